What follows belongs to an exercise in optimizing a design on an open flow for small area and a short achievable clock period; a production flow would make more cautious choices.
At most, simulation tests tie the RTL to the original design; equivalence was not proved.
Runs are listed by start time; runs that overlapped did not see each other's results, and the first one shown may already differ from the original design.
The series may have gaps, and a smaller design here may also do less where the tests do not look.
For runs 2, 8 to 10, 18 and 24, only the layout was checked, not whether the RTL still works.

`flow/config.mk`:
```
export PLATFORM = sky130hd
export DESIGN_NAME = dmem_responder
export DESIGN_NICKNAME = dmem_responder
export VERILOG_FILES = /design/flow/design.v
export SDC_FILE = /design/flow/constraint.sdc
export NUM_CORES = 4
export LEC_CHECK = 0
export CAP_MARGIN = 20
export CORE_MARGIN = 2
export CORE_UTILIZATION = 40
export SLEW_MARGIN = 20
```
`flow/constraint.sdc`:
```
create_clock -name core_clock -period 5.0 [get_ports {clk}]
set_input_delay 1.0000 -clock core_clock [delete_from_list [all_inputs] [get_ports {clk}]]
set_output_delay 1.0000 -clock core_clock [all_outputs]
set_load 0.01 [all_outputs]
```
`flow/design.v`:
```
package dmem_pkg;
  typedef enum logic [1:0] {
    IDLE = 2'd0,
    BUSY = 2'd1,
    RESP = 2'd2
  } state_e;
  localparam int DMEM_DEPTH = 64;
  localparam int CNT_W      = 4;
  function automatic logic misaligned(input logic [1:0] lsb);
    misaligned = (lsb != 2'b00);
  endfunction
endpackage
module dmem_array #(
  parameter int DEPTH = 64,
  parameter int AW    = $clog2(DEPTH)
) (
  input  logic          clk,
  input  logic          rst_n,
  input  logic          wr_en,
  input  logic          rd_en,
  input  logic [AW-1:0] idx,
  input  logic [31:0]   wdata,
  input  logic [3:0]    lane_en,
  output logic [31:0]   rdata
);
  logic [31:0] mem_r [DEPTH];
  logic [31:0] rdata_r;
  always_ff @(posedge clk) begin
    if (wr_en) begin
      for (int i = 0; i < 4; i++) begin
        if (lane_en[i]) begin
          mem_r[idx][8*i +: 8] <= wdata[8*i +: 8];
        end
      end
    end
  end
  always_ff @(posedge clk or negedge rst_n) begin
    if (!rst_n) begin
      rdata_r <= 32'h0000_0000;
    end else if (rd_en) begin
      rdata_r <= mem_r[idx];
    end
  end
  assign rdata = rdata_r;
endmodule
module dmem_responder #(
  parameter int WAIT_CYCLES = 1,
  parameter int DEPTH       = dmem_pkg::DMEM_DEPTH
) (
  input  logic        clk,
  input  logic        rst_n,
  input  logic        req,
  input  logic        we,
  input  logic [7:0]  addr,
  input  logic [31:0] wdata,
  input  logic [3:0]  be,
  output logic [31:0] rdata,
  output logic        ack,
  output logic        err
);
  localparam int AW     = $clog2(DEPTH);
  localparam int LOAD_I = (WAIT_CYCLES > 0) ? (WAIT_CYCLES - 1) : 0;
  localparam logic [dmem_pkg::CNT_W-1:0] CNT_LOAD = LOAD_I[dmem_pkg::CNT_W-1:0];
  dmem_pkg::state_e        state_r;
  dmem_pkg::state_e        state_s;
  logic [dmem_pkg::CNT_W-1:0] cnt_r, cnt_s;
  logic             capture_s, commit_s;
  logic             cap_we_r;
  logic [7:0]       cap_addr_r;
  logic [31:0]      cap_wdata_r;
  logic             ack_r, err_r;
  logic             fld_we_s;
  logic [7:0]       fld_addr_s;
  logic [31:0]      fld_wdata_s;
  logic [3:0]       lane_s;
  logic             mis_s;
  assign fld_we_s    = (state_r == dmem_pkg::IDLE) ? we    : cap_we_r;
  assign fld_addr_s  = (state_r == dmem_pkg::IDLE) ? addr  : cap_addr_r;
  assign fld_wdata_s = (state_r == dmem_pkg::IDLE) ? wdata : cap_wdata_r;
  assign mis_s       = dmem_pkg::misaligned(fld_addr_s[1:0]);
  logic [3:0] cap_be_r;
  always_ff @(posedge clk or negedge rst_n) begin
    if (!rst_n) begin
      cap_be_r <= 4'b0000;
    end else if (capture_s) begin
      cap_be_r <= be;
    end
  end
  assign lane_s = (state_r == dmem_pkg::IDLE) ? be : cap_be_r;
  always_comb begin
    state_s   = state_r;
    cnt_s     = cnt_r;
    capture_s = 1'b0;
    commit_s  = 1'b0;
    case (state_r)
      dmem_pkg::IDLE: begin
        if (req) begin
          capture_s = 1'b1;
          if (mis_s || (WAIT_CYCLES == 0)) begin
            state_s  = dmem_pkg::RESP;
            commit_s = 1'b1;
          end else begin
            state_s = dmem_pkg::BUSY;
            cnt_s   = CNT_LOAD;
          end
        end else begin
          state_s = dmem_pkg::IDLE;
        end
      end
      dmem_pkg::BUSY: begin
        if (cnt_r == {dmem_pkg::CNT_W{1'b0}}) begin
          state_s  = dmem_pkg::RESP;
          commit_s = 1'b1;
        end else begin
          cnt_s = cnt_r - {{(dmem_pkg::CNT_W-1){1'b0}}, 1'b1};
        end
      end
      dmem_pkg::RESP: begin
        state_s = dmem_pkg::IDLE;
      end
      default: begin
        state_s = dmem_pkg::IDLE;
        cnt_s   = {dmem_pkg::CNT_W{1'b0}};
      end
    endcase
  end
  always_ff @(posedge clk or negedge rst_n) begin
    if (!rst_n) begin
      state_r     <= dmem_pkg::IDLE;
      cnt_r       <= {dmem_pkg::CNT_W{1'b0}};
      cap_we_r    <= 1'b0;
      cap_addr_r  <= 8'h00;
      cap_wdata_r <= 32'h0000_0000;
      ack_r       <= 1'b0;
      err_r       <= 1'b0;
    end else begin
      state_r <= state_s;
      cnt_r   <= cnt_s;
      if (capture_s) begin
        cap_we_r    <= we;
        cap_addr_r  <= addr;
        cap_wdata_r <= wdata;
      end
      ack_r <= (state_r == dmem_pkg::RESP);
      err_r <= (state_r == dmem_pkg::RESP) && dmem_pkg::misaligned(cap_addr_r[1:0]);
    end
  end
  dmem_array #(.DEPTH(DEPTH), .AW(AW)) u_array (
    .clk    (clk),
    .rst_n  (rst_n),
    .wr_en  (commit_s && fld_we_s && !mis_s),
    .rd_en  (commit_s && !fld_we_s && !mis_s),
    .idx    (fld_addr_s[2 +: AW]),
    .wdata  (fld_wdata_s),
    .lane_en(lane_s),
    .rdata  (rdata)
  );
  assign ack = ack_r;
  assign err = err_r;
endmodule
```
`flow/run.sh`:
```
#!/bin/bash
# synth_recipe.tcl (not shown) runs the flow's synth.tcl, then flattens the netlist and writes it again
# the make line also repeats each setting of config.mk as NAME=value (left out here)
make -C /OpenROAD-flow-scripts/flow DESIGN_CONFIG=/design/flow/config.mk WORK_HOME=/design/flow/orfs CLKGATE_MAP_FILE= SYNTH_SCRIPT=/design/flow/synth_recipe.tcl finish
```
==> results of run 1 <==
[sequential cells by signal, summed over array words and instances (netlist names)]
name	count
cap_addr_r	8
cap_wdata_r	32
cap_be_r	4
u_array.rdata_r	32
state_r	2
cap_we_r	1
err_r	1
cnt_r	4
u_array.mem_r	2048
ack_r	1
[worst max path at each step]
stage | start | end | slack, ns | cells past startpoint
after floorplan | addr[2] | u_array.mem_r[23][24] | 1.42 | 7
after global placement | addr[2] | u_array.rdata_r[18] | 0.30 | 8
after detailed placement | addr[2] | u_array.rdata_r[18] | 0.30 | 8
after CTS | state_r[1] | u_array.rdata_r[18] | 0.99 | 8
after global routing | state_r[1] | u_array.rdata_r[18] | 0.81 | 10
final | state_r[1] | u_array.rdata_r[18] | 0.86 | 10
[cells in the mapped netlist, types with 20 or more instances]
master,number
sky130_fd_sc_hd__a221oi_1,38
sky130_fd_sc_hd__nand3_1,55
sky130_fd_sc_hd__o21ai_0,342
sky130_fd_sc_hd__a21oi_1,54
sky130_fd_sc_hd__o31a_1,23
sky130_fd_sc_hd__nand4_1,43
sky130_fd_sc_hd__nand2_1,517
sky130_fd_sc_hd__dfrtp_1,85
sky130_fd_sc_hd__buf_2,129
sky130_fd_sc_hd__mux2i_1,532
sky130_fd_sc_hd__o22ai_1,247
sky130_fd_sc_hd__a22o_1,50
sky130_fd_sc_hd__buf_1,46
sky130_fd_sc_hd__nor3_1,155
sky130_fd_sc_hd__nand2b_1,20
sky130_fd_sc_hd__a22oi_1,226
sky130_fd_sc_hd__a31oi_1,50
sky130_fd_sc_hd__edfxtp_1,2048
sky130_fd_sc_hd__clkbuf_1,163
sky130_fd_sc_hd__nor2_1,176
[logic make-up after synthesis]
logic type / after synthesis / synth area share
buffers and inverters: 356 / 0.0188
XOR/XNOR: 2 / 0.000212
adder cells (fa/ha/maj): 1 / 0.000151
AND/OR/NAND/NOR: 1018 / 0.0537
flip-flops: 2133 / 0.769
multiplexers: 541 / 0.0656
AO/OA/AOI/OAI: 1157 / 0.0923
[routing by layer]
| metal | vias up | GRT usage |
|---|---|---|
| met3 | 566 | 0.0419 |
| li1 | 21584 | - |
| met2 | 2940 | 0.383 |
| met1 | 26565 | 0.340 |
| met4 | 8 | 0.0948 |
| met5 | - | 0 |
[through the flow]
| stage | setup slack [ns] | instance area, µm² |
|---|---|---|
| 6_report | 0.856 | 97500 |
| 5_1_grt | 0.807 | 97500 |
| 4_1_cts | 0.994 | 97400 |
| 3_5_place_dp | 0.299 | 90600 |
| 3_3_place_gp | 0.300 | 90500 |
| 2_1_floorplan | 1.42 | 82700 |
[layout make-up]
| type | instances | area share |
|---|---|---|
| sequential | 2133 | 0.653 |
| multi-input combinational | 2719 | 0.185 |
| timing repair buffer | 629 | 0.0579 |
| clock buffer | 266 | 0.0575 |
| tap | 2688 | 0.0345 |
| clock inverter | 127 | 0.0124 |
| inverter | 6 | 0.000231 |
| antenna | 5 | 0.000128 |
[worst max-delay path: stages, from the launching register on]
cell	delay, ns
sky130_fd_sc_hd__dfrtp_1	0.56
sky130_fd_sc_hd__o21ai_2	0.20
sky130_fd_sc_hd__buf_4	0.29
sky130_fd_sc_hd__and2_4	0.56
sky130_fd_sc_hd__buf_12	0.28
sky130_fd_sc_hd__buf_4	0.20
sky130_fd_sc_hd__mux2i_1	0.25
sky130_fd_sc_hd__o22ai_1	0.10
sky130_fd_sc_hd__o31a_1	0.32
sky130_fd_sc_hd__a2111oi_0	0.96
sky130_fd_sc_hd__a41oi_1	0.20
==> results_dict.tcl, run 1 <==
set metrics [dict create \
    yosys_warnings 2 \
    io-pin-count 82 \
    start_kind "register" \
    finalCritPeriodShare 0.829 \
    groute.usage.overall 0.244 \
    r2r_start "state_r[1]" \
    coreArea_um2 205000 \
    crit_arrival_ns 4.82 \
    timing.final.max_slew_violations 0 \
    routed_length_per_placed_instance_um 30.5 \
    clock-skew-final_ns 0.0551 \
    detailedRoute.firstPassIterationCount 6 \
    cts.htree.levels 4 \
    grt_start_max_net_pins 67 \
    synthesis.nets 5257 \
    peak_clock_frequency_supported_by_timing_mhz 241 \
    gr-total-overflow 0 \
    setup_violations 0 \
    hp-class "in2async" \
    worstReg2RegEnd "u_array.rdata_r[18]" \
    ys_types 65 \
    postSynth.topFlopCell "sky130_fd_sc_hd__edfxtp_1" \
    drt.antenna.violating_nets 0 \
    finalHoldViolCount 0 \
    dp_hpwl_mm 161 \
    cts-hold-fix-buffers 0 \
    route.detailed.vias_per_inst 6.03 \
    clock_sinks 2133 \
    synth.yosys.seq_area_share 0.769 \
    chipWidth_um 459 \
    routed_wl_mm 262 \
    grt_pass1_wl_mm 370 \
    gp_congestion 0.860 \
    clock_tree.buffer_depth 3 \
    drt-met1-wl_mm 105 \
    worst_slew_margin_rel 0.175 \
    worstMarginPinSlew_ns 1.21 \
    most_common_library_cell_in_the_layout_ignoring_fill_and_taps "sky130_fd_sc_hd__edfxtp_1" \
    post_route_setup_tns_ns 0 \
    initial_antenna_violation_count 10 \
    cts_resized 0 \
    timing.critical_path.to_type "register" \
    multiInputGateArea_um2 18000 \
    dieHeight_um 459 \
    start_util 0.403 \
    synth_cells 5208 \
    crit_fanout 19 \
    timing.setup.critical_path_class "reg2reg" \
    fillers 17175 \
    clkTransAtPathRegs_ns 0.06 \
    die_area_um2 210000 \
    timing.hold.ws_ns 0.0519 \
    share_of_yosys_cell_area_claimed_by_the_top_area_cell_type 0.744 \
    synth.ff_latch_count 2133 \
    post_layout_nonfiller_instances 8573 \
    vias 51663 \
    finalCoreUtilization 0.476 \
    worst_ep_required_time_ns 5.68 \
    synth_async_sr_flop_share 0.0398 \
    worst-r2r-setup-slack_ns 0.86 \
    numPlacedInstances 8174 \
    met2_length_mm 121 \
    finalNetCount 5748 \
    setup_repair_after_global_routing_missed_its_margin "false" \
    final_cell_mix "sky130_fd_sc_hd__edfxtp_1 (2048), sky130_fd_sc_hd__mux2i_1 (530), sky130_fd_sc_hd__buf_4 (493)" \
    drc_errors 0 \
    area_delta_synth_final_pct 17.8 \
    first_global_vias 49699 \
    worst_case_reg_to_reg_path_depth 10 \
    regArea_um2 63600 \
    post_synthesis_instance_area_um2 82700 \
    clock_tree.root_cell "sky130_fd_sc_hd__clkbuf_16" \
    number_of_synthesized_flops_with_an_enable_pin 2048 \
    clk-insertion-delay-late_ns 0.86 \
    yosys-top-cells-area "sky130_fd_sc_hd__edfxtp_1 (74%), sky130_fd_sc_hd__mux2i_1 (6.4%), sky130_fd_sc_hd__dfrtp_1 (2.6%)" \
    tritoncts "built" \
    run_status "timing/DRC/antenna clean" \
    portBuffers 81 \
    cts_inserted_buffers 210 \
    yosys.area.top_type "sky130_fd_sc_hd__edfxtp_1" \
    rows 166 \
    cts.repair_timing.setup_buffer_count 0 \
    drt_iter0_drc 7323 \
    cap_viol_max_count 0 \
    drive_above_1_share 0.163 \
    wl_met3_mm 25.4 \
    period_minus_slack_ns 4.14 \
    highest-signal-layer "met5" \
    avgSynthCellArea_um2 15.9 \
]
Power of run 1 is not shown: the default activity estimate is doubtful for this run.
==> run 2: changes to the inputs <==
==> flow/design.v (replaced) <==
package dmem_pkg;
  localparam int DMEM_DEPTH = 64;
endpackage
module dmem_lane (
  input  logic       clk,
  input  logic       s,
  input  logic       sn,
  input  logic [7:0] d,
  output logic [7:0] q
);
  always_ff @(posedge clk) begin
    q <= ({8{s}} & d) | ({8{sn}} & q);
  end
endmodule
module dmem_rd3 (
  input  logic [31:0] a,
  input  logic [31:0] b,
  input  logic [31:0] c,
  input  logic        sa,
  input  logic        sb,
  input  logic        sc,
  output logic [31:0] y_n
);
  assign y_n = ~(({32{sa}} & a) | ({32{sb}} & b) | ({32{sc}} & c));
endmodule
module dmem_rd2 (
  input  logic [31:0] a,
  input  logic [31:0] b,
  input  logic        sa,
  input  logic        sb,
  output logic [31:0] y_n
);
  assign y_n = ~(({32{sa}} & a) | ({32{sb}} & b));
endmodule
module dmem_array #(
  parameter int DEPTH = 64,
  parameter int AW    = $clog2(DEPTH)
) (
  input  logic          clk,
  input  logic          rst_n,
  input  logic          wr_en,
  input  logic          rd_en,
  input  logic [AW-1:0] idx,
  input  logic [31:0]   wdata,
  input  logic [3:0]    lane_en,
  output logic [31:0]   rdata
);
  localparam int N3 = (DEPTH - 1) / 3;      
  localparam int NS = N3 + 1;               
  logic [31:0]      mem_q [DEPTH];
  logic [31:0]      rdata_r;
  logic [DEPTH-1:0] wsel_s, rsel_s;
  logic [3:0]       lwe_s;
  logic [31:0]      part_n [NS];
  logic [31:0]      rmux_s;
  always_comb begin
    for (int k = 0; k < DEPTH; k++) begin
      wsel_s[k] = (idx == AW'(k));
      rsel_s[k] = rd_en & (idx == AW'(k));
    end
    lwe_s = {4{wr_en}} & lane_en;
  end
  for (genvar k = 0; k < DEPTH; k++) begin : g_word
    for (genvar l = 0; l < 4; l++) begin : g_lane
      dmem_lane u_lane (
        .clk(clk),
        .s  (wsel_s[k] & lwe_s[l]),
        .sn (~(wsel_s[k] & lwe_s[l])),
        .d  (wdata[8*l +: 8]),
        .q  (mem_q[k][8*l +: 8])
      );
    end
  end
  for (genvar j = 0; j < N3; j++) begin : g_rd3
    dmem_rd3 u_rd (
      .a (mem_q[3*j]), .b (mem_q[3*j+1]), .c (mem_q[3*j+2]),
      .sa(rsel_s[3*j]), .sb(rsel_s[3*j+1]), .sc(rsel_s[3*j+2]),
      .y_n(part_n[j])
    );
  end
  dmem_rd2 u_rd_last (
    .a (mem_q[DEPTH-1]), .b (rdata_r),
    .sa(rsel_s[DEPTH-1]), .sb(~rd_en),
    .y_n(part_n[N3])
  );
  always_comb begin
    rmux_s = 32'h0;
    for (int j = 0; j < NS; j++) begin
      rmux_s = rmux_s | ~part_n[j];
    end
  end
  always_ff @(posedge clk or negedge rst_n) begin
    if (!rst_n) begin
      rdata_r <= 32'h0000_0000;
    end else begin
      rdata_r <= rmux_s;
    end
  end
  assign rdata = rdata_r;
endmodule
module dmem_responder #(
  parameter int WAIT_CYCLES = 1,
  parameter int DEPTH       = dmem_pkg::DMEM_DEPTH
) (
  input  logic        clk,
  input  logic        rst_n,
  input  logic        req,
  input  logic        we,
  input  logic [7:0]  addr,
  input  logic [31:0] wdata,
  input  logic [3:0]  be,
  output logic [31:0] rdata,
  output logic        ack,
  output logic        err
);
  localparam int AW = $clog2(DEPTH);
  logic        busy_r, resp_r, mis_r;
  logic        ack_r, err_r;
  logic        idle_s, accept_s, mis_in_s;
  logic          cap_we_r;
  logic [AW-1:0] cap_idx_r;
  logic [31:0]   cap_wdata_r;
  logic [3:0]    cap_be_r;
  assign idle_s   = ~(busy_r | resp_r | mis_r);
  assign accept_s = idle_s & req;
  assign mis_in_s = |addr[1:0];
  always_ff @(posedge clk or negedge rst_n) begin
    if (!rst_n) begin
      busy_r <= 1'b0;
      resp_r <= 1'b0;
      mis_r  <= 1'b0;
      ack_r  <= 1'b0;
      err_r  <= 1'b0;
    end else begin
      busy_r <= accept_s & ~mis_in_s;
      mis_r  <= accept_s & mis_in_s;
      resp_r <= busy_r;
      ack_r  <= resp_r | mis_r;
      err_r  <= mis_r;
    end
  end
  always_ff @(posedge clk) begin
    cap_we_r    <= we;
    cap_idx_r   <= addr[2 +: AW];
    cap_wdata_r <= wdata;
    cap_be_r    <= be;
  end
  dmem_array #(.DEPTH(DEPTH), .AW(AW)) u_array (
    .clk    (clk),
    .rst_n  (rst_n),
    .wr_en  (busy_r & cap_we_r),
    .rd_en  (busy_r & ~cap_we_r),
    .idx    (cap_idx_r),
    .wdata  (cap_wdata_r),
    .lane_en(cap_be_r),
    .rdata  (rdata)
  );
  assign ack = ack_r;
  assign err = err_r;
endmodule
--- a/flow/config.mk
+++ b/flow/config.mk
@@ -9,3 +9,5 @@
 export CORE_MARGIN = 2
-export CORE_UTILIZATION = 40
+export CORE_UTILIZATION = 55
+export SETUP_SLACK_MARGIN = 2.5
 export SLEW_MARGIN = 20
+export SYNTH_HIERARCHICAL = 1
==> run 2 against run 1 <==
  * Die area shrank 31%
  * First-iteration DRC count grew 36%
  * Core utilization grew 13 points
  * Clock skew shrank 0.037 ns
  * Cell count shrank 1.5%
  * Sequential share of layout area shrank 16 points
  * Critical endpoint is now u_array.rdata_r[30]
  * Largest cell class unchanged
  * Highest routed layer unchanged
==> results_dict.tcl, run 2 <==
set metrics [dict create \
    dp_hpwl_mm 187 \
    grt_pass1_wl_mm 397 \
    clock_tree.buffer_depth 3 \
    synth_cells 6657 \
    worst_slew_margin_rel 0.262 \
    critPathSlowestCell "sky130_fd_sc_hd__a222oi_1" \
    cp_common_cell "sky130_fd_sc_hd__nand4_1" \
    synth.yosys.seq_area_share 0.544 \
    drt_iter0_drc 9947 \
    first_global_vias 57837 \
    cp_num_buf_inv 2 \
    synthesis.nets 6705 \
    crit_fanout 11 \
    timing.final.max_slew_violations 0 \
    clock_sinks 2128 \
    setup_repair_after_global_routing_missed_its_margin "true" \
    number_of_synthesized_flops_with_an_enable_pin 0 \
    r2r_start "cap_idx_r[2]" \
    largest_registers "u_array.g_word.g_lane.u_lane.q x2048, cap_wdata_r x32, u_array.rdata_r x32" \
    most_common_library_cell_in_the_layout_ignoring_fill_and_taps "sky130_fd_sc_hd__dfxtp_1" \
    top_register "u_array.g_word.g_lane.u_lane.q" \
    synth_top_cells_by_count "sky130_fd_sc_hd__dfxtp_1 (2091), sky130_fd_sc_hd__a22o_1 (2048), sky130_fd_sc_hd__a222oi_1 (672), sky130_fd_sc_hd__buf_6 (385), sky130_fd_sc_hd__nor2_1 (367)" \
    finalHoldViolCount 0 \
    io-pin-count 82 \
    synthMostInstantiatedCell "sky130_fd_sc_hd__dfxtp_1" \
    peak_clock_frequency_supported_by_timing_mhz 297 \
    critical_path.top_delay_family "simple AND/OR/NAND/NOR gates" \
    drt.antenna.violating_nets 0 \
    worst_ep_required_time_ns 5.64 \
    ys_types 30 \
    timing.critical_path.to_type "register" \
    groute.usage.overall 0.358 \
    final_cell_mix "sky130_fd_sc_hd__dfxtp_1 (2053), sky130_fd_sc_hd__a22o_1 (2048), sky130_fd_sc_hd__a222oi_1 (672)" \
    rows 138 \
    synth.ff_latch_count 2128 \
    clock_tree.root_cell "sky130_fd_sc_hd__clkbuf_16" \
    yosys_warnings 11 \
    hp-class "in2async" \
    worst_case_reg_to_reg_path_depth 9 \
    gp_congestion 0.948 \
    crit_arrival_ns 4.01 \
    crit_chain "buf_6 -> and4bb_4 -> nand2_4 -> nor2_4 -> buf_12 -> a222oi_1 -> nand4_1 -> nor4_4 -> nand4_1" \
    timing.setup.critical_path_class "reg2reg" \
    worst-r2r-setup-slack_ns 1.63 \
    routed_wl_mm 274 \
    cts_inserted_buffers 209 \
    start_kind "register" \
    routed_length_per_placed_instance_um 32.4 \
    drc_errors 0 \
    grt_start_max_net_pins 65 \
    cts.htree.levels 4 \
    area_delta_synth_final_pct 9.51 \
    yosys.area.top_type "sky130_fd_sc_hd__dfxtp_1" \
    detailedRoute.firstPassIterationCount 13 \
    post_synthesis_instance_area_um2 78700 \
    worstReg2RegEnd "u_array.rdata_r[30]" \
    fillers 11448 \
    die_area_um2 146000 \
    tritoncts "built" \
    run_status "timing/DRC/antenna clean" \
    largest_reg_flops 2048 \
    avgSynthCellArea_um2 11.8 \
    gr-total-overflow 0 \
    share_of_yosys_cell_area_claimed_by_the_top_area_cell_type 0.532 \
    postSynth.topFlopCell "sky130_fd_sc_hd__dfxtp_1" \
    clkTransAtPathRegs_ns 0.07 \
    timing.hold.ws_ns 0.0740 \
    chipWidth_um 382 \
    post_route_setup_tns_ns 0 \
    initial_antenna_violation_count 4 \
    clock-skew-final_ns 0.0179 \
    vias 61209 \
    clk-insertion-delay-late_ns 0.82 \
    finalCritPeriodShare 0.674 \
    cap_viol_max_count 0 \
    setup_violations 0 \
    drive_above_1_share 0.144 \
    cp_slowest_stage_delay_ns 0.89 \
    start_util 0.555 \
    portBuffers 81 \
    worstMarginPinSlew_ns 1.11 \
    synth_async_sr_flop_share 0.0174 \
    route.detailed.vias_per_inst 7.25 \
    dieHeight_um 382 \
    finalNetCount 6423 \
    coreArea_um2 142000 \
    yosys-top-cells-area "sky130_fd_sc_hd__dfxtp_1 (53%), sky130_fd_sc_hd__a22o_1 (23%), sky130_fd_sc_hd__a222oi_1 (8.6%)" \
    period_minus_slack_ns 3.37 \
]
## run 2: cell count changes after synthesis, moves of 342 or more
cell	change
sky130_fd_sc_hd__edfxtp_1	-2048
sky130_fd_sc_hd__buf_6	+382
sky130_fd_sc_hd__mux2i_1	-532
sky130_fd_sc_hd__dfxtp_1	+2091
sky130_fd_sc_hd__o21ai_0	-342
sky130_fd_sc_hd__a222oi_1	+659
sky130_fd_sc_hd__a22o_1	+1998
## run 2: worst max-delay path by stage
stage | from | to | slack [ns] | cells past startpoint
2_1_floorplan | busy_r | u_array.rdata_r[0] | 2.67 | 10
3_3_place_gp | cap_idx_r[4] | u_array.rdata_r[30] | 0.80 | 9
3_5_place_dp | cap_idx_r[4] | u_array.rdata_r[30] | 0.76 | 9
4_1_cts | busy_r | u_array.rdata_r[30] | 1.84 | 9
5_1_grt | busy_r | u_array.rdata_r[30] | 1.73 | 10
6_report | cap_idx_r[2] | u_array.rdata_r[30] | 1.63 | 9
## run 2: layer usage
| metal | vias to the layer above | track usage | routed length, µm |
|---|---|---|---|
| li1 | 26417 | - | - |
| met1 | 30566 | 0.462 | 110000 |
| met2 | 3558 | 0.579 | 126000 |
| met3 | 664 | 0.0567 | 21300 |
| met4 | 4 | 0.184 | 16200 |
| met5 | - | 0 | 60 |
## run 2: what timing repair did
item | in CTS | in global routing
setup buffers | 44 | 19
hold buffers | 0 | 0
gates cloned | 13 | 5
pin swaps | 118 | 99
gates resized for setup | 459 | 58
endpoints found under the setup margin | 2097 | 1243
## run 2: logic make-up (layout without fill, tap and decap cells)
group / after synthesis / after routing / share of synthesized area
buffers and inverters: 794 / 682 / 0.0800
other: 0 / 2 / 0
flip-flops: 2128 / 2128 / 0.544
AO/OA/AOI/OAI: 2752 / 2752 / 0.317
AND/OR/NAND/NOR: 983 / 988 / 0.0596
## run 2: final cells by class
type / count / area (µm²) / share of cell area
sequential: 2128 / 42900 / 0.498
timing repair inverter: 1 / 11.3 / 0.000131
clock buffer: 318 / 6280 / 0.0729
antenna: 2 / 5.00 / 0.0000581
multi-input combinational: 3740 / 31000 / 0.360
inverter: 1 / 30.0 / 0.000349
timing repair buffer: 294 / 2910 / 0.0338
clock inverter: 68 / 671 / 0.00778
tap: 1890 / 2360 / 0.0275
## run 2: Yosys stat by module, one instance, submodules excluded, excerpt
module | area [µm²] | copies in the design
dmem_lane | 246 | 256
dmem_rd2 | 289 | 1
dmem_rd3 | 403 | 21
dmem_responder | 1030 | 1
## run 2: metrics by stage
stage                util  std cells  worst slack, ns  cell area [µm²]
floorplan               -       6657             2.67            78700
global placement    0.542       7973            0.802            76800
detailed placement  0.542       7973            0.756            76800
CTS                 0.604       8416             1.84            85600
global route        0.608       8440             1.73            86100
finish              0.608       8442             1.63            86100
Power of run 2 is not shown: the default activity estimate is doubtful for this run.
==> run 3: changes to the inputs <==
==> flow/design.v (replaced) <==
package dmem_pkg;
  localparam int DMEM_DEPTH = 64;
endpackage
module dmem_lane (
  input  logic       clk,
  input  logic       s,
  input  logic       sn,
  input  logic [7:0] d,
  output logic [7:0] q
);
  always_ff @(posedge clk) begin
    q <= ({8{s}} & d) | ({8{sn}} & q);
  end
endmodule
module dmem_array #(
  parameter int DEPTH = 64,
  parameter int AW    = $clog2(DEPTH)
) (
  input  logic             clk,
  input  logic             rst_n,
  input  logic [AW-1:0]    widx,      
  input  logic [3:0]       wlane,     
  input  logic [31:0]      wdata,
  input  logic [DEPTH-1:0] rsel,      
  input  logic             rd,        
  output logic [31:0]      rdata
);
  logic [31:0]      mem_q [DEPTH];
  logic [31:0]      rdata_r;
  logic [31:0]      rmux_s;
  logic [DEPTH-1:0] wdec_s;
  always_comb begin
    for (int k = 0; k < DEPTH; k++) begin
      wdec_s[k] = (widx == AW'(k));
    end
  end
  for (genvar k = 0; k < DEPTH; k++) begin : g_word
    for (genvar l = 0; l < 4; l++) begin : g_lane
      dmem_lane u_lane (
        .clk(clk),
        .s  (wdec_s[k] & wlane[l]),
        .sn (~(wdec_s[k] & wlane[l])),
        .d  (wdata[8*l +: 8]),
        .q  (mem_q[k][8*l +: 8])
      );
    end
  end
  always_comb begin
    rmux_s = {32{~rd}} & rdata_r;
    for (int k = 0; k < DEPTH; k++) begin
      rmux_s = rmux_s | ({32{rsel[k]}} & mem_q[k]);
    end
  end
  always_ff @(posedge clk or negedge rst_n) begin
    if (!rst_n) begin
      rdata_r <= 32'h0000_0000;
    end else begin
      rdata_r <= rmux_s;
    end
  end
  assign rdata = rdata_r;
endmodule
module dmem_responder #(
  parameter int WAIT_CYCLES = 1,
  parameter int DEPTH       = dmem_pkg::DMEM_DEPTH
) (
  input  logic        clk,
  input  logic        rst_n,
  input  logic        req,
  input  logic        we,
  input  logic [7:0]  addr,
  input  logic [31:0] wdata,
  input  logic [3:0]  be,
  output logic [31:0] rdata,
  output logic        ack,
  output logic        err
);
  localparam int AW = $clog2(DEPTH);
  logic        busy_r, resp_r, mis_r;
  logic        ack_r, err_r;
  logic        idle_s, accept_s, mis_in_s, go_s;
  logic [3:0]  be_s;
  logic [AW-1:0]    cap_idx_r;
  logic [31:0]      cap_wdata_r;
  logic [3:0]       wlane_r;
  logic             rd_r;
  logic [DEPTH-1:0] rsel_r;
  assign idle_s   = ~(busy_r | resp_r | mis_r);
  assign accept_s = idle_s & req;
  assign mis_in_s = |addr[1:0];
  assign go_s     = accept_s & ~mis_in_s;
  assign be_s     = be;
  always_ff @(posedge clk or negedge rst_n) begin
    if (!rst_n) begin
      busy_r  <= 1'b0;
      resp_r  <= 1'b0;
      mis_r   <= 1'b0;
      ack_r   <= 1'b0;
      err_r   <= 1'b0;
      wlane_r <= 4'b0000;
      rd_r    <= 1'b0;
      rsel_r  <= '0;
    end else begin
      busy_r  <= go_s;
      mis_r   <= accept_s & mis_in_s;
      resp_r  <= busy_r;
      ack_r   <= resp_r | mis_r;
      err_r   <= mis_r;
      wlane_r <= {4{go_s & we}} & be_s;
      rd_r    <= go_s & ~we;
      for (int k = 0; k < DEPTH; k++) begin
        rsel_r[k] <= go_s & ~we & (addr[2 +: AW] == AW'(k));
      end
    end
  end
  always_ff @(posedge clk) begin
    cap_idx_r   <= addr[2 +: AW];
    cap_wdata_r <= wdata;
  end
  dmem_array #(.DEPTH(DEPTH), .AW(AW)) u_array (
    .clk  (clk),
    .rst_n(rst_n),
    .widx (cap_idx_r),
    .wlane(wlane_r),
    .wdata(cap_wdata_r),
    .rsel (rsel_r),
    .rd   (rd_r),
    .rdata(rdata)
  );
  assign ack = ack_r;
  assign err = err_r;
endmodule
==> run 3 against run 2 <==
  * Still clean
  * Via count is 18% higher
  * Clock skew is 0.0088 ns higher
  * Core utilization is 3.2 points higher
  * Worst setup slack better by 0.40 ns
  * Area after synthesis is 3.1% higher
  * Hold slack better by 0.096 ns
  * Global-route usage is 15 points higher
  * Cell count is 8.1% higher
  * Wire length is 47% higher
==> results_dict.tcl, run 3 <==
set metrics [dict create \
    run_status "timing/DRC/antenna clean" \
    grt_start_max_net_pins 77 \
    worstReg2RegEnd "u_array.rdata_r[7]" \
    timing.final.max_slew_violations 0 \
    largest_registers "u_array.g_word.g_lane.u_lane.q x2048, rsel_r x64" \
    worstMarginPinSlew_ns 1.16 \
    drc_errors 0 \
    setup_violations 0 \
    fillers 11490 \
    drt.antenna.violating_nets 0 \
    dp_hpwl_mm 254 \
    crit_fanout 4 \
    gr-total-overflow 0 \
    synth_top_cells_by_count "sky130_fd_sc_hd__a22o_1 (2320), sky130_fd_sc_hd__dfxtp_1 (2086), sky130_fd_sc_hd__a22oi_1 (448), sky130_fd_sc_hd__buf_2 (281), sky130_fd_sc_hd__nand2_1 (273)" \
    post_synthesis_instance_area_um2 81100 \
    route.detailed.vias_per_inst 7.90 \
    most_common_library_cell_in_the_layout_ignoring_fill_and_taps "sky130_fd_sc_hd__a22o_1" \
    top_register "u_array.g_word.g_lane.u_lane.q" \
    final_cell_mix "sky130_fd_sc_hd__a22o_1 (2310), sky130_fd_sc_hd__dfxtp_1 (2054), sky130_fd_sc_hd__a22oi_1 (395)" \
    cp_slowest_stage_delay_ns 0.94 \
    clk-insertion-delay-late_ns 0.86 \
    finalHoldViolCount 0 \
    postSynth.topFlopCell "sky130_fd_sc_hd__dfxtp_1" \
    synth_async_sr_flop_share 0.0484 \
    vias 72093 \
    clock-skew-final_ns 0.0267 \
    cts_inserted_buffers 216 \
    yosys.area.top_type "sky130_fd_sc_hd__dfxtp_1" \
    peak_clock_frequency_supported_by_timing_mhz 337 \
    number_of_synthesized_flops_with_an_enable_pin 0 \
    worst-r2r-setup-slack_ns 2.03 \
    critPathSlowestCell "sky130_fd_sc_hd__a222oi_1" \
    rows 140 \
    share_of_yosys_cell_area_claimed_by_the_top_area_cell_type 0.515 \
    finalCritPeriodShare 0.594 \
    synth_cells 7018 \
    cts.htree.levels 4 \
    clock_tree.buffer_depth 3 \
    post_route_setup_tns_ns 0 \
    drt_iter0_drc 13765 \
    finalNetCount 7048 \
    worst_case_reg_to_reg_path_depth 4 \
    worst_ep_required_time_ns 5.72 \
    routed_length_per_placed_instance_um 44.0 \
    synth.yosys.seq_area_share 0.548 \
    period_minus_slack_ns 2.97 \
    groute.usage.overall 0.504 \
    finalCoreUtilization 0.639 \
    largest_reg_flops 2048 \
    timing.critical_path.to_type "register" \
    dieHeight_um 388 \
    synthMostInstantiatedCell "sky130_fd_sc_hd__a22o_1" \
    die_area_um2 151000 \
    chipWidth_um 388 \
    routed_wl_mm 402 \
    coreArea_um2 146000 \
    clock_tree.root_cell "sky130_fd_sc_hd__clkbuf_16" \
    synth.ff_latch_count 2192 \
    drive_above_1_share 0.196 \
    crit_chain "buf_12 -> a222oi_1 -> nand4_1 -> or4_1" \
    first_global_vias 64533 \
    crit_arrival_ns 3.69 \
    worst_slew_margin_rel 0.229 \
    clkTransAtPathRegs_ns 0.06 \
    initial_antenna_violation_count 35 \
    portBuffers 81 \
    start_kind "register" \
    gp_congestion 1.02 \
    critical_path.top_delay_family "simple AND/OR/NAND/NOR gates" \
    yosys_warnings 10 \
    area_delta_synth_final_pct 15.2 \
    setup_repair_after_global_routing_missed_its_margin "true" \
    cap_viol_max_count 0 \
    tritoncts "built" \
    io-pin-count 82 \
    timing.setup.critical_path_class "reg2reg" \
    ys_types 31 \
    detailedRoute.firstPassIterationCount 10 \
    start_util 0.555 \
    r2r_start "rsel_r[3]" \
    grt_pass1_wl_mm 533 \
    cp_num_buf_inv 1 \
    hp-class "in2async" \
    clock_sinks 2192 \
    synthesis.nets 7066 \
    yosys-top-cells-area "sky130_fd_sc_hd__dfxtp_1 (51%), sky130_fd_sc_hd__a22o_1 (25%), sky130_fd_sc_hd__a22oi_1 (4.1%)" \
    avgSynthCellArea_um2 11.6 \
]
## run 3: cell count changes after synthesis, sizes merged, moves of 51 or more
cell and delta:
or4 +51, a222oi -640, inv +256, clkbuf +82
a22o +272, nand4 -55, nand3 +118, dfrtp +69
a22oi +416, nor2 -320, nand2 -52, buf -105
a221oi +272
## run 3: metrics by stage
stage,std cells,hold slack [ns],setup WS (ns),cell area (µm²)
after floorplan,7018,0.347,2.89,81100
after global placement,8445,0.384,1.65,80800
after detailed placement,8445,0.390,1.64,80800
after CTS,9006,0.189,2.27,91300
after global routing,9094,0.223,2.26,93300
final,9126,0.170,2.03,93400
## run 3: per-module statistics from Yosys, one instance, submodules excluded, a selection
module          area [µm²]  copies in the design  flops+latches
dmem_lane              246                   256              8
dmem_responder        3850                     1            112
## run 3: worst max path at each step
stage,startpoint,to,slack [ns],depth (start not counted)
2_1_floorplan,we,rsel_r[3],2.89,5
3_3_place_gp,we,rsel_r[62],1.65,3
3_5_place_dp,we,rsel_r[62],1.64,3
4_1_cts,rsel_r[35],u_array.rdata_r[31],2.27,6
5_1_grt,rsel_r[3],u_array.rdata_r[7],2.26,4
6_report,rsel_r[3],u_array.rdata_r[7],2.03,4
## run 3: cell type report
type	instances	area [µm²]	share of cell area
Clock inverter	47	566	0.00605
Inverter	257	1200	0.0128
Antenna cell	32	80.1	0.000857
Multi-Input combinational cell	3799	32300	0.346
Clock buffer	348	6630	0.0710
Tap cell	1917	2400	0.0257
Sequential cell	2192	44700	0.478
Timing Repair Buffer	534	5600	0.0600
## run 3: repair_timing
item	4_1_cts	5_1_grt
setup endpoints to repair	1380	1461
resized for setup	523	264
hold buffers	0	0
setup buffers	162	81
endpoints found under the hold margin	0	0
gates cloned	4	7
pin swaps	46	92
## run 3: logic make-up (layout without fill, tap and decap cells)
logic type,Yosys count,after routing,synth area share
buffers and inverters,1027,1186,0.0763
and+or+nand+nor,727,727,0.0502
other,0,32,0
DFF,2192,2192,0.548
AOI/OAI and AO/OA,3072,3072,0.326
## run 3: worst reg2reg max path: cells and delay by family, from the launching register on
| family | cells | cell delay [ns] |
|---|---|---|
| and+or+nand+nor | 2 | 1.25 |
| buffers and inverters | 1 | 0.15 |
| DFF | 1 | 0.49 |
| AOI/OAI and AO/OA | 1 | 0.94 |
## run 3: per-layer routing
metal / vias up / global-route usage / share of wire
met2: 7381 / 0.662 / 0.38
met5: - / 0.00542 / 0.00040
li1: 27561 / - / -
met4: 22 / 0.342 / 0.080
met1: 35510 / 0.648 / 0.36
met3: 1619 / 0.238 / 0.17
Power of run 3 is not shown: the default activity estimate is doubtful for this run.
==> run 4: changes to the inputs <==
--- a/flow/design.v
+++ b/flow/design.v
@@ -14,5 +14,55 @@
 endmodule
+module dmem_wdec (
+  input  logic a,
+  input  logic b,
+  input  logic c,
+  output logic s,
+  output logic sn
+);
+  assign s  = a & b & c;
+  assign sn = ~(a & b & c);
+endmodule
+module dmem_rd2 (
+  input  logic [31:0] a,
+  input  logic [31:0] b,
+  input  logic        sa,
+  input  logic        sb,
+  output logic [31:0] y_n
+);
+  assign y_n = ~(({32{sa}} & a) | ({32{sb}} & b));
+endmodule
+module dmem_nand2 (
+  input  logic [31:0] a,
+  input  logic [31:0] b,
+  output logic [31:0] y
+);
+  assign y = ~(a & b);
+endmodule
+module dmem_nand3 (
+  input  logic [31:0] a,
+  input  logic [31:0] b,
+  input  logic [31:0] c,
+  output logic [31:0] y
+);
+  assign y = ~(a & b & c);
+endmodule
+module dmem_nand4 (
+  input  logic [31:0] a,
+  input  logic [31:0] b,
+  input  logic [31:0] c,
+  input  logic [31:0] d,
+  output logic [31:0] y
+);
+  assign y = ~(a & b & c & d);
+endmodule
+module dmem_nor3 (
+  input  logic [31:0] a,
+  input  logic [31:0] b,
+  input  logic [31:0] c,
+  output logic [31:0] y
+);
+  assign y = ~(a | b | c);
+endmodule
 module dmem_array #(
-  parameter int DEPTH = 64,
-  parameter int AW    = $clog2(DEPTH)
+  parameter int DEPTH = 64
 ) (
@@ -20,3 +70,4 @@
   input  logic             rst_n,
-  input  logic [AW-1:0]    widx,      
+  input  logic [7:0]       wa,        
+  input  logic [7:0]       wb,        
   input  logic [3:0]       wlane,     
@@ -27,17 +78,22 @@
 );
-  logic [31:0]      mem_q [DEPTH];
-  logic [31:0]      rdata_r;
-  logic [31:0]      rmux_s;
-  logic [DEPTH-1:0] wdec_s;
-  always_comb begin
-    for (int k = 0; k < DEPTH; k++) begin
-      wdec_s[k] = (widx == AW'(k));
-    end
-  end
+  logic [31:0] mem_q [DEPTH];
+  logic [31:0] rdata_r;
+  logic [31:0] t1_n [33];    
+  logic [31:0] t2 [9];       
+  logic [31:0] t3_n [3];     
+  logic [31:0] rmux_s;
   for (genvar k = 0; k < DEPTH; k++) begin : g_word
     for (genvar l = 0; l < 4; l++) begin : g_lane
+      logic s, sn;
+      dmem_wdec u_dec (
+        .a (wa[k / 8]),
+        .b (wb[k % 8]),
+        .c (wlane[l]),
+        .s (s),
+        .sn(sn)
+      );
       dmem_lane u_lane (
         .clk(clk),
-        .s  (wdec_s[k] & wlane[l]),
-        .sn (~(wdec_s[k] & wlane[l])),
+        .s  (s),
+        .sn (sn),
         .d  (wdata[8*l +: 8]),
@@ -47,8 +103,22 @@
   end
-  always_comb begin
-    rmux_s = {32{~rd}} & rdata_r;
-    for (int k = 0; k < DEPTH; k++) begin
-      rmux_s = rmux_s | ({32{rsel[k]}} & mem_q[k]);
-    end
-  end
+  for (genvar j = 0; j < DEPTH / 2; j++) begin : g_rd1
+    dmem_rd2 u_rd (
+      .a (mem_q[2*j]), .b (mem_q[2*j+1]),
+      .sa(rsel[2*j]), .sb(rsel[2*j+1]),
+      .y_n(t1_n[j])
+    );
+  end
+  dmem_nand2 u_hold (.a({32{~rd}}), .b(rdata_r), .y(t1_n[32]));
+  for (genvar j = 0; j < 6; j++) begin : g_rd2
+    dmem_nand4 u_g (.a(t1_n[4*j]), .b(t1_n[4*j+1]), .c(t1_n[4*j+2]),
+                    .d(t1_n[4*j+3]), .y(t2[j]));
+  end
+  for (genvar j = 0; j < 3; j++) begin : g_rd2b
+    dmem_nand3 u_g (.a(t1_n[24+3*j]), .b(t1_n[24+3*j+1]), .c(t1_n[24+3*j+2]),
+                    .y(t2[6+j]));
+  end
+  for (genvar j = 0; j < 3; j++) begin : g_rd3
+    dmem_nor3 u_g (.a(t2[3*j]), .b(t2[3*j+1]), .c(t2[3*j+2]), .y(t3_n[j]));
+  end
+  dmem_nand3 u_rd4 (.a(t3_n[0]), .b(t3_n[1]), .c(t3_n[2]), .y(rmux_s));
   always_ff @(posedge clk or negedge rst_n) begin
@@ -82,3 +152,3 @@
   logic [3:0]  be_s;
-  logic [AW-1:0]    cap_idx_r;
+  logic [7:0]       wa_r, wb_r;
   logic [31:0]      cap_wdata_r;
@@ -116,9 +186,13 @@
   always_ff @(posedge clk) begin
-    cap_idx_r   <= addr[2 +: AW];
+    for (int i = 0; i < 8; i++) begin
+      wa_r[i] <= (addr[7:5] == 3'(i));
+      wb_r[i] <= (addr[4:2] == 3'(i));
+    end
     cap_wdata_r <= wdata;
   end
-  dmem_array #(.DEPTH(DEPTH), .AW(AW)) u_array (
+  dmem_array #(.DEPTH(DEPTH)) u_array (
     .clk  (clk),
     .rst_n(rst_n),
-    .widx (cap_idx_r),
+    .wa   (wa_r),
+    .wb   (wb_r),
     .wlane(wlane_r),
--- a/flow/config.mk
+++ b/flow/config.mk
@@ -10,2 +10,4 @@
 export CORE_UTILIZATION = 55
+export CTS_CLUSTER_DIAMETER = 70
+export CTS_CLUSTER_SIZE = 24
 export SETUP_SLACK_MARGIN = 2.5
==> run 4 against run 3 <==
  * Die area up 2.4%
  * Synthesized cell count up 0.94%
  * Flip-flop and latch count up 10
  * Sequential share of layout area up 4.2 points
  * Worst setup slack better by 0.46 ns
  * Core utilization down 6.5 points
  * Area after synthesis up 2.4%
  * Count of clock-buffer cells in the layout down 171
  * Non-clock buffer count down 338
  * Critical path type unchanged
==> results_dict.tcl, run 4 <==
set metrics [dict create \
    crit_arrival_ns 3.13 \
    grt_pass1_wl_mm 408 \
    hp-class "in2async" \
    synth_top_cells_by_count "sky130_fd_sc_hd__dfxtp_1 (2096), sky130_fd_sc_hd__a22o_1 (2048), sky130_fd_sc_hd__a22oi_1 (1024), sky130_fd_sc_hd__nand3_1 (385), sky130_fd_sc_hd__buf_6 (359)" \
    initial_antenna_violation_count 12 \
    timing.setup.critical_path_class "reg2reg" \
    run_status "timing/DRC/antenna clean" \
    die_area_um2 154000 \
    clk-insertion-delay-late_ns 0.79 \
    worstMarginPinSlew_ns 1.12 \
    clock_sinks 2202 \
    worst_slew_margin_rel 0.255 \
    coreArea_um2 150000 \
    setup_violations 0 \
    vias 63964 \
    synth_comb_area_leader "compound AO/OA/AOI/OAI gates" \
    dieHeight_um 393 \
    io-pin-count 82 \
    grt_start_max_net_pins 90 \
    clock_tree.root_cell "sky130_fd_sc_hd__clkbuf_16" \
    yosys-top-cells-area "sky130_fd_sc_hd__dfxtp_1 (51%), sky130_fd_sc_hd__a22o_1 (22%), sky130_fd_sc_hd__a22oi_1 (9.3%)" \
    final_cell_mix "sky130_fd_sc_hd__a22o_1 (2048), sky130_fd_sc_hd__dfxtp_1 (2048), sky130_fd_sc_hd__a22oi_1 (1024)" \
    synth.yosys.seq_area_share 0.537 \
    synthMostInstantiatedCell "sky130_fd_sc_hd__dfxtp_1" \
    cp-endpoint "u_array.rdata_r[0]" \
    synth_async_sr_flop_share 0.0481 \
    r2r_start "rsel_r[6]" \
    synth_cells 7084 \
    start_kind "register" \
    synth-compound-area-share 0.308 \
    dp_hpwl_mm 170 \
    postSynth.topFlopCell "sky130_fd_sc_hd__dfxtp_1" \
    setup_repair_after_global_routing_missed_its_margin "false" \
    worst_case_reg_to_reg_path_depth 5 \
    avgSynthCellArea_um2 11.7 \
    start_util 0.554 \
    area_delta_synth_final_pct 3.70 \
    clock_tree.buffer_depth 3 \
    final_critical_path_setup_slack_ns 2.50 \
    finalCritPeriodShare 0.501 \
    portBuffers 81 \
    cp_slowest_stage_delay_ns 0.70 \
    crit_fanout 17 \
    detailedRoute.firstPassIterationCount 8 \
    groute.usage.overall 0.353 \
    largest_reg_flops 2048 \
    route.detailed.vias_per_inst 7.26 \
    share_of_yosys_cell_area_claimed_by_the_top_area_cell_type 0.505 \
    critical_path.startpoint "rsel_r[6]" \
    worst-r2r-setup-slack_ns 2.50 \
    critPathSlowestCell "sky130_fd_sc_hd__dfrtp_1" \
    post_synth_mux_area_share 0 \
    ys_types 30 \
    fillers 12637 \
    post_route_setup_tns_ns 0 \
    timing.final.max_slew_violations 0 \
    drc_errors 0 \
    synth_xor_area_frac 0 \
    first_global_vias 59244 \
    drive_above_1_share 0.0896 \
    gr-total-overflow 0 \
    cap_viol_max_count 0 \
    number_of_synthesized_flops_with_an_enable_pin 0 \
    yosys_warnings 13 \
    finalHoldViolCount 0 \
    largest_registers "u_array.g_word.g_lane.u_lane.q x2048, rsel_r x64" \
    synthesis.nets 7132 \
    yosys.area.top_type "sky130_fd_sc_hd__dfxtp_1" \
    rows 142 \
    timing.critical_path.to_type "register" \
    post_synth_and_or_nand_nor_area_fraction 0.0828 \
    top_register "u_array.g_word.g_lane.u_lane.q" \
    clkTransAtPathRegs_ns 0.08 \
    place_worst_setup_slack_ns 1.65 \
    routed_length_per_placed_instance_um 32.2 \
    clock-skew-final_ns 0.0256 \
    finalNetCount 6732 \
    crit_chain "buf_4 -> a22oi_1 -> nand4_1 -> nor3_2 -> nand3_1" \
    period_minus_slack_ns 2.50 \
    synth_fa_ha_area_frac 0 \
    synth.ff_latch_count 2202 \
    drt.antenna.violating_nets 0 \
    drt_iter0_drc 8417 \
    peak_clock_frequency_supported_by_timing_mhz 399 \
    post_synthesis_instance_area_um2 83100 \
    routed_wl_mm 284 \
    chipWidth_um 393 \
    gp_congestion 0.854 \
    worstReg2RegEnd "u_array.rdata_r[0]" \
    cts.htree.levels 4 \
    tritoncts "built" \
    cts_inserted_buffers 139 \
    worst_ep_required_time_ns 5.63 \
]
## run 4: how the worst min path moves through the flow
stage / start / endpoint / cells past startpoint
finish: rst_n / u_array.rdata_r[9] / 1
global route: rst_n / u_array.rdata_r[9] / 1
CTS: rst_n / u_array.rdata_r[9] / 1
detailed placement: busy_r / resp_r / 0
global placement: busy_r / resp_r / 0
floorplan: busy_r / resp_r / 0
## run 4: Yosys stat by module (local to each module, per instance), a selection
module	cells inside	times used
dmem_wdec	2	256
dmem_nor3	32	3
dmem_rd2	38	32
dmem_responder	267	1
dmem_lane	18	256
dmem_nand3	32	4
dmem_nand2	32	1
dmem_nand4	32	6
## run 4: what timing repair did
action,4_1_cts,5_1_grt
pin swaps,0,0
cloned,1,0
setup endpoints to repair,39,540
hold buffers,0,0
gates resized for setup,146,2
setup buffers,4,4
## run 4: logic make-up (layout without fill, tap and decap cells)
group                  after synthesis  in the layout
and+or+nand+nor                   1063           1064
AOI/OAI and AO/OA                 3072           3072
DFF                               2202           2202
buffers and inverters              747            451
other                                0              8
## run 4: per-stage QoR
step	instance area (µm²)	std cells	hold WS, ns	util
after global placement	81500	8550	0.362	0.543
after floorplan	83100	7084	0.347	-
after global routing	86100	8808	0.257	0.574
after CTS	86100	8801	0.221	0.574
final	86100	8813	0.247	0.574
after detailed placement	81500	8550	0.370	0.543
## run 4: final cells by class
class                   count  area, µm²  area share
repair buffers            196       1560      0.0181
multi-input cells        4136      32500       0.378
clock buffers             177       3880      0.0450
clock inverters            69        798     0.00927
well taps                2016       2520      0.0293
diodes                      8       20.0    0.000232
inverters                   9       33.8    0.000392
flip-flops and latches   2202      44800       0.520
## run 4: per-layer routing
metal  vias to the layer above  global-route usage  part of all wire
met5                         -                   0           0.00020
met4                         8               0.132             0.040
met3                       473              0.0582             0.089
met2                      3394               0.537              0.44
met1                     32583               0.502              0.43
li1                      27506                   -                 -
## run 4: worst max-delay path: cells and delay by family, from the launching register on
| family | cells | cell delay, ns |
|---|---|---|
| AO/OA/AOI/OAI | 1 | 0.39 |
| AND/OR/NAND/NOR | 3 | 0.81 |
| flip-flops | 1 | 0.70 |
| buffers and inverters | 1 | 0.40 |
Power of run 4 is not shown: the default activity estimate is doubtful for this run.
==> run 5: changes to the inputs <==
==> flow/design.v: back to that of run 3 <==
==> run 5 against run 4 <==
  * Highest routed layer unchanged
  * Hold slack worse by 0.027 ns
  * Global-route usage up 15 points
  * Clock skew up 0.0030 ns
  * Sequential share of layout area down 3.0 points
  * Critical path type unchanged
==> results_dict.tcl, run 5 <==
set metrics [dict create \
    grt_start_max_net_pins 77 \
    worst_slew_margin_rel 0.228 \
    top_register "u_array.g_word.g_lane.u_lane.q" \
    worstReg2RegEnd "u_array.rdata_r[11]" \
    drt.antenna.violating_nets 0 \
    yosys_warnings 10 \
    number_of_synthesized_flops_with_an_enable_pin 0 \
    timing.critical_path.to_type "register" \
    drt_iter0_drc 13848 \
    drc_errors 0 \
    vias 71234 \
    clkTransAtPathRegs_ns 0.08 \
    critical_path.startpoint "rsel_r[45]" \
    most_common_library_cell_in_the_layout_ignoring_fill_and_taps "sky130_fd_sc_hd__a22o_1" \
    dieHeight_um 388 \
    start_util 0.555 \
    worst_ep_required_time_ns 5.68 \
    die_area_um2 151000 \
    grt.met1_usage 0.653 \
    routed_wl_mm 399 \
    finalCoreUtilization 0.624 \
    synthesis.nets 7066 \
    post_route_setup_tns_ns 0 \
    groute.usage.overall 0.501 \
    postPlaceCellArea_um2 80800 \
    clock_tree.buffer_depth 3 \
    clock_sinks 2192 \
    route.detailed.vias_per_inst 7.94 \
    ys_types 31 \
    grt_busiest_layer "met2" \
    hp-class "in2async" \
    cap_viol_max_count 0 \
    post_synthesis_instance_area_um2 81100 \
    coreArea_um2 146000 \
    io-pin-count 82 \
    drive_above_1_share 0.190 \
    portBuffers 81 \
    postSynth.topFlopCell "sky130_fd_sc_hd__dfxtp_1" \
    clock_tree.root_cell "sky130_fd_sc_hd__clkbuf_16" \
    r2r_start "rsel_r[45]" \
    clock-skew-final_ns 0.0286 \
    crit_fanout 10 \
    place_worst_setup_slack_ns 1.64 \
    setup_repair_after_global_routing_missed_its_margin "true" \
    timing.setup.critical_path_class "reg2reg" \
    gp_congestion 1.02 \
    fillers 11728 \
    start_kind "register" \
    crit_arrival_ns 3.50 \
    largest_reg_flops 2048 \
    setup_violations 0 \
    grt_util_met2 0.667 \
    final_cell_mix "sky130_fd_sc_hd__a22o_1 (2313), sky130_fd_sc_hd__dfxtp_1 (2053), sky130_fd_sc_hd__a22oi_1 (387)" \
    finalHoldViolCount 0 \
    yosys-top-cells-area "sky130_fd_sc_hd__dfxtp_1 (51%), sky130_fd_sc_hd__a22o_1 (25%), sky130_fd_sc_hd__a22oi_1 (4.1%)" \
    initial_antenna_violation_count 28 \
    largest_registers "u_array.g_word.g_lane.u_lane.q x2048, rsel_r x64" \
    timing.final.max_slew_violations 0 \
    dp_hpwl_mm 254 \
    synthMostInstantiatedCell "sky130_fd_sc_hd__a22o_1" \
    finalCritPeriodShare 0.563 \
    cts_inserted_buffers 138 \
    avgSynthCellArea_um2 11.6 \
    worst_case_reg_to_reg_path_depth 4 \
    area_delta_synth_final_pct 12.3 \
    cts.htree.levels 4 \
    gr-total-overflow 0 \
    share_of_yosys_cell_area_claimed_by_the_top_area_cell_type 0.515 \
    worst-r2r-setup-slack_ns 2.18 \
    synth.yosys.seq_area_share 0.548 \
    synth_cells 7018 \
    synth_async_sr_flop_share 0.0484 \
    chipWidth_um 388 \
    run_status "timing/DRC/antenna clean" \
    final_critical_path_setup_slack_ns 2.18 \
    yosys.area.top_type "sky130_fd_sc_hd__dfxtp_1" \
    cp-endpoint "u_array.rdata_r[11]" \
    rows 140 \
    worstMarginPinSlew_ns 1.16 \
    synth.ff_latch_count 2192 \
    synth_top_cells_by_count "sky130_fd_sc_hd__a22o_1 (2320), sky130_fd_sc_hd__dfxtp_1 (2086), sky130_fd_sc_hd__a22oi_1 (448), sky130_fd_sc_hd__buf_2 (281), sky130_fd_sc_hd__nand2_1 (273)" \
    period_minus_slack_ns 2.82 \
    peak_clock_frequency_supported_by_timing_mhz 355 \
    finalNetCount 6965 \
    groute.layer.met3.usage 0.219 \
    detailedRoute.firstPassIterationCount 10 \
    tritoncts "built" \
    finish.instance_area_um2 91100 \
    grt_pass1_wl_mm 529 \
    first_global_vias 63666 \
    routed_length_per_placed_instance_um 44.5 \
    clk-insertion-delay-late_ns 0.83 \
]
-- run 5: changes by cell type after synthesis, sizes merged, moves of 32 or more --
cell	previous run	this run
and3	257	0
nand4	192	106
nor2	2	67
nand3	385	118
a22o	2048	2320
a22oi	1024	448
a221oi	0	272
nand2	37	273
a222oi	0	32
clkbuf	18	148
buf	720	622
nor3	102	9
inv	9	257
or4	1	52
-- run 5: area by class of cell --
class	count	area, µm²	area share
flip-flops and latches	2192	44700	0.490
multi-input cells	3799	32300	0.355
clock inverters	87	1120	0.0123
well taps	1917	2400	0.0263
inverters	257	1200	0.0132
repair buffers	529	5440	0.0597
clock buffers	168	3870	0.0425
diodes	21	52.6	0.000577
-- run 5: what timing repair did --
item | in CTS | in global routing
cloned | 4 | 5
setup buffers | 155 | 85
hold endpoints to repair | 0 | 0
endpoints found under the setup margin | 1414 | 1394
gates resized for setup | 503 | 282
pin swaps | 49 | 89
hold buffers | 0 | 0
-- run 5: cells by family after synthesis --
logic type	after synthesis	share of synthesized area
buf+inv	1027	0.0763
compound gates	3072	0.326
flops	2192	0.548
simple gates	727	0.0502
-- run 5: Yosys stat by module, one instance, submodules excluded, a selection --
module | cells | copies in the design
dmem_responder | 238 | 1
dmem_lane | 18 | 256
-- run 5: per-layer routing --
layer | wire length [µm] | vias to the layer above
met4 | 30800 | 52
met5 | 621 | -
met3 | 67800 | 1510
li1 | - | 27375
met2 | 155000 | 7061
met1 | 145000 | 35236
-- run 5: metrics by stage --
stage,cells,hold WS [ns]
global route,8950,0.273
finish,8970,0.221
global placement,8445,0.384
floorplan,7018,0.347
detailed placement,8445,0.390
CTS,8859,0.227
-- run 5: how the worst min path moves through the flow --
stage | startpoint | endpoint | slack, ns | cells after the start
floorplan | busy_r | resp_r | 0.35 | 0
global placement | busy_r | resp_r | 0.38 | 0
detailed placement | busy_r | resp_r | 0.39 | 0
CTS | rst_n | rsel_r[26] | 0.23 | 1
global route | rst_n | rsel_r[26] | 0.27 | 1
finish | rst_n | rsel_r[26] | 0.22 | 1
-- run 5: worst max-delay path: stages (launching register included) --
cell	delay, ns
sky130_fd_sc_hd__dfrtp_2	0.52
sky130_fd_sc_hd__buf_12	0.21
sky130_fd_sc_hd__a222oi_1	0.70
sky130_fd_sc_hd__nand4_1	0.55
sky130_fd_sc_hd__or4_4	0.68
Power of run 5 is not shown: the default activity estimate is doubtful for this run.
==> run 6: changes to the inputs <==
==> flow/design.v: back to that of run 4 <==
==> flow/flow/run.sh (new file) <==
#!/bin/bash
# Standard ORFS layout, with two changes to how the resizer may work:
# port buffers are plain buffers (not delay cells) and sizing may change a
# cell's footprint. Synthesis is the standard synthesis, unchanged.
set -euo pipefail
bash standard.sh synth > synth.log 2>&1
bash standard.sh MATCH_CELL_FOOTPRINT=0 \
  'BUFFER_PORTS_ARGS=-buffer_cell sky130_fd_sc_hd__buf_4' \
  finish > layout.log 2>&1
==> flow/standard.sh (new file) <==
#!/bin/bash
# synth_recipe.tcl (not shown) runs the flow's synth.tcl, then flattens the netlist and writes it again
# the make line also repeats each setting of config.mk as NAME=value (left out here)
make -C /OpenROAD-flow-scripts/flow DESIGN_CONFIG=/design/flow/config.mk WORK_HOME=/design/flow/orfs CLKGATE_MAP_FILE= SYNTH_SCRIPT=/design/flow/synth_recipe.tcl "${@:-finish}"
removed: flow/run.sh
==> run 6 against run 5 <==
  * Core utilization decreased by 4.9 points
  * Critical path type unchanged
  * Global-route usage decreased by 15 points
  * Flip-flop and latch count increased by 10
  * Largest cell class unchanged
  * Synthesized cell count increased by 0.94%
  * Still clean on timing, DRC and antenna
  * Hold slack improved by 0.073 ns
  * Critical endpoint is now u_array.rdata_r[0]
==> results_dict.tcl, run 6 <==
set metrics [dict create \
    clock-skew-final_ns 0.0305 \
    synthesis.nets 7132 \
    cap_viol_max_count 0 \
    finalHoldViolCount 0 \
    drt_iter0_drc 7375 \
    postSynth.topFlopCell "sky130_fd_sc_hd__dfxtp_1" \
    clock_tree.buffer_depth 3 \
    synth_async_sr_flop_share 0.0481 \
    gp_congestion 0.867 \
    synthMostInstantiatedCell "sky130_fd_sc_hd__dfxtp_1" \
    die_area_um2 154000 \
    area_delta_synth_final_pct 3.76 \
    crit_fanout 17 \
    critical_path.top_delay_family "simple AND/OR/NAND/NOR gates" \
    critPathSlowestCell "sky130_fd_sc_hd__dfrtp_1" \
    largest_registers "u_array.g_word.g_lane.u_lane.q x2048, rsel_r x64" \
    synth_top_cells_by_count "sky130_fd_sc_hd__dfxtp_1 (2096), sky130_fd_sc_hd__a22o_1 (2048), sky130_fd_sc_hd__a22oi_1 (1024), sky130_fd_sc_hd__nand3_1 (385), sky130_fd_sc_hd__buf_6 (359)" \
    cts.htree.levels 4 \
    vias 63600 \
    timing.setup.critical_path_class "reg2reg" \
    rows 142 \
    yosys.area.top_type "sky130_fd_sc_hd__dfxtp_1" \
    clock_sinks 2202 \
    cp_slowest_stage_delay_ns 0.78 \
    avgSynthCellArea_um2 11.7 \
    setup_violations 0 \
    synth.yosys.seq_area_share 0.537 \
    timing.final.max_slew_violations 0 \
    crit_arrival_ns 3.26 \
    tritoncts "built" \
    largest_reg_flops 2048 \
    number_of_synthesized_flops_with_an_enable_pin 0 \
    route.detailed.vias_per_inst 7.22 \
    drt.antenna.violating_nets 0 \
    ys_types 30 \
    grt_start_max_net_pins 96 \
    worst_slew_margin_rel 0.228 \
    hp-class "in2reg" \
    dp_hpwl_mm 170 \
    run_status "timing/DRC/antenna clean" \
    synth_cells 7084 \
    worstMarginPinSlew_ns 1.16 \
    detailedRoute.firstPassIterationCount 6 \
    yosys-top-cells-area "sky130_fd_sc_hd__dfxtp_1 (51%), sky130_fd_sc_hd__a22o_1 (22%), sky130_fd_sc_hd__a22oi_1 (9.3%)" \
    period_minus_slack_ns 2.63 \
    yosys_warnings 13 \
    finalCritPeriodShare 0.526 \
    setup_repair_after_global_routing_missed_its_margin "true" \
    synth.ff_latch_count 2202 \
    cts_inserted_buffers 138 \
    start_util 0.554 \
    portBuffers 81 \
    initial_antenna_violation_count 8 \
    io-pin-count 82 \
    gr-total-overflow 0 \
    routed_length_per_placed_instance_um 31.7 \
    dieHeight_um 393 \
    peak_clock_frequency_supported_by_timing_mhz 380 \
    start_kind "register" \
    clock_tree.root_cell "sky130_fd_sc_hd__clkbuf_16" \
    timing.critical_path.to_type "register" \
    clkTransAtPathRegs_ns 0.10 \
    first_global_vias 58812 \
    drc_errors 0 \
    cp_common_cell "sky130_fd_sc_hd__nand3_1" \
    groute.usage.overall 0.346 \
    routed_wl_mm 279 \
    clk-insertion-delay-late_ns 0.80 \
    post_synthesis_instance_area_um2 83100 \
    worst_ep_required_time_ns 5.63 \
    cts-hold-fix-buffers 0 \
    post_route_setup_tns_ns 0 \
    drive_above_1_share 0.0967 \
    crit_chain "buf_4 -> a22oi_1 -> nand3_1 -> nor3_2 -> nand3_1" \
    share_of_yosys_cell_area_claimed_by_the_top_area_cell_type 0.505 \
    coreArea_um2 150000 \
    grt_pass1_wl_mm 401 \
    chipWidth_um 393 \
    cp_num_buf_inv 1 \
    fillers 12785 \
    top_register "u_array.g_word.g_lane.u_lane.q" \
    final_cell_mix "sky130_fd_sc_hd__a22o_1 (2048), sky130_fd_sc_hd__dfxtp_1 (2048), sky130_fd_sc_hd__a22oi_1 (1024)" \
    finalNetCount 6724 \
]
[run 6: per-stage QoR]
step	area, µm²	worst slack, ns	utilization	std cells	hold slack (ns)
finish	86200	2.37	0.575	8810	0.294
detailed placement	81200	2.32	0.542	8546	0.373
global placement	81200	2.32	0.542	8546	0.363
CTS	86100	2.42	0.574	8798	0.247
global route	86200	2.43	0.575	8803	0.268
floorplan	83100	2.89	-	7084	0.347
[run 6: path summary, 6_finish.rpt]
path	to	slack, ns	from	cells past startpoint
hold reg to reg	resp_r	0.39	busy_r	0
setup reg to reg	u_array.rdata_r[0]	2.37	rsel_r[61]	5
setup / recovery	u_array.rdata_r[0]	2.37	rsel_r[61]	5
hold / removal	cap_wdata_r[29]	0.29	wdata[29]	1
max in group asynchronous	rsel_r[57]	3.71	rst_n	2
min in group asynchronous	ack_r	0.34	rst_n	1
[run 6: area by class of cell]
type	count	area, µm²	share of cell area
antenna	8	20.0	0.000232
clock buffer	169	3880	0.0450
clock inverter	81	876	0.0102
inverter	9	33.8	0.000392
multi-input combinational	4135	32500	0.377
sequential	2202	44800	0.520
tap	2016	2520	0.0293
timing repair buffer	190	1540	0.0179
[run 6: cells by family (layout without fill, tap and decap cells)]
logic type,count (synthesis),after routing,share of synthesized area
other,0,8,0
AO/OA/AOI/OAI,3072,3072,0.308
flip-flops,2202,2202,0.537
buffers and inverters,747,449,0.0716
AND/OR/NAND/NOR,1063,1063,0.0828
[run 6: metal layers]
metal | wire length, µm | global-route usage | vias to the layer above
met5 | 15 | 0 | -
met4 | 13200 | 0.156 | 2
met3 | 22700 | 0.0515 | 456
met2 | 121000 | 0.519 | 3169
met1 | 122000 | 0.494 | 32430
li1 | - | - | 27543
[run 6: Yosys stat by module (local to each module, per instance), excerpt]
module | area [µm²] | flip-flops and latches
dmem_nand2 | 120 | 0
dmem_nand3 | 160 | 0
dmem_rd2 | 289 | 0
dmem_lane | 246 | 8
dmem_nand4 | 200 | 0
dmem_wdec | 11.3 | 0
dmem_nor3 | 320 | 0
[run 6: repair_timing]
item                                    CTS  global route
endpoints found under the setup margin   12           477
pin swaps                                 0             0
setup buffers                             2             3
resized for setup                        20             0
Power of run 6 is not shown: the default activity estimate is doubtful for this run.
==> run 7: changes to the inputs <==
==> flow/run.sh (new file) <==
#!/bin/bash
# synth_recipe.tcl (not shown) runs the flow's synth.tcl, then flattens the netlist and writes it again
# the make line also repeats each setting of config.mk as NAME=value (left out here)
make -C /OpenROAD-flow-scripts/flow DESIGN_CONFIG=/design/flow/config.mk WORK_HOME=/design/flow/orfs CLKGATE_MAP_FILE= SYNTH_SCRIPT=/design/flow/synth_recipe.tcl finish
--- a/flow/config.mk
+++ b/flow/config.mk
@@ -9,6 +9,6 @@
 export CORE_MARGIN = 2
-export CORE_UTILIZATION = 55
+export CORE_UTILIZATION = 65
 export CTS_CLUSTER_DIAMETER = 70
 export CTS_CLUSTER_SIZE = 24
-export SETUP_SLACK_MARGIN = 2.5
+export SETUP_SLACK_MARGIN = 2.7
 export SLEW_MARGIN = 20
removed: flow/flow/run.sh
removed: flow/standard.sh
==> run 7 against run 6 <==
  * Still clean on timing, DRC and antenna
  * Non-clock buffer count up 27
  * Worst setup slack better by 0.19 ns
  * Flip-flop and latch count did not move
  * Cell count down 3.8%
  * Clock skew barely moved
  * Register-to-register slack improved by 0.34 ns
  * Synthesized cell count is the same
  * Critical path type is now reg2out
==> results_dict.tcl, run 7 <==
set metrics [dict create \
    run_status "timing/DRC/antenna clean" \
    first_global_vias 60034 \
    drt.antenna.violating_nets 0 \
    coreArea_um2 127000 \
    synthMostInstantiatedCell "sky130_fd_sc_hd__dfxtp_1" \
    start_kind "register" \
    cp_slowest_stage_delay_ns 0.50 \
    gr-total-overflow 0 \
    gp_congestion 0.936 \
    clkTransAtPathRegs_ns 0.10 \
    rows 131 \
    postPlaceCellArea_um2 81000 \
    synthesis.nets 7132 \
    drc_errors 0 \
    timing.final.max_slew_violations 0 \
    chipWidth_um 361 \
    clock_tree.buffer_depth 3 \
    worstMarginPinSlew_ns 1.15 \
    post_synthesis_instance_area_um2 83100 \
    worst_ep_required_time_ns 4.00 \
    synth_top_cells_by_count "sky130_fd_sc_hd__dfxtp_1 (2096), sky130_fd_sc_hd__a22o_1 (2048), sky130_fd_sc_hd__a22oi_1 (1024), sky130_fd_sc_hd__nand3_1 (385), sky130_fd_sc_hd__buf_6 (359)" \
    drive_above_1_share 0.0924 \
    vias 64984 \
    clock_sinks 2202 \
    synth_cells 7084 \
    clock-skew-final_ns 0.0305 \
    postSynth.topFlopCell "sky130_fd_sc_hd__dfxtp_1" \
    portBuffers 81 \
    setup_repair_after_global_routing_missed_its_margin "true" \
    cts.htree.levels 4 \
    finalCritPeriodShare 0.488 \
    crit_arrival_ns 1.44 \
    critPathSlowestCell "sky130_fd_sc_hd__dfrtp_2" \
    yosys_warnings 13 \
    setup_violations 0 \
    cts_inserted_buffers 130 \
    yosys-top-cells-area "sky130_fd_sc_hd__dfxtp_1 (51%), sky130_fd_sc_hd__a22o_1 (22%), sky130_fd_sc_hd__a22oi_1 (9.3%)" \
    timing.critical_path.to_type "output port" \
    crit_fanout 2 \
    route.detailed.vias_per_inst 7.67 \
    start_util 0.653 \
    clk-insertion-delay-late_ns 0.81 \
    cap_viol_max_count 0 \
    avgSynthCellArea_um2 11.7 \
    period_minus_slack_ns 2.44 \
    share_of_yosys_cell_area_claimed_by_the_top_area_cell_type 0.505 \
    top_register "u_array.g_word.g_lane.u_lane.q" \
    synth.yosys.seq_area_share 0.537 \
    grt_start_max_net_pins 66 \
    final_cell_mix "sky130_fd_sc_hd__a22o_1 (2048), sky130_fd_sc_hd__dfxtp_1 (2048), sky130_fd_sc_hd__a22oi_1 (1024)" \
    detailedRoute.firstPassIterationCount 6 \
    dp_hpwl_mm 156 \
    io-pin-count 82 \
    largest_registers "u_array.g_word.g_lane.u_lane.q x2048, rsel_r x64" \
    largest_reg_flops 2048 \
    grt_pass1_wl_mm 389 \
    synth.ff_latch_count 2202 \
    tritoncts "built" \
    finalHoldViolCount 0 \
    clock_tree.root_cell "sky130_fd_sc_hd__clkbuf_16" \
    routed_length_per_placed_instance_um 31.8 \
    peak_clock_frequency_supported_by_timing_mhz 410 \
    finalNetCount 6743 \
    routed_wl_mm 270 \
    drt_iter0_drc 10194 \
    number_of_synthesized_flops_with_an_enable_pin 0 \
    area_delta_synth_final_pct 3.58 \
    cp_num_buf_inv 1 \
    synth_async_sr_flop_share 0.0481 \
    dieHeight_um 361 \
    worst_slew_margin_rel 0.230 \
    cts-hold-fix-buffers 0 \
    initial_antenna_violation_count 12 \
    critical_path.top_delay_family "flip-flops" \
    crit_chain "buf_6" \
    hp-class "in2async" \
    finish.instance_area_um2 86000 \
    groute.usage.overall 0.387 \
    die_area_um2 131000 \
    timing.setup.critical_path_class "reg2out" \
    yosys.area.top_type "sky130_fd_sc_hd__dfxtp_1" \
    post_route_setup_tns_ns 0 \
    ys_types 30 \
]
[run 7: cell counts after synthesis]
Identical to the previous run, type by type.
[run 7: worst paths after layout]
check	slack, ns	startpoint	endpoint	depth (start not counted)
min in group core_clock	0.39	busy_r	resp_r	0
min reg2reg	0.39	busy_r	resp_r	0
max	2.56	u_array.rdata_r[10]	rdata[10]	1
max reg2reg	2.71	wb_r[6]	u_array.g_word[62].g_lane[1].u_lane.q[1]	3
max in group asynchronous	3.57	rst_n	rsel_r[23]	2
min	0.30	rst_n	resp_r	1
[run 7: what timing repair did]
item | in CTS | in global routing
gates resized for setup | 174 | 7
setup buffers | 19 | 10
setup endpoints to repair | 912 | 457
[run 7: logic make-up after synthesis]
logic type             after synthesis  synth area share
AO/OA/AOI/OAI                     3072             0.308
buffers and inverters              747            0.0716
flip-flops                        2202             0.537
AND/OR/NAND/NOR                   1063            0.0828
[run 7: per-layer routing]
layer	global-route usage	vias up	share of wire
met4	0.208	18	0.060
met3	0.0758	706	0.11
li1	-	27570	-
met1	0.547	32469	0.41
met2	0.559	4221	0.42
met5	0	-	0.00056
[run 7: final cells by class]
| class | count | area, µm² |
|---|---|---|
| flip-flops and latches | 2202 | 44800 |
| well taps | 1662 | 2080 |
| diodes | 16 | 40.0 |
| repair buffers | 217 | 2090 |
| inverters | 9 | 33.8 |
| fillers | 9673 | 41100 |
| clock buffers | 161 | 3620 |
| multi-input cells | 4135 | 32500 |
| clock inverters | 76 | 840 |
[run 7: stage by stage]
stage	setup slack, ns	utilization	hold WS, ns	instances
final	2.56	0.676	0.299	8478
after global routing	2.54	0.676	0.322	8469
after CTS	2.52	0.674	0.285	8452
after detailed placement	1.84	0.637	0.371	8196
after global placement	1.87	0.637	0.365	8196
after floorplan	2.89	-	0.347	7084
[run 7: Yosys stat by module, one instance, submodules excluded, a selection]
module,flops+latches,cells,times used
dmem_nand4,0,32,6
dmem_wdec,0,2,256
dmem_nand3,0,32,4
dmem_rd2,0,38,32
dmem_lane,8,18,256
dmem_nand2,0,32,1
Power of run 7 is not shown: the default activity estimate is doubtful for this run.
==> run 8: changes to the inputs <==
--- a/flow/design.v
+++ b/flow/design.v
@@ -76,3 +76,3 @@
   input  logic             rd,        
-  output logic [31:0]      rdata
+  output logic [31:0]      rnext      
 );
@@ -130,3 +130,3 @@
   end
-  assign rdata = rdata_r;
+  assign rnext = rmux_s;
 endmodule
@@ -157,2 +157,4 @@
   logic [DEPTH-1:0] rsel_r;
+  logic [31:0]      rnext_s;
+  logic [31:0]      rdata_r;
   assign idle_s   = ~(busy_r | resp_r | mis_r);
@@ -201,4 +203,12 @@
     .rd   (rd_r),
-    .rdata(rdata)
+    .rnext(rnext_s)
   );
+  always_ff @(posedge clk or negedge rst_n) begin
+    if (!rst_n) begin
+      rdata_r <= 32'h0000_0000;
+    end else begin
+      rdata_r <= rnext_s;
+    end
+  end
+  assign rdata = rdata_r;
   assign ack = ack_r;
==> run 8 against run 7 <==
  * Core utilization shrank 0.33 points
  * First-iteration DRC count shrank 9.4%
  * Area after synthesis increased by 0.97%
  * Wire length down 4.2%
  * Sequential share of layout area grew 0.87 points
  * Design area is essentially flat
  * Clock skew barely moved
  * Critical endpoint is now rdata[17]
  * Largest cell class unchanged
==> results_dict.tcl, run 8 <==
set metrics [dict create \
    r2r_start "rsel_r[16]" \
    vias 64174 \
    yosys-top-cells-area "sky130_fd_sc_hd__dfxtp_1 (50%), sky130_fd_sc_hd__a22o_1 (21%), sky130_fd_sc_hd__a22oi_1 (9.2%)" \
    first_global_vias 58526 \
    timing.hold.ws_ns 0.166 \
    synth.ff_latch_count 2234 \
    setup_violations 0 \
    die_area_um2 132000 \
    worst_slew_margin_rel 0.247 \
    grt_pass1_wl_mm 372 \
    post_layout_nonfiller_instances 8458 \
    gp_congestion 0.903 \
    portBuffers 81 \
    drt_iter0_drc 9237 \
    cts.htree.levels 3 \
    clk-insertion-delay-late_ns 0.80 \
    top_register "u_array.g_word.g_lane.u_lane.q" \
    dieHeight_um 363 \
    period_minus_slack_ns 2.45 \
    cap_viol_max_count 0 \
    dp_hpwl_mm 156 \
    worstMarginPinSlew_ns 1.13 \
    tritoncts "built" \
    postSynth.topFlopCell "sky130_fd_sc_hd__dfxtp_1" \
    critPathSlowestCell "sky130_fd_sc_hd__dfrtp_2" \
    clock_tree.buffer_depth 3 \
    crit_fanout 1 \
    drc_errors 0 \
    drive_above_1_share 0.0851 \
    synthesis.nets 7164 \
    gr-total-overflow 0 \
    cp_slowest_stage_delay_ns 0.50 \
    crit_arrival_ns 1.45 \
    worst_ep_required_time_ns 4.00 \
    worst-r2r-setup-slack_ns 2.68 \
    crit_chain "buf_6" \
    timing.final.max_slew_violations 0 \
    io-pin-count 82 \
    routed_wl_mm 258 \
    critical_path.top_delay_family "flip-flops" \
    drt.antenna.violating_nets 0 \
    hp-class "in2async" \
    grt.met1_usage 0.520 \
    start_kind "register" \
    numPlacedInstances 8227 \
    setup_repair_after_global_routing_missed_its_margin "true" \
    synth_cells 7116 \
    worstReg2RegEnd "rdata_r[23]" \
    clock_tree.root_cell "sky130_fd_sc_hd__clkbuf_16" \
    timing.setup.critical_path_class "reg2out" \
    run_status "timing/DRC/antenna clean" \
    coreArea_um2 128000 \
    peak_clock_frequency_supported_by_timing_mhz 409 \
    finalHoldViolCount 0 \
    clkTransAtPathRegs_ns 0.09 \
    area_delta_synth_final_pct 2.62 \
    post_synthesis_instance_area_um2 83900 \
    number_of_synthesized_flops_with_an_enable_pin 0 \
    grt_util_met2 0.553 \
    ys_types 30 \
    grt_busiest_layer "met2" \
    start_util 0.656 \
    finalNetCount 6746 \
    yosys.area.top_type "sky130_fd_sc_hd__dfxtp_1" \
    initial_antenna_violation_count 5 \
    largest_reg_flops 2048 \
    route.detailed.vias_per_inst 7.59 \
    final_cell_mix "sky130_fd_sc_hd__a22o_1 (2048), sky130_fd_sc_hd__dfxtp_1 (2048), sky130_fd_sc_hd__a22oi_1 (1024)" \
    largest_registers "u_array.g_word.g_lane.u_lane.q x2048, rsel_r x64" \
    cts-hold-fix-buffers 0 \
    cts_inserted_buffers 120 \
    groute.usage.overall 0.365 \
    grt_start_max_net_pins 72 \
    synth.yosys.seq_area_share 0.541 \
    groute.layer.met3.usage 0.0516 \
    yosys_warnings 13 \
    rows 131 \
    post_route_setup_tns_ns 0 \
    synth_top_cells_by_count "sky130_fd_sc_hd__dfxtp_1 (2096), sky130_fd_sc_hd__a22o_1 (2048), sky130_fd_sc_hd__a22oi_1 (1024), sky130_fd_sc_hd__nand3_1 (385)" \
    worst_case_reg_to_reg_path_depth 5 \
    finalCritPeriodShare 0.490 \
    timing.critical_path.to_type "output port" \
    routed_length_per_placed_instance_um 30.6 \
    detailedRoute.firstPassIterationCount 6 \
    cp_num_buf_inv 1 \
    avgSynthCellArea_um2 11.8 \
    synth_async_sr_flop_share 0.0618 \
    chipWidth_um 363 \
    share_of_yosys_cell_area_claimed_by_the_top_area_cell_type 0.500 \
    clock_sinks 2234 \
    synthMostInstantiatedCell "sky130_fd_sc_hd__dfxtp_1" \
    clock-skew-final_ns 0.0304 \
]
run 8: logic make-up (layout without fill, tap and decap cells):
logic type / Yosys count / in the layout / synth area share
other: 0 / 4 / 0
and+or+nand+nor: 1063 / 1063 / 0.0820
AOI/OAI and AO/OA: 3072 / 3072 / 0.306
DFF: 2234 / 2234 / 0.541
buffers and inverters: 747 / 423 / 0.0710
run 8: area by class of cell:
| type | count | area [µm²] |
|---|---|---|
| clock inverter | 73 | 873 |
| tap | 1662 | 2080 |
| inverter | 9 | 33.8 |
| fill | 9695 | 41800 |
| multi-input combinational | 4135 | 32500 |
| clock buffer | 143 | 3150 |
| timing repair buffer | 198 | 1830 |
| antenna | 4 | 10.0 |
| sequential | 2234 | 45600 |
run 8: routing by layer:
layer	share of wire	vias up
li1	-	27556
met1	0.42	32224
met2	0.44	3830
met3	0.092	564
met4	0.049	0
met5	0	-
run 8: how the worst max path moves through the flow:
stage                start          to  slack [ns]  cells after the start
6_report       rdata_r[17]   rdata[17]        2.55                      1
3_5_place_dp       addr[4]  rsel_r[54]        2.02                      3
2_1_floorplan      addr[1]  rsel_r[15]        2.89                      4
4_1_cts        rdata_r[16]   rdata[16]        2.52                      1
5_1_grt        rdata_r[16]   rdata[16]        2.52                      1
3_3_place_gp       addr[2]  rsel_r[40]        2.06                      3
run 8: per-stage QoR:
stage | utilization | setup WS (ns) | area [µm²]
floorplan | - | 2.89 | 83900
CTS | 0.671 | 2.52 | 85800
finish | 0.673 | 2.55 | 86100
detailed placement | 0.640 | 2.02 | 81800
global placement | 0.640 | 2.06 | 81800
global route | 0.673 | 2.52 | 86100
run 8: modules after synthesis (local to each module, per instance), excerpt:
module	flops+latches	cells inside	area, µm²
dmem_nand2	0	32	120
dmem_nor3	0	32	320
dmem_nand4	0	32	200
dmem_rd2	0	38	289
dmem_lane	8	18	246
dmem_wdec	0	2	11.3
run 8: timing repair:
| item | 4_1_cts | 5_1_grt |
|---|---|---|
| resized for setup | 166 | 15 |
| endpoints found under the setup margin | 368 | 605 |
| setup buffers | 2 | 8 |
| pin swaps | 0 | 0 |
Power of run 8 is not shown: the default activity estimate is doubtful for this run.
==> run 9: changes to the inputs <==
--- a/flow/design.v
+++ b/flow/design.v
@@ -17,3 +17,2 @@
   input  logic b,
-  input  logic c,
   output logic s,
@@ -21,4 +20,4 @@
 );
-  assign s  = a & b & c;
-  assign sn = ~(a & b & c);
+  assign s  = a & b;
+  assign sn = ~(a & b);
 endmodule
@@ -71,4 +70,3 @@
   input  logic [7:0]       wa,        
-  input  logic [7:0]       wb,        
-  input  logic [3:0]       wlane,     
+  input  logic [31:0]      wbl,       
   input  logic [31:0]      wdata,
@@ -89,4 +87,3 @@
         .a (wa[k / 8]),
-        .b (wb[k % 8]),
-        .c (wlane[l]),
+        .b (wbl[8*l + k % 8]),
         .s (s),
@@ -148,9 +145,10 @@
   localparam int AW = $clog2(DEPTH);
-  logic        busy_r, resp_r, mis_r;
+  logic        idle_r, busy_r, resp_r, mis_r;
   logic        ack_r, err_r;
-  logic        idle_s, accept_s, mis_in_s, go_s;
+  logic        accept_s, mis_in_s, go_s, rgo_s;
   logic [3:0]  be_s;
-  logic [7:0]       wa_r, wb_r;
+  logic [7:0]       wa_r;
   logic [31:0]      cap_wdata_r;
-  logic [3:0]       wlane_r;
+  logic [31:0]      wbl_r;
+  logic [7:0]       ahi_s, alo_s;
   logic             rd_r;
@@ -159,6 +157,12 @@
   logic [31:0]      rdata_r;
-  assign idle_s   = ~(busy_r | resp_r | mis_r);
-  assign accept_s = idle_s & req;
+  assign accept_s = idle_r & req;
   assign mis_in_s = |addr[1:0];
   assign go_s     = accept_s & ~mis_in_s;
+  assign rgo_s    = go_s & ~we;
+  always_comb begin
+    for (int i = 0; i < 8; i++) begin
+      ahi_s[i] = (addr[7:5] == 3'(i));
+      alo_s[i] = (addr[4:2] == 3'(i));
+    end
+  end
   assign be_s     = be;
@@ -166,2 +170,3 @@
     if (!rst_n) begin
+      idle_r  <= 1'b1;
       busy_r  <= 1'b0;
@@ -171,3 +176,3 @@
       err_r   <= 1'b0;
-      wlane_r <= 4'b0000;
+      wbl_r   <= '0;
       rd_r    <= 1'b0;
@@ -175,2 +180,3 @@
     end else begin
+      idle_r  <= (idle_r & ~req) | resp_r | mis_r;
       busy_r  <= go_s;
@@ -180,6 +186,8 @@
       err_r   <= mis_r;
-      wlane_r <= {4{go_s & we}} & be_s;
-      rd_r    <= go_s & ~we;
+      for (int l = 0; l < 4; l++) begin
+        wbl_r[8*l +: 8] <= {8{go_s & we & be_s[l]}} & alo_s;
+      end
+      rd_r    <= rgo_s;
       for (int k = 0; k < DEPTH; k++) begin
-        rsel_r[k] <= go_s & ~we & (addr[2 +: AW] == AW'(k));
+        rsel_r[k] <= rgo_s & ahi_s[k / 8] & alo_s[k % 8];
       end
@@ -188,6 +196,3 @@
   always_ff @(posedge clk) begin
-    for (int i = 0; i < 8; i++) begin
-      wa_r[i] <= (addr[7:5] == 3'(i));
-      wb_r[i] <= (addr[4:2] == 3'(i));
-    end
+    wa_r        <= ahi_s;
     cap_wdata_r <= wdata;
@@ -198,4 +203,3 @@
     .wa   (wa_r),
-    .wb   (wb_r),
-    .wlane(wlane_r),
+    .wbl  (wbl_r),
     .wdata(cap_wdata_r),
==> run 9 against run 8 <==
  * Critical path depth stayed put
  * Flip-flop and latch count is 21 higher
  * Design area is 0.10% higher
  * Fmax is 0.49% higher
  * Non-clock buffer count is 44 lower
  * Die area hardly changed
  * Hold slack worse by 0.076 ns
  * Area after synthesis hardly changed
  * Core utilization is 0.16 points higher
==> results_dict.tcl, run 9 <==
set metrics [dict create \
    avgSynthCellArea_um2 11.7 \
    worstMarginPinSlew_ns 1.29 \
    timing.setup.critical_path_class "reg2out" \
    gr-total-overflow 0 \
    clock_tree.buffer_depth 3 \
    rows 131 \
    crit_cells 1 \
    finalCritPeriodShare 0.487 \
    post_synthesis_instance_area_um2 83800 \
    dieHeight_um 363 \
    gp_congestion 0.903 \
    yosys.area.top_type "sky130_fd_sc_hd__dfxtp_1" \
    crit_chain "buf_6" \
    vias 62948 \
    cp_slowest_stage_delay_ns 0.49 \
    critical_path.startpoint "rdata_r[26]" \
    period_minus_slack_ns 2.44 \
    postPlaceCellArea_um2 81500 \
    drt-met1-wl_mm 113 \
    clock-skew-final_ns 0.0310 \
    worst_ep_required_time_ns 4.00 \
    io-pin-count 82 \
    worst-r2r-setup-slack_ns 2.64 \
    finalHoldViolCount 0 \
    drc_errors 0 \
    hp-class "in2async" \
    cts-hold-fix-buffers 0 \
    die_area_um2 132000 \
    start_util 0.656 \
    postSynth.topFlopCell "sky130_fd_sc_hd__dfxtp_1" \
    highest-signal-layer "met4" \
    ys_types 28 \
    cts.htree.levels 4 \
    drive_above_1_share 0.0781 \
    clk-insertion-delay-late_ns 0.80 \
    clock_tree.root_cell "sky130_fd_sc_hd__clkbuf_16" \
    grt_pass1_wl_mm 385 \
    worstReg2RegEnd "rdata_r[24]" \
    first_global_vias 58149 \
    drt_iter0_drc 8632 \
    final_cell_mix "sky130_fd_sc_hd__a22o_1 (2048), sky130_fd_sc_hd__dfxtp_1 (2048), sky130_fd_sc_hd__a22oi_1 (1024)" \
    grt_start_max_net_pins 143 \
    clkTransAtPathRegs_ns 0.10 \
    dp_hpwl_mm 165 \
    routed_length_per_placed_instance_um 31.1 \
    initial_antenna_violation_count 9 \
    share_of_yosys_cell_area_claimed_by_the_top_area_cell_type 0.499 \
    timing.final.max_slew_violations 0 \
    start_kind "register" \
    finalNetCount 6767 \
    drt.antenna.violating_nets 0 \
    number_of_synthesized_flops_with_an_enable_pin 0 \
    worst_case_reg_to_reg_path_depth 5 \
    setup_repair_after_global_routing_missed_its_margin "true" \
    wl_met3_mm 27.7 \
    synth_top_cells_by_count "sky130_fd_sc_hd__dfxtp_1 (2088), sky130_fd_sc_hd__a22o_1 (2048), sky130_fd_sc_hd__a22oi_1 (1024), sky130_fd_sc_hd__buf_2 (370), sky130_fd_sc_hd__buf_6 (354)" \
    r2r_start "rsel_r[33]" \
    crit_arrival_ns 1.44 \
    peak_clock_frequency_supported_by_timing_mhz 410 \
    tritoncts "built" \
    clock_sinks 2255 \
    critPathSlowestCell "sky130_fd_sc_hd__dfrtp_2" \
    cts.repair_timing.setup_buffer_count 0 \
    run_status "timing/DRC/antenna clean" \
    largest_reg_flops 2048 \
    synth_async_sr_flop_share 0.0741 \
    cp_num_buf_inv 1 \
    synthesis.nets 7209 \
    crit_fanout 1 \
    yosys-top-cells-area "sky130_fd_sc_hd__dfxtp_1 (50%), sky130_fd_sc_hd__a22o_1 (21%), sky130_fd_sc_hd__a22oi_1 (9.2%)" \
    finish.instance_area_um2 86200 \
    timing.critical_path.to_type "output port" \
    detailedRoute.firstPassIterationCount 8 \
    synth.yosys.seq_area_share 0.549 \
    timing.hold.ws_ns 0.0895 \
    worst_slew_margin_rel 0.143 \
    fillers 9676 \
    yosys_warnings 13 \
    portBuffers 81 \
    synthMostInstantiatedCell "sky130_fd_sc_hd__dfxtp_1" \
    route.detailed.vias_per_inst 7.42 \
    top_register "u_array.g_word.g_lane.u_lane.q" \
    largest_registers "u_array.g_word.g_lane.u_lane.q x2048, rsel_r x64" \
    synth_cells 7161 \
    area_delta_synth_final_pct 2.81 \
    synth.ff_latch_count 2255 \
    post_route_setup_tns_ns 0 \
    cp-endpoint "rdata[26]" \
    cts_inserted_buffers 135 \
    setup_violations 0 \
    coreArea_um2 128000 \
    critical_path.top_delay_family "flip-flops" \
    cap_viol_max_count 0 \
    chipWidth_um 363 \
    routed_wl_mm 264 \
    groute.usage.overall 0.386 \
    met2_length_mm 110 \
]
## run 9: worst min-delay path by stage
stage,slack [ns],depth (start not counted),endpoint
finish,0.09,1,rdata_r[14]
global placement,0.34,0,resp_r
floorplan,0.33,0,resp_r
detailed placement,0.34,0,resp_r
CTS,0.06,1,rdata_r[14]
global route,0.07,1,rdata_r[14]
## run 9: cell families (layout without fill, tap and decap cells)
kind of cell    Yosys count  in the layout  synth area share
other cells               0              1                 0
compound gates         3074           3074             0.306
buf+inv                 744            399            0.0706
simple gates           1088           1088            0.0747
flops                  2255           2255             0.549
## run 9: worst register-to-register path, cell delays in order (launching register included)
cell and delay, ns:
sky130_fd_sc_hd__dfrtp_1 0.42, sky130_fd_sc_hd__buf_4 0.33, sky130_fd_sc_hd__a22oi_1 0.46, sky130_fd_sc_hd__nand4_1 0.28, sky130_fd_sc_hd__nor3_2 0.50, sky130_fd_sc_hd__nand3_1 0.20
## run 9: modules after synthesis (local to each module, per instance), excerpt
module | cells inside | cell area, µm²
dmem_lane | 18 | 246
dmem_nand2 | 32 | 120
dmem_nand3 | 32 | 160
dmem_nand4 | 32 | 200
dmem_nor3 | 32 | 320
dmem_responder | 344 | 5160
## run 9: stage by stage
stage                     std cells  worst slack, ns  utilization
after floorplan                7161             3.06            -
after global placement         8241             2.01        0.638
after detailed placement       8242             1.97        0.638
after CTS                      8476             2.53        0.674
after global routing           8478             2.54        0.675
final                          8479             2.56        0.675
## run 9: cell type report
| class | instances | area, µm² | share of cell area |
|---|---|---|---|
| antenna | 1 | 2.50 | 0.0000290 |
| clock buffer | 168 | 3830 | 0.0444 |
| clock inverter | 66 | 761 | 0.00883 |
| inverter | 11 | 45.0 | 0.000523 |
| multi-input combinational | 4162 | 31900 | 0.371 |
| sequential | 2255 | 46200 | 0.536 |
| tap | 1662 | 2080 | 0.0241 |
| timing repair buffer | 154 | 1350 | 0.0157 |
## run 9: repair_timing
item,in CTS,in global routing
resized for setup,182,16
setup endpoints to repair,37,71
endpoints found under the hold margin,0,0
## run 9: layer usage
layer | vias to the layer above | track usage
li1 | 27136 | -
met1 | 31675 | 0.559
met2 | 3620 | 0.550
met3 | 517 | 0.0853
met4 | 0 | 0.177
met5 | - | 0
Power of run 9 is not shown: the default activity estimate is doubtful for this run.
==> run 10: changes to the inputs <==
--- a/flow/config.mk
+++ b/flow/config.mk
@@ -9,6 +9,6 @@
 export CORE_MARGIN = 2
-export CORE_UTILIZATION = 65
+export CORE_UTILIZATION = 75
 export CTS_CLUSTER_DIAMETER = 70
 export CTS_CLUSTER_SIZE = 24
-export SETUP_SLACK_MARGIN = 2.7
+export SETUP_SLACK_MARGIN = 2.9
 export SLEW_MARGIN = 20
==> run 10 against run 9 <==
  * Via count is 1.5% higher
  * Cell count is 2.0% lower
  * Count of clock-buffer cells in the layout is 21 lower
  * Critical path depth stayed put
  * Register-to-register slack better by 0.14 ns
  * Synthesized cell count stayed put
  * Design area is 1.0% lower
  * Global-route usage is 3.3 points higher
  * Sequential share of layout area is 0.43 points higher
  * Critical endpoint is now rdata[17]
  * Largest cell class unchanged
==> results_dict.tcl, run 10 <==
set metrics [dict create \
    portBuffers 81 \
    largest_reg_flops 2048 \
    dieHeight_um 338 \
    drt.antenna.violating_nets 0 \
    post_route_setup_tns_ns 0 \
    period_minus_slack_ns 2.40 \
    dp_hpwl_mm 158 \
    area_delta_synth_final_pct 1.75 \
    vias 63868 \
    route.detailed.vias_per_inst 7.69 \
    crit_fanout 1 \
    groute.usage.overall 0.419 \
    crit_chain "buf_6" \
    chipWidth_um 338 \
    postSynth.topFlopCell "sky130_fd_sc_hd__dfxtp_1" \
    clk-insertion-delay-late_ns 0.76 \
    clock_tree.root_cell "sky130_fd_sc_hd__clkbuf_16" \
    postPlaceCellArea_um2 81600 \
    io-pin-count 82 \
    routed_wl_mm 251 \
    timing.final.max_slew_violations 0 \
    gr-total-overflow 0 \
    worst_ep_required_time_ns 4.00 \
    critical_path.top_delay_family "flip-flops" \
    clock_tree.buffer_depth 3 \
    grt_start_max_net_pins 86 \
    worst_case_reg_to_reg_path_depth 5 \
    synthesis.nets 7209 \
    drt_iter0_drc 8850 \
    yosys.area.top_type "sky130_fd_sc_hd__dfxtp_1" \
    clkTransAtPathRegs_ns 0.09 \
    clock-skew-final_ns 0.0245 \
    initial_antenna_violation_count 4 \
    worst-r2r-setup-slack_ns 2.78 \
    finalHoldViolCount 0 \
    synth_top_cells_by_count "sky130_fd_sc_hd__dfxtp_1 (2088), sky130_fd_sc_hd__a22o_1 (2048), sky130_fd_sc_hd__a22oi_1 (1024), sky130_fd_sc_hd__buf_2 (370), sky130_fd_sc_hd__buf_6 (354)" \
    drive_above_1_share 0.0716 \
    crit_arrival_ns 1.40 \
    peak_clock_frequency_supported_by_timing_mhz 416 \
    gp_congestion 0.942 \
    r2r_start "rsel_r[42]" \
    yosys_warnings 13 \
    largest_registers "u_array.g_word.g_lane.u_lane.q x2048, rsel_r x64" \
    number_of_synthesized_flops_with_an_enable_pin 0 \
    worst_slew_margin_rel 0.231 \
    coreArea_um2 111000 \
    cts_inserted_buffers 113 \
    synth_cells 7161 \
    yosys-top-cells-area "sky130_fd_sc_hd__dfxtp_1 (50%), sky130_fd_sc_hd__a22o_1 (21%), sky130_fd_sc_hd__a22oi_1 (9.2%)" \
    finalNetCount 6794 \
    run_status "timing/DRC/antenna clean" \
    cp_slowest_stage_delay_ns 0.50 \
    setup_repair_after_global_routing_missed_its_margin "true" \
    avgSynthCellArea_um2 11.7 \
    hp-class "in2async" \
    place_worst_setup_slack_ns 1.92 \
    share_of_yosys_cell_area_claimed_by_the_top_area_cell_type 0.499 \
    synthMostInstantiatedCell "sky130_fd_sc_hd__dfxtp_1" \
    post_synthesis_instance_area_um2 83800 \
    synth.ff_latch_count 2255 \
    timing.setup.critical_path_class "reg2out" \
    routed_length_per_placed_instance_um 30.2 \
    synth_async_sr_flop_share 0.0741 \
    setup_violations 0 \
    ys_types 28 \
    rows 122 \
    start_util 0.757 \
    final_cell_mix "sky130_fd_sc_hd__a22o_1 (2048), sky130_fd_sc_hd__dfxtp_1 (2048), sky130_fd_sc_hd__a22oi_1 (1023)" \
    synth.yosys.seq_area_share 0.549 \
    top_register "u_array.g_word.g_lane.u_lane.q" \
    critPathSlowestCell "sky130_fd_sc_hd__dfrtp_2" \
    worstMarginPinSlew_ns 1.15 \
    detailedRoute.firstPassIterationCount 8 \
    timing.critical_path.to_type "output port" \
    worstReg2RegEnd "rdata_r[31]" \
    die_area_um2 114000 \
    final_critical_path_setup_slack_ns 2.60 \
    clock_sinks 2255 \
    tritoncts "built" \
    finish.instance_area_um2 85300 \
    start_kind "register" \
    first_global_vias 60376 \
    grt_pass1_wl_mm 374 \
    cts.htree.levels 3 \
    drc_errors 0 \
    cap_viol_max_count 0 \
    cp_num_buf_inv 1 \
    finalCritPeriodShare 0.481 \
]
-- run 10: cell counts after synthesis --
Identical to the previous run, type by type.
-- run 10: logic make-up after synthesis --
kind of cell    after synthesis  synth area share
compound gates             3074             0.306
buf+inv                     744            0.0706
flops                      2255             0.549
simple gates               1088            0.0747
-- run 10: how the worst max path moves through the flow --
stage / startpoint / to / depth (start not counted)
2_1_floorplan: addr[5] / rsel_r[39] / 4
3_3_place_gp: req / rsel_r[46] / 3
3_5_place_dp: req / rsel_r[28] / 3
4_1_cts: rdata_r[17] / rdata[17] / 1
5_1_grt: rdata_r[17] / rdata[17] / 1
6_report: rdata_r[17] / rdata[17] / 1
-- run 10: final cells by class --
type / instances / area (µm²)
Timing Repair Buffer: 200 / 1650
Inverter: 11 / 41.3
Sequential cell: 2255 / 46000
Fill cell: 7369 / 25400
Multi-Input combinational cell: 4165 / 32100
Antenna cell: 5 / 12.5
Tap cell: 1488 / 1860
Clock inverter: 36 / 372
Clock buffer: 147 / 3140
-- run 10: repair_timing --
item,CTS,global route
resized for setup,166,32
pin swaps,1,7
setup endpoints to repair,112,165
cloned,1,2
setup buffers,0,1
hold buffers,0,0
-- run 10: stage by stage --
stage / hold WS (ns) / instances / utilization
3_3_place_gp: 0.350 / 8115 / 0.737
6_report: 0.249 / 8307 / 0.770
3_5_place_dp: 0.339 / 8115 / 0.737
5_1_grt: 0.288 / 8302 / 0.770
4_1_cts: 0.285 / 8299 / 0.769
2_1_floorplan: 0.331 / 7161 / -
-- run 10: per-layer routing --
metal / share of wire / GRT usage / up-vias
li1: - / - / 27183
met4: 0.066 / 0.249 / 5
met3: 0.12 / 0.0979 / 765
met5: 0.00092 / 0.0133 / -
met1: 0.39 / 0.569 / 31810
met2: 0.42 / 0.613 / 4105
-- run 10: per-module statistics from Yosys (local to each module, per instance), a selection --
module / cell area, µm² / cells / copies in the design / flip-flops and latches
dmem_nand4: 200 / 32 / 6 / 0
dmem_rd2: 289 / 38 / 32 / 0
dmem_lane: 246 / 18 / 256 / 8
dmem_responder: 5160 / 344 / 1 / 175
dmem_wdec: 10.0 / 2 / 256 / 0
dmem_nand3: 160 / 32 / 4 / 0
dmem_nor3: 320 / 32 / 3 / 0
dmem_nand2: 120 / 32 / 1 / 0
Power of run 10 is not shown: the default activity estimate is doubtful for this run.
==> run 11: changes to the inputs <==
--- a/flow/design.v
+++ b/flow/design.v
@@ -74,3 +74,3 @@
   input  logic             rd,        
-  output logic [31:0]      rnext      
+  output logic [31:0]      rdata
 );
@@ -127,3 +127,3 @@
   end
-  assign rnext = rmux_s;
+  assign rdata = rdata_r;
 endmodule
@@ -155,4 +155,2 @@
   logic [DEPTH-1:0] rsel_r;
-  logic [31:0]      rnext_s;
-  logic [31:0]      rdata_r;
   assign accept_s = idle_r & req;
@@ -207,12 +205,4 @@
     .rd   (rd_r),
-    .rnext(rnext_s)
+    .rdata(rdata)
   );
-  always_ff @(posedge clk or negedge rst_n) begin
-    if (!rst_n) begin
-      rdata_r <= 32'h0000_0000;
-    end else begin
-      rdata_r <= rnext_s;
-    end
-  end
-  assign rdata = rdata_r;
   assign ack = ack_r;
--- a/flow/config.mk
+++ b/flow/config.mk
@@ -9,3 +9,3 @@
 export CORE_MARGIN = 2
-export CORE_UTILIZATION = 75
+export CORE_UTILIZATION = 85
 export CTS_CLUSTER_DIAMETER = 70
==> run 11 against run 10 <==
  * Critical path depth did not move
  * Core utilization rose by 9.5 points
  * Hold slack improved by 0.0065 ns
  * Sequential share of layout area rose by 0.086 points
  * Die area fell by 12%
  * Critical path type unchanged
  * Non-clock buffer count fell by 1
  * Still clean on timing, DRC and antenna
  * Critical endpoint is now rdata[30]
  * Global-route usage rose by 4.8 points
==> results_dict.tcl, run 11 <==
set metrics [dict create \
    run_status "timing/DRC/antenna clean" \
    cts_inserted_buffers 105 \
    clock_tree.buffer_depth 3 \
    peak_clock_frequency_supported_by_timing_mhz 423 \
    first_global_vias 60669 \
    groute.usage.overall 0.467 \
    synth.ff_latch_count 2223 \
    initial_antenna_violation_count 1 \
    route.detailed.vias_per_inst 8.12 \
    wl_met3_mm 28.8 \
    die_area_um2 100000 \
    dp_hpwl_mm 153 \
    start_kind "register" \
    timing.critical_path.to_type "output port" \
    ys_types 28 \
    detailedRoute.firstPassIterationCount 14 \
    setup_violations 0 \
    clock-skew-final_ns 0.0293 \
    crit_arrival_ns 1.37 \
    finalCritPeriodShare 0.473 \
    area_delta_synth_final_pct 0.802 \
    drt.antenna.violating_nets 0 \
    worst_slew_margin_rel 0.165 \
    hp-class "in2async" \
    grt_start_max_net_pins 85 \
    grt_pass1_wl_mm 364 \
    antenna_fix_cells 0 \
    yosys_warnings 13 \
    chipWidth_um 316 \
    yosys-top-cells-area "sky130_fd_sc_hd__dfxtp_1 (50%), sky130_fd_sc_hd__a22o_1 (22%), sky130_fd_sc_hd__a22oi_1 (9.3%)" \
    routed_wl_mm 245 \
    post_synthesis_instance_area_um2 83000 \
    avgSynthCellArea_um2 11.6 \
    start_util 0.858 \
    gr-total-overflow 0 \
    worst_ep_required_time_ns 4.00 \
    finalNetCount 6753 \
    cp_num_buf_inv 1 \
    cts-hold-fix-buffers 0 \
    postSynth.topFlopCell "sky130_fd_sc_hd__dfxtp_1" \
    worstMarginPinSlew_ns 1.25 \
    coreArea_um2 96700 \
    vias 65151 \
    timing.setup.critical_path_class "reg2out" \
    period_minus_slack_ns 2.37 \
    drc_errors 0 \
    cap_viol_max_count 0 \
    clkTransAtPathRegs_ns 0.10 \
    highest-signal-layer "met4" \
    clk-insertion-delay-late_ns 0.74 \
    largest_registers "u_array.g_word.g_lane.u_lane.q x2048, rsel_r x64" \
    synth_top_cells_by_count "sky130_fd_sc_hd__dfxtp_1 (2088), sky130_fd_sc_hd__a22o_1 (2048), sky130_fd_sc_hd__a22oi_1 (1024), sky130_fd_sc_hd__buf_2 (370), sky130_fd_sc_hd__buf_6 (354)" \
    critical_path.top_delay_family "flip-flops" \
    met2_length_mm 106 \
    synth_cells 7129 \
    timing.final.max_slew_violations 0 \
    drt_iter0_drc 10180 \
    synth_async_sr_flop_share 0.0607 \
    clock_tree.root_cell "sky130_fd_sc_hd__clkbuf_16" \
    drt-met1-wl_mm 89.2 \
    setup_repair_after_global_routing_missed_its_margin "true" \
    synthMostInstantiatedCell "sky130_fd_sc_hd__dfxtp_1" \
    cp_slowest_stage_delay_ns 0.48 \
    gp_congestion 0.939 \
    final_cell_mix "sky130_fd_sc_hd__a22o_1 (2048), sky130_fd_sc_hd__dfxtp_1 (2048), sky130_fd_sc_hd__a22oi_1 (1024)" \
    clock_sinks 2223 \
    largest_reg_flops 2048 \
    dieHeight_um 316 \
    number_of_synthesized_flops_with_an_enable_pin 0 \
    post_route_setup_tns_ns 0 \
    io-pin-count 82 \
    drive_above_1_share 0.0670 \
    routed_length_per_placed_instance_um 30.5 \
    fillers 4910 \
    finalHoldViolCount 0 \
    share_of_yosys_cell_area_claimed_by_the_top_area_cell_type 0.504 \
    synth.yosys.seq_area_share 0.544 \
    tritoncts "built" \
    rows 114 \
    cts.htree.levels 3 \
    synthesis.nets 7177 \
    top_register "u_array.g_word.g_lane.u_lane.q" \
    crit_chain "buf_6" \
    critPathSlowestCell "sky130_fd_sc_hd__dfrtp_2" \
    crit_fanout 2 \
    yosys.area.top_type "sky130_fd_sc_hd__dfxtp_1" \
    portBuffers 81 \
]
[run 11: cell types whose count changed after synthesis]
cell,change
sky130_fd_sc_hd__dfrtp_1,-32
[run 11: worst paths after layout]
kind	from	cells after the start	slack, ns	to
setup / recovery	u_array.rdata_r[30]	1	2.63	rdata[30]
hold / removal	rst_n	1	0.26	u_array.rdata_r[4]
setup reg to reg	rsel_r[14]	5	2.82	u_array.rdata_r[22]
hold reg to reg	busy_r	0	0.36	resp_r
max in group asynchronous	rst_n	2	3.67	u_array.rdata_r[25]
min in group core_clock	busy_r	0	0.36	resp_r
[run 11: layer usage]
metal / track usage / up-vias
met4: 0.340 / 0
met2: 0.699 / 5274
met1: 0.611 / 31740
met5: 0 / -
li1: - / 27024
met3: 0.0878 / 1113
[run 11: what timing repair did]
item,in CTS,in global routing
gates cloned,1,2
endpoints found under the setup margin,99,85
resized for setup,174,14
setup buffers,6,6
pin swaps,0,2
[run 11: final cells by class]
cell class	count	area, µm²	share of cell area
multi-input cells	4165	32000	0.383
clock inverters	14	241	0.00289
well taps	1276	1600	0.0191
flip-flops and latches	2223	45300	0.541
inverters	11	41.3	0.000494
clock buffers	137	2840	0.0340
repair buffers	199	1670	0.0200
[run 11: cell families (layout without fill, tap and decap cells)]
kind of cell    count (synthesis)  after routing  synth area share
compound gates               3074           3074             0.309
simple gates                 1088           1091            0.0754
flops                        2223           2223             0.544
buf+inv                       744            361            0.0712
[run 11: per-stage QoR]
stage	cells	instance area, µm²	worst slack (ns)	hold WS, ns	utilization
2_1_floorplan	7129	83000	3.06	0.331	-
3_3_place_gp	7859	80400	1.98	0.340	0.831
3_5_place_dp	7859	80400	1.87	0.345	0.831
4_1_cts	8017	83500	2.62	0.305	0.864
5_1_grt	8025	83700	2.62	0.335	0.865
6_report	8025	83700	2.63	0.256	0.865
[run 11: Yosys stat by module (local to each module, per instance), a selection]
module,cells,times used
dmem_responder,312,1
dmem_nand2,32,1
dmem_lane,18,256
dmem_nand4,32,6
dmem_wdec,2,256
dmem_nor3,32,3
dmem_nand3,32,4
dmem_rd2,38,32
Power of run 11 is not shown: the default activity estimate is doubtful for this run.
==> run 12: changes to the inputs <==
--- a/flow/config.mk
+++ b/flow/config.mk
@@ -9,3 +9,3 @@
 export CORE_MARGIN = 2
-export CORE_UTILIZATION = 85
+export CORE_UTILIZATION = 75
 export CTS_CLUSTER_DIAMETER = 70
==> run 12 against run 11 <==
  * Die area up 13%
  * Flip-flop and latch count unchanged
  * Synthesized cell count unchanged
  * Wire length down 1.6%
==> results_dict.tcl, run 12 <==
set metrics [dict create \
    grt_pass1_wl_mm 360 \
    die_area_um2 113000 \
    vias 62554 \
    worst_slew_margin_rel 0.165 \
    ys_types 28 \
    coreArea_um2 110000 \
    synth.yosys.seq_area_share 0.544 \
    avgSynthCellArea_um2 11.6 \
    finalHoldViolCount 0 \
    postSynth.topFlopCell "sky130_fd_sc_hd__dfxtp_1" \
    cp_slowest_stage_delay_ns 0.46 \
    critical_path.top_delay_family "flip-flops" \
    share_of_yosys_cell_area_claimed_by_the_top_area_cell_type 0.504 \
    synth_top_cells_by_count "sky130_fd_sc_hd__dfxtp_1 (2088), sky130_fd_sc_hd__a22o_1 (2048), sky130_fd_sc_hd__a22oi_1 (1024), sky130_fd_sc_hd__buf_2 (370), sky130_fd_sc_hd__buf_6 (354)" \
    finalCritPeriodShare 0.474 \
    rows 122 \
    yosys-top-cells-area "sky130_fd_sc_hd__dfxtp_1 (50%), sky130_fd_sc_hd__a22o_1 (22%), sky130_fd_sc_hd__a22oi_1 (9.3%)" \
    crit_chain "buf_2" \
    hp-class "in2async" \
    crit_fanout 2 \
    yosys_warnings 13 \
    routed_wl_mm 241 \
    io-pin-count 82 \
    place_worst_setup_slack_ns 2.00 \
    drt_iter0_drc 8234 \
    worstMarginPinSlew_ns 1.25 \
    area_delta_synth_final_pct 1.22 \
    clk-insertion-delay-late_ns 0.74 \
    drc_errors 0 \
    routed_length_per_placed_instance_um 29.2 \
    period_minus_slack_ns 2.37 \
    post_synthesis_instance_area_um2 83000 \
    initial_antenna_violation_count 1 \
    setup_repair_after_global_routing_missed_its_margin "true" \
    finalCoreUtilization 0.762 \
    start_kind "register" \
    yosys.area.top_type "sky130_fd_sc_hd__dfxtp_1" \
    largest_registers "u_array.g_word.g_lane.u_lane.q x2048, rsel_r x64" \
    gp_congestion 0.959 \
    post_route_setup_tns_ns 0 \
    synth_async_sr_flop_share 0.0607 \
    synth_cells 7129 \
    portBuffers 81 \
    clkTransAtPathRegs_ns 0.10 \
    start_util 0.753 \
    synthesis.nets 7177 \
    cts.htree.levels 3 \
    cp_num_buf_inv 1 \
    cts_inserted_buffers 111 \
    largest_reg_flops 2048 \
    drive_above_1_share 0.0679 \
    worst_ep_required_time_ns 4.00 \
    final_critical_path_setup_slack_ns 2.63 \
    critPathSlowestCell "sky130_fd_sc_hd__dfrtp_1" \
    antenna_fix_cells 0 \
    gr-total-overflow 0 \
    groute.usage.overall 0.410 \
    cap_viol_max_count 0 \
    timing.final.max_slew_violations 0 \
    dieHeight_um 337 \
    route.detailed.vias_per_inst 7.59 \
    timing.critical_path.to_type "output port" \
    run_status "timing/DRC/antenna clean" \
    cts-hold-fix-buffers 0 \
    top_register "u_array.g_word.g_lane.u_lane.q" \
    clock_sinks 2223 \
    final_cell_mix "sky130_fd_sc_hd__a22o_1 (2048), sky130_fd_sc_hd__dfxtp_1 (2048), sky130_fd_sc_hd__a22oi_1 (1022)" \
    finalNetCount 6744 \
    drt.antenna.violating_nets 0 \
    detailedRoute.firstPassIterationCount 8 \
    synthMostInstantiatedCell "sky130_fd_sc_hd__dfxtp_1" \
    clock_tree.buffer_depth 3 \
    tritoncts "built" \
    peak_clock_frequency_supported_by_timing_mhz 422 \
    number_of_synthesized_flops_with_an_enable_pin 0 \
    timing.setup.critical_path_class "reg2out" \
    grt_start_max_net_pins 73 \
    dp_hpwl_mm 154 \
    clock_tree.root_cell "sky130_fd_sc_hd__clkbuf_16" \
    setup_violations 0 \
    fillers 7402 \
    synth.ff_latch_count 2223 \
    crit_arrival_ns 1.37 \
    chipWidth_um 337 \
    first_global_vias 58842 \
    clock-skew-final_ns 0.0270 \
]
run 12: cell counts after synthesis:
No cell type changed its count.
run 12: modules after synthesis (local to each module, per instance), a selection:
| module | area [µm²] | copies in the design | cells inside | flip-flops and latches |
|---|---|---|---|---|
| dmem_rd2 | 289 | 32 | 38 | 0 |
| dmem_lane | 246 | 256 | 18 | 8 |
| dmem_nor3 | 320 | 3 | 32 | 0 |
| dmem_nand2 | 120 | 1 | 32 | 0 |
| dmem_nand4 | 200 | 6 | 32 | 0 |
| dmem_wdec | 10.0 | 256 | 2 | 0 |
| dmem_nand3 | 160 | 4 | 32 | 0 |
| dmem_responder | 4360 | 1 | 312 | 143 |
run 12: what timing repair did:
action                     CTS  global route
setup buffers                4             2
resized for setup          157            14
gates cloned                 1             2
setup endpoints to repair  109            50
pin swaps                    3             6
run 12: worst paths after layout:
path	startpoint	endpoint	slack, ns	cells after the start
min	rst_n	u_array.rdata_r[7]	0.23	1
max in group asynchronous	rst_n	rsel_r[46]	3.60	2
max reg2reg	rsel_r[9]	u_array.rdata_r[5]	2.84	5
min in group core_clock	busy_r	resp_r	0.36	0
max	u_array.rdata_r[19]	rdata[19]	2.63	1
min reg2reg	busy_r	resp_r	0.36	0
run 12: final cells by class:
type,count,area [µm²],area share
clock inverters,31,294,0.00350
well taps,1488,1860,0.0222
clock buffers,143,2990,0.0356
multi-input cells,4165,32100,0.382
flip-flops and latches,2223,45300,0.539
inverters,11,41.3,0.000491
repair buffers,184,1470,0.0175
run 12: routing by layer:
| layer | vias up | wire (µm) | track usage |
|---|---|---|---|
| li1 | 27019 | - | - |
| met1 | 30904 | 95200 | 0.553 |
| met2 | 3927 | 104000 | 0.613 |
| met3 | 704 | 24500 | 0.0777 |
| met4 | 0 | 17300 | 0.252 |
| met5 | - | 0 | 0 |
run 12: stage by stage:
| stage | hold slack, ns | instance area (µm²) | instances |
|---|---|---|---|
| 6_report | 0.229 | 84000 | 8245 |
| 5_1_grt | 0.265 | 84000 | 8245 |
| 4_1_cts | 0.248 | 83900 | 8241 |
| 3_5_place_dp | 0.346 | 80600 | 8062 |
| 3_3_place_gp | 0.337 | 80600 | 8062 |
| 2_1_floorplan | 0.331 | 83000 | 7129 |
run 12: kinds of logic after synthesis:
family,count (synthesis),share of synthesized area
buffers and inverters,744,0.0712
DFF,2223,0.544
and+or+nand+nor,1088,0.0754
AOI/OAI and AO/OA,3074,0.309
run 12: worst reg2reg max path: cells and delay by family (launching register included):
family	cells	cell delay (ns)
flip-flops	1	0.40
AND/OR/NAND/NOR	3	0.98
buffers and inverters	1	0.27
AO/OA/AOI/OAI	1	0.35
Power of run 12 is not shown: the default activity estimate is doubtful for this run.
==> run 13: changes to the inputs <==
--- a/flow/design.v
+++ b/flow/design.v
@@ -74,3 +74,3 @@
   input  logic             rd,        
-  output logic [31:0]      rdata
+  output logic [31:0]      rnext      
 );
@@ -127,3 +127,3 @@
   end
-  assign rdata = rdata_r;
+  assign rnext = rmux_s;
 endmodule
@@ -155,2 +155,4 @@
   logic [DEPTH-1:0] rsel_r;
+  logic [31:0]      rnext_s;
+  logic [31:0]      rdata_r;
   assign accept_s = idle_r & req;
@@ -205,4 +207,8 @@
     .rd   (rd_r),
-    .rdata(rdata)
+    .rnext(rnext_s)
   );
+  always_ff @(posedge clk) begin
+    rdata_r <= rnext_s;
+  end
+  assign rdata = rdata_r;
   assign ack = ack_r;
==> flow/flow/run.sh (new file) <==
#!/bin/bash
# The standard layout, with one hook after detailed placement (before
# clock tree synthesis) that puts the output registers next to their port
# buffers (flow/outreg.tcl). Synthesis is the standard synthesis.
set -euo pipefail
here=$(pwd)
bash standard.sh synth > synth.log 2>&1
bash standard.sh "POST_DETAIL_PLACE_TCL=$here/flow/outreg.tcl" finish > layout.log 2>&1
==> flow/flow/outreg.tcl (new file) <==
# Post detailed placement, before CTS: put each register that drives an
# output port through its port buffer next to that buffer, give the register
# and the buffer a stronger drive, and legalize. Clock tree synthesis then
# clocks the registers where they now sit, like every other register.
set block [ord::get_db_block]
set moved 0
foreach bterm [$block getBTerms] {
  if {[$bterm getIoType] != "OUTPUT"} { continue }
  set net [$bterm getNet]
  set buf ""
  foreach it [$net getITerms] {
    if {[$it isOutputSignal]} { set buf [$it getInst] }
  }
  if {$buf == ""} { continue }
  set ff ""
  foreach it [$buf getITerms] {
    if {[$it isInputSignal] && [$it getNet] != "NULL"} {
      foreach it2 [[$it getNet] getITerms] {
        if {[$it2 isOutputSignal]} { set ff [$it2 getInst] }
      }
    }
  }
  if {$ff == ""} { continue }
  set m [[$ff getMaster] getName]
  if {![regexp {__df[a-z]+_[0-9]+$} $m]} { continue }
  regsub {_[0-9]+$} $m {_4} m4
  set master4 [[ord::get_db] findMaster $m4]
  if {$master4 != "NULL"} { $ff swapMaster $master4 }
  $buf swapMaster [[ord::get_db] findMaster sky130_fd_sc_hd__buf_4]
  set loc [$buf getLocation]
  $ff setLocation [lindex $loc 0] [lindex $loc 1]
  incr moved
}
puts "outreg: moved $moved output registers next to their port buffers"
detailed_placement
check_placement -verbose
==> flow/standard.sh (new file) <==
#!/bin/bash
# synth_recipe.tcl (not shown) runs the flow's synth.tcl, then flattens the netlist and writes it again
# the make line also repeats each setting of config.mk as NAME=value (left out here)
make -C /OpenROAD-flow-scripts/flow DESIGN_CONFIG=/design/flow/config.mk WORK_HOME=/design/flow/orfs CLKGATE_MAP_FILE= SYNTH_SCRIPT=/design/flow/synth_recipe.tcl "${@:-finish}"
removed: flow/run.sh
==> run 13 against run 12 <==
  * First-iteration DRC count grew 13%
  * Clock skew shrank 0.0046 ns
  * Register-to-register slack lost 0.04 ns
  * Critical path depth is the same
  * Die area grew 0.76%
  * Wire length grew 5.8%
  * Flip-flop and latch count grew 32
  * Non-clock buffer count grew 2
  * Area after synthesis grew 0.77%
  * Fmax grew 0.39%
  * Design area grew 1.5%
  * Critical path type unchanged
  * Largest cell class unchanged
==> results_dict.tcl, run 13 <==
set metrics [dict create \
    run_status "timing/DRC/antenna clean" \
    routed_wl_mm 255 \
    avgSynthCellArea_um2 11.7 \
    finalHoldViolCount 0 \
    dieHeight_um 338 \
    area_delta_synth_final_pct 1.97 \
    synth.yosys.seq_area_share 0.548 \
    crit_chain "buf_6" \
    final_cell_mix "sky130_fd_sc_hd__a22o_1 (2048), sky130_fd_sc_hd__dfxtp_1 (2048), sky130_fd_sc_hd__a22oi_1 (1019)" \
    peak_clock_frequency_supported_by_timing_mhz 424 \
    largest_reg_flops 2048 \
    post_route_setup_tns_ns 0 \
    place_worst_setup_slack_ns 1.99 \
    cts_inserted_buffers 113 \
    synth.ff_latch_count 2255 \
    cp_slowest_stage_delay_ns 0.49 \
    worst_slew_margin_rel 0.192 \
    yosys-top-cells-area "sky130_fd_sc_hd__dfxtp_1 (51%), sky130_fd_sc_hd__a22o_1 (21%), sky130_fd_sc_hd__a22oi_1 (9.2%)" \
    worstMarginPinSlew_ns 1.21 \
    detailedRoute.firstPassIterationCount 9 \
    period_minus_slack_ns 2.36 \
    drive_above_1_share 0.0756 \
    grt_start_max_net_pins 104 \
    final_critical_path_setup_slack_ns 2.64 \
    timing.final.max_slew_violations 0 \
    dp_hpwl_mm 157 \
    synth_async_sr_flop_share 0.0599 \
    critical_path.top_delay_family "flip-flops" \
    synth_top_cells_by_count "sky130_fd_sc_hd__dfxtp_1 (2120), sky130_fd_sc_hd__a22o_1 (2048), sky130_fd_sc_hd__a22oi_1 (1024), sky130_fd_sc_hd__buf_2 (370), sky130_fd_sc_hd__buf_6 (354)" \
    hp-class "in2async" \
    critPathSlowestCell "sky130_fd_sc_hd__dfrtp_4" \
    start_kind "register" \
    rows 122 \
    share_of_yosys_cell_area_claimed_by_the_top_area_cell_type 0.507 \
    finalNetCount 6780 \
    groute.usage.overall 0.429 \
    gp_congestion 0.918 \
    cts-hold-fix-buffers 0 \
    clock-skew-final_ns 0.0224 \
    start_util 0.756 \
    chipWidth_um 338 \
    drc_errors 0 \
    cap_viol_max_count 0 \
    setup_violations 0 \
    drt_iter0_drc 9313 \
    fillers 7287 \
    number_of_synthesized_flops_with_an_enable_pin 0 \
    io-pin-count 82 \
    post_synthesis_instance_area_um2 83600 \
    clock_sinks 2255 \
    coreArea_um2 111000 \
    postSynth.topFlopCell "sky130_fd_sc_hd__dfxtp_1" \
    timing.setup.critical_path_class "reg2out" \
    route.detailed.vias_per_inst 7.76 \
    cts.htree.levels 3 \
    synthMostInstantiatedCell "sky130_fd_sc_hd__dfxtp_1" \
    first_global_vias 59554 \
    grt_pass1_wl_mm 374 \
    synthesis.nets 7209 \
    tritoncts "built" \
    clock_tree.root_cell "sky130_fd_sc_hd__clkbuf_16" \
    clock_tree.buffer_depth 3 \
    timing.critical_path.to_type "output port" \
    largest_registers "u_array.g_word.g_lane.u_lane.q x2048, rsel_r x64" \
    clkTransAtPathRegs_ns 0.10 \
    portBuffers 81 \
    yosys.area.top_type "sky130_fd_sc_hd__dfxtp_1" \
    top_register "u_array.g_word.g_lane.u_lane.q" \
    initial_antenna_violation_count 10 \
    crit_fanout 1 \
    finalCritPeriodShare 0.472 \
    ys_types 28 \
    gr-total-overflow 0 \
    routed_length_per_placed_instance_um 30.7 \
    synth_cells 7161 \
    cp_num_buf_inv 1 \
    yosys_warnings 13 \
    die_area_um2 114000 \
    worst_ep_required_time_ns 4.00 \
    drt.antenna.violating_nets 0 \
    clk-insertion-delay-late_ns 0.75 \
    crit_arrival_ns 1.36 \
    vias 64317 \
    setup_repair_after_global_routing_missed_its_margin "true" \
]
-- run 13: cell types whose count changed after synthesis, sizes merged --
cell,change
dfxtp,+32
-- run 13: metal layers --
metal / vias to the layer above / share of wire / track usage
met3: 809 / 0.12 / 0.105
met5: - / 0.00016 / 0
met4: 6 / 0.064 / 0.234
met2: 4550 / 0.43 / 0.632
met1: 31817 / 0.39 / 0.582
li1: 27135 / - / -
-- run 13: final timing paths --
path                             from            endpoint  slack [ns]  cells past startpoint
max                             ack_r                 ack        2.64                      1
min                             rst_n  u_array.rdata_r[6]        0.14                      1
max reg2reg                rsel_r[41]         rdata_r[14]        2.80                      5
min reg2reg                     mis_r               err_r        0.38                      0
max in group asynchronous       rst_n          rsel_r[36]        3.64                      3
min in group core_clock         mis_r               err_r        0.38                      0
-- run 13: Yosys stat by module (local to each module, per instance), a selection --
module / flip-flops and latches / cells / area, µm²
dmem_lane: 8 / 18 / 246
dmem_nand2: 0 / 32 / 120
dmem_nand3: 0 / 32 / 160
dmem_nand4: 0 / 32 / 200
dmem_nor3: 0 / 32 / 320
dmem_rd2: 0 / 38 / 289
dmem_responder: 175 / 344 / 5000
dmem_wdec: 0 / 2 / 10.0
-- run 13: through the flow --
stage | util | instances | instance area (µm²) | hold WS, ns
6_report | 0.771 | 8290 | 85300 | 0.135
5_1_grt | 0.771 | 8288 | 85300 | 0.126
4_1_cts | 0.769 | 8285 | 85100 | 0.346
3_5_place_dp | 0.735 | 8101 | 81300 | 0.352
3_3_place_gp | 0.735 | 8101 | 81300 | 0.348
2_1_floorplan | - | 7161 | 83600 | 0.331
-- run 13: area by class of cell --
cell class                 instances  area [µm²]  area share
sequential                      2255       46000       0.540
multi-input combinational       4165       32100       0.377
clock buffer                     145        3120      0.0365
tap                             1488        1860      0.0218
timing repair buffer             186        1690      0.0198
clock inverter                    38         405     0.00475
inverter                          11        41.3    0.000484
antenna                            2        5.00   0.0000587
-- run 13: kinds of logic after synthesis --
kind of cell | count (synthesis) | share of synthesized area
buffers and inverters | 744 | 0.0707
flip-flops | 2255 | 0.548
AO/OA/AOI/OAI | 3074 | 0.307
AND/OR/NAND/NOR | 1088 | 0.0748
-- run 13: repair_timing --
| item | CTS | global route |
|---|---|---|
| gates resized for setup | 53 | 26 |
| endpoints found under the setup margin | 160 | 129 |
| pin swaps | 3 | 4 |
| setup buffers | 0 | 0 |
| cloned | 1 | 2 |
Power of run 13 is not shown: the default activity estimate is doubtful for this run.
==> run 14: changes to the inputs <==
==> flow/run.sh (new file) <==
#!/bin/bash
# synth_recipe.tcl (not shown) runs the flow's synth.tcl, then flattens the netlist and writes it again
# the make line also repeats each setting of config.mk as NAME=value (left out here)
make -C /OpenROAD-flow-scripts/flow DESIGN_CONFIG=/design/flow/config.mk WORK_HOME=/design/flow/orfs CLKGATE_MAP_FILE= SYNTH_SCRIPT=/design/flow/synth_recipe.tcl finish
removed: flow/flow/run.sh
removed: flow/flow/outreg.tcl
removed: flow/standard.sh
==> run 14 against run 13 <==
  * Synthesized cell count is the same
  * Count of clock-buffer cells in the layout is 3 lower
  * Clock skew about the same
  * Hold slack got worse by 0.015 ns
  * Wire length is 0.45% lower
  * Worst setup slack gained 0.072 ns
  * Cell count about the same
  * Via count hardly changed
  * First-iteration DRC count up 0.73%
  * Register-to-register slack better by 0.06 ns
  * Critical path type unchanged
  * Largest cell class unchanged
==> results_dict.tcl, run 14 <==
set metrics [dict create \
    final_cell_mix "sky130_fd_sc_hd__a22o_1 (2048), sky130_fd_sc_hd__dfxtp_1 (2048), sky130_fd_sc_hd__a22oi_1 (1024)" \
    tritoncts "built" \
    post_synth_mux_area_share 0 \
    drc_errors 0 \
    yosys-top-cells-area "sky130_fd_sc_hd__dfxtp_1 (51%), sky130_fd_sc_hd__a22o_1 (21%), sky130_fd_sc_hd__a22oi_1 (9.2%)" \
    dp_hpwl_mm 157 \
    antenna_fix_cells 0 \
    setup_violations 0 \
    vias 64353 \
    finalHoldViolCount 0 \
    routed_length_per_placed_instance_um 30.6 \
    r2r_start "rsel_r[6]" \
    first_global_vias 59429 \
    largest_registers "u_array.g_word.g_lane.u_lane.q x2048, rsel_r x64" \
    coreArea_um2 111000 \
    hp-class "in2async" \
    grt_pass1_wl_mm 373 \
    start_util 0.756 \
    number_of_synthesized_flops_with_an_enable_pin 0 \
    setup_repair_after_global_routing_missed_its_margin "true" \
    synth_xor_area_frac 0 \
    groute.usage.overall 0.428 \
    cts.repair_timing.setup_buffer_count 0 \
    share_of_yosys_cell_area_claimed_by_the_top_area_cell_type 0.507 \
    post_synthesis_instance_area_um2 83600 \
    groute.layer.met3.usage 0.0980 \
    critical_path.top_delay_family "flip-flops" \
    period_minus_slack_ns 2.29 \
    ys_types 28 \
    synth_async_sr_flop_share 0.0599 \
    cp_num_buf_inv 1 \
    clock_tree.root_cell "sky130_fd_sc_hd__clkbuf_16" \
    run_status "timing/DRC/antenna clean" \
    synth.ff_latch_count 2255 \
    drt.antenna.violating_nets 0 \
    yosys.area.top_type "sky130_fd_sc_hd__dfxtp_1" \
    synth_cells 7161 \
    drive_above_1_share 0.0731 \
    finalNetCount 6779 \
    finalCritPeriodShare 0.458 \
    synthMostInstantiatedCell "sky130_fd_sc_hd__dfxtp_1" \
    initial_antenna_violation_count 5 \
    synth-compound-area-share 0.307 \
    numPlacedInstances 8101 \
    critPathSlowestCell "sky130_fd_sc_hd__dfxtp_4" \
    crit_fanout 1 \
    cap_viol_max_count 0 \
    peak_clock_frequency_supported_by_timing_mhz 437 \
    drt_iter0_drc 9381 \
    dieHeight_um 338 \
    worst_slew_margin_rel 0.193 \
    gp_congestion 0.918 \
    timing.hold.ws_ns 0.120 \
    chipWidth_um 338 \
    routed_wl_mm 254 \
    avgSynthCellArea_um2 11.7 \
    cts.htree.levels 3 \
    portBuffers 81 \
    timing.final.max_slew_violations 0 \
    detailedRoute.firstPassIterationCount 6 \
    postSynth.topFlopCell "sky130_fd_sc_hd__dfxtp_1" \
    grt.met1_usage 0.586 \
    post_synth_and_or_nand_nor_area_fraction 0.0748 \
    rows 122 \
    post_route_setup_tns_ns 0 \
    grt_busiest_layer "met2" \
    worstMarginPinSlew_ns 1.21 \
    synth_fa_ha_area_frac 0 \
    yosys_warnings 13 \
    cts-hold-fix-buffers 0 \
    clk-insertion-delay-late_ns 0.76 \
    synth.yosys.seq_area_share 0.548 \
    clock-skew-final_ns 0.0223 \
    start_kind "register" \
    die_area_um2 114000 \
    synthesis.nets 7209 \
    crit_arrival_ns 1.29 \
    largest_reg_flops 2048 \
    clock_sinks 2255 \
    critical_path.startpoint "rdata_r[16]" \
    io-pin-count 82 \
    gr-total-overflow 0 \
    timing.setup.critical_path_class "reg2out" \
    timing.critical_path.to_type "output port" \
    top_register "u_array.g_word.g_lane.u_lane.q" \
    route.detailed.vias_per_inst 7.77 \
    cts_inserted_buffers 112 \
    clock_tree.buffer_depth 3 \
    post_layout_nonfiller_instances 8285 \
    crit_chain "buf_6" \
    area_delta_synth_final_pct 1.68 \
    grt_start_max_net_pins 104 \
    fillers 7365 \
    synth_comb_area_leader "compound AO/OA/AOI/OAI gates" \
    worst_ep_required_time_ns 4.00 \
    synth_top_cells_by_count "sky130_fd_sc_hd__dfxtp_1 (2120), sky130_fd_sc_hd__a22o_1 (2048), sky130_fd_sc_hd__a22oi_1 (1024), sky130_fd_sc_hd__buf_2 (370), sky130_fd_sc_hd__buf_6 (354)" \
    clkTransAtPathRegs_ns 0.09 \
    cp_slowest_stage_delay_ns 0.42 \
    grt_util_met2 0.626 \
]
-- run 14: cells by family (layout without fill, tap and decap cells) --
group                  count (synthesis)  in the layout
flip-flops                          2255           2255
AND/OR/NAND/NOR                     1088           1091
AO/OA/AOI/OAI                       3074           3074
buffers and inverters                744            377
-- run 14: per-stage QoR --
step	utilization	area, µm²	worst slack [ns]
after floorplan	-	83600	3.06
after global placement	0.735	81300	2.06
after detailed placement	0.735	81300	1.99
after global routing	0.768	85000	2.69
final	0.768	85000	2.71
after CTS	0.768	84900	2.70
-- run 14: area by class of cell --
class	instances	area (µm²)	share of cell area
Sequential cell	2255	46000	0.540
Multi-Input combinational cell	4165	32000	0.376
Clock buffer	142	3080	0.0362
Tap cell	1488	1860	0.0219
Timing Repair Buffer	186	1660	0.0196
Clock inverter	38	430	0.00506
Inverter	11	41.3	0.000486
-- run 14: path summary, 6_finish.rpt --
path	depth (start not counted)	to	slack, ns
min reg2reg	0	resp_r	0.38
max	1	rdata[16]	2.71
max reg2reg	5	rdata_r[17]	2.86
min	1	u_array.rdata_r[0]	0.12
min in group core_clock	0	resp_r	0.38
max in group asynchronous	3	rsel_r[38]	3.68
-- run 14: per-layer routing --
layer  share of wire  vias up
met4           0.068        4
met3            0.12      868
met5         0.00011        -
li1                -    27119
met1            0.39    31708
met2            0.42     4654
-- run 14: modules after synthesis, one instance, submodules excluded, excerpt --
module / copies in the design / cells / flip-flops and latches / cell area (µm²)
dmem_nand2: 1 / 32 / 0 / 120
dmem_rd2: 32 / 38 / 0 / 289
dmem_nand4: 6 / 32 / 0 / 200
dmem_nand3: 4 / 32 / 0 / 160
dmem_wdec: 256 / 2 / 0 / 10.0
dmem_nor3: 3 / 32 / 0 / 320
dmem_lane: 256 / 18 / 8 / 246
dmem_responder: 1 / 344 / 175 / 5000
-- run 14: what timing repair did --
item,in CTS,in global routing
cloned,1,2
setup endpoints to repair,139,156
pin swaps,1,2
resized for setup,225,11
Power of run 14 is not shown: the default activity estimate is doubtful for this run.
==> run 15: changes to the inputs <==
==> flow/flow/run.sh (new file) <==
#!/bin/bash
# The standard layout, with one hook after detailed placement (before
# clock tree synthesis) that puts the output registers next to their port
# buffers (flow/outreg.tcl). Synthesis is the standard synthesis.
set -euo pipefail
here=$(pwd)
bash standard.sh synth > synth.log 2>&1
bash standard.sh "POST_DETAIL_PLACE_TCL=$here/flow/outreg.tcl" finish > layout.log 2>&1
==> flow/flow/outreg.tcl (new file) <==
# Post detailed placement, before CTS: put each register that drives an
# output port through its port buffer next to that buffer, give the buffer a
# stronger drive, and legalize. Clock tree synthesis then
# clocks the registers where they now sit, like every other register.
set block [ord::get_db_block]
set moved 0
foreach bterm [$block getBTerms] {
  if {[$bterm getIoType] != "OUTPUT"} { continue }
  set net [$bterm getNet]
  set buf ""
  foreach it [$net getITerms] {
    if {[$it isOutputSignal]} { set buf [$it getInst] }
  }
  if {$buf == ""} { continue }
  set ff ""
  foreach it [$buf getITerms] {
    if {[$it isInputSignal] && [$it getNet] != "NULL"} {
      foreach it2 [[$it getNet] getITerms] {
        if {[$it2 isOutputSignal]} { set ff [$it2 getInst] }
      }
    }
  }
  if {$ff == ""} { continue }
  set m [[$ff getMaster] getName]
  if {![regexp {__df[a-z]+_[0-9]+$} $m]} { continue }
  $buf swapMaster [[ord::get_db] findMaster sky130_fd_sc_hd__buf_4]
  set loc [$buf getLocation]
  $ff setLocation [lindex $loc 0] [lindex $loc 1]
  incr moved
}
puts "outreg: moved $moved output registers next to their port buffers"
detailed_placement
check_placement -verbose
==> flow/standard.sh (new file) <==
#!/bin/bash
# synth_recipe.tcl (not shown) runs the flow's synth.tcl, then flattens the netlist and writes it again
# the make line also repeats each setting of config.mk as NAME=value (left out here)
make -C /OpenROAD-flow-scripts/flow DESIGN_CONFIG=/design/flow/config.mk WORK_HOME=/design/flow/orfs CLKGATE_MAP_FILE= SYNTH_SCRIPT=/design/flow/synth_recipe.tcl "${@:-finish}"
removed: flow/run.sh
==> run 15 against run 14 <==
  * Non-clock buffer count shrank 1
  * Hold slack gained 0.12 ns
  * Largest cell class unchanged
  * Synthesized cell count is the same
==> results_dict.tcl, run 15 <==
set metrics [dict create \
    finalCritPeriodShare 0.457 \
    grt_pass1_wl_mm 373 \
    yosys.area.top_type "sky130_fd_sc_hd__dfxtp_1" \
    clk-insertion-delay-late_ns 0.76 \
    start_kind "register" \
    synth_cells 7161 \
    avgSynthCellArea_um2 11.7 \
    share_of_yosys_cell_area_claimed_by_the_top_area_cell_type 0.507 \
    critPathSlowestCell "sky130_fd_sc_hd__dfrtp_1" \
    period_minus_slack_ns 2.28 \
    synth.yosys.seq_area_share 0.548 \
    initial_antenna_violation_count 8 \
    synthesis.nets 7209 \
    synth_top_cells_by_count "sky130_fd_sc_hd__dfxtp_1 (2120), sky130_fd_sc_hd__a22o_1 (2048), sky130_fd_sc_hd__a22oi_1 (1024), sky130_fd_sc_hd__buf_2 (370), sky130_fd_sc_hd__buf_6 (354)" \
    worst_ep_required_time_ns 4.00 \
    routed_length_per_placed_instance_um 30.7 \
    chipWidth_um 338 \
    worstMarginPinSlew_ns 1.23 \
    top_register "u_array.g_word.g_lane.u_lane.q" \
    post_synthesis_instance_area_um2 83600 \
    drive_above_1_share 0.0742 \
    io-pin-count 82 \
    worst_slew_margin_rel 0.179 \
    detailedRoute.firstPassIterationCount 9 \
    clock_tree.root_cell "sky130_fd_sc_hd__clkbuf_16" \
    gp_congestion 0.918 \
    rows 122 \
    groute.usage.overall 0.428 \
    route.detailed.vias_per_inst 7.74 \
    finalCoreUtilization 0.769 \
    dp_hpwl_mm 157 \
    clock_sinks 2255 \
    cts_inserted_buffers 113 \
    crit_arrival_ns 1.28 \
    drc_errors 0 \
    cp_slowest_stage_delay_ns 0.40 \
    yosys_warnings 13 \
    portBuffers 81 \
    critical_path.top_delay_family "flip-flops" \
    cts.repair_timing.setup_buffer_count 0 \
    setup_violations 0 \
    clock-skew-final_ns 0.0235 \
    run_status "timing/DRC/antenna clean" \
    die_area_um2 114000 \
    clkTransAtPathRegs_ns 0.10 \
    timing.critical_path.to_type "output port" \
    synth_async_sr_flop_share 0.0599 \
    grt_start_max_net_pins 104 \
    finalHoldViolCount 0 \
    clock_tree.buffer_depth 3 \
    vias 64080 \
    post_route_setup_tns_ns 0 \
    peak_clock_frequency_supported_by_timing_mhz 438 \
    cp_num_buf_inv 1 \
    area_delta_synth_final_pct 1.75 \
    drt.antenna.violating_nets 0 \
    first_global_vias 59586 \
    synthMostInstantiatedCell "sky130_fd_sc_hd__dfxtp_1" \
    ys_types 28 \
    timing.final.max_slew_violations 0 \
    crit_chain "buf_6" \
    routed_wl_mm 254 \
    dieHeight_um 338 \
    postSynth.topFlopCell "sky130_fd_sc_hd__dfxtp_1" \
    finalNetCount 6777 \
    start_util 0.756 \
    cts.htree.levels 3 \
    cap_viol_max_count 0 \
    fillers 7310 \
    tritoncts "built" \
    largest_registers "u_array.g_word.g_lane.u_lane.q x2048, rsel_r x64" \
    crit_fanout 1 \
    largest_reg_flops 2048 \
    hp-class "in2async" \
    coreArea_um2 111000 \
    setup_repair_after_global_routing_missed_its_margin "true" \
    final_cell_mix "sky130_fd_sc_hd__a22o_1 (2048), sky130_fd_sc_hd__dfxtp_1 (2048), sky130_fd_sc_hd__a22oi_1 (1020)" \
    yosys-top-cells-area "sky130_fd_sc_hd__dfxtp_1 (51%), sky130_fd_sc_hd__a22o_1 (21%), sky130_fd_sc_hd__a22oi_1 (9.2%)" \
    timing.setup.critical_path_class "reg2out" \
    drt_iter0_drc 9128 \
    gr-total-overflow 0 \
    synth.ff_latch_count 2255 \
    number_of_synthesized_flops_with_an_enable_pin 0 \
]
==> run 15: changes by cell type in the layout (fill, tap and decap cells not counted), sizes merged <==
cell      previous run  this run
bufinv               6         4
clkinvlp             8         6
diode                0         3
nand4bb              7         5
clkinv               9        11
inv                 26        28
buf                140       138
==> run 15: final timing paths <==
check | slack (ns) | start | end | depth (start not counted)
worst max-delay path | 2.72 | ack_r | ack | 1
worst max register to register | 2.83 | rsel_r[38] | rdata_r[4] | 4
worst min-delay path | 0.24 | rst_n | u_array.rdata_r[4] | 1
max in group asynchronous | 3.52 | rst_n | rsel_r[36] | 2
min in group core_clock | 0.38 | busy_r | resp_r | 0
worst min register to register | 0.38 | busy_r | resp_r | 0
==> run 15: cells by family after synthesis <==
family / after synthesis / synth area share
flops: 2255 / 0.548
compound gates: 3074 / 0.307
buf+inv: 744 / 0.0707
simple gates: 1088 / 0.0748
==> run 15: through the flow <==
| step | instances | instance area, µm² | hold WS, ns | setup WS, ns |
|---|---|---|---|---|
| 3_5_place_dp | 8101 | 81300 | 0.352 | 1.99 |
| 3_3_place_gp | 8101 | 81300 | 0.348 | 2.06 |
| 4_1_cts | 8281 | 85000 | 0.347 | 2.71 |
| 2_1_floorplan | 7161 | 83600 | 0.331 | 3.06 |
| 5_1_grt | 8281 | 85100 | 0.338 | 2.68 |
| 6_report | 8284 | 85100 | 0.240 | 2.72 |
==> run 15: routing by layer <==
metal,global-route usage,vias up,part of all wire
met1,0.577,31745,0.39
li1,-,27120,-
met5,0,-,0.000098
met3,0.112,796,0.12
met4,0.240,4,0.066
met2,0.628,4415,0.42
==> run 15: per-module statistics from Yosys (local to each module, per instance), excerpt <==
module	cells	copies in the design	flops+latches	area [µm²]
dmem_wdec	2	256	0	10.0
dmem_nand4	32	6	0	200
dmem_rd2	38	32	0	289
dmem_nor3	32	3	0	320
dmem_nand2	32	1	0	120
dmem_responder	344	1	175	5000
dmem_nand3	32	4	0	160
dmem_lane	18	256	8	246
==> run 15: cell type report <==
cell class                      count  area, µm²  area share
Antenna cell                        3       7.51   0.0000882
Sequential cell                  2255      45900       0.540
Inverter                           11       41.3    0.000485
Multi-Input combinational cell   4163      32100       0.377
Clock inverter                     38        409     0.00481
Tap cell                         1488       1860      0.0219
Clock buffer                      141       3090      0.0363
Timing Repair Buffer              185       1660      0.0195
==> run 15: repair_timing <==
action                     in CTS  in global routing
setup endpoints to repair     160                127
hold buffers                    0                  0
gates resized for setup        85                 22
cloned                          1                  0
pin swaps                       4                  0
Power of run 15 is not shown: the default activity estimate is doubtful for this run.
==> run 16: changes to the inputs <==
==> flow/run.sh (new file) <==
#!/bin/bash
# synth_recipe.tcl (not shown) runs the flow's synth.tcl, then flattens the netlist and writes it again
# the make line also repeats each setting of config.mk as NAME=value (left out here)
make -C /OpenROAD-flow-scripts/flow DESIGN_CONFIG=/design/flow/config.mk WORK_HOME=/design/flow/orfs CLKGATE_MAP_FILE= SYNTH_SCRIPT=/design/flow/synth_recipe.tcl finish
--- a/flow/config.mk
+++ b/flow/config.mk
@@ -10,4 +10,4 @@
 export CORE_UTILIZATION = 75
-export CTS_CLUSTER_DIAMETER = 70
-export CTS_CLUSTER_SIZE = 24
+export CTS_CLUSTER_DIAMETER = 45
+export CTS_CLUSTER_SIZE = 30
 export SETUP_SLACK_MARGIN = 2.9
removed: flow/flow/run.sh
removed: flow/flow/outreg.tcl
removed: flow/standard.sh
==> run 16 against run 15 <==
  * Die area is the same
  * Still clean on timing, DRC and antenna
  * Clock skew grew 0.013 ns
  * Fmax decreased by 2.5%
  * Global-route usage increased by 0.48 points
  * Worst setup slack got worse by 0.058 ns
  * Area after synthesis stayed put
  * Via count increased by 0.87%
  * First-iteration DRC count grew 6.5%
==> results_dict.tcl, run 16 <==
set metrics [dict create \
    start_util 0.756 \
    synth.yosys.seq_area_share 0.548 \
    worst_slew_margin_rel 0.178 \
    initial_antenna_violation_count 6 \
    detailedRoute.firstPassIterationCount 8 \
    drc_errors 0 \
    worst-r2r-setup-slack_ns 2.83 \
    cp_num_buf_inv 1 \
    drt.antenna.violating_nets 0 \
    post_route_setup_tns_ns 0 \
    crit_chain "buf_6" \
    die_area_um2 114000 \
    run_status "timing/DRC/antenna clean" \
    number_of_synthesized_flops_with_an_enable_pin 0 \
    post_layout_nonfiller_instances 8428 \
    critical_path.top_delay_family "flip-flops" \
    synth_top_cells_by_count "sky130_fd_sc_hd__dfxtp_1 (2120), sky130_fd_sc_hd__a22o_1 (2048), sky130_fd_sc_hd__a22oi_1 (1024), sky130_fd_sc_hd__buf_2 (370), sky130_fd_sc_hd__buf_6 (354)" \
    synthesis.nets 7209 \
    yosys_warnings 13 \
    largest_registers "u_array.g_word.g_lane.u_lane.q x2048, rsel_r x64" \
    r2r_start "rsel_r[41]" \
    drive_above_1_share 0.0930 \
    critPathSlowestCell "sky130_fd_sc_hd__dfxtp_4" \
    area_delta_synth_final_pct 4.85 \
    final_cell_mix "sky130_fd_sc_hd__a22o_1 (2048), sky130_fd_sc_hd__dfxtp_1 (2048), sky130_fd_sc_hd__a22oi_1 (1024)" \
    clock_tree.root_cell "sky130_fd_sc_hd__clkbuf_16" \
    synth_cells 7161 \
    clock_sinks 2255 \
    finalNetCount 6840 \
    worst_case_reg_to_reg_path_depth 5 \
    chipWidth_um 338 \
    io-pin-count 82 \
    dp_hpwl_mm 157 \
    timing.critical_path.to_type "output port" \
    cts_inserted_buffers 175 \
    hp-class "in2async" \
    cap_viol_max_count 0 \
    drt_iter0_drc 9718 \
    postSynth.topFlopCell "sky130_fd_sc_hd__dfxtp_1" \
    grt_pass1_wl_mm 376 \
    groute.usage.overall 0.433 \
    post_synthesis_instance_area_um2 83600 \
    setup_repair_after_global_routing_missed_its_margin "true" \
    synthMostInstantiatedCell "sky130_fd_sc_hd__dfxtp_1" \
    clock-skew-final_ns 0.0368 \
    yosys-top-cells-area "sky130_fd_sc_hd__dfxtp_1 (51%), sky130_fd_sc_hd__a22o_1 (21%), sky130_fd_sc_hd__a22oi_1 (9.2%)" \
    setup_violations 0 \
    numPlacedInstances 8101 \
    crit_fanout 1 \
    yosys.area.top_type "sky130_fd_sc_hd__dfxtp_1" \
    synth_async_sr_flop_share 0.0599 \
    clk-insertion-delay-late_ns 0.83 \
    share_of_yosys_cell_area_claimed_by_the_top_area_cell_type 0.507 \
    portBuffers 81 \
    peak_clock_frequency_supported_by_timing_mhz 427 \
    timing.setup.critical_path_class "reg2out" \
    largest_reg_flops 2048 \
    synth.ff_latch_count 2255 \
    start_kind "register" \
    tritoncts "built" \
    routed_wl_mm 256 \
    cts.htree.levels 4 \
    worstMarginPinSlew_ns 1.23 \
    rows 122 \
    worst_ep_required_time_ns 4.00 \
    routed_length_per_placed_instance_um 30.3 \
    cp-endpoint "rdata[16]" \
    finalCoreUtilization 0.792 \
    cts.repair_timing.setup_buffer_count 0 \
    fillers 6969 \
    ys_types 28 \
    worstReg2RegEnd "u_array.rdata_r[23]" \
    first_global_vias 60167 \
    timing.final.max_slew_violations 0 \
    finalCritPeriodShare 0.469 \
    clock_tree.buffer_depth 3 \
    cp_slowest_stage_delay_ns 0.41 \
    grt_start_max_net_pins 104 \
    top_register "u_array.g_word.g_lane.u_lane.q" \
    crit_cells 1 \
    critical_path.startpoint "rdata_r[16]" \
    route.detailed.vias_per_inst 7.67 \
    gp_congestion 0.918 \
    clkTransAtPathRegs_ns 0.08 \
    finalHoldViolCount 0 \
    dieHeight_um 338 \
    avgSynthCellArea_um2 11.7 \
    vias 64638 \
    gr-total-overflow 0 \
    crit_arrival_ns 1.34 \
    timing.hold.ws_ns 0.0641 \
    coreArea_um2 111000 \
    period_minus_slack_ns 2.34 \
]
==> run 16: cell counts after synthesis <==
No cell type changed its count.
==> run 16: layout make-up <==
type,instances,area [µm²],area share
diodes,1,2.50,0.0000285
clock buffers,202,4770,0.0544
clock inverters,122,1430,0.0163
inverters,11,41.3,0.000471
multi-input cells,4163,32000,0.364
flip-flops and latches,2255,46000,0.524
well taps,1488,1860,0.0212
repair buffers,186,1660,0.0189
==> run 16: how the worst min path moves through the flow <==
stage | slack [ns] | startpoint | cells after the start | endpoint
after floorplan | 0.33 | busy_r | 0 | resp_r
after global placement | 0.35 | busy_r | 0 | resp_r
after detailed placement | 0.35 | busy_r | 0 | resp_r
after CTS | 0.28 | rst_n | 1 | u_array.rdata_r[7]
after global routing | 0.07 | rst_n | 1 | u_array.rdata_r[22]
final | 0.06 | rst_n | 1 | u_array.rdata_r[7]
==> run 16: timing repair <==
| action | in CTS | in global routing |
|---|---|---|
| pin swaps | 1 | 1 |
| hold endpoints to repair | 0 | 0 |
| endpoints found under the setup margin | 90 | 125 |
| hold buffers | 0 | 0 |
| gates resized for setup | 224 | 8 |
| cloned | 1 | 0 |
==> run 16: Yosys stat by module (local to each module, per instance), excerpt <==
module,times used,cells inside,area (µm²),flops+latches
dmem_lane,256,18,246,8
dmem_nand3,4,32,160,0
dmem_wdec,256,2,10.0,0
dmem_nor3,3,32,320,0
dmem_nand4,6,32,200,0
dmem_rd2,32,38,289,0
dmem_responder,1,344,5000,175
dmem_nand2,1,32,120,0
==> run 16: cell families (layout without fill, tap and decap cells) <==
| group | after synthesis | count (layout) | synth area share |
|---|---|---|---|
| other | 0 | 1 | 0 |
| and+or+nand+nor | 1088 | 1089 | 0.0748 |
| DFF | 2255 | 2255 | 0.548 |
| AOI/OAI and AO/OA | 3074 | 3074 | 0.307 |
| buffers and inverters | 744 | 521 | 0.0707 |
==> run 16: layer usage <==
| layer | part of all wire | global-route usage |
|---|---|---|
| met5 | 0.000059 | 0 |
| met4 | 0.065 | 0.247 |
| met3 | 0.13 | 0.112 |
| met2 | 0.42 | 0.631 |
| met1 | 0.39 | 0.586 |
==> run 16: per-stage QoR <==
step           setup slack, ns  area, µm²
4_1_cts                   2.63      87600
3_3_place_gp              2.06      81300
2_1_floorplan             3.06      83600
5_1_grt                   2.62      87700
6_report                  2.66      87700
3_5_place_dp              1.99      81300
Power of run 16 is not shown: the default activity estimate is doubtful for this run.
==> run 17: changes to the inputs <==
--- a/flow/config.mk
+++ b/flow/config.mk
@@ -10,4 +10,4 @@
 export CORE_UTILIZATION = 75
-export CTS_CLUSTER_DIAMETER = 45
-export CTS_CLUSTER_SIZE = 30
+export CTS_CLUSTER_DIAMETER = 40
+export CTS_CLUSTER_SIZE = 16
 export SETUP_SLACK_MARGIN = 2.9
==> run 17 against run 16 <==
  * Cell count up 0.61%
  * Fmax down 0.24%
  * Non-clock buffer count up 1
  * Via count up 0.70%
  * Sequential share of layout area down 0.44 points
  * Still clean on timing, DRC and antenna
==> results_dict.tcl, run 17 <==
set metrics [dict create \
    run_status "timing/DRC/antenna clean" \
    route.detailed.vias_per_inst 7.68 \
    synthMostInstantiatedCell "sky130_fd_sc_hd__dfxtp_1" \
    routed_length_per_placed_instance_um 30.5 \
    cp_slowest_stage_delay_ns 0.41 \
    cp_num_buf_inv 1 \
    timing.setup.critical_path_class "reg2out" \
    detailedRoute.firstPassIterationCount 9 \
    clk-insertion-delay-late_ns 0.83 \
    crit_fanout 1 \
    setup_repair_after_global_routing_missed_its_margin "true" \
    share_of_yosys_cell_area_claimed_by_the_top_area_cell_type 0.507 \
    synth_async_sr_flop_share 0.0599 \
    synth.ff_latch_count 2255 \
    top_register "u_array.g_word.g_lane.u_lane.q" \
    initial_antenna_violation_count 5 \
    yosys_warnings 13 \
    gr-total-overflow 0 \
    worst_ep_required_time_ns 4.00 \
    cap_viol_max_count 0 \
    worstMarginPinSlew_ns 1.22 \
    worst_slew_margin_rel 0.187 \
    gp_congestion 0.918 \
    place_worst_setup_slack_ns 1.99 \
    yosys.area.top_type "sky130_fd_sc_hd__dfxtp_1" \
    postSynth.topFlopCell "sky130_fd_sc_hd__dfxtp_1" \
    post_synthesis_instance_area_um2 83600 \
    crit_chain "buf_6" \
    tritoncts "built" \
    clkTransAtPathRegs_ns 0.07 \
    number_of_synthesized_flops_with_an_enable_pin 0 \
    chipWidth_um 338 \
    grt_start_max_net_pins 104 \
    ys_types 28 \
    finish.instance_area_um2 88400 \
    groute.usage.overall 0.437 \
    rows 122 \
    coreArea_um2 111000 \
    cts.htree.levels 4 \
    crit_arrival_ns 1.35 \
    drt.antenna.violating_nets 0 \
    drc_errors 0 \
    synth.yosys.seq_area_share 0.548 \
    timing.critical_path.to_type "output port" \
    portBuffers 81 \
    postPlaceCellArea_um2 81300 \
    clock_tree.root_cell "sky130_fd_sc_hd__clkbuf_16" \
    yosys-top-cells-area "sky130_fd_sc_hd__dfxtp_1 (51%), sky130_fd_sc_hd__a22o_1 (21%), sky130_fd_sc_hd__a22oi_1 (9.2%)" \
    die_area_um2 114000 \
    drive_above_1_share 0.0966 \
    critical_path.startpoint "rdata_r[16]" \
    grt_pass1_wl_mm 380 \
    clock-skew-final_ns 0.0265 \
    peak_clock_frequency_supported_by_timing_mhz 426 \
    synth_cells 7161 \
    post_route_setup_tns_ns 0 \
    final_critical_path_setup_slack_ns 2.65 \
    period_minus_slack_ns 2.35 \
    drt_iter0_drc 9465 \
    routed_wl_mm 258 \
    clock_sinks 2255 \
    setup_violations 0 \
    first_global_vias 60861 \
    avgSynthCellArea_um2 11.7 \
    io-pin-count 82 \
    final_cell_mix "sky130_fd_sc_hd__a22o_1 (2048), sky130_fd_sc_hd__dfxtp_1 (2048), sky130_fd_sc_hd__a22oi_1 (1024)" \
    r2r_start "rsel_r[38]" \
    critPathSlowestCell "sky130_fd_sc_hd__dfxtp_4" \
    finalHoldViolCount 0 \
    synth_top_cells_by_count "sky130_fd_sc_hd__dfxtp_1 (2120), sky130_fd_sc_hd__a22o_1 (2048), sky130_fd_sc_hd__a22oi_1 (1024), sky130_fd_sc_hd__buf_2 (370), sky130_fd_sc_hd__buf_6 (354)" \
    finalNetCount 6868 \
    critical_path.top_delay_family "flip-flops" \
    largest_registers "u_array.g_word.g_lane.u_lane.q x2048, rsel_r x64" \
    cts-hold-fix-buffers 0 \
    largest_reg_flops 2048 \
    start_util 0.756 \
    cts_inserted_buffers 202 \
    vias 65092 \
    dp_hpwl_mm 157 \
    start_kind "register" \
    finalCritPeriodShare 0.470 \
    worst-r2r-setup-slack_ns 2.84 \
    clock_tree.buffer_depth 3 \
    timing.final.max_slew_violations 0 \
    area_delta_synth_final_pct 5.73 \
    dieHeight_um 338 \
    synthesis.nets 7209 \
    hp-class "in2async" \
]
[run 17: changes by cell type in the layout (fill, tap and decap cells not counted), moves of 3 or more]
cell,before,now
sky130_fd_sc_hd__clkbuf_16,185,210
sky130_fd_sc_hd__diode_2,1,4
sky130_fd_sc_hd__clkbuf_8,8,23
sky130_fd_sc_hd__clkinvlp_4,11,24
sky130_fd_sc_hd__clkinv_2,13,18
sky130_fd_sc_hd__clkinv_8,19,0
sky130_fd_sc_hd__clkbuf_1,9,27
sky130_fd_sc_hd__bufinv_16,10,17
sky130_fd_sc_hd__inv_8,23,5
[run 17: worst paths after layout]
check,endpoint,depth (start not counted)
hold / removal,u_array.rdata_r[7],1
min in group core_clock,resp_r,0
setup / recovery,rdata[16],1
max in group asynchronous,rsel_r[36],3
setup reg to reg,u_array.rdata_r[4],4
hold reg to reg,resp_r,0
[run 17: what timing repair did]
item	CTS	global route
gates resized for setup	224	7
pin swaps	1	0
setup buffers	0	0
gates cloned	1	0
setup endpoints to repair	101	92
[run 17: per-module statistics from Yosys, one instance, submodules excluded, excerpt]
module / cell area (µm²) / cells
dmem_nor3: 320 / 32
dmem_wdec: 10.0 / 2
dmem_nand4: 200 / 32
dmem_nand3: 160 / 32
dmem_responder: 5000 / 344
dmem_nand2: 120 / 32
dmem_rd2: 289 / 38
dmem_lane: 246 / 18
[run 17: through the flow]
stage	instances	hold WS (ns)	util
2_1_floorplan	7161	0.331	-
3_3_place_gp	8101	0.348	0.735
3_5_place_dp	8101	0.352	0.735
4_1_cts	8473	0.271	0.798
5_1_grt	8475	0.0628	0.799
6_report	8479	0.0584	0.799
[run 17: cell families after synthesis]
kind of cell | Yosys count | synth area share
buffers and inverters | 744 | 0.0707
DFF | 2255 | 0.548
AOI/OAI and AO/OA | 3074 | 0.307
and+or+nand+nor | 1088 | 0.0748
[run 17: layout make-up]
cell class	count	area (µm²)
Fill cell	6844	22200
Timing Repair Buffer	187	1670
Tap cell	1488	1860
Antenna cell	4	10.0
Clock inverter	111	1250
Multi-Input combinational cell	4163	32000
Clock buffer	260	5670
Sequential cell	2255	46000
Inverter	11	41.3
[run 17: metal layers]
layer  vias up  track usage  routed length (µm)
met5         -            0                   0
met4         0        0.266               17300
met3       856        0.114               32100
met2      4632        0.631              109000
met1     32169        0.589              100000
li1      27435            -                   -
Power of run 17 is not shown: the default activity estimate is doubtful for this run.
==> run 18: changes to the inputs <==
--- a/flow/design.v
+++ b/flow/design.v
@@ -23,2 +23,9 @@
 endmodule
+module dmem_rdec (
+  input  logic a,
+  input  logic b,
+  output logic y
+);
+  assign y = a & b;
+endmodule
 module dmem_rd2 (
@@ -72,3 +79,4 @@
   input  logic [31:0]      wdata,
-  input  logic [DEPTH-1:0] rsel,      
+  input  logic [7:0]       ra,        
+  input  logic [7:0]       rb,        
   input  logic             rd,        
@@ -82,2 +90,6 @@
   logic [31:0] rmux_s;
+  logic [DEPTH-1:0] rsel;
+  for (genvar k = 0; k < DEPTH; k++) begin : g_rsel
+    dmem_rdec u_rdec (.a(ra[k / 8]), .b(rb[k % 8]), .y(rsel[k]));
+  end
   for (genvar k = 0; k < DEPTH; k++) begin : g_word
@@ -154,3 +166,3 @@
   logic             rd_r;
-  logic [DEPTH-1:0] rsel_r;
+  logic [7:0]       ra_r, rb_r;
   logic [31:0]      rnext_s;
@@ -178,3 +190,3 @@
       rd_r    <= 1'b0;
-      rsel_r  <= '0;
+      ra_r    <= '0;
     end else begin
@@ -190,5 +202,3 @@
       rd_r    <= rgo_s;
-      for (int k = 0; k < DEPTH; k++) begin
-        rsel_r[k] <= rgo_s & ahi_s[k / 8] & alo_s[k % 8];
-      end
+      ra_r    <= {8{rgo_s}} & ahi_s;
     end
@@ -197,2 +207,3 @@
     wa_r        <= ahi_s;
+    rb_r        <= alo_s;
     cap_wdata_r <= wdata;
@@ -205,3 +216,4 @@
     .wdata(cap_wdata_r),
-    .rsel (rsel_r),
+    .ra   (ra_r),
+    .rb   (rb_r),
     .rd   (rd_r),
--- a/flow/config.mk
+++ b/flow/config.mk
@@ -10,4 +10,4 @@
 export CORE_UTILIZATION = 75
-export CTS_CLUSTER_DIAMETER = 40
-export CTS_CLUSTER_SIZE = 16
+export CTS_CLUSTER_DIAMETER = 70
+export CTS_CLUSTER_SIZE = 24
 export SETUP_SLACK_MARGIN = 2.9
==> run 18 against run 17 <==
  * Highest routed layer is now met5
  * Clock skew up 0.013 ns
  * First-iteration DRC count increased by 8.8%
  * Via count fell by 0.18%
  * Cell count fell by 3.2%
  * Design area is 4.3% lower
  * Synthesized cell count decreased by 0.89%
  * Count of clock-buffer cells in the layout fell by 127
  * Worst setup slack better by 0.066 ns
  * Hold slack better by 0.18 ns
  * Core utilization shrank 2.1 points
  * Critical path depth unchanged
  * Die area down 1.6%
==> results_dict.tcl, run 18 <==
set metrics [dict create \
    finalCoreUtilization 0.778 \
    peak_clock_frequency_supported_by_timing_mhz 438 \
    synth.ff_latch_count 2207 \
    drive_above_1_share 0.0942 \
    dp_hpwl_mm 159 \
    area_delta_synth_final_pct 2.85 \
    synthMostInstantiatedCell "sky130_fd_sc_hd__dfxtp_1" \
    route.detailed.vias_per_inst 7.92 \
    r2r_start "ra_r[3]" \
    yosys-top-cells-area "sky130_fd_sc_hd__dfxtp_1 (52%), sky130_fd_sc_hd__a22o_1 (22%), sky130_fd_sc_hd__a22oi_1 (9.3%)" \
    synth_top_cells_by_count "sky130_fd_sc_hd__dfxtp_1 (2128), sky130_fd_sc_hd__a22o_1 (2048), sky130_fd_sc_hd__a22oi_1 (1024), sky130_fd_sc_hd__buf_6 (353), sky130_fd_sc_hd__buf_2 (352)" \
    setup_violations 0 \
    crit_chain "buf_2" \
    chipWidth_um 335 \
    die_area_um2 112000 \
    gp_congestion 0.941 \
    gr-total-overflow 0 \
    drt_iter0_drc 10300 \
    routed_length_per_placed_instance_um 33.4 \
    synthesis.nets 7145 \
    share_of_yosys_cell_area_claimed_by_the_top_area_cell_type 0.517 \
    timing.hold.ws_ns 0.237 \
    synth_async_sr_flop_share 0.0358 \
    top_register "u_array.g_word.g_lane.u_lane.q" \
    ys_types 27 \
    start_util 0.756 \
    yosys.area.top_type "sky130_fd_sc_hd__dfxtp_1" \
    vias 64977 \
    avgSynthCellArea_um2 11.6 \
    clkTransAtPathRegs_ns 0.10 \
    rows 121 \
    post_route_setup_tns_ns 0 \
    period_minus_slack_ns 2.28 \
    yosys_warnings 13 \
    worst_ep_required_time_ns 4.00 \
    io-pin-count 82 \
    final_cell_mix "sky130_fd_sc_hd__a22o_1 (2048), sky130_fd_sc_hd__dfxtp_1 (2048), sky130_fd_sc_hd__a22oi_1 (967)" \
    tritoncts "built" \
    timing.setup.critical_path_class "reg2out" \
    worst_case_reg_to_reg_path_depth 6 \
    finalCritPeriodShare 0.457 \
    timing.final.max_slew_violations 0 \
    start_kind "register" \
    portBuffers 81 \
    coreArea_um2 109000 \
    worstReg2RegEnd "u_array.rdata_r[30]" \
    timing.critical_path.to_type "output port" \
    dieHeight_um 335 \
    cp_num_buf_inv 1 \
    postSynth.topFlopCell "sky130_fd_sc_hd__dfxtp_1" \
    worst-r2r-setup-slack_ns 2.76 \
    clock_sinks 2207 \
    cap_viol_max_count 0 \
    largest_reg_flops 2048 \
    worstMarginPinSlew_ns 1.28 \
    grt_start_max_net_pins 65 \
    crit_arrival_ns 1.28 \
    synth.yosys.seq_area_share 0.542 \
    run_status "timing/DRC/antenna clean" \
    clock_tree.buffer_depth 3 \
    clk-insertion-delay-late_ns 0.76 \
    worst_slew_margin_rel 0.146 \
    synth_cells 7097 \
    first_global_vias 58932 \
    cts.htree.levels 3 \
    cp_slowest_stage_delay_ns 0.38 \
    cts_inserted_buffers 110 \
    drc_errors 0 \
    groute.usage.overall 0.436 \
    routed_wl_mm 274 \
    finalHoldViolCount 0 \
    drt.antenna.violating_nets 0 \
    post_synthesis_instance_area_um2 82300 \
    detailedRoute.firstPassIterationCount 12 \
    initial_antenna_violation_count 11 \
    crit_fanout 1 \
    grt_pass1_wl_mm 374 \
    clock_tree.root_cell "sky130_fd_sc_hd__clkbuf_16" \
    clock-skew-final_ns 0.0396 \
    finalNetCount 6775 \
    number_of_synthesized_flops_with_an_enable_pin 0 \
    critical_path.top_delay_family "flip-flops" \
    hp-class "in2async" \
    setup_repair_after_global_routing_missed_its_margin "true" \
    critPathSlowestCell "sky130_fd_sc_hd__dfrtp_1" \
]
run 18: worst max-delay path by stage:
stage / slack (ns) / depth (start not counted) / endpoint / startpoint
after CTS: 2.70 / 1 / err / err_r
final: 2.72 / 1 / err / err_r
after floorplan: 3.12 / 4 / wbl_r[30] / addr[1]
after detailed placement: 2.26 / 3 / wbl_r[13] / addr[1]
after global routing: 2.70 / 1 / err / err_r
after global placement: 2.35 / 3 / wbl_r[5] / addr[1]
run 18: through the flow:
stage | cell area (µm²) | std cells | setup slack, ns
final | 84700 | 8204 | 2.72
after global routing | 84700 | 8200 | 2.70
after CTS | 83500 | 8137 | 2.70
after detailed placement | 79800 | 7966 | 2.26
after global placement | 79800 | 7966 | 2.35
after floorplan | 82300 | 7097 | 3.12
run 18: layer usage:
metal | wire [µm] | global-route usage | up-vias
met4 | 20600 | 0.258 | 20
met3 | 38200 | 0.127 | 988
met1 | 101000 | 0.578 | 31940
met5 | 683 | 0 | -
li1 | - | - | 27059
met2 | 114000 | 0.634 | 4970
run 18: repair_timing:
action / in CTS / in global routing
gates resized for setup: 304 / 173
setup endpoints to repair: 98 / 427
setup buffers: 0 / 29
hold buffers: 0 / 0
pin swaps: 2 / 81
cloned: 0 / 34
run 18: layout make-up:
cell class / count / area [µm²]
antenna: 4 / 10.0
clock buffer: 133 / 2950
clock inverter: 38 / 437
fill: 7018 / 24200
inverter: 12 / 45.0
multi-input combinational: 4201 / 32700
sequential: 2207 / 44800
tap: 1414 / 1770
timing repair buffer: 195 / 1960
run 18: cell families after synthesis:
logic type | share of synthesized area
flip-flops | 0.542
AND/OR/NAND/NOR | 0.0761
buffers and inverters | 0.0709
AO/OA/AOI/OAI | 0.311
run 18: modules after synthesis (local to each module, per instance), a selection:
module | flops+latches | cell area [µm²]
dmem_nand2 | 0 | 120
dmem_lane | 8 | 246
dmem_rd2 | 0 | 289
dmem_nand3 | 0 | 160
dmem_rdec | 0 | 6.26
dmem_nor3 | 0 | 320
Power of run 18 is not shown: the default activity estimate is doubtful for this run.
==> run 19: changes to the inputs <==
--- a/flow/design.v
+++ b/flow/design.v
@@ -20,4 +20,12 @@
 );
-  assign s  = a & b;
-  assign sn = ~(a & b);
+  logic sn_s;
+  assign sn_s = ~(a & b);
+  assign sn   = sn_s;
+  dmem_inv u_inv (.a(sn_s), .y(s));
+endmodule
+module dmem_inv (
+  input  logic a,
+  output logic y
+);
+  assign y = ~a;
 endmodule
==> run 19 against run 18 <==
  * Worst setup slack worse by 0.0026 ns
  * Area after synthesis down 0.78%
  * Critical endpoint is now rdata[6]
  * Core utilization is 1.3 points lower
  * Sequential share of layout area up 1.2 points
  * Count of clock-buffer cells in the layout increased by 2
==> results_dict.tcl, run 19 <==
set metrics [dict create \
    run_status "timing/DRC/antenna clean" \
    start_util 0.754 \
    first_global_vias 57094 \
    clkTransAtPathRegs_ns 0.09 \
    die_area_um2 112000 \
    fillers 7300 \
    crit_chain "buf_6" \
    portBuffers 81 \
    synth_cells 7097 \
    chipWidth_um 334 \
    tritoncts "built" \
    peak_clock_frequency_supported_by_timing_mhz 438 \
    drt.antenna.violating_nets 0 \
    drt_iter0_drc 10218 \
    hp-class "in2async" \
    cap_viol_max_count 0 \
    area_delta_synth_final_pct 1.43 \
    clock_sinks 2207 \
    timing.final.max_slew_violations 0 \
    gp_congestion 0.913 \
    detailedRoute.firstPassIterationCount 7 \
    io-pin-count 82 \
    worst_ep_required_time_ns 4.00 \
    avgSynthCellArea_um2 11.5 \
    post_layout_nonfiller_instances 8112 \
    crit_fanout 1 \
    most_common_library_cell_in_the_layout_ignoring_fill_and_taps "sky130_fd_sc_hd__dfxtp_1" \
    clock_tree.buffer_depth 3 \
    drc_errors 0 \
    rows 121 \
    share_of_yosys_cell_area_claimed_by_the_top_area_cell_type 0.522 \
    worstMarginPinSlew_ns 1.11 \
    groute.usage.overall 0.432 \
    start_kind "register" \
    critPathSlowestCell "sky130_fd_sc_hd__dfxtp_4" \
    numPlacedInstances 7917 \
    worst-r2r-setup-slack_ns 2.83 \
    setup_violations 0 \
    timing.setup.critical_path_class "reg2out" \
    yosys_warnings 13 \
    clock_tree.root_cell "sky130_fd_sc_hd__clkbuf_16" \
    dieHeight_um 334 \
    initial_antenna_violation_count 10 \
    postSynth.topFlopCell "sky130_fd_sc_hd__dfxtp_1" \
    dp_hpwl_mm 153 \
    cts.htree.levels 3 \
    post_route_setup_tns_ns 0 \
    timing.critical_path.to_type "output port" \
    setup_repair_after_global_routing_missed_its_margin "true" \
    cts-hold-fix-buffers 0 \
    finalNetCount 6683 \
    cts_inserted_buffers 109 \
    vias 62758 \
    grt_start_max_net_pins 65 \
    gr-total-overflow 0 \
    number_of_synthesized_flops_with_an_enable_pin 0 \
    synthesis.nets 7145 \
    yosys-top-cells-area "sky130_fd_sc_hd__dfxtp_1 (52%), sky130_fd_sc_hd__a22o_1 (22%), sky130_fd_sc_hd__a22oi_1 (9.4%)" \
    cp_num_buf_inv 1 \
    ys_types 27 \
    cp_slowest_stage_delay_ns 0.43 \
    drive_above_1_share 0.0755 \
    synth_top_cells_by_count "sky130_fd_sc_hd__dfxtp_1 (2128), sky130_fd_sc_hd__a22o_1 (2048), sky130_fd_sc_hd__a22oi_1 (1024), sky130_fd_sc_hd__buf_6 (353), sky130_fd_sc_hd__buf_2 (352)" \
    top_register "u_array.g_word.g_lane.u_lane.q" \
    crit_arrival_ns 1.29 \
    routed_wl_mm 257 \
    clock-skew-final_ns 0.0317 \
    post_synthesis_instance_area_um2 81700 \
    final_cell_mix "sky130_fd_sc_hd__dfxtp_1 (2052), sky130_fd_sc_hd__a22o_1 (2048), sky130_fd_sc_hd__a22oi_1 (1010)" \
    routed_length_per_placed_instance_um 31.7 \
    period_minus_slack_ns 2.29 \
    route.detailed.vias_per_inst 7.74 \
    coreArea_um2 108000 \
    worst_slew_margin_rel 0.260 \
    finalHoldViolCount 0 \
    synthMostInstantiatedCell "sky130_fd_sc_hd__dfxtp_1" \
    critical_path.top_delay_family "flip-flops" \
    finalCritPeriodShare 0.457 \
    yosys.area.top_type "sky130_fd_sc_hd__dfxtp_1" \
    grt_pass1_wl_mm 368 \
    synth.yosys.seq_area_share 0.546 \
    synth_async_sr_flop_share 0.0358 \
    largest_reg_flops 2048 \
    synth.ff_latch_count 2207 \
    clk-insertion-delay-late_ns 0.75 \
]
## run 19: timing repair
action / 4_1_cts / 5_1_grt
gates resized for setup: 295 / 70
endpoints found under the setup margin: 499 / 645
setup buffers: 0 / 10
pin swaps: 2 / 22
cloned: 0 / 11
## run 19: kinds of logic (layout without fill, tap and decap cells)
| kind of cell | count (synthesis) | after routing | synth area share |
|---|---|---|---|
| DFF | 2207 | 2207 | 0.546 |
| and+or+nand+nor | 837 | 848 | 0.0571 |
| AOI/OAI and AO/OA | 3074 | 3074 | 0.314 |
| other | 0 | 6 | 0 |
| buffers and inverters | 979 | 563 | 0.0832 |
## run 19: worst paths after layout
path,from,cells past startpoint,to
setup / recovery,rdata_r[6],1,rdata[6]
hold / removal,rst_n,1,u_array.rdata_r[20]
setup reg to reg,rb_r[3],5,u_array.rdata_r[31]
hold reg to reg,busy_r,0,resp_r
max in group asynchronous,rst_n,2,wbl_r[30]
min in group core_clock,busy_r,0,resp_r
## run 19: area by class of cell
| type | instances | area, µm² | area share |
|---|---|---|---|
| antenna | 6 | 15.0 | 0.000181 |
| clock buffer | 135 | 2980 | 0.0360 |
| sequential | 2207 | 44800 | 0.541 |
| inverter | 268 | 1010 | 0.0121 |
| multi-input combinational | 3922 | 30700 | 0.370 |
| tap | 1414 | 1770 | 0.0214 |
| timing repair buffer | 127 | 1260 | 0.0152 |
| clock inverter | 33 | 337 | 0.00406 |
## run 19: layer usage
metal | routed length, µm | GRT usage | vias up | part of all wire
met1 | 98500 | 0.586 | 30986 | 0.38
met3 | 35000 | 0.135 | 753 | 0.14
met5 | 19 | 0 | - | 0.000074
met2 | 108000 | 0.622 | 4484 | 0.42
li1 | - | - | 26533 | -
met4 | 16200 | 0.217 | 2 | 0.063
## run 19: metrics by stage
stage | setup WS [ns] | hold slack, ns | util | instance area, µm²
finish | 2.71 | 0.285 | 0.764 | 82900
global placement | 2.31 | 0.337 | 0.728 | 78900
CTS | 2.71 | 0.261 | 0.760 | 82400
detailed placement | 2.30 | 0.344 | 0.728 | 78900
floorplan | 3.12 | 0.331 | - | 81700
global route | 2.70 | 0.278 | 0.764 | 82800
## run 19: modules after synthesis, one instance, submodules excluded, a selection
module / cells inside / cell area [µm²] / flip-flops and latches / times used
dmem_lane: 18 / 246 / 8 / 256
dmem_rd2: 38 / 289 / 0 / 32
dmem_nor3: 32 / 320 / 0 / 3
dmem_nand4: 32 / 200 / 0 / 6
dmem_rdec: 1 / 6.26 / 0 / 64
dmem_nand3: 32 / 160 / 0 / 4
dmem_nand2: 32 / 120 / 0 / 1
dmem_inv: 1 / 3.75 / 0 / 256
dmem_wdec: 1 / 3.75 / 0 / 256
dmem_responder: 216 / 3280 / 127 / 1
Power of run 19 is not shown: the default activity estimate is doubtful for this run.
==> run 20: changes to the inputs <==
--- a/flow/config.mk
+++ b/flow/config.mk
@@ -12,3 +12,3 @@
 export CTS_CLUSTER_SIZE = 24
-export SETUP_SLACK_MARGIN = 2.9
+export SETUP_SLACK_MARGIN = 2.8
 export SLEW_MARGIN = 20
==> run 20 against run 19 <==
  * Cell count is 0.31% lower
  * Hold slack worse by 0.0014 ns
  * Via count is 1.1% lower
  * Fmax is 0.38% higher
  * Die area stayed put
  * Non-clock buffer count is 10 lower
  * Clock skew is 0.0017 ns lower
  * Critical endpoint unchanged
  * Area after synthesis stayed put
==> results_dict.tcl, run 20 <==
set metrics [dict create \
    die_area_um2 112000 \
    start_util 0.754 \
    finalCoreUtilization 0.761 \
    synth_comb_area_leader "compound AO/OA/AOI/OAI gates" \
    drive_above_1_share 0.0678 \
    finish.instance_area_um2 82500 \
    peak_clock_frequency_supported_by_timing_mhz 439 \
    gr-total-overflow 0 \
    dp_hpwl_mm 153 \
    synth_xor_area_frac 0 \
    drt.antenna.violating_nets 0 \
    portBuffers 81 \
    worstMarginPinSlew_ns 1.18 \
    postSynth.topFlopCell "sky130_fd_sc_hd__dfxtp_1" \
    synth.ff_latch_count 2207 \
    synth_top_cells_by_count "sky130_fd_sc_hd__dfxtp_1 (2128), sky130_fd_sc_hd__a22o_1 (2048), sky130_fd_sc_hd__a22oi_1 (1024), sky130_fd_sc_hd__buf_6 (353), sky130_fd_sc_hd__buf_2 (352)" \
    worst_slew_margin_rel 0.212 \
    cp_num_buf_inv 1 \
    finalCritPeriodShare 0.455 \
    finalNetCount 6662 \
    clock-skew-final_ns 0.0300 \
    cap_viol_max_count 0 \
    dieHeight_um 334 \
    hp-class "in2async" \
    groute.usage.overall 0.431 \
    share_of_yosys_cell_area_claimed_by_the_top_area_cell_type 0.522 \
    gp_congestion 0.913 \
    r2r_start "wbl_r[26]" \
    route.detailed.vias_per_inst 7.67 \
    numPlacedInstances 7917 \
    most_common_library_cell_in_the_layout_ignoring_fill_and_taps "sky130_fd_sc_hd__dfxtp_1" \
    grt_start_max_net_pins 65 \
    worstReg2RegEnd "u_array.g_word[58].g_lane[3].u_lane.q[5]" \
    yosys.area.top_type "sky130_fd_sc_hd__dfxtp_1" \
    area_delta_synth_final_pct 0.942 \
    post_route_setup_tns_ns 0 \
    drt_iter0_drc 9776 \
    worst_case_reg_to_reg_path_depth 3 \
    io-pin-count 82 \
    synth_async_sr_flop_share 0.0358 \
    timing.setup.critical_path_class "reg2out" \
    synth.yosys.seq_area_share 0.546 \
    first_global_vias 57090 \
    run_status "timing/DRC/antenna clean" \
    clk-insertion-delay-late_ns 0.74 \
    clock_tree.root_cell "sky130_fd_sc_hd__clkbuf_16" \
    chipWidth_um 334 \
    drc_errors 0 \
    synth_fa_ha_area_frac 0 \
    detailedRoute.firstPassIterationCount 8 \
    final_cell_mix "sky130_fd_sc_hd__dfxtp_1 (2056), sky130_fd_sc_hd__a22o_1 (2048), sky130_fd_sc_hd__a22oi_1 (1024)" \
    start_kind "register" \
    largest_reg_flops 2048 \
    routed_length_per_placed_instance_um 31.1 \
    ys_types 27 \
    setup_repair_after_global_routing_missed_its_margin "true" \
    top_register "u_array.g_word.g_lane.u_lane.q" \
    grt_pass1_wl_mm 367 \
    crit_arrival_ns 1.28 \
    post_layout_nonfiller_instances 8087 \
    cp_slowest_stage_delay_ns 0.43 \
    coreArea_um2 108000 \
    number_of_synthesized_flops_with_an_enable_pin 0 \
    postPlaceCellArea_um2 78900 \
    initial_antenna_violation_count 8 \
    worst_ep_required_time_ns 4.00 \
    crit_chain "buf_6" \
    finalHoldViolCount 0 \
    cts.htree.levels 3 \
    synth-compound-area-share 0.314 \
    cts_inserted_buffers 109 \
    routed_wl_mm 251 \
    tritoncts "built" \
    vias 62059 \
    synth_cells 7097 \
    yosys_warnings 13 \
    timing.final.max_slew_violations 0 \
    crit_fanout 1 \
    timing.critical_path.to_type "output port" \
    post_synth_mux_area_share 0 \
    clkTransAtPathRegs_ns 0.09 \
    rows 121 \
    worst-r2r-setup-slack_ns 2.73 \
    critPathSlowestCell "sky130_fd_sc_hd__dfxtp_4" \
    synthMostInstantiatedCell "sky130_fd_sc_hd__dfxtp_1" \
    critical_path.top_delay_family "flip-flops" \
    setup_violations 0 \
    yosys-top-cells-area "sky130_fd_sc_hd__dfxtp_1 (52%), sky130_fd_sc_hd__a22o_1 (22%), sky130_fd_sc_hd__a22oi_1 (9.4%)" \
    post_synthesis_instance_area_um2 81700 \
    post_synth_and_or_nand_nor_area_fraction 0.0571 \
    fillers 7363 \
    period_minus_slack_ns 2.28 \
    clock_sinks 2207 \
    clock_tree.buffer_depth 3 \
    avgSynthCellArea_um2 11.5 \
    synthesis.nets 7145 \
]
## run 20: cell counts after synthesis
Identical to the previous run, type by type.
## run 20: layer usage
| metal | global-route usage | up-vias | wire length, µm |
|---|---|---|---|
| li1 | - | 26454 | - |
| met1 | 0.587 | 30843 | 98000 |
| met2 | 0.620 | 4152 | 106000 |
| met3 | 0.134 | 606 | 32800 |
| met4 | 0.219 | 4 | 14200 |
| met5 | 0 | - | 27 |
## run 20: cells by family (layout without fill, tap and decap cells)
family / after synthesis / after routing
other: 0 / 2
buffers and inverters: 979 / 553
flip-flops: 2207 / 2207
AND/OR/NAND/NOR: 837 / 837
AO/OA/AOI/OAI: 3074 / 3074
## run 20: final cells by class
class | count | area, µm² | share of cell area
diodes | 2 | 5.00 | 0.0000607
clock buffers | 135 | 2980 | 0.0362
clock inverters | 33 | 337 | 0.00408
inverters | 268 | 1010 | 0.0122
multi-input cells | 3911 | 30400 | 0.369
flip-flops and latches | 2207 | 44800 | 0.543
well taps | 1414 | 1770 | 0.0215
repair buffers | 117 | 1110 | 0.0135
## run 20: timing repair
item,in CTS,in global routing
setup endpoints to repair,248,354
gates resized for setup,252,50
hold buffers,0,0
setup buffers,0,0
## run 20: worst max path at each step
stage	slack [ns]	cells past startpoint	endpoint	startpoint
after floorplan	3.12	4	wbl_r[30]	addr[1]
after detailed placement	2.30	3	wbl_r[12]	addr[1]
after global routing	2.69	1	rdata[6]	rdata_r[6]
final	2.72	1	rdata[6]	rdata_r[6]
after global placement	2.31	3	wbl_r[29]	addr[1]
after CTS	2.71	1	rdata[6]	rdata_r[6]
## run 20: modules after synthesis, one instance, submodules excluded, excerpt
module	flip-flops and latches	area (µm²)
dmem_responder	127	3280
dmem_nor3	0	320
dmem_lane	8	246
dmem_nand4	0	200
dmem_nand3	0	160
dmem_nand2	0	120
dmem_rdec	0	6.26
dmem_wdec	0	3.75
## run 20: stage by stage
| stage | worst slack, ns | hold slack (ns) |
|---|---|---|
| finish | 2.72 | 0.283 |
| detailed placement | 2.30 | 0.344 |
| global placement | 2.31 | 0.337 |
| CTS | 2.71 | 0.261 |
| floorplan | 3.12 | 0.331 |
| global route | 2.69 | 0.275 |
Power of run 20 is not shown: the default activity estimate is doubtful for this run.
==> run 21: changes to the inputs <==
==> flow/flow/run.sh (new file) <==
#!/bin/bash
# The standard layout, with clock tree synthesis clustering the register
# sinks in two levels. Synthesis is the standard synthesis, unchanged.
set -euo pipefail
bash standard.sh synth > synth.log 2>&1
bash standard.sh 'CTS_ARGS=-sink_clustering_enable -repair_clock_nets -sink_clustering_size 24 -sink_clustering_max_diameter 70 -sink_clustering_levels 2' \
  finish > layout.log 2>&1
==> flow/standard.sh (new file) <==
#!/bin/bash
# synth_recipe.tcl (not shown) runs the flow's synth.tcl, then flattens the netlist and writes it again
# the make line also repeats each setting of config.mk as NAME=value (left out here)
make -C /OpenROAD-flow-scripts/flow DESIGN_CONFIG=/design/flow/config.mk WORK_HOME=/design/flow/orfs CLKGATE_MAP_FILE= SYNTH_SCRIPT=/design/flow/synth_recipe.tcl "${@:-finish}"
--- a/flow/config.mk
+++ b/flow/config.mk
@@ -12,3 +12,3 @@
 export CTS_CLUSTER_SIZE = 24
-export SETUP_SLACK_MARGIN = 2.8
+export SETUP_SLACK_MARGIN = 2.9
 export SLEW_MARGIN = 20
removed: flow/run.sh
==> run 21 against run 20 <==
  * Area after synthesis did not move
  * Core utilization increased by 0.37 points
  * Hold slack gained 0.0014 ns
  * Fmax fell by 0.38%
  * Design area grew 0.49%
  * Worst setup slack lost 0.0087 ns
  * Count of clock-buffer cells in the layout unchanged
==> results_dict.tcl, run 21 <==
set metrics [dict create \
    coreArea_um2 108000 \
    synth_async_sr_flop_share 0.0358 \
    finalCritPeriodShare 0.457 \
    portBuffers 81 \
    critPathSlowestCell "sky130_fd_sc_hd__dfxtp_4" \
    chipWidth_um 334 \
    postSynth.topFlopCell "sky130_fd_sc_hd__dfxtp_1" \
    ys_types 27 \
    clock_sinks 2207 \
    finalHoldViolCount 0 \
    hp-class "in2async" \
    cp_num_buf_inv 1 \
    drive_above_1_share 0.0755 \
    timing.setup.critical_path_class "reg2out" \
    period_minus_slack_ns 2.29 \
    synth.yosys.seq_area_share 0.546 \
    routed_wl_mm 257 \
    cp_slowest_stage_delay_ns 0.43 \
    grt_pass1_wl_mm 368 \
    clock_tree.root_cell "sky130_fd_sc_hd__clkbuf_16" \
    vias 62758 \
    worstMarginPinSlew_ns 1.11 \
    cts.htree.levels 3 \
    dieHeight_um 334 \
    yosys-top-cells-area "sky130_fd_sc_hd__dfxtp_1 (52%), sky130_fd_sc_hd__a22o_1 (22%), sky130_fd_sc_hd__a22oi_1 (9.4%)" \
    gr-total-overflow 0 \
    route.detailed.vias_per_inst 7.74 \
    crit_arrival_ns 1.29 \
    number_of_synthesized_flops_with_an_enable_pin 0 \
    cts_inserted_buffers 109 \
    crit_chain "buf_6" \
    synthesis.nets 7145 \
    die_area_um2 112000 \
    timing.critical_path.to_type "output port" \
    drt_iter0_drc 10218 \
    largest_reg_flops 2048 \
    synthMostInstantiatedCell "sky130_fd_sc_hd__dfxtp_1" \
    clk-insertion-delay-late_ns 0.75 \
    crit_fanout 1 \
    top_register "u_array.g_word.g_lane.u_lane.q" \
    final_cell_mix "sky130_fd_sc_hd__dfxtp_1 (2052), sky130_fd_sc_hd__a22o_1 (2048), sky130_fd_sc_hd__a22oi_1 (1010)" \
    finalNetCount 6683 \
    peak_clock_frequency_supported_by_timing_mhz 438 \
    io-pin-count 82 \
    drc_errors 0 \
    rows 121 \
    drt.antenna.violating_nets 0 \
    run_status "timing/DRC/antenna clean" \
    avgSynthCellArea_um2 11.5 \
    timing.final.max_slew_violations 0 \
    groute.usage.overall 0.432 \
    critical_path.top_delay_family "flip-flops" \
    synth_cells 7097 \
    clkTransAtPathRegs_ns 0.09 \
    start_util 0.754 \
    detailedRoute.firstPassIterationCount 7 \
    worst_slew_margin_rel 0.260 \
    start_kind "register" \
    worst_ep_required_time_ns 4.00 \
    share_of_yosys_cell_area_claimed_by_the_top_area_cell_type 0.522 \
    area_delta_synth_final_pct 1.43 \
    routed_length_per_placed_instance_um 31.7 \
    post_synthesis_instance_area_um2 81700 \
    initial_antenna_violation_count 10 \
    yosys.area.top_type "sky130_fd_sc_hd__dfxtp_1" \
    setup_repair_after_global_routing_missed_its_margin "true" \
    first_global_vias 57094 \
    tritoncts "built" \
    clock-skew-final_ns 0.0317 \
    gp_congestion 0.913 \
    yosys_warnings 13 \
    synth_top_cells_by_count "sky130_fd_sc_hd__dfxtp_1 (2128), sky130_fd_sc_hd__a22o_1 (2048), sky130_fd_sc_hd__a22oi_1 (1024), sky130_fd_sc_hd__buf_6 (353), sky130_fd_sc_hd__buf_2 (352)" \
    setup_violations 0 \
    synth.ff_latch_count 2207 \
    cts-hold-fix-buffers 0 \
    cap_viol_max_count 0 \
    most_common_library_cell_in_the_layout_ignoring_fill_and_taps "sky130_fd_sc_hd__dfxtp_1" \
    clock_tree.buffer_depth 3 \
    post_route_setup_tns_ns 0 \
    dp_hpwl_mm 153 \
    grt_start_max_net_pins 65 \
]
run 21: kinds of logic (layout without fill, tap and decap cells):
group / after synthesis / in the layout / share of synthesized area
compound gates: 3074 / 3074 / 0.314
flops: 2207 / 2207 / 0.546
buf+inv: 979 / 563 / 0.0832
simple gates: 837 / 848 / 0.0571
other cells: 0 / 6 / 0
run 21: through the flow:
| step | utilization | cell area, µm² | std cells | hold WS [ns] | setup slack, ns |
|---|---|---|---|---|---|
| floorplan | - | 81700 | 7097 | 0.331 | 3.12 |
| global placement | 0.728 | 78900 | 7917 | 0.337 | 2.31 |
| detailed placement | 0.728 | 78900 | 7917 | 0.344 | 2.30 |
| CTS | 0.760 | 82400 | 8085 | 0.261 | 2.71 |
| global route | 0.764 | 82800 | 8106 | 0.278 | 2.70 |
| finish | 0.764 | 82900 | 8112 | 0.285 | 2.71 |
run 21: area by class of cell:
class / instances / area (µm²)
fillers: 7300 / 25500
inverters: 268 / 1010
clock inverters: 33 / 337
well taps: 1414 / 1770
repair buffers: 127 / 1260
diodes: 6 / 15.0
flip-flops and latches: 2207 / 44800
multi-input cells: 3922 / 30700
clock buffers: 135 / 2980
run 21: routing by layer:
layer | GRT usage | share of wire
met5 | 0 | 0.000074
met4 | 0.217 | 0.063
met3 | 0.135 | 0.14
met2 | 0.622 | 0.42
met1 | 0.586 | 0.38
run 21: per-module statistics from Yosys (local to each module, per instance), excerpt:
| module | cells | area (µm²) |
|---|---|---|
| dmem_nand3 | 32 | 160 |
| dmem_rdec | 1 | 6.26 |
| dmem_nand4 | 32 | 200 |
| dmem_responder | 216 | 3280 |
| dmem_rd2 | 38 | 289 |
| dmem_nand2 | 32 | 120 |
| dmem_lane | 18 | 246 |
| dmem_nor3 | 32 | 320 |
| dmem_inv | 1 | 3.75 |
| dmem_wdec | 1 | 3.75 |
run 21: worst paths after layout:
path,to,cells after the start,startpoint,slack (ns)
max in group asynchronous,wbl_r[30],2,rst_n,3.47
worst max register to register,u_array.rdata_r[31],5,rb_r[3],2.83
min in group core_clock,resp_r,0,busy_r,0.36
worst max-delay path,rdata[6],1,rdata_r[6],2.71
worst min register to register,resp_r,0,busy_r,0.36
worst min-delay path,u_array.rdata_r[20],1,rst_n,0.28
run 21: timing repair:
item	4_1_cts	5_1_grt
pin swaps	2	22
endpoints found under the setup margin	499	645
setup buffers	0	10
gates cloned	0	11
resized for setup	295	70
Power of run 21 is not shown: the default activity estimate is doubtful for this run.
==> run 22: changes to the inputs <==
==> flow/run.sh (new file) <==
#!/bin/bash
# synth_recipe.tcl (not shown) runs the flow's synth.tcl, then flattens the netlist and writes it again
# the make line also repeats each setting of config.mk as NAME=value (left out here)
make -C /OpenROAD-flow-scripts/flow DESIGN_CONFIG=/design/flow/config.mk WORK_HOME=/design/flow/orfs CLKGATE_MAP_FILE= SYNTH_SCRIPT=/design/flow/synth_recipe.tcl finish
--- a/flow/config.mk
+++ b/flow/config.mk
@@ -11,3 +11,3 @@
 export CTS_CLUSTER_DIAMETER = 70
-export CTS_CLUSTER_SIZE = 24
+export CTS_CLUSTER_SIZE = 20
 export SETUP_SLACK_MARGIN = 2.9
removed: flow/flow/run.sh
removed: flow/standard.sh
==> run 22 against run 21 <==
  * Still clean
  * Critical path depth did not move
  * Die area is the same
  * Worst setup slack worse by 0.026 ns
  * Cell count hardly changed
  * Flip-flop and latch count did not move
  * Synthesized cell count did not move
  * Clock skew fell by 0.0092 ns
==> results_dict.tcl, run 22 <==
set metrics [dict create \
    area_delta_synth_final_pct 1.85 \
    chipWidth_um 334 \
    r2r_start "ra_r[2]" \
    clkTransAtPathRegs_ns 0.08 \
    synth_async_sr_flop_share 0.0358 \
    initial_antenna_violation_count 7 \
    drt.antenna.violating_nets 0 \
    postPlaceCellArea_um2 78900 \
    finalNetCount 6692 \
    number_of_synthesized_flops_with_an_enable_pin 0 \
    post_route_setup_tns_ns 0 \
    critical_path.startpoint "rdata_r[6]" \
    critPathSlowestCell "sky130_fd_sc_hd__dfxtp_4" \
    timing.setup.critical_path_class "reg2out" \
    route.detailed.vias_per_inst 7.69 \
    run_status "timing/DRC/antenna clean" \
    ys_types 27 \
    rows 121 \
    top_register "u_array.g_word.g_lane.u_lane.q" \
    cp_num_buf_inv 1 \
    critical_path.top_delay_family "flip-flops" \
    cap_viol_max_count 0 \
    synth.ff_latch_count 2207 \
    die_area_um2 112000 \
    portBuffers 81 \
    coreArea_um2 108000 \
    period_minus_slack_ns 2.31 \
    post_synthesis_instance_area_um2 81700 \
    most_common_library_cell_in_the_layout_ignoring_fill_and_taps "sky130_fd_sc_hd__dfxtp_1" \
    worst-r2r-setup-slack_ns 2.88 \
    grt_start_max_net_pins 65 \
    finalHoldViolCount 0 \
    fillers 7207 \
    crit_fanout 1 \
    crit_chain "buf_6" \
    grt_pass1_wl_mm 368 \
    cts_inserted_buffers 131 \
    clk-insertion-delay-late_ns 0.78 \
    timing.critical_path.to_type "output port" \
    cts.htree.levels 4 \
    yosys-top-cells-area "sky130_fd_sc_hd__dfxtp_1 (52%), sky130_fd_sc_hd__a22o_1 (22%), sky130_fd_sc_hd__a22oi_1 (9.4%)" \
    detailedRoute.firstPassIterationCount 7 \
    finish.instance_area_um2 83200 \
    groute.usage.overall 0.433 \
    clock_tree.buffer_depth 3 \
    gr-total-overflow 0 \
    gp_congestion 0.913 \
    finalCritPeriodShare 0.462 \
    setup_violations 0 \
    clock_tree.root_cell "sky130_fd_sc_hd__clkbuf_16" \
    io-pin-count 82 \
    start_kind "register" \
    synth_cells 7097 \
    postSynth.topFlopCell "sky130_fd_sc_hd__dfxtp_1" \
    synth.yosys.seq_area_share 0.546 \
    final_cell_mix "sky130_fd_sc_hd__dfxtp_1 (2056), sky130_fd_sc_hd__a22o_1 (2048), sky130_fd_sc_hd__a22oi_1 (1006)" \
    tritoncts "built" \
    largest_reg_flops 2048 \
    share_of_yosys_cell_area_claimed_by_the_top_area_cell_type 0.522 \
    crit_arrival_ns 1.31 \
    first_global_vias 57613 \
    worst_case_reg_to_reg_path_depth 6 \
    cp_slowest_stage_delay_ns 0.42 \
    hp-class "in2async" \
    start_util 0.754 \
    clock_sinks 2207 \
    worst_slew_margin_rel 0.280 \
    peak_clock_frequency_supported_by_timing_mhz 433 \
    avgSynthCellArea_um2 11.5 \
    synthMostInstantiatedCell "sky130_fd_sc_hd__dfxtp_1" \
    routed_length_per_placed_instance_um 31.0 \
    timing.final.max_slew_violations 0 \
    dp_hpwl_mm 153 \
    yosys_warnings 13 \
    yosys.area.top_type "sky130_fd_sc_hd__dfxtp_1" \
    setup_repair_after_global_routing_missed_its_margin "true" \
    drt_iter0_drc 9509 \
    dieHeight_um 334 \
    vias 62350 \
    worstReg2RegEnd "u_array.rdata_r[16]" \
    synthesis.nets 7145 \
    routed_wl_mm 252 \
    drive_above_1_share 0.0744 \
    worst_ep_required_time_ns 4.00 \
    worstMarginPinSlew_ns 1.08 \
    drc_errors 0 \
    synth_top_cells_by_count "sky130_fd_sc_hd__dfxtp_1 (2128), sky130_fd_sc_hd__a22o_1 (2048), sky130_fd_sc_hd__a22oi_1 (1024), sky130_fd_sc_hd__buf_6 (353), sky130_fd_sc_hd__buf_2 (352)" \
    clock-skew-final_ns 0.0225 \
]
## run 22: cell counts after synthesis
Identical to the previous run, type by type.
## run 22: repair_timing
item                                    CTS  global route
endpoints found under the hold margin     0             0
pin swaps                                 1            13
endpoints found under the setup margin  571           654
gates resized for setup                 303            46
hold buffers                              0             0
setup buffers                             0             8
## run 22: modules after synthesis (local to each module, per instance), excerpt
module | cell area, µm² | copies in the design | cells | flip-flops and latches
dmem_wdec | 3.75 | 256 | 1 | 0
dmem_rdec | 6.26 | 64 | 1 | 0
dmem_nand3 | 160 | 4 | 32 | 0
dmem_nand4 | 200 | 6 | 32 | 0
dmem_rd2 | 289 | 32 | 38 | 0
dmem_lane | 246 | 256 | 18 | 8
dmem_responder | 3280 | 1 | 216 | 127
dmem_inv | 3.75 | 256 | 1 | 0
dmem_nor3 | 320 | 3 | 32 | 0
dmem_nand2 | 120 | 1 | 32 | 0
## run 22: how the worst max path moves through the flow
stage	to	depth (start not counted)	slack [ns]
after global routing	rdata[3]	1	2.68
after CTS	rdata[6]	1	2.67
after floorplan	wbl_r[30]	4	3.12
final	rdata[6]	1	2.69
after detailed placement	wbl_r[12]	3	2.30
after global placement	wbl_r[29]	3	2.31
## run 22: kinds of logic (layout without fill, tap and decap cells)
group                  after synthesis  after routing  share of synthesized area
DFF                               2207           2207                      0.546
buffers and inverters              979            577                     0.0832
and+or+nand+nor                    837            837                     0.0571
other                                0              2                          0
AOI/OAI and AO/OA                 3074           3074                      0.314
## run 22: layout make-up
type | count | area [µm²] | area share
Antenna cell | 2 | 5.00 | 0.0000602
Clock buffer | 172 | 3720 | 0.0447
Clock inverter | 12 | 116 | 0.00140
Inverter | 268 | 1010 | 0.0121
Multi-Input combinational cell | 3911 | 30600 | 0.368
Sequential cell | 2207 | 44800 | 0.539
Tap cell | 1414 | 1770 | 0.0213
Timing Repair Buffer | 125 | 1190 | 0.0143
## run 22: routing by layer
metal | vias to the layer above | wire [µm] | part of all wire | track usage
met5 | - | 20 | 0.000079 | 0
met3 | 719 | 32900 | 0.13 | 0.133
met2 | 4364 | 106000 | 0.42 | 0.629
met4 | 2 | 14400 | 0.057 | 0.222
met1 | 30741 | 97900 | 0.39 | 0.584
li1 | 26524 | - | - | -
## run 22: through the flow
step	utilization	instances	setup WS, ns	hold slack, ns
global route	0.767	8109	2.68	0.243
CTS	0.765	8101	2.67	0.211
detailed placement	0.728	7917	2.30	0.344
finish	0.767	8111	2.69	0.236
global placement	0.728	7917	2.31	0.337
floorplan	-	7097	3.12	0.331
Power of run 22 is not shown: the default activity estimate is doubtful for this run.
==> run 23: changes to the inputs <==
--- a/flow/config.mk
+++ b/flow/config.mk
@@ -11,3 +11,3 @@
 export CTS_CLUSTER_DIAMETER = 70
-export CTS_CLUSTER_SIZE = 20
+export CTS_CLUSTER_SIZE = 28
 export SETUP_SLACK_MARGIN = 2.9
==> run 23 against run 22 <==
  * Area after synthesis stayed put
  * Sequential share of layout area is 0.095 points higher
  * Wire length is 4.2% higher
  * Clock skew is 0.0075 ns higher
  * Die area stayed put
  * Design area is 0.15% lower
  * Core utilization is 0.11 points lower
  * Via count is 1.8% higher
  * Hold slack better by 0.020 ns
  * Synthesized cell count stayed put
  * Critical endpoint is now rdata[2]
  * Largest cell class unchanged
==> results_dict.tcl, run 23 <==
set metrics [dict create \
    run_status "timing/DRC/antenna clean" \
    wl_met3_mm 37.0 \
    final_cell_mix "sky130_fd_sc_hd__dfxtp_1 (2050), sky130_fd_sc_hd__a22o_1 (2048), sky130_fd_sc_hd__a22oi_1 (1007)" \
    cp_slowest_stage_delay_ns 0.44 \
    postPlaceCellArea_um2 78900 \
    post_synthesis_instance_area_um2 81700 \
    portBuffers 81 \
    area_delta_synth_final_pct 1.70 \
    drt.antenna.violating_nets 0 \
    worst_slew_margin_rel 0.273 \
    yosys_warnings 13 \
    top_register "u_array.g_word.g_lane.u_lane.q" \
    cts.htree.levels 3 \
    synth.ff_latch_count 2207 \
    timing.critical_path.to_type "output port" \
    highest-signal-layer "met5" \
    finalCritPeriodShare 0.464 \
    synth_top_cells_by_count "sky130_fd_sc_hd__dfxtp_1 (2128), sky130_fd_sc_hd__a22o_1 (2048), sky130_fd_sc_hd__a22oi_1 (1024), sky130_fd_sc_hd__buf_6 (353), sky130_fd_sc_hd__buf_2 (352)" \
    most_common_library_cell_in_the_layout_ignoring_fill_and_taps "sky130_fd_sc_hd__dfxtp_1" \
    share_of_yosys_cell_area_claimed_by_the_top_area_cell_type 0.522 \
    largest_reg_flops 2048 \
    grt_pass1_wl_mm 367 \
    setup_violations 0 \
    crit_chain "buf_6" \
    critical_path.top_delay_family "flip-flops" \
    dieHeight_um 334 \
    gp_congestion 0.913 \
    post_layout_nonfiller_instances 8136 \
    groute.usage.overall 0.431 \
    finalHoldViolCount 0 \
    critPathSlowestCell "sky130_fd_sc_hd__dfxtp_4" \
    timing.hold.ws_ns 0.256 \
    drt-met1-wl_mm 99.0 \
    routed_wl_mm 262 \
    met2_length_mm 107 \
    first_global_vias 57385 \
    worst_ep_required_time_ns 4.00 \
    cts_inserted_buffers 105 \
    rows 121 \
    numPlacedInstances 7917 \
    clock_sinks 2207 \
    finalNetCount 6684 \
    drc_errors 0 \
    vias 63477 \
    drt_iter0_drc 10122 \
    routed_length_per_placed_instance_um 32.2 \
    coreArea_um2 108000 \
    clock_tree.root_cell "sky130_fd_sc_hd__clkbuf_16" \
    chipWidth_um 334 \
    gr-total-overflow 0 \
    clkTransAtPathRegs_ns 0.11 \
    worstMarginPinSlew_ns 1.09 \
    tritoncts "built" \
    yosys.area.top_type "sky130_fd_sc_hd__dfxtp_1" \
    start_util 0.754 \
    cap_viol_max_count 0 \
    crit_arrival_ns 1.32 \
    timing.final.max_slew_violations 0 \
    peak_clock_frequency_supported_by_timing_mhz 431 \
    start_kind "register" \
    number_of_synthesized_flops_with_an_enable_pin 0 \
    setup_repair_after_global_routing_missed_its_margin "true" \
    grt_start_max_net_pins 65 \
    crit_fanout 1 \
    synth_cells 7097 \
    clock_tree.buffer_depth 3 \
    avgSynthCellArea_um2 11.5 \
    route.detailed.vias_per_inst 7.80 \
    dp_hpwl_mm 153 \
    synth.yosys.seq_area_share 0.546 \
    postSynth.topFlopCell "sky130_fd_sc_hd__dfxtp_1" \
    die_area_um2 112000 \
    post_route_setup_tns_ns 0 \
    clock-skew-final_ns 0.0300 \
    synthMostInstantiatedCell "sky130_fd_sc_hd__dfxtp_1" \
    yosys-top-cells-area "sky130_fd_sc_hd__dfxtp_1 (52%), sky130_fd_sc_hd__a22o_1 (22%), sky130_fd_sc_hd__a22oi_1 (9.4%)" \
    finish.instance_area_um2 83100 \
    hp-class "in2async" \
    timing.setup.critical_path_class "reg2out" \
    clk-insertion-delay-late_ns 0.76 \
    synth_async_sr_flop_share 0.0358 \
    cp_num_buf_inv 1 \
    synthesis.nets 7145 \
    io-pin-count 82 \
    drive_above_1_share 0.0803 \
    ys_types 27 \
    detailedRoute.firstPassIterationCount 14 \
    initial_antenna_violation_count 9 \
    period_minus_slack_ns 2.32 \
]
-- run 23: final cells by class --
class | count | area (µm²)
flip-flops and latches | 2207 | 44800
inverters | 268 | 1010
clock buffers | 126 | 2860
clock inverters | 58 | 674
multi-input cells | 3931 | 30700
diodes | 9 | 22.5
fillers | 7235 | 25300
repair buffers | 123 | 1180
well taps | 1414 | 1770
-- run 23: repair_timing --
item	4_1_cts	5_1_grt
resized for setup	302	68
cloned	0	20
setup buffers	0	6
hold buffers	0	0
pin swaps	4	24
setup endpoints to repair	525	610
-- run 23: modules after synthesis (local to each module, per instance), a selection --
module          copies in the design  cells inside  flops+latches  cell area [µm²]
dmem_inv                         256             1              0             3.75
dmem_lane                        256            18              8              246
dmem_nand2                         1            32              0              120
dmem_nand3                         4            32              0              160
dmem_nand4                         6            32              0              200
dmem_nor3                          3            32              0              320
dmem_rd2                          32            38              0              289
dmem_rdec                         64             1              0             6.26
dmem_responder                     1           216            127             3280
dmem_wdec                        256             1              0             3.75
-- run 23: cells by family after synthesis --
group           Yosys count  synth area share
simple gates            837            0.0571
flops                  2207             0.546
compound gates         3074             0.314
buf+inv                 979            0.0832
-- run 23: worst paths after layout --
kind,cells past startpoint,start,end,slack [ns]
min,1,rst_n,u_array.rdata_r[0],0.26
min in group core_clock,0,busy_r,resp_r,0.36
max in group asynchronous,2,rst_n,wbl_r[19],3.51
max,1,rdata_r[2],rdata[2],2.68
max reg2reg,6,rb_r[1],u_array.rdata_r[21],2.79
min reg2reg,0,busy_r,resp_r,0.36
-- run 23: through the flow --
step | util | worst slack (ns)
global placement | 0.728 | 2.31
finish | 0.766 | 2.68
CTS | 0.763 | 2.68
detailed placement | 0.728 | 2.30
floorplan | - | 3.12
global route | 0.766 | 2.67
-- run 23: metal layers --
metal / vias up / GRT usage
met5: - / 0
met4: 14 / 0.226
li1: 26577 / -
met2: 4805 / 0.623
met3: 924 / 0.124
met1: 31157 / 0.587
-- run 23: worst register-to-register path: stages (launching register included) --
cell                      delay, ns
sky130_fd_sc_hd__dfxtp_1       0.53
sky130_fd_sc_hd__and2_4        0.33
sky130_fd_sc_hd__buf_4         0.25
sky130_fd_sc_hd__a22oi_1       0.28
sky130_fd_sc_hd__nand4_1       0.25
sky130_fd_sc_hd__nor3_2        0.30
sky130_fd_sc_hd__nand3_1       0.14
Power of run 23 is not shown: the default activity estimate is doubtful for this run.
==> run 24: changes to the inputs <==
--- a/flow/design.v
+++ b/flow/design.v
@@ -17,2 +17,3 @@
   input  logic b,
+  input  logic c,
   output logic s,
@@ -21,3 +22,3 @@
   logic sn_s;
-  assign sn_s = ~(a & b);
+  assign sn_s = ~(a & b & c);
   assign sn   = sn_s;
@@ -85,3 +86,4 @@
   input  logic [7:0]       wa,        
-  input  logic [31:0]      wbl,       
+  input  logic [7:0]       wb,        
+  input  logic [3:0]       wlane,     
   input  logic [31:0]      wdata,
@@ -107,3 +109,4 @@
         .a (wa[k / 8]),
-        .b (wbl[8*l + k % 8]),
+        .b (wb[k % 8]),
+        .c (wlane[l]),
         .s (s),
@@ -170,7 +173,8 @@
   logic [7:0]       wa_r;
+  logic [7:0]       lo_r;     
   logic [31:0]      cap_wdata_r;
-  logic [31:0]      wbl_r;
+  logic [3:0]       wlane_r;
   logic [7:0]       ahi_s, alo_s;
   logic             rd_r;
-  logic [7:0]       ra_r, rb_r;
+  logic [7:0]       ra_r;
   logic [31:0]      rnext_s;
@@ -196,3 +200,3 @@
       err_r   <= 1'b0;
-      wbl_r   <= '0;
+      wlane_r <= 4'b0000;
       rd_r    <= 1'b0;
@@ -206,5 +210,3 @@
       err_r   <= mis_r;
-      for (int l = 0; l < 4; l++) begin
-        wbl_r[8*l +: 8] <= {8{go_s & we & be_s[l]}} & alo_s;
-      end
+      wlane_r <= {4{go_s & we}} & be_s;
       rd_r    <= rgo_s;
@@ -215,3 +217,3 @@
     wa_r        <= ahi_s;
-    rb_r        <= alo_s;
+    lo_r        <= alo_s;
     cap_wdata_r <= wdata;
@@ -222,6 +224,7 @@
     .wa   (wa_r),
-    .wbl  (wbl_r),
+    .wb   (lo_r),
+    .wlane(wlane_r),
     .wdata(cap_wdata_r),
     .ra   (ra_r),
-    .rb   (rb_r),
+    .rb   (lo_r),
     .rd   (rd_r),
--- a/flow/config.mk
+++ b/flow/config.mk
@@ -11,3 +11,3 @@
 export CTS_CLUSTER_DIAMETER = 70
-export CTS_CLUSTER_SIZE = 28
+export CTS_CLUSTER_SIZE = 24
 export SETUP_SLACK_MARGIN = 2.9
==> run 24 against run 23 <==
  * Clock skew up 0.0031 ns
  * Synthesized cell count fell by 1.0%
  * Flip-flop and latch count down 28
  * Fmax up 0.98%
  * Critical path type unchanged
  * Largest cell class unchanged
==> results_dict.tcl, run 24 <==
set metrics [dict create \
    grt.met1_usage 0.600 \
    worstMarginPinSlew_ns 1.05 \
    coreArea_um2 107000 \
    crit_cells 1 \
    ys_types 27 \
    finalNetCount 6722 \
    regArea_um2 44100 \
    fillers 6784 \
    dp_hpwl_mm 151 \
    gr-total-overflow 0 \
    share_of_yosys_cell_area_claimed_by_the_top_area_cell_type 0.525 \
    start_util 0.756 \
    synth.yosys.seq_area_share 0.541 \
    detailedRoute.firstPassIterationCount 7 \
    worst_case_reg_to_reg_path_depth 7 \
    grt_util_met2 0.622 \
    grt_busiest_layer "met2" \
    avgSynthCellArea_um2 11.5 \
    synth_top_cells_by_count "sky130_fd_sc_hd__dfxtp_1 (2128), sky130_fd_sc_hd__a22o_1 (2048), sky130_fd_sc_hd__a22oi_1 (1024), sky130_fd_sc_hd__nand3_1 (384)" \
    peak_clock_frequency_supported_by_timing_mhz 435 \
    clock_tree.root_cell "sky130_fd_sc_hd__clkbuf_16" \
    post_route_setup_tns_ns 0 \
    setup_repair_after_global_routing_missed_its_margin "true" \
    drt.antenna.violating_nets 0 \
    synth_fa_ha_area_frac 0 \
    cts_inserted_buffers 110 \
    cp_num_buf_inv 1 \
    post_layout_nonfiller_instances 8141 \
    drt_iter0_drc 10229 \
    chipWidth_um 333 \
    io-pin-count 82 \
    postSynth.topFlopCell "sky130_fd_sc_hd__dfxtp_1" \
    cp_slowest_stage_delay_ns 0.40 \
    most_common_library_cell_in_the_layout_ignoring_fill_and_taps "sky130_fd_sc_hd__dfxtp_1" \
    synth_comb_area_leader "compound AO/OA/AOI/OAI gates" \
    critPathSlowestCell "sky130_fd_sc_hd__dfrtp_1" \
    synth.ff_latch_count 2179 \
    timing.hold.ws_ns 0.332 \
    synth-compound-area-share 0.316 \
    drc_errors 0 \
    first_global_vias 58786 \
    crit_fanout 1 \
    synth_async_sr_flop_share 0.0234 \
    portBuffers 81 \
    vias 64134 \
    post_synthesis_instance_area_um2 81100 \
    yosys.area.top_type "sky130_fd_sc_hd__dfxtp_1" \
    clock_sinks 2179 \
    finalCritPeriodShare 0.460 \
    gp_congestion 0.979 \
    cts.htree.levels 3 \
    crit_arrival_ns 1.30 \
    routed_wl_mm 252 \
    tritoncts "built" \
    numPlacedInstances 7914 \
    clkTransAtPathRegs_ns 0.09 \
    yosys_warnings 13 \
    synthMostInstantiatedCell "sky130_fd_sc_hd__dfxtp_1" \
    dieHeight_um 333 \
    period_minus_slack_ns 2.30 \
    initial_antenna_violation_count 5 \
    grt_pass1_wl_mm 370 \
    start_kind "register" \
    synth_cells 7023 \
    crit_chain "buf_6" \
    route.detailed.vias_per_inst 7.88 \
    grt_start_max_net_pins 65 \
    timing.critical_path.to_type "output port" \
    final_critical_path_setup_slack_ns 2.70 \
    worst_ep_required_time_ns 4.00 \
    post_synth_mux_area_share 0 \
    critical_path.top_delay_family "flip-flops" \
    clock_tree.buffer_depth 3 \
    multiInputGateArea_um2 31700 \
    finalHoldViolCount 0 \
    routed_length_per_placed_instance_um 31.0 \
    die_area_um2 111000 \
    worst_slew_margin_rel 0.299 \
    groute.usage.overall 0.430 \
    synth_xor_area_frac 0 \
    cap_viol_max_count 0 \
    largest_reg_flops 2048 \
    run_status "timing/DRC/antenna clean" \
    place_worst_setup_slack_ns 2.11 \
    setup_violations 0 \
    yosys-top-cells-area "sky130_fd_sc_hd__dfxtp_1 (53%), sky130_fd_sc_hd__a22o_1 (22%), sky130_fd_sc_hd__a22oi_1 (9.5%)" \
    timing.setup.critical_path_class "reg2out" \
    post_synth_and_or_nand_nor_area_fraction 0.0600 \
    drive_above_1_share 0.115 \
    hp-class "in2async" \
    clock-skew-final_ns 0.0331 \
    timing.final.max_slew_violations 0 \
    area_delta_synth_final_pct 4.46 \
    top_register "u_array.g_word.g_lane.u_lane.q" \
    clk-insertion-delay-late_ns 0.75 \
    final_cell_mix "sky130_fd_sc_hd__dfxtp_1 (2056), sky130_fd_sc_hd__a22o_1 (2048), sky130_fd_sc_hd__a22oi_1 (899)" \
    synthesis.nets 7071 \
    groute.layer.met3.usage 0.0839 \
    number_of_synthesized_flops_with_an_enable_pin 0 \
    rows 120 \
]
run 24: cell count changes after synthesis, moves of 4 or more:
cell	previous run	this run
sky130_fd_sc_hd__nor3_1	37	6
sky130_fd_sc_hd__dfrtp_1	78	50
sky130_fd_sc_hd__nand2_1	289	35
sky130_fd_sc_hd__and3_1	0	5
sky130_fd_sc_hd__nand3_1	133	384
sky130_fd_sc_hd__or3b_1	4	0
sky130_fd_sc_hd__inv_1	268	259
run 24: kinds of logic (layout without fill, tap and decap cells):
group	Yosys count	after routing
compound gates	3073	3073
flops	2179	2179
buf+inv	963	672
simple gates	808	810
other cells	0	4
run 24: per-layer routing:
layer / wire (µm) / vias up
met3: 30500 / 782
met1: 98200 / 31716
met2: 106000 / 4863
li1: - / 26767
met5: 37 / -
met4: 17000 / 6
run 24: modules after synthesis, one instance, submodules excluded, excerpt:
| module | cells inside | copies in the design |
|---|---|---|
| dmem_lane | 18 | 256 |
| dmem_nand3 | 32 | 4 |
| dmem_nand4 | 32 | 6 |
| dmem_nor3 | 32 | 3 |
| dmem_rd2 | 38 | 32 |
| dmem_rdec | 1 | 64 |
| dmem_responder | 142 | 1 |
| dmem_wdec | 1 | 256 |
run 24: layout make-up:
| class | instances | area share |
|---|---|---|
| antenna | 4 | 0.000118 |
| clock buffer | 140 | 0.0359 |
| clock inverter | 32 | 0.00526 |
| inverter | 259 | 0.0115 |
| multi-input combinational | 3883 | 0.374 |
| sequential | 2179 | 0.521 |
| tap | 1403 | 0.0207 |
| timing repair buffer | 241 | 0.0316 |
run 24: per-stage QoR:
step	instance area (µm²)	util
after floorplan	81100	-
after CTS	83800	0.782
final	84700	0.790
after global routing	84700	0.790
after global placement	78800	0.735
after detailed placement	78800	0.735
run 24: final timing paths:
path	startpoint	slack, ns	endpoint
min reg2reg	busy_r	0.36	resp_r
max	err_r	2.70	err
min	rst_n	0.33	u_array.rdata_r[6]
min in group core_clock	busy_r	0.36	resp_r
max reg2reg	ra_r[1]	2.78	rdata_r[1]
max in group asynchronous	rst_n	3.95	wlane_r[0]
run 24: repair_timing:
action                                   CTS  global route
cloned                                     2             6
hold buffers                               0             0
gates resized for setup                  429           205
endpoints found under the setup margin  1698           665
pin swaps                                 70           108
setup buffers                             34             9
Power of run 24 is not shown: the default activity estimate is doubtful for this run.
==> run 25: changes to the inputs <==
--- a/flow/design.v
+++ b/flow/design.v
@@ -17,3 +17,2 @@
   input  logic b,
-  input  logic c,
   output logic s,
@@ -22,3 +21,3 @@
   logic sn_s;
-  assign sn_s = ~(a & b & c);
+  assign sn_s = ~(a & b);
   assign sn   = sn_s;
@@ -86,4 +85,3 @@
   input  logic [7:0]       wa,        
-  input  logic [7:0]       wb,        
-  input  logic [3:0]       wlane,     
+  input  logic [31:0]      wbl,       
   input  logic [31:0]      wdata,
@@ -91,3 +89,4 @@
   input  logic [7:0]       rb,        
-  input  logic             rd,        
+  input  logic             hold,      
+  input  logic [31:0]      rq,        
   output logic [31:0]      rnext      
@@ -95,3 +94,2 @@
   logic [31:0] mem_q [DEPTH];
-  logic [31:0] rdata_r;
   logic [31:0] t1_n [33];    
@@ -109,4 +107,3 @@
         .a (wa[k / 8]),
-        .b (wb[k % 8]),
-        .c (wlane[l]),
+        .b (wbl[8*l + k % 8]),
         .s (s),
@@ -130,3 +127,3 @@
   end
-  dmem_nand2 u_hold (.a({32{~rd}}), .b(rdata_r), .y(t1_n[32]));
+  dmem_nand2 u_hold (.a({32{hold}}), .b(rq), .y(t1_n[32]));
   for (genvar j = 0; j < 6; j++) begin : g_rd2
@@ -143,9 +140,2 @@
   dmem_nand3 u_rd4 (.a(t3_n[0]), .b(t3_n[1]), .c(t3_n[2]), .y(rmux_s));
-  always_ff @(posedge clk or negedge rst_n) begin
-    if (!rst_n) begin
-      rdata_r <= 32'h0000_0000;
-    end else begin
-      rdata_r <= rmux_s;
-    end
-  end
   assign rnext = rmux_s;
@@ -173,10 +163,10 @@
   logic [7:0]       wa_r;
-  logic [7:0]       lo_r;     
   logic [31:0]      cap_wdata_r;
-  logic [3:0]       wlane_r;
+  logic [31:0]      wbl_r;
   logic [7:0]       ahi_s, alo_s;
   logic             rd_r;
-  logic [7:0]       ra_r;
+  logic [7:0]       ra_r, rb_r;
   logic [31:0]      rnext_s;
   logic [31:0]      rdata_r;
+  logic             rstf_r;
   assign accept_s = idle_r & req;
@@ -200,3 +190,3 @@
       err_r   <= 1'b0;
-      wlane_r <= 4'b0000;
+      wbl_r   <= '0;
       rd_r    <= 1'b0;
@@ -210,3 +200,5 @@
       err_r   <= mis_r;
-      wlane_r <= {4{go_s & we}} & be_s;
+      for (int l = 0; l < 4; l++) begin
+        wbl_r[8*l +: 8] <= {8{go_s & we & be_s[l]}} & alo_s;
+      end
       rd_r    <= rgo_s;
@@ -217,3 +209,3 @@
     wa_r        <= ahi_s;
-    lo_r        <= alo_s;
+    rb_r        <= alo_s;
     cap_wdata_r <= wdata;
@@ -224,8 +216,8 @@
     .wa   (wa_r),
-    .wb   (lo_r),
-    .wlane(wlane_r),
+    .wbl  (wbl_r),
     .wdata(cap_wdata_r),
     .ra   (ra_r),
-    .rb   (lo_r),
-    .rd   (rd_r),
+    .rb   (rb_r),
+    .hold (~rd_r & ~rstf_r),
+    .rq   (rdata_r),
     .rnext(rnext_s)
@@ -235,2 +227,9 @@
   end
+  always_ff @(posedge clk or negedge rst_n) begin
+    if (!rst_n) begin
+      rstf_r <= 1'b1;
+    end else begin
+      rstf_r <= 1'b0;
+    end
+  end
   assign rdata = rdata_r;
==> run 25 against run 24 <==
  * Critical endpoint is now rdata[16]
  * Cell count fell by 0.38%
  * Critical path type unchanged
  * Largest cell class unchanged
  * Highest routed layer is now met4
  * Critical path depth did not move
  * Die area fell by 0.19%
  * Design area fell by 2.5%
==> results_dict.tcl, run 25 <==
set metrics [dict create \
    yosys-top-cells-area "sky130_fd_sc_hd__dfxtp_1 (53%), sky130_fd_sc_hd__a22o_1 (22%), sky130_fd_sc_hd__a22oi_1 (9.5%)" \
    synth_async_sr_flop_share 0.0221 \
    grt_pass1_wl_mm 351 \
    period_minus_slack_ns 2.29 \
    start_kind "register" \
    critPathSlowestCell "sky130_fd_sc_hd__dfxtp_4" \
    dp_hpwl_mm 149 \
    largest_reg_flops 2048 \
    number_of_synthesized_flops_with_an_enable_pin 0 \
    clock_sinks 2176 \
    coreArea_um2 107000 \
    groute.usage.overall 0.404 \
    finalHoldViolCount 0 \
    first_global_vias 57266 \
    ys_types 28 \
    worstMarginPinSlew_ns 1.20 \
    tritoncts "built" \
    post_route_setup_tns_ns 0 \
    yosys.area.top_type "sky130_fd_sc_hd__dfxtp_1" \
    drt.antenna.violating_nets 0 \
    synth_top_cells_by_count "sky130_fd_sc_hd__dfxtp_1 (2128), sky130_fd_sc_hd__a22o_1 (2048), sky130_fd_sc_hd__a22oi_1 (1024), sky130_fd_sc_hd__buf_6 (353), sky130_fd_sc_hd__buf_2 (352)" \
    worst_ep_required_time_ns 4.00 \
    crit_arrival_ns 1.29 \
    drc_errors 0 \
    cts.htree.levels 3 \
    cts-hold-fix-buffers 0 \
    most_common_library_cell_in_the_layout_ignoring_fill_and_taps "sky130_fd_sc_hd__dfxtp_1" \
    drive_above_1_share 0.0797 \
    finalCritPeriodShare 0.457 \
    crit_fanout 2 \
    grt_start_max_net_pins 65 \
    clock-skew-final_ns 0.0266 \
    fillers 7139 \
    clock_tree.buffer_depth 3 \
    cp_slowest_stage_delay_ns 0.42 \
    top_register "u_array.g_word.g_lane.u_lane.q" \
    setup_violations 0 \
    critical_path.top_delay_family "flip-flops" \
    portBuffers 81 \
    synth_cells 7067 \
    rows 120 \
    cap_viol_max_count 0 \
    area_delta_synth_final_pct 2.04 \
    gr-total-overflow 0 \
    synth.ff_latch_count 2176 \
    initial_antenna_violation_count 3 \
    share_of_yosys_cell_area_claimed_by_the_top_area_cell_type 0.527 \
    clock_tree.root_cell "sky130_fd_sc_hd__clkbuf_16" \
    synth.yosys.seq_area_share 0.541 \
    start_util 0.756 \
    timing.critical_path.to_type "output port" \
    drt_iter0_drc 8728 \
    post_synthesis_instance_area_um2 80900 \
    routed_length_per_placed_instance_um 28.8 \
    final_cell_mix "sky130_fd_sc_hd__dfxtp_1 (2063), sky130_fd_sc_hd__a22o_1 (2048), sky130_fd_sc_hd__a22oi_1 (974)" \
    gp_congestion 0.938 \
    worst_slew_margin_rel 0.200 \
    chipWidth_um 332 \
    detailedRoute.firstPassIterationCount 8 \
    crit_chain "buf_6" \
    clkTransAtPathRegs_ns 0.10 \
    vias 61438 \
    dieHeight_um 332 \
    peak_clock_frequency_supported_by_timing_mhz 438 \
    io-pin-count 82 \
    cp_num_buf_inv 1 \
    cts_inserted_buffers 109 \
    run_status "timing/DRC/antenna clean" \
    yosys_warnings 13 \
    route.detailed.vias_per_inst 7.58 \
    timing.final.max_slew_violations 0 \
    hp-class "in2async" \
    timing.setup.critical_path_class "reg2out" \
    finalNetCount 6700 \
    die_area_um2 111000 \
    avgSynthCellArea_um2 11.4 \
    clk-insertion-delay-late_ns 0.75 \
    routed_wl_mm 233 \
    multiInputGateArea_um2 30800 \
    setup_repair_after_global_routing_missed_its_margin "true" \
    synthesis.nets 7115 \
    postSynth.topFlopCell "sky130_fd_sc_hd__dfxtp_1" \
    synthMostInstantiatedCell "sky130_fd_sc_hd__dfxtp_1" \
    regArea_um2 44000 \
]
## run 25: cell types whose count changed in the layout (fill, tap and decap cells not counted), sizes merged, moves of 10 or more
cell    previous run  this run
buf              191       139
clkbuf           144       128
inv              267       277
nand2             35       289
nand3            384       133
nor3             105       133
## run 25: metrics by stage
stage / worst slack, ns / utilization / cells / hold WS [ns] / area (µm²)
floorplan: 3.12 / - / 7067 / 0.331 / 80900
global placement: 2.27 / 0.733 / 7944 / 0.334 / 78500
detailed placement: 2.22 / 0.733 / 7944 / 0.338 / 78500
CTS: 2.69 / 0.768 / 8106 / 0.356 / 82200
global route: 2.70 / 0.771 / 8109 / 0.307 / 82600
finish: 2.71 / 0.771 / 8110 / 0.265 / 82600
## run 25: routing by layer
layer,track usage,part of all wire,vias up
met5,0,0,-
met4,0.260,0.070,0
met3,0.0608,0.098,738
met2,0.604,0.43,3860
met1,0.551,0.40,30323
li1,-,-,26517
## run 25: worst paths after layout
kind	from	end	slack (ns)	cells past startpoint
min	rst_n	wbl_r[9]	0.27	1
max	rdata_r[16]	rdata[16]	2.71	1
min in group core_clock	busy_r	resp_r	0.36	0
min reg2reg	busy_r	resp_r	0.36	0
max in group asynchronous	rst_n	ra_r[0]	4.29	1
max reg2reg	rb_r[5]	rdata_r[8]	2.85	6
## run 25: cell type report
class / instances / share of cell area
sequential: 2176 / 0.533
multi-input combinational: 3913 / 0.373
clock buffer: 128 / 0.0355
tap: 1403 / 0.0213
timing repair buffer: 185 / 0.0203
inverter: 267 / 0.0121
clock inverter: 34 / 0.00459
antenna: 4 / 0.000121
## run 25: cell families (layout without fill, tap and decap cells)
kind of cell	Yosys count	in the layout	synth area share
flip-flops	2176	2176	0.541
AND/OR/NAND/NOR	838	838	0.0576
AO/OA/AOI/OAI	3074	3074	0.317
buffers and inverters	978	614	0.0840
other	1	5	0.0000463
## run 25: modules after synthesis (local to each module, per instance), a selection
module / flops+latches / cells / area (µm²)
dmem_lane: 8 / 18 / 246
dmem_inv: 0 / 1 / 3.75
dmem_rdec: 0 / 1 / 6.26
dmem_nand2: 0 / 32 / 120
dmem_nand3: 0 / 32 / 160
dmem_responder: 128 / 219 / 3320
dmem_nor3: 0 / 32 / 320
dmem_wdec: 0 / 1 / 3.75
dmem_nand4: 0 / 32 / 200
dmem_rd2: 0 / 38 / 289
## run 25: repair_timing
action | in CTS | in global routing
setup buffers | 0 | 0
endpoints found under the setup margin | 63 | 264
gates resized for setup | 286 | 82
pin swaps | 21 | 31
Power of run 25 is not shown: the default activity estimate is doubtful for this run.
==> run 26: changes to the inputs <==
--- a/flow/config.mk
+++ b/flow/config.mk
@@ -9,3 +9,3 @@
 export CORE_MARGIN = 2
-export CORE_UTILIZATION = 75
+export CORE_UTILIZATION = 80
 export CTS_CLUSTER_DIAMETER = 70
==> run 26 against run 25 <==
  * Core utilization up 5.0 points
  * Fmax up 0.61%
  * Synthesized cell count unchanged
  * Largest cell class unchanged
  * Highest routed layer is now met5
==> results_dict.tcl, run 26 <==
set metrics [dict create \
    cp_slowest_stage_delay_ns 0.42 \
    largest_reg_flops 2048 \
    chipWidth_um 322 \
    coreArea_um2 100000 \
    synthMostInstantiatedCell "sky130_fd_sc_hd__dfxtp_1" \
    synth_async_sr_flop_share 0.0221 \
    synth_fa_ha_area_frac 0 \
    run_status "timing/DRC/antenna clean" \
    yosys.area.top_type "sky130_fd_sc_hd__dfxtp_1" \
    start_kind "register" \
    dieHeight_um 322 \
    crit_arrival_ns 1.27 \
    cp_num_buf_inv 1 \
    timing.setup.critical_path_class "reg2out" \
    top_register "u_array.g_word.g_lane.u_lane.q" \
    finalCritPeriodShare 0.454 \
    cts-hold-fix-buffers 0 \
    io-pin-count 82 \
    number_of_synthesized_flops_with_an_enable_pin 0 \
    rows 116 \
    hp-class "in2async" \
    synth.yosys.seq_area_share 0.541 \
    routed_wl_mm 228 \
    worstReg2RegEnd "rdata_r[12]" \
    worst_case_reg_to_reg_path_depth 6 \
    final_cell_mix "sky130_fd_sc_hd__dfxtp_1 (2061), sky130_fd_sc_hd__a22o_1 (2048), sky130_fd_sc_hd__a22oi_1 (982)" \
    vias 62110 \
    crit_chain "buf_6" \
    synth-compound-area-share 0.317 \
    groute.usage.overall 0.425 \
    grt_pass1_wl_mm 344 \
    synthesis.nets 7115 \
    clk-insertion-delay-late_ns 0.74 \
    gp_congestion 0.965 \
    avgSynthCellArea_um2 11.4 \
    crit_fanout 2 \
    drive_above_1_share 0.0755 \
    clkTransAtPathRegs_ns 0.09 \
    worst-r2r-setup-slack_ns 2.86 \
    cap_viol_max_count 0 \
    cts_inserted_buffers 106 \
    timing.final.max_slew_violations 0 \
    clock_tree.buffer_depth 3 \
    grt_start_max_net_pins 65 \
    peak_clock_frequency_supported_by_timing_mhz 440 \
    timing.critical_path.to_type "output port" \
    gr-total-overflow 0 \
    finish.instance_area_um2 82200 \
    synth_xor_area_frac 0 \
    critical_path.top_delay_family "flip-flops" \
    dp_hpwl_mm 147 \
    synth_comb_area_leader "compound AO/OA/AOI/OAI gates" \
    post_synth_mux_area_share 0 \
    most_common_library_cell_in_the_layout_ignoring_fill_and_taps "sky130_fd_sc_hd__dfxtp_1" \
    tritoncts "built" \
    worst_slew_margin_rel 0.220 \
    initial_antenna_violation_count 5 \
    postSynth.topFlopCell "sky130_fd_sc_hd__dfxtp_1" \
    start_util 0.808 \
    critPathSlowestCell "sky130_fd_sc_hd__dfxtp_4" \
    die_area_um2 104000 \
    clock_tree.root_cell "sky130_fd_sc_hd__clkbuf_16" \
    finalNetCount 6699 \
    period_minus_slack_ns 2.27 \
    route.detailed.vias_per_inst 7.78 \
    yosys-top-cells-area "sky130_fd_sc_hd__dfxtp_1 (53%), sky130_fd_sc_hd__a22o_1 (22%), sky130_fd_sc_hd__a22oi_1 (9.5%)" \
    clock-skew-final_ns 0.0248 \
    post_synthesis_instance_area_um2 80900 \
    synth_cells 7067 \
    routed_length_per_placed_instance_um 28.6 \
    first_global_vias 58201 \
    portBuffers 81 \
    area_delta_synth_final_pct 1.63 \
    setup_repair_after_global_routing_missed_its_margin "true" \
    detailedRoute.firstPassIterationCount 8 \
    yosys_warnings 13 \
    worstMarginPinSlew_ns 1.17 \
    setup_violations 0 \
    cts.htree.levels 3 \
    postPlaceCellArea_um2 78400 \
    clock_sinks 2176 \
    synth.ff_latch_count 2176 \
    synth_top_cells_by_count "sky130_fd_sc_hd__dfxtp_1 (2128), sky130_fd_sc_hd__a22o_1 (2048), sky130_fd_sc_hd__a22oi_1 (1024), sky130_fd_sc_hd__buf_6 (353), sky130_fd_sc_hd__buf_2 (352)" \
    post_synth_and_or_nand_nor_area_fraction 0.0576 \
    drt.antenna.violating_nets 0 \
    worst_ep_required_time_ns 4.00 \
    critical_path.startpoint "rdata_r[26]" \
    finalHoldViolCount 0 \
    ys_types 28 \
    drt_iter0_drc 9183 \
    post_route_setup_tns_ns 0 \
    drc_errors 0 \
    r2r_start "rb_r[5]" \
    share_of_yosys_cell_area_claimed_by_the_top_area_cell_type 0.527 \
]
-- run 26: metrics by stage --
stage / std cells / setup slack, ns / utilization / hold WS (ns)
2_1_floorplan: 7067 / 3.12 / - / 0.331
3_3_place_gp: 7840 / 2.28 / 0.783 / 0.341
3_5_place_dp: 7840 / 2.19 / 0.783 / 0.345
4_1_cts: 7984 / 2.72 / 0.817 / 0.356
5_1_grt: 7987 / 2.71 / 0.821 / 0.291
6_report: 7988 / 2.73 / 0.821 / 0.268
-- run 26: worst max-delay path by stage --
stage	end	cells past startpoint	slack (ns)
final	rdata[26]	1	2.73
after global routing	rdata[26]	1	2.71
after detailed placement	wbl_r[18]	3	2.19
after global placement	ra_r[4]	3	2.28
after floorplan	wbl_r[30]	4	3.12
after CTS	rdata[31]	1	2.72
-- run 26: cell type report --
class,instances,area [µm²]
flip-flops and latches,2176,44000
multi-input cells,3913,30800
fillers,6019,17900
clock buffers,121,2850
repair buffers,187,1690
well taps,1298,1620
inverters,267,1000
clock inverters,22,270
diodes,4,10.0
-- run 26: logic make-up (layout without fill, tap and decap cells) --
family / after synthesis / after routing
AO/OA/AOI/OAI: 3074 / 3074
buffers and inverters: 978 / 597
flip-flops: 2176 / 2176
other: 1 / 5
AND/OR/NAND/NOR: 838 / 838
-- run 26: timing repair --
item                       CTS  global route
setup endpoints to repair   62            71
gates resized for setup    269            87
setup buffers                1             0
hold endpoints to repair     0             0
pin swaps                   22            20
-- run 26: Yosys stat by module (local to each module, per instance), excerpt --
| module | cells | area [µm²] | times used | flops+latches |
|---|---|---|---|---|
| dmem_nand3 | 32 | 160 | 4 | 0 |
| dmem_nand2 | 32 | 120 | 1 | 0 |
| dmem_nor3 | 32 | 320 | 3 | 0 |
| dmem_nand4 | 32 | 200 | 6 | 0 |
| dmem_wdec | 1 | 3.75 | 256 | 0 |
| dmem_rdec | 1 | 6.26 | 64 | 0 |
| dmem_lane | 18 | 246 | 256 | 8 |
-- run 26: metal layers --
layer	track usage	routed length, µm
met2	0.642	98100
met3	0.0719	24300
met1	0.562	87800
met4	0.290	18100
met5	0	11
Power of run 26 is not shown: the default activity estimate is doubtful for this run.
==> run 27: changes to the inputs <==
--- a/flow/config.mk
+++ b/flow/config.mk
@@ -9,3 +9,3 @@
 export CORE_MARGIN = 2
-export CORE_UTILIZATION = 80
+export CORE_UTILIZATION = 85
 export CTS_CLUSTER_DIAMETER = 70
==> run 27 against run 26 <==
  * Fmax shrank 0.68%
  * Non-clock buffer count grew 2
  * First-iteration DRC count grew 23%
  * Synthesized cell count is the same
  * Area after synthesis is the same
  * Hold slack lost 0.0012 ns
  * Count of clock-buffer cells in the layout grew 8
  * Core utilization grew 4.6 points
  * Register-to-register slack lost 0.03 ns
  * Highest routed layer is now met4
  * Critical endpoint is now rdata[21]
  * Clock skew grew 0.0022 ns
  * Cell count shrank 0.36%
  * Design area shrank 0.10%
==> results_dict.tcl, run 27 <==
set metrics [dict create \
    clkTransAtPathRegs_ns 0.09 \
    route.detailed.vias_per_inst 7.99 \
    cts.htree.levels 3 \
    finalNetCount 6699 \
    chipWidth_um 313 \
    clock_sinks 2176 \
    critPathSlowestCell "sky130_fd_sc_hd__dfxtp_4" \
    clock_tree.buffer_depth 3 \
    drive_above_1_share 0.0761 \
    synth.yosys.seq_area_share 0.541 \
    regArea_um2 44000 \
    worst_ep_required_time_ns 4.00 \
    drt.antenna.violating_nets 0 \
    finalCritPeriodShare 0.457 \
    yosys-top-cells-area "sky130_fd_sc_hd__dfxtp_1 (53%), sky130_fd_sc_hd__a22o_1 (22%), sky130_fd_sc_hd__a22oi_1 (9.5%)" \
    synth_async_sr_flop_share 0.0221 \
    run_status "timing/DRC/antenna clean" \
    grt_start_max_net_pins 65 \
    routed_length_per_placed_instance_um 29.6 \
    die_area_um2 97700 \
    dp_hpwl_mm 148 \
    start_util 0.854 \
    synth_top_cells_by_count "sky130_fd_sc_hd__dfxtp_1 (2128), sky130_fd_sc_hd__a22o_1 (2048), sky130_fd_sc_hd__a22oi_1 (1024), sky130_fd_sc_hd__buf_6 (353), sky130_fd_sc_hd__buf_2 (352)" \
    first_global_vias 59724 \
    setup_repair_after_global_routing_missed_its_margin "true" \
    crit_fanout 2 \
    yosys.area.top_type "sky130_fd_sc_hd__dfxtp_1" \
    timing.critical_path.to_type "output port" \
    timing.final.max_slew_violations 0 \
    largest_reg_flops 2048 \
    initial_antenna_violation_count 3 \
    coreArea_um2 94700 \
    avgSynthCellArea_um2 11.4 \
    start_kind "register" \
    hp-class "in2async" \
    synth_cells 7067 \
    portBuffers 81 \
    groute.usage.overall 0.459 \
    grt_pass1_wl_mm 353 \
    timing.setup.critical_path_class "reg2out" \
    top_register "u_array.g_word.g_lane.u_lane.q" \
    clock_tree.root_cell "sky130_fd_sc_hd__clkbuf_16" \
    period_minus_slack_ns 2.29 \
    multiInputGateArea_um2 30800 \
    gp_congestion 1.02 \
    synth.ff_latch_count 2176 \
    crit_arrival_ns 1.29 \
    clk-insertion-delay-late_ns 0.74 \
    peak_clock_frequency_supported_by_timing_mhz 437 \
    fillers 4810 \
    rows 113 \
    yosys_warnings 13 \
    setup_violations 0 \
    critical_path.top_delay_family "flip-flops" \
    drt_iter0_drc 11316 \
    synthesis.nets 7115 \
    worst_slew_margin_rel 0.294 \
    most_common_library_cell_in_the_layout_ignoring_fill_and_taps "sky130_fd_sc_hd__dfxtp_1" \
    ys_types 28 \
    detailedRoute.firstPassIterationCount 7 \
    finalHoldViolCount 0 \
    routed_wl_mm 236 \
    share_of_yosys_cell_area_claimed_by_the_top_area_cell_type 0.527 \
    cap_viol_max_count 0 \
    postSynth.topFlopCell "sky130_fd_sc_hd__dfxtp_1" \
    worstMarginPinSlew_ns 1.06 \
    post_route_setup_tns_ns 0 \
    clock-skew-final_ns 0.0270 \
    gr-total-overflow 0 \
    final_cell_mix "sky130_fd_sc_hd__dfxtp_1 (2060), sky130_fd_sc_hd__a22o_1 (2048), sky130_fd_sc_hd__a22oi_1 (976)" \
    cts_inserted_buffers 104 \
    cp_num_buf_inv 1 \
    io-pin-count 82 \
    synthMostInstantiatedCell "sky130_fd_sc_hd__dfxtp_1" \
    tritoncts "built" \
    drc_errors 0 \
    area_delta_synth_final_pct 1.53 \
    number_of_synthesized_flops_with_an_enable_pin 0 \
    post_synthesis_instance_area_um2 80900 \
    dieHeight_um 313 \
    cp_slowest_stage_delay_ns 0.43 \
    vias 63576 \
    crit_chain "buf_6" \
]
-- run 27: cell counts after synthesis --
No cell type changed its count.
-- run 27: layout make-up --
type	count	share of cell area
flip-flops and latches	2176	0.535
multi-input cells	3913	0.375
clock buffers	129	0.0348
repair buffers	189	0.0213
well taps	1265	0.0193
inverters	267	0.0122
clock inverters	18	0.00196
diodes	2	0.0000609
-- run 27: what timing repair did --
item / in CTS / in global routing
resized for setup: 275 / 94
hold endpoints to repair: 0 / 0
endpoints found under the setup margin: 64 / 69
pin swaps: 15 / 35
hold buffers: 0 / 0
setup buffers: 0 / 3
-- run 27: final timing paths --
kind / from / endpoint / slack, ns / cells past startpoint
worst max register to register: ra_r[0] / rdata_r[9] / 2.83 / 6
worst min-delay path: rst_n / ack_r / 0.27 / 1
worst min register to register: busy_r / resp_r / 0.37 / 0
max in group asynchronous: rst_n / ra_r[1] / 4.26 / 1
min in group core_clock: busy_r / resp_r / 0.37 / 0
worst max-delay path: rdata_r[21] / rdata[21] / 2.71 / 1
-- run 27: cells by family (layout without fill, tap and decap cells) --
family / count (synthesis) / in the layout / synth area share
compound gates: 3074 / 3074 / 0.317
other cells: 1 / 3 / 0.0000463
buf+inv: 978 / 603 / 0.0840
simple gates: 838 / 838 / 0.0576
flops: 2176 / 2176 / 0.541
-- run 27: per-layer routing --
metal	part of all wire	vias to the layer above	routed length (µm)	track usage
met3	0.12	984	28900	0.0954
li1	-	26482	-	-
met2	0.43	5234	101000	0.681
met5	0	-	0	0
met4	0.083	0	19500	0.341
met1	0.37	30876	86400	0.596
-- run 27: per-stage QoR --
stage | setup slack (ns) | instance area, µm² | util | hold slack [ns] | instances
detailed placement | 2.14 | 78300 | 0.827 | 0.348 | 7807
CTS | 2.71 | 81700 | 0.863 | 0.368 | 7954
global placement | 2.28 | 78300 | 0.827 | 0.340 | 7807
finish | 2.71 | 82100 | 0.867 | 0.267 | 7959
floorplan | 3.12 | 80900 | - | 0.331 | 7067
global route | 2.70 | 82100 | 0.867 | 0.313 | 7959
-- run 27: per-module statistics from Yosys, one instance, submodules excluded, a selection --
module          flip-flops and latches  cell area, µm²  copies in the design  cells
dmem_nor3                            0             320                     3     32
dmem_lane                            8             246                   256     18
dmem_responder                     128            3320                     1    219
dmem_nand3                           0             160                     4     32
dmem_inv                             0            3.75                   256      1
dmem_nand4                           0             200                     6     32
dmem_rdec                            0            6.26                    64      1
dmem_nand2                           0             120                     1     32
dmem_wdec                            0            3.75                   256      1
dmem_rd2                             0             289                    32     38
Power of run 27 is not shown: the default activity estimate is doubtful for this run.
==> run 28: changes to the inputs <==
--- a/flow/config.mk
+++ b/flow/config.mk
@@ -9,5 +9,6 @@
 export CORE_MARGIN = 2
-export CORE_UTILIZATION = 85
+export CORE_UTILIZATION = 80
 export CTS_CLUSTER_DIAMETER = 70
 export CTS_CLUSTER_SIZE = 24
+export PLACE_DENSITY = 0.9
 export SETUP_SLACK_MARGIN = 2.9
==> run 28 against run 27 <==
  * Flip-flop and latch count stayed put
  * Global-route usage shrank 3.1 points
  * Critical endpoint is now rdata[10]
  * Wire length shrank 2.2%
  * Sequential share of layout area increased by 0.19 points
  * Cell count grew 0.33%
  * Clock skew rose by 0.0020 ns
  * Core utilization fell by 5.0 points
  * Non-clock buffer count down 2
==> results_dict.tcl, run 28 <==
set metrics [dict create \
    critPathSlowestCell "sky130_fd_sc_hd__dfxtp_4" \
    synth.yosys.seq_area_share 0.541 \
    share_of_yosys_cell_area_claimed_by_the_top_area_cell_type 0.527 \
    postSynth.topFlopCell "sky130_fd_sc_hd__dfxtp_1" \
    synthMostInstantiatedCell "sky130_fd_sc_hd__dfxtp_1" \
    cts-hold-fix-buffers 0 \
    post_route_setup_tns_ns 0 \
    io-pin-count 82 \
    yosys-top-cells-area "sky130_fd_sc_hd__dfxtp_1 (53%), sky130_fd_sc_hd__a22o_1 (22%), sky130_fd_sc_hd__a22oi_1 (9.5%)" \
    chipWidth_um 322 \
    clkTransAtPathRegs_ns 0.09 \
    cap_viol_max_count 0 \
    coreArea_um2 100000 \
    worst_ep_required_time_ns 4.00 \
    critical_path.top_delay_family "flip-flops" \
    dp_hpwl_mm 147 \
    period_minus_slack_ns 2.28 \
    routed_wl_mm 230 \
    drt.antenna.violating_nets 0 \
    post_synthesis_instance_area_um2 80900 \
    start_kind "register" \
    setup_repair_after_global_routing_missed_its_margin "true" \
    worst_slew_margin_rel 0.283 \
    synth_cells 7067 \
    finalCritPeriodShare 0.457 \
    gr-total-overflow 0 \
    final_cell_mix "sky130_fd_sc_hd__dfxtp_1 (2064), sky130_fd_sc_hd__a22o_1 (2048), sky130_fd_sc_hd__a22oi_1 (1004)" \
    routed_length_per_placed_instance_um 28.8 \
    clk-insertion-delay-late_ns 0.76 \
    grt_pass1_wl_mm 348 \
    hp-class "in2async" \
    grt_start_max_net_pins 65 \
    largest_reg_flops 2048 \
    start_util 0.808 \
    yosys_warnings 13 \
    timing.final.max_slew_violations 0 \
    drc_errors 0 \
    clock-skew-final_ns 0.0290 \
    run_status "timing/DRC/antenna clean" \
    timing.critical_path.to_type "output port" \
    gp_congestion 0.934 \
    cp_num_buf_inv 1 \
    area_delta_synth_final_pct 1.15 \
    groute.usage.overall 0.428 \
    first_global_vias 59201 \
    fillers 5823 \
    clock_tree.buffer_depth 3 \
    finalNetCount 6697 \
    crit_fanout 2 \
    ys_types 28 \
    rows 116 \
    detailedRoute.firstPassIterationCount 7 \
    top_register "u_array.g_word.g_lane.u_lane.q" \
    drive_above_1_share 0.0702 \
    timing.setup.critical_path_class "reg2out" \
    route.detailed.vias_per_inst 7.84 \
    crit_arrival_ns 1.28 \
    synth.ff_latch_count 2176 \
    avgSynthCellArea_um2 11.4 \
    clock_sinks 2176 \
    finalHoldViolCount 0 \
    synth_async_sr_flop_share 0.0221 \
    portBuffers 81 \
    synthesis.nets 7115 \
    cts_inserted_buffers 104 \
    dieHeight_um 322 \
    drt_iter0_drc 9165 \
    synth_top_cells_by_count "sky130_fd_sc_hd__dfxtp_1 (2128), sky130_fd_sc_hd__a22o_1 (2048), sky130_fd_sc_hd__a22oi_1 (1024), sky130_fd_sc_hd__buf_6 (353), sky130_fd_sc_hd__buf_2 (352)" \
    crit_chain "buf_6" \
    vias 62632 \
    peak_clock_frequency_supported_by_timing_mhz 438 \
    worstMarginPinSlew_ns 1.08 \
    cp_slowest_stage_delay_ns 0.41 \
    cts.htree.levels 3 \
    clock_tree.root_cell "sky130_fd_sc_hd__clkbuf_16" \
    number_of_synthesized_flops_with_an_enable_pin 0 \
    setup_violations 0 \
    most_common_library_cell_in_the_layout_ignoring_fill_and_taps "sky130_fd_sc_hd__dfxtp_1" \
    initial_antenna_violation_count 3 \
    tritoncts "built" \
    die_area_um2 104000 \
    yosys.area.top_type "sky130_fd_sc_hd__dfxtp_1" \
]
## run 28: cell counts after synthesis
No cell type changed its count.
## run 28: repair_timing
item                                   in CTS  in global routing
gates resized for setup                   260                 52
setup buffers                               0                  1
setup endpoints to repair                  61                 65
pin swaps                                  11                 20
endpoints found under the hold margin       0                  0
## run 28: final timing paths
check                       startpoint     endpoint  slack [ns]  cells past startpoint
hold reg to reg                 busy_r       resp_r        0.35                      0
min in group core_clock         busy_r       resp_r        0.35                      0
max in group asynchronous        rst_n      ra_r[1]        4.30                      1
setup reg to reg               rb_r[4]  rdata_r[11]        2.84                      6
hold / removal                   rst_n        ack_r        0.25                      1
setup / recovery           rdata_r[10]    rdata[10]        2.72                      1
## run 28: Yosys stat by module (local to each module, per instance), excerpt
module / cell area [µm²] / copies in the design / cells / flops+latches
dmem_nand3: 160 / 4 / 32 / 0
dmem_inv: 3.75 / 256 / 1 / 0
dmem_lane: 246 / 256 / 18 / 8
dmem_responder: 3320 / 1 / 219 / 128
dmem_nor3: 320 / 3 / 32 / 0
dmem_wdec: 3.75 / 256 / 1 / 0
dmem_nand2: 120 / 1 / 32 / 0
dmem_nand4: 200 / 6 / 32 / 0
dmem_rd2: 289 / 32 / 38 / 0
## run 28: logic make-up after synthesis
kind of cell	Yosys count	share of synthesized area
AO/OA/AOI/OAI	3074	0.317
flip-flops	2176	0.541
buffers and inverters	978	0.0840
AND/OR/NAND/NOR	838	0.0576
other	1	0.0000463
## run 28: metal layers
metal,global-route usage,part of all wire,up-vias,routed length [µm]
met5,0,0.000078,-,18
met4,0.305,0.081,2,18700
met3,0.0705,0.11,944,25700
met2,0.646,0.43,4634,99300
met1,0.561,0.38,30561,86700
li1,-,-,26491,-
## run 28: layout make-up
cell class	count	area [µm²]	share of cell area
Timing Repair Buffer	187	1700	0.0207
Sequential cell	2176	44000	0.537
Clock buffer	117	2690	0.0329
Multi-Input combinational cell	3913	30600	0.374
Clock inverter	23	238	0.00290
Tap cell	1298	1620	0.0198
Antenna cell	4	10.0	0.000122
Inverter	267	1000	0.0122
## run 28: stage by stage
step | area [µm²] | cells | hold slack, ns | util | setup slack, ns
after floorplan | 80900 | 7067 | 0.331 | - | 3.12
after global placement | 78400 | 7840 | 0.335 | 0.783 | 2.28
after detailed placement | 78400 | 7840 | 0.341 | 0.783 | 2.19
after CTS | 81600 | 7980 | 0.359 | 0.815 | 2.71
after global routing | 81800 | 7982 | 0.300 | 0.817 | 2.70
final | 81800 | 7985 | 0.248 | 0.817 | 2.72
Power of run 28 is not shown: the default activity estimate is doubtful for this run.

## re-timing with driven ports
Ports are ideal in the flow. The routed layouts listed here were re-timed in OpenROAD. Step 1 sets driving cells, clkbuf_16 on the clock port and buf_2 on the other inputs (assumed; they add their load-dependent delay and slew). Step 2 adds t to the input delays and takes it off the output delays; t is the mean of the earliest and latest rising clock arrival at the registers after step 1. Input paths then give back, and output paths get back, about the clock's delay inside the block. a / b / c = ideal / step 1 / step 2; a / b = the first two.
run	shift t [ns]	setup slack, ns	hold slack, ns	worst data-port slew with drivers (ns)
run 1	0.920	0.856 / 0.856 / 0.163	0.052 / -0.008 / 0.474	0.09
run 2	0.897	1.631 / 1.631 / 1.631	0.074 / 0.009 / 0.398	0.04
run 3	0.927	2.032 / 2.032 / 1.694	0.170 / 0.129 / 0.391	0.05
run 4	0.857	2.497 / 2.475 / 1.815	0.247 / 0.259 / 0.474	0.15
run 5	0.890	2.185 / 2.185 / 1.664	0.221 / 0.179 / 0.405	0.05
run 6	0.861	2.370 / 2.370 / 2.269	0.294 / 0.240 / 0.392	0.10
run 7	0.875	2.559 / 2.476 / 1.888	0.299 / 0.241 / 0.386	0.05
run 8	0.857	2.552 / 2.476 / 2.008	0.166 / 0.137 / 0.393	0.06
run 9	0.869	2.564 / 2.478 / 2.118	0.089 / 0.089 / 0.360	0.08
run 10	0.829	2.597 / 2.512 / 2.059	0.249 / 0.205 / 0.367	0.08
run 11	0.811	2.635 / 2.553 / 2.078	0.256 / 0.234 / 0.362	0.11
run 12	0.811	2.630 / 2.548 / 2.050	0.229 / 0.187 / 0.362	0.07
run 13	0.819	2.639 / 2.556 / 2.113	0.135 / 0.155 / 0.378	0.10
run 14	0.829	2.711 / 2.634 / 2.080	0.120 / 0.173 / 0.376	0.12
run 15	0.821	2.715 / 2.637 / 2.144	0.240 / 0.259 / 0.380	0.09
run 16	0.894	2.657 / 2.572 / 2.135	0.064 / 0.105 / 0.363	0.12
run 17	0.901	2.651 / 2.570 / 2.136	0.058 / 0.079 / 0.369	0.10
run 18	0.830	2.717 / 2.633 / 2.159	0.237 / 0.177 / 0.366	0.09
run 19	0.812	2.715 / 2.635 / 2.217	0.285 / 0.231 / 0.360	0.10
run 20	0.812	2.723 / 2.642 / 2.224	0.283 / 0.228 / 0.359	0.10
run 21	0.812	2.715 / 2.635 / 2.217	0.285 / 0.231 / 0.360	0.10
run 22	0.845	2.689 / 2.608 / 2.230	0.236 / 0.181 / 0.357	0.10
run 23	0.830	2.678 / 2.596 / 2.259	0.256 / 0.200 / 0.363	0.09
run 24	0.810	2.701 / 2.621 / 2.325	0.332 / 0.285 / 0.356	0.05
run 25	0.822	2.714 / 2.635 / 2.279	0.265 / 0.217 / 0.358	0.18
run 26	0.806	2.728 / 2.652 / 2.305	0.268 / 0.222 / 0.356	0.17
run 27	0.804	2.713 / 2.636 / 2.229	0.267 / 0.216 / 0.368	0.18
run 28	0.825	2.716 / 2.636 / 2.297	0.248 / 0.193 / 0.354	0.19
After both steps setup and hold are still met in every run listed. For run 1, which loses most, drivers alone change the setup slack by 0.000 ns; drivers and shift together by -0.693 ns.
